This design comes from an exercise in tuning for small area on the open sky130 flow, not from production work.
Only simulation tests tie the RTL to the original design; equivalence was not proved.
The runs stand in the order in which they began. Some may have run side by side, so a run need not build on the results above it, and the first need not be the original design.
Some runs may be left out. An edit can pass the tests and still lose a function that they never use.
Power figures rest on the tool's default switching activity, not on a simulated workload.

File: flow/design.v
`timescale 1ns/1ns
package gpu_isa_pkg;
  localparam int opc_w = 7;
  localparam int f3_w  = 3;
  localparam int reg_w = 5;
  localparam logic [opc_w-1:0] opc_lui    = 7'b0110111;
  localparam logic [opc_w-1:0] opc_auipc  = 7'b0010111;
  localparam logic [opc_w-1:0] opc_jal    = 7'b1101111;
  localparam logic [opc_w-1:0] opc_jalr   = 7'b1100111;
  localparam logic [opc_w-1:0] opc_branch = 7'b1100011;
  localparam logic [opc_w-1:0] opc_load   = 7'b0000011;
  localparam logic [opc_w-1:0] opc_store  = 7'b0100011;
  localparam logic [opc_w-1:0] opc_arithi = 7'b0010011;
  localparam logic [opc_w-1:0] opc_arith  = 7'b0110011;
  localparam logic [opc_w-1:0] opc_nop    = 7'h0b;    
  localparam logic [f3_w-1:0] f3_beqd = 3'b010;
  localparam logic [f3_w-1:0] f3_bned = 3'b011;
  typedef union packed {
    struct packed {
      logic [6:0] funct7;
      logic [4:0] rs2;
      logic [4:0] rs1;
      logic [2:0] funct3;
      logic [4:0] rd;
      logic [6:0] opcode;
    } r;
    struct packed {
      logic [11:0] imm_11_0;
      logic [4:0]  rs1;
      logic [2:0]  funct3;
      logic [4:0]  rd;
      logic [6:0]  opcode;
    } i;
    struct packed {
      logic [6:0] imm_11_5;
      logic [4:0] rs2;
      logic [4:0] rs1;
      logic [2:0] funct3;
      logic [4:0] imm_4_0;
      logic [6:0] opcode;
    } s;
    struct packed {
      logic       imm_12;
      logic [5:0] imm_10_5;
      logic [4:0] rs2;
      logic [4:0] rs1;
      logic [2:0] funct3;
      logic [3:0] imm_4_1;
      logic       imm_11;
      logic [6:0] opcode;
    } b;
    struct packed {
      logic [19:0] imm_31_12;
      logic [4:0]  rd;
      logic [6:0]  opcode;
    } u;
    struct packed {
      logic       imm_20;
      logic [9:0] imm_10_1;
      logic       imm_11;
      logic [7:0] imm_19_12;
      logic [4:0] rd;
      logic [6:0] opcode;
    } j;
  } raw_inst_u;
endpackage
`timescale 1ns/1ns
package gpu_pipe_pkg;
  localparam int num_warps  = 8;
  localparam int warp_w     = 3;
  localparam int addr_w     = 32;
  localparam int data_w     = 32;
  localparam int apb_addr_w = 8;
  localparam int ibuf_depth = 4;
  localparam int ibuf_ptr_w = $clog2(ibuf_depth);
  localparam int ibuf_cnt_w = $clog2(ibuf_depth + 1);
  localparam int ibuf_ent_w = addr_w + warp_w + 7 + 3 + 3 * 5 + data_w;
  localparam logic st_idle   = 1'b0;
  localparam logic st_update = 1'b1;
  localparam logic [apb_addr_w-1:0] reg_pc         = 8'h00;
  localparam logic [apb_addr_w-1:0] reg_warp       = 8'h04;
  localparam logic [apb_addr_w-1:0] reg_inst       = 8'h08;   
  localparam logic [apb_addr_w-1:0] reg_status     = 8'h0C;   
  localparam logic [apb_addr_w-1:0] reg_split_base = 8'h40;
  localparam logic [apb_addr_w-1:0] reg_split_end  = 8'h60;   
endpackage
`timescale 1ns/1ns
module inst_fetch_apb (
  input  logic                                clk,
  input  logic                                rst_n,
  input  logic [gpu_pipe_pkg::apb_addr_w-1:0] paddr,
  input  logic                                psel,
  input  logic                                penable,
  input  logic                                pwrite,
  input  logic [gpu_pipe_pkg::data_w-1:0]     pwdata,
  output logic [gpu_pipe_pkg::data_w-1:0]     prdata,
  output logic                                pready,
  output logic                                pslverr,
  output logic                                fd_valid,   
  input  logic                                fd_busy,    
  output logic [gpu_pipe_pkg::addr_w-1:0]     fd_pc,
  output logic [gpu_pipe_pkg::warp_w-1:0]     fd_warp,
  output gpu_isa_pkg::raw_inst_u              fd_inst,
  output logic [gpu_pipe_pkg::warp_w-1:0]     split_rd_warp,
  input  logic [gpu_pipe_pkg::data_w-1:0]     split_rd_data,
  input  logic [gpu_pipe_pkg::ibuf_cnt_w-1:0] ibuf_count
);
  localparam int addr_w = gpu_pipe_pkg::addr_w;
  localparam int warp_w = gpu_pipe_pkg::warp_w;
  localparam int data_w = gpu_pipe_pkg::data_w;
  logic [addr_w-1:0] pc_q;
  logic [warp_w-1:0] warp_q;
  logic access, wr_inst, issue, in_split, rd_hit;
  assign access  = psel && penable;
  assign wr_inst = access && pwrite && (paddr == gpu_pipe_pkg::reg_inst);
  assign pready  = access && !(wr_inst && (fd_busy || fd_valid));
  assign issue   = wr_inst && pready;
  assign in_split      = (paddr >= gpu_pipe_pkg::reg_split_base) &&
                         (paddr < gpu_pipe_pkg::reg_split_end);
  assign split_rd_warp = paddr[warp_w+1:2];   
  always_comb begin
    prdata = '0;
    rd_hit = 1'b1;
    if (in_split) begin
      prdata = split_rd_data;
    end else begin
      case (paddr)
        gpu_pipe_pkg::reg_pc:     prdata = pc_q;
        gpu_pipe_pkg::reg_warp:   prdata = data_w'(warp_q);
        gpu_pipe_pkg::reg_inst:   prdata = fd_inst;           
        gpu_pipe_pkg::reg_status: prdata = data_w'(ibuf_count);
        default:                  rd_hit = 1'b0;
      endcase
    end
  end
  assign pslverr = access && !pwrite && !rd_hit;
  always_ff @(posedge clk or negedge rst_n) begin
    if (!rst_n) begin
      pc_q   <= '0;
      warp_q <= '0;
    end else if (access && pwrite && pready) begin
      if (paddr == gpu_pipe_pkg::reg_pc) pc_q <= pwdata;
      if (paddr == gpu_pipe_pkg::reg_warp) warp_q <= pwdata[warp_w-1:0];
    end
  end
  always_ff @(posedge clk or negedge rst_n) begin
    if (!rst_n) fd_valid <= 1'b0;
    else fd_valid <= issue;   
  end
  always_ff @(posedge clk) begin
    if (issue) begin
      fd_pc   <= pc_q;
      fd_warp <= warp_q;
      fd_inst <= gpu_isa_pkg::raw_inst_u'(pwdata);
    end
  end
endmodule
`timescale 1ns/1ns
module inst_decode (
  input  logic                                clk,
  input  logic                                rst_n,
  input  logic                                fd_valid,
  output logic                                fd_busy,
  input  logic [gpu_pipe_pkg::addr_w-1:0]     fd_pc,
  input  logic [gpu_pipe_pkg::warp_w-1:0]     fd_warp,
  input  gpu_isa_pkg::raw_inst_u              fd_inst,
  output logic                                ds_valid,
  output logic [gpu_pipe_pkg::warp_w-1:0]     ds_warp,
  output logic [gpu_pipe_pkg::addr_w-1:0]     ds_next_pc,
  output logic                                ds_stall,
  output logic                                ds_active,
  output logic                                di_valid,   
  input  logic                                di_full,
  output logic [gpu_pipe_pkg::addr_w-1:0]     di_pc,
  output logic [gpu_pipe_pkg::warp_w-1:0]     di_warp,
  output logic [gpu_isa_pkg::opc_w-1:0]       di_opcode,
  output logic [gpu_isa_pkg::f3_w-1:0]        di_funct3,
  output logic [gpu_isa_pkg::reg_w-1:0]       di_rd,
  output logic [gpu_isa_pkg::reg_w-1:0]       di_rs1,
  output logic [gpu_isa_pkg::reg_w-1:0]       di_rs2,
  output logic [gpu_pipe_pkg::data_w-1:0]     di_imm,
  output logic                                illegal_inst
);
  localparam int addr_w = gpu_pipe_pkg::addr_w;
  localparam int warp_w = gpu_pipe_pkg::warp_w;
  localparam int data_w = gpu_pipe_pkg::data_w;
  localparam int opc_w  = gpu_isa_pkg::opc_w;
  localparam int f3_w   = gpu_isa_pkg::f3_w;
  localparam int reg_w  = gpu_isa_pkg::reg_w;
  logic state;
  logic [f3_w-1:0]   dec_funct3;
  logic [reg_w-1:0]  dec_rd, dec_rs1, dec_rs2;
  logic [data_w-1:0] dec_imm;
  logic              dec_legal;
  logic [addr_w-1:0] pc_q;
  logic [warp_w-1:0] warp_q;
  logic [opc_w-1:0]  opcode_q;
  logic [f3_w-1:0]   funct3_q;
  logic [reg_w-1:0]  rd_q, rs1_q, rs2_q;
  logic [data_w-1:0] imm_q;
  logic              legal_q;
  logic              is_branch, is_jump;
  always_comb begin
    dec_funct3 = '0;
    dec_rd     = '0;
    dec_rs1    = '0;
    dec_rs2    = '0;
    dec_imm    = '0;
    dec_legal  = 1'b1;
    case (fd_inst.r.opcode)
      gpu_isa_pkg::opc_lui, gpu_isa_pkg::opc_auipc: begin
        dec_rd  = fd_inst.u.rd;
        dec_imm = {fd_inst.u.imm_31_12, 12'b0};
      end
      gpu_isa_pkg::opc_jal: begin
        dec_rd  = fd_inst.j.rd;
        dec_imm = {{12{fd_inst.j.imm_20}}, fd_inst.j.imm_19_12, fd_inst.j.imm_11,
                   fd_inst.j.imm_10_1, 1'b0};
      end
      gpu_isa_pkg::opc_jalr, gpu_isa_pkg::opc_load, gpu_isa_pkg::opc_arithi: begin   
        dec_rd     = fd_inst.i.rd;
        dec_rs1    = fd_inst.i.rs1;
        dec_funct3 = fd_inst.i.funct3;
        dec_imm    = {{20{fd_inst.i.imm_11_0[11]}}, fd_inst.i.imm_11_0};
      end
      gpu_isa_pkg::opc_branch: begin
        dec_rs1    = fd_inst.b.rs1;
        dec_rs2    = fd_inst.b.rs2;
        dec_funct3 = fd_inst.b.funct3;
        dec_imm    = {{20{fd_inst.b.imm_12}}, fd_inst.b.imm_11, fd_inst.b.imm_10_5,
                      fd_inst.b.imm_4_1, 1'b0};
      end
      gpu_isa_pkg::opc_store: begin
        dec_rs1    = fd_inst.s.rs1;
        dec_rs2    = fd_inst.s.rs2;
        dec_funct3 = fd_inst.s.funct3;
        dec_imm    = {{20{fd_inst.s.imm_11_5[6]}}, fd_inst.s.imm_11_5, fd_inst.s.imm_4_0};
      end
      gpu_isa_pkg::opc_arith: begin
        dec_rd     = fd_inst.r.rd;
        dec_rs1    = fd_inst.r.rs1;
        dec_rs2    = fd_inst.r.rs2;
        dec_funct3 = fd_inst.r.funct3;
      end
      gpu_isa_pkg::opc_nop:  dec_legal = 1'b1;   
      default:               dec_legal = 1'b0;
    endcase
  end
  always_ff @(posedge clk or negedge rst_n) begin
    if (!rst_n) begin
      state <= gpu_pipe_pkg::st_idle;
    end else if (state == gpu_pipe_pkg::st_idle) begin
      if (fd_valid) state <= gpu_pipe_pkg::st_update;
    end else if (!legal_q || !di_full) begin
      state <= gpu_pipe_pkg::st_idle;   
    end
  end
  always_ff @(posedge clk) begin
    if (state == gpu_pipe_pkg::st_idle && fd_valid) begin
      pc_q     <= fd_pc;
      warp_q   <= fd_warp;
      opcode_q <= fd_inst.r.opcode;
      funct3_q <= dec_funct3;
      rd_q     <= dec_rd;
      rs1_q    <= dec_rs1;
      rs2_q    <= dec_rs2;
      imm_q    <= dec_imm;
      legal_q  <= dec_legal;
    end
  end
  assign fd_busy      = (state == gpu_pipe_pkg::st_update);
  assign illegal_inst = (state == gpu_pipe_pkg::st_update) && !legal_q;
  assign di_valid     = (state == gpu_pipe_pkg::st_update) && legal_q && !di_full;
  assign di_pc     = pc_q;
  assign di_warp   = warp_q;
  assign di_opcode = opcode_q;
  assign di_funct3 = funct3_q;
  assign di_rd     = rd_q;
  assign di_rs1    = rs1_q;
  assign di_rs2    = rs2_q;
  assign di_imm    = imm_q;
  assign is_branch  = (opcode_q == gpu_isa_pkg::opc_branch);
  assign is_jump    = (opcode_q == gpu_isa_pkg::opc_jal) || (opcode_q == gpu_isa_pkg::opc_jalr);
  assign ds_valid   = di_valid;
  assign ds_warp    = warp_q;
  assign ds_stall   = (opcode_q == gpu_isa_pkg::opc_auipc) || is_branch;
  assign ds_next_pc = is_jump ? pc_q + imm_q : pc_q + addr_w'(4);
  assign ds_active  = !(is_branch && (funct3_q == gpu_isa_pkg::f3_beqd ||
                                     funct3_q == gpu_isa_pkg::f3_bned));
endmodule
`timescale 1ns/1ns
module split_table (
  input  logic                            clk,
  input  logic                            rst_n,
  input  logic                            ds_valid,
  input  logic [gpu_pipe_pkg::warp_w-1:0] ds_warp,
  input  logic [gpu_pipe_pkg::addr_w-1:0] ds_next_pc,
  input  logic                            ds_stall,
  input  logic                            ds_active,
  input  logic [gpu_pipe_pkg::warp_w-1:0] rd_warp,
  output logic [gpu_pipe_pkg::data_w-1:0] rd_data
);
  localparam int num_warps = gpu_pipe_pkg::num_warps;
  localparam int addr_w    = gpu_pipe_pkg::addr_w;
  logic [addr_w-1:0]    next_pc_q [num_warps];
  logic [num_warps-1:0] stall_q;
  logic [num_warps-1:0] active_q;
  always_ff @(posedge clk or negedge rst_n) begin
    if (!rst_n) begin
      for (int w = 0; w < num_warps; w++) begin
        next_pc_q[w] <= '0;
      end
      stall_q  <= '0;
      active_q <= '1;   
    end else if (ds_valid) begin
      next_pc_q[ds_warp] <= ds_next_pc;
      stall_q[ds_warp]   <= ds_stall;
      active_q[ds_warp]  <= ds_active;
    end
  end
  assign rd_data = {next_pc_q[rd_warp][addr_w-1:2], active_q[rd_warp], stall_q[rd_warp]};
endmodule
`timescale 1ns/1ns
module inst_buffer (
  input  logic                                clk,
  input  logic                                rst_n,
  input  logic                                di_valid,   
  output logic                                di_full,
  output logic [gpu_pipe_pkg::ibuf_cnt_w-1:0] di_count,
  input  logic [gpu_pipe_pkg::addr_w-1:0]     di_pc,
  input  logic [gpu_pipe_pkg::warp_w-1:0]     di_warp,
  input  logic [gpu_isa_pkg::opc_w-1:0]       di_opcode,
  input  logic [gpu_isa_pkg::f3_w-1:0]        di_funct3,
  input  logic [gpu_isa_pkg::reg_w-1:0]       di_rd,
  input  logic [gpu_isa_pkg::reg_w-1:0]       di_rs1,
  input  logic [gpu_isa_pkg::reg_w-1:0]       di_rs2,
  input  logic [gpu_pipe_pkg::data_w-1:0]     di_imm,
  output logic                                out_valid,
  input  logic                                out_ready,
  output logic [gpu_pipe_pkg::addr_w-1:0]     out_pc,
  output logic [gpu_pipe_pkg::warp_w-1:0]     out_warp,
  output logic [gpu_isa_pkg::opc_w-1:0]       out_opcode,
  output logic [gpu_isa_pkg::f3_w-1:0]        out_funct3,
  output logic [gpu_isa_pkg::reg_w-1:0]       out_rd,
  output logic [gpu_isa_pkg::reg_w-1:0]       out_rs1,
  output logic [gpu_isa_pkg::reg_w-1:0]       out_rs2,
  output logic [gpu_pipe_pkg::data_w-1:0]     out_imm
);
  localparam int ibuf_depth = gpu_pipe_pkg::ibuf_depth;
  localparam int ibuf_ptr_w = gpu_pipe_pkg::ibuf_ptr_w;
  localparam int ibuf_cnt_w = gpu_pipe_pkg::ibuf_cnt_w;
  localparam int ibuf_ent_w = gpu_pipe_pkg::ibuf_ent_w;
  logic [ibuf_ent_w-1:0] mem [ibuf_depth];
  logic [ibuf_ptr_w-1:0] wr_ptr, rd_ptr;
  logic [ibuf_cnt_w-1:0] count;
  logic                  pop;
  assign pop       = out_valid && out_ready;
  assign out_valid = (count != '0);
  assign di_count  = count;
  assign di_full   = (count == ibuf_cnt_w'(ibuf_depth));
  always_ff @(posedge clk or negedge rst_n) begin
    if (!rst_n) begin
      wr_ptr <= '0;
      rd_ptr <= '0;
      count  <= '0;
    end else begin
      if (di_valid) wr_ptr <= wr_ptr + 1'b1;   
      if (pop) rd_ptr <= rd_ptr + 1'b1;
      if (di_valid && !pop) count <= count + 1'b1;
      else if (pop && !di_valid) count <= count - 1'b1;
    end
  end
  always_ff @(posedge clk) begin
    if (di_valid) begin
      mem[wr_ptr] <= {di_pc, di_warp, di_opcode, di_funct3, di_rd, di_rs1, di_rs2, di_imm};
    end
  end
  assign {out_pc, out_warp, out_opcode, out_funct3, out_rd, out_rs1, out_rs2, out_imm} =
    mem[rd_ptr];
endmodule
`timescale 1ns/1ns
module gpu_frontend_top (
  input  logic                                clk,
  input  logic                                rst_n,
  input  logic [gpu_pipe_pkg::apb_addr_w-1:0] paddr,
  input  logic                                psel,
  input  logic                                penable,
  input  logic                                pwrite,
  input  logic [gpu_pipe_pkg::data_w-1:0]     pwdata,
  output logic [gpu_pipe_pkg::data_w-1:0]     prdata,
  output logic                                pready,
  output logic                                pslverr,
  output logic                                out_valid,
  input  logic                                out_ready,
  output logic [gpu_pipe_pkg::addr_w-1:0]     out_pc,
  output logic [gpu_pipe_pkg::warp_w-1:0]     out_warp,
  output logic [gpu_isa_pkg::opc_w-1:0]       out_opcode,
  output logic [gpu_isa_pkg::f3_w-1:0]        out_funct3,
  output logic [gpu_isa_pkg::reg_w-1:0]       out_rd,
  output logic [gpu_isa_pkg::reg_w-1:0]       out_rs1,
  output logic [gpu_isa_pkg::reg_w-1:0]       out_rs2,
  output logic [gpu_pipe_pkg::data_w-1:0]     out_imm,
  output logic                                illegal_inst
);
  logic                                fd_valid, fd_busy;
  logic [gpu_pipe_pkg::addr_w-1:0]     fd_pc;
  logic [gpu_pipe_pkg::warp_w-1:0]     fd_warp;
  gpu_isa_pkg::raw_inst_u              fd_inst;
  logic                                ds_valid, ds_stall, ds_active;
  logic [gpu_pipe_pkg::warp_w-1:0]     ds_warp;
  logic [gpu_pipe_pkg::addr_w-1:0]     ds_next_pc;
  logic                                di_valid, di_full;
  logic [gpu_pipe_pkg::ibuf_cnt_w-1:0] di_count;
  logic [gpu_pipe_pkg::addr_w-1:0]     di_pc;
  logic [gpu_pipe_pkg::warp_w-1:0]     di_warp;
  logic [gpu_isa_pkg::opc_w-1:0]       di_opcode;
  logic [gpu_isa_pkg::f3_w-1:0]        di_funct3;
  logic [gpu_isa_pkg::reg_w-1:0]       di_rd, di_rs1, di_rs2;
  logic [gpu_pipe_pkg::data_w-1:0]     di_imm;
  logic [gpu_pipe_pkg::warp_w-1:0] split_rd_warp;
  logic [gpu_pipe_pkg::data_w-1:0] split_rd_data;
  inst_fetch_apb inst_fetch_apb_inst (
    .clk, .rst_n, .paddr, .psel, .penable, .pwrite, .pwdata, .prdata, .pready, .pslverr,
    .fd_valid, .fd_busy, .fd_pc, .fd_warp, .fd_inst,
    .split_rd_warp (split_rd_warp),
    .split_rd_data (split_rd_data),
    .ibuf_count    (di_count)
  );
  inst_decode inst_decode_inst (
    .clk, .rst_n,
    .fd_valid, .fd_busy, .fd_pc, .fd_warp, .fd_inst,
    .ds_valid, .ds_warp, .ds_next_pc, .ds_stall, .ds_active,
    .di_valid, .di_full, .di_pc, .di_warp, .di_opcode, .di_funct3,
    .di_rd, .di_rs1, .di_rs2, .di_imm,
    .illegal_inst (illegal_inst)
  );
  split_table split_table_inst (
    .clk, .rst_n,
    .ds_valid, .ds_warp, .ds_next_pc, .ds_stall, .ds_active,
    .rd_warp (split_rd_warp),
    .rd_data (split_rd_data)
  );
  inst_buffer inst_buffer_inst (
    .clk, .rst_n,
    .di_valid, .di_full, .di_count, .di_pc, .di_warp, .di_opcode, .di_funct3,
    .di_rd, .di_rs1, .di_rs2, .di_imm,
    .out_valid, .out_ready, .out_pc, .out_warp, .out_opcode, .out_funct3,
    .out_rd, .out_rs1, .out_rs2, .out_imm
  );
endmodule
File: flow/run.sh
#!/bin/bash
# synth_recipe.tcl (not shown) runs the flow's synth.tcl, then flattens the netlist and writes it again
# the make line also repeats each setting of config.mk as NAME=value (left out here)
make -C /OpenROAD-flow-scripts/flow DESIGN_CONFIG=/design/flow/config.mk WORK_HOME=/design/flow/orfs CLKGATE_MAP_FILE= SYNTH_SCRIPT=/design/flow/synth_recipe.tcl finish
File: flow/config.mk
export PLATFORM = sky130hd
export DESIGN_NAME = gpu_frontend_top
export DESIGN_NICKNAME = gpu_frontend_top
export VERILOG_FILES = /design/flow/design.v
export SDC_FILE = /design/flow/constraint.sdc
export NUM_CORES = 4
export LEC_CHECK = 0
export CAP_MARGIN = 20
export CORE_MARGIN = 2
export CORE_UTILIZATION = 40
export PLACE_DENSITY = 0.6
export SLEW_MARGIN = 20
File: flow/constraint.sdc
create_clock -name core_clock -period 6.0 [get_ports {clk}]
set_input_delay 1.2000 -clock core_clock [delete_from_list [all_inputs] [get_ports {clk}]]
set_output_delay 1.2000 -clock core_clock [all_outputs]
set_load 0.01 [all_outputs]
==> results.txt, run 1 <==
Max IR drop VDD 0.327 mV; Setup crit start paddr[2]; Fillers 7231; CP Data Required Time 4.80 ns; register area share after synthesis 67.4%; Tcrit/Tclk final 87.1%; initial antenna violation count 2; CTS buffer count 85; sequential power share 46.8%; most frequent cell after synthesis edfxtp_1; Pint 0.0102 W; part of the power in the clock network 38.9%; dpl cell area 37800 um2; Reg clk slew, reported paths 0.06 ns; Initial DRT Pass Iterations 5; Fin Setup TNS 0 ns; TritonCTS clock tree done; CTS H-tree lvls 3; GRT Total Usage 20.9%; post-synth top area cell edfxtp_1; Slew @ Worst Pin 1.12 ns; total number of vias 21192; startpoint types input port; critical path fanouts, max 21; dpl hpwl 62.7 mm; Mapped Avg Cell Area 14.6 um2; insertion delay of the later-clocked pin in the worst-skew pair 0.65 ns; Final WS setup 0.774 ns; IO Port Bufs 173; post-layout min period 5.23 ns; CTS sink cnt 828; Final Hold Viols 0; critical path class input port to output port; Final Max Tran Viols 0; arrival time worst endpoint 4.03 ns; global placement routability congestion 0.885; synthesized cell area 34700 um2; status no timing/DRC/antenna violations; Post-DRT Antenna Nets 0; postcts setup bufs 0; site row count 107; die height 298 um; Root Driver clkbuf_16; Synth cell types 72; number of synthesized register bits 828; hold_sp inst_fetch_apb_inst.fd_pc[10]; WL per Instance 24.8 um; Worst Skew 0.0305 ns; area fraction of the dominant cell type after synthesis 45.8%; Worst R2R Setup Slack 2.29 ns; Leak 14.9 nW; synth top area cells edfxtp_1 46%, dfrtp_1 21%, mux4_2 7.4%; Post-synth top cells 528 x edfxtp_1, 308 x nand2_1, 292 x dfrtp_1, 119 x mux2_2, 114 x mux4_2; core box area 85500 um2; Crit. End Element output port; asr flop ratio synth 36.2%; Gate power share 14.3%; drt initial violations 1953; final core utilization 47.3%; MaxCap Viol Count 0; total grt overflow 0; hold endpoint inst_decode_inst.pc_q[10]; final setup fails 0; capturing point of the worst reg2reg path split_table_inst.next_pc_q[3][24]; DRC 0; largest net degree at the start of global routing 113; fin nets 2633; pre-CTS WS 0.816 ns; Main synth FF type edfxtp_1; Max transition margin 25.2%; HP Class flop to flop; clock buffer depth 3; Post-Synthesis Cells 2370; number of synthesized flops with an enable pin 528; die width 298 um; fmax 0.191 GHz; yosys warns 5; sw frac 23.7%; Area Growth Syn to Fin 16.8%; vias in the first global route 21104; global-route wire length before repair 139 mm; cts repair resizes 0; PwrDens 331 nW/um2; hold_buf cts 0; Starting Density 40.5%; via/cell ratio 5.64; Final Cell Area 40500 um2; Post-Route WL 93.2 mm; IO Pins 174; P_sw 0.00317 W; share of cells above drive strength 1 16.7%; die area 89000 um2; RSZ-0062 raised after global routing no; hold depth 0; RR Startpoint inst_decode_inst.pc_q[7]; Total Power 0.0134 W; r2r worst-path depth 10
## critical path, cell delays in order
cell             delay, ns
buf_2                 0.41
buf_4                 0.35
nor2b_1               0.18
a221oi_1              0.28
a31oi_1               0.07
a2111oi_0             0.81
nor2_1                0.16
clkdlybuf4s50_1       0.54
## routing by layer
| metal | vias to the layer above | global-route usage [%] | wire length [um] |
|---|---|---|---|
| met4 | 0 | 7.30 | 2880 |
| li1 | 9320 | - | - |
| met5 | - | 0 | 0 |
| met3 | 153 | 3.29 | 6410 |
| met2 | 843 | 33.2 | 43700 |
| met1 | 10876 | 29.4 | 40200 |
## cells by family (layout without fill, tap and decap cells)
| logic type | after synthesis | count (layout) | share of synthesized area (%) |
|---|---|---|---|
| buf+inv | 140 | 380 | 1.54 |
| compound gates | 462 | 462 | 8.37 |
| fa+ha+maj | 43 | 43 | 1.57 |
| xor+xnor | 51 | 51 | 1.29 |
| other cells | 0 | 1 | 0 |
| simple gates | 572 | 572 | 7.31 |
| flops | 828 | 828 | 67.4 |
| mux | 274 | 274 | 12.5 |
## worst max-delay path by stage
stage                                     end  slack, ns  depth (start not counted)
2_1_floorplan  inst_fetch_apb_inst.fd_inst[0]       0.42                          8
3_3_place_gp                       prdata[14]       0.83                          9
3_5_place_dp                       prdata[14]       0.82                          9
4_1_cts                             prdata[4]       0.80                          9
5_1_grt                             prdata[4]       0.58                          9
6_report                           prdata[21]       0.77                          8
## placed cells by master (no fill, tap or decap), drive strengths merged, types with 5 or more instances in the layout
cell type | Yosys | layout
mux4 | 114 | 114
o22ai | 11 | 11
o21ai | 189 | 189
clkdlybuf4s50 | 0 | 169
dfrtp | 292 | 292
clkbuf | 96 | 115
and2 | 38 | 38
xor2 | 20 | 20
nor3 | 16 | 16
nand2b | 6 | 6
a22o | 18 | 18
buf | 33 | 46
a22oi | 37 | 37
bufinv | 0 | 8
nand2 | 308 | 308
mux2 | 121 | 121
a211oi | 12 | 12
a221oi | 22 | 22
ha | 42 | 42
o21a | 8 | 8
mux2i | 39 | 39
or2 | 6 | 6
a21oi | 93 | 93
nor2 | 102 | 102
and4 | 6 | 6
nand4 | 9 | 9
or3 | 6 | 6
edfxtp | 528 | 528
nor2b | 17 | 17
a31oi | 10 | 10
xnor2 | 31 | 31
dfstp | 8 | 8
and3 | 13 | 13
clkinv | 0 | 26
inv | 11 | 13
nor4 | 5 | 5
a21o | 25 | 25
nand3 | 31 | 31
o31ai | 10 | 10
## cell type report
type / instances / area [um2] / share of cell area [%]
timing repair buffer: 216 / 2110 / 5.21
sequential: 828 / 23400 / 57.7
antenna: 1 / 2.50 / 0.00618
inverter: 11 / 41.3 / 0.102
multi-input combinational: 1402 / 10800 / 26.7
clock inverter: 39 / 424 / 1.05
tap: 1144 / 1430 / 3.54
clock buffer: 114 / 2300 / 5.67
## through the flow
step / std cells / hold slack (ns)
detailed placement: 3600 / 0.405
global placement: 3600 / 0.401
floorplan: 2370 / 0.400
global route: 3754 / 0.415
finish: 3755 / 0.410
CTS: 3753 / 0.394
## sequential cells by signal, summed over array words and instances (netlist names), 8 cells and up
name / cells
inst_buffer_inst.mem: 368
inst_decode_inst.imm_q: 32
inst_decode_inst.pc_q: 32
inst_fetch_apb_inst.fd_inst: 32
inst_fetch_apb_inst.fd_pc: 32
inst_fetch_apb_inst.pc_q: 32
split_table_inst.active_q: 8
split_table_inst.next_pc_q: 240
split_table_inst.stall_q: 8
## power groups by stage
stage               logic, W  clock network (W)  registers, W
CTS                  0.00197            0.00530       0.00628
finish               0.00191            0.00521       0.00626
floorplan            0.00114                  0       0.00618
global placement     0.00196                  0       0.00638
global route         0.00203            0.00553       0.00628
detailed placement   0.00197                  0       0.00639
==> inputs of run 2 (changes only) <==
--- a/flow/design.v
+++ b/flow/design.v
@@ -101,5 +101,5 @@
   output logic [gpu_pipe_pkg::addr_w-1:0]     fd_pc,
   output logic [gpu_pipe_pkg::warp_w-1:0]     fd_warp,
-  output gpu_isa_pkg::raw_inst_u              fd_inst,
+  output logic [gpu_pipe_pkg::data_w-1:0]     fd_inst,
   output logic [gpu_pipe_pkg::warp_w-1:0]     split_rd_warp,
   input  logic [gpu_pipe_pkg::data_w-1:0]     split_rd_data,
@@ -115,7 +115,6 @@
   assign wr_inst = access && pwrite && (paddr == gpu_pipe_pkg::reg_inst);
   assign pready  = access && !(wr_inst && (fd_busy || fd_valid));
-  assign issue   = wr_inst && pready;
-  assign in_split      = (paddr >= gpu_pipe_pkg::reg_split_base) &&
-                         (paddr < gpu_pipe_pkg::reg_split_end);
+  assign issue   = wr_inst && !(fd_busy || fd_valid);
+  assign in_split      = (paddr[7:5] == 3'b010);
   assign split_rd_warp = paddr[warp_w+1:2];   
   always_comb begin
@@ -139,5 +138,5 @@
       pc_q   <= '0;
       warp_q <= '0;
-    end else if (access && pwrite && pready) begin
+    end else if (access && pwrite) begin
       if (paddr == gpu_pipe_pkg::reg_pc) pc_q <= pwdata;
       if (paddr == gpu_pipe_pkg::reg_warp) warp_q <= pwdata[warp_w-1:0];
@@ -152,5 +151,5 @@
       fd_pc   <= pc_q;
       fd_warp <= warp_q;
-      fd_inst <= gpu_isa_pkg::raw_inst_u'(pwdata);
+      fd_inst <= pwdata;
     end
   end
@@ -164,128 +163,60 @@
   input  logic [gpu_pipe_pkg::addr_w-1:0]     fd_pc,
   input  logic [gpu_pipe_pkg::warp_w-1:0]     fd_warp,
-  input  gpu_isa_pkg::raw_inst_u              fd_inst,
+  input  logic [gpu_pipe_pkg::data_w-1:0]     fd_inst,
   output logic                                ds_valid,
   output logic [gpu_pipe_pkg::warp_w-1:0]     ds_warp,
-  output logic [gpu_pipe_pkg::addr_w-1:0]     ds_next_pc,
+  output logic [gpu_pipe_pkg::addr_w-1:2]     ds_next_pc,
   output logic                                ds_stall,
   output logic                                ds_active,
   output logic                                di_valid,   
   input  logic                                di_full,
-  output logic [gpu_pipe_pkg::addr_w-1:0]     di_pc,
-  output logic [gpu_pipe_pkg::warp_w-1:0]     di_warp,
-  output logic [gpu_isa_pkg::opc_w-1:0]       di_opcode,
-  output logic [gpu_isa_pkg::f3_w-1:0]        di_funct3,
-  output logic [gpu_isa_pkg::reg_w-1:0]       di_rd,
-  output logic [gpu_isa_pkg::reg_w-1:0]       di_rs1,
-  output logic [gpu_isa_pkg::reg_w-1:0]       di_rs2,
-  output logic [gpu_pipe_pkg::data_w-1:0]     di_imm,
+  output logic [3:0]                          di_code,    
   output logic                                illegal_inst
 );
   localparam int addr_w = gpu_pipe_pkg::addr_w;
-  localparam int warp_w = gpu_pipe_pkg::warp_w;
-  localparam int data_w = gpu_pipe_pkg::data_w;
-  localparam int opc_w  = gpu_isa_pkg::opc_w;
-  localparam int f3_w   = gpu_isa_pkg::f3_w;
-  localparam int reg_w  = gpu_isa_pkg::reg_w;
-  logic state;
-  logic [f3_w-1:0]   dec_funct3;
-  logic [reg_w-1:0]  dec_rd, dec_rs1, dec_rs2;
-  logic [data_w-1:0] dec_imm;
-  logic              dec_legal;
-  logic [addr_w-1:0] pc_q;
-  logic [warp_w-1:0] warp_q;
-  logic [opc_w-1:0]  opcode_q;
-  logic [f3_w-1:0]   funct3_q;
-  logic [reg_w-1:0]  rd_q, rs1_q, rs2_q;
-  logic [data_w-1:0] imm_q;
-  logic              legal_q;
-  logic              is_branch, is_jump;
+  logic              busy;    
+  logic              legal;
+  logic [3:0]        code;
+  logic [6:0]        opc;
+  logic [addr_w-1:0] jimm, iimm, add_b, sum;
+  assign opc = fd_inst[6:0];
   always_comb begin
-    dec_funct3 = '0;
-    dec_rd     = '0;
-    dec_rs1    = '0;
-    dec_rs2    = '0;
-    dec_imm    = '0;
-    dec_legal  = 1'b1;
-    case (fd_inst.r.opcode)
-      gpu_isa_pkg::opc_lui, gpu_isa_pkg::opc_auipc: begin
-        dec_rd  = fd_inst.u.rd;
-        dec_imm = {fd_inst.u.imm_31_12, 12'b0};
-      end
-      gpu_isa_pkg::opc_jal: begin
-        dec_rd  = fd_inst.j.rd;
-        dec_imm = {{12{fd_inst.j.imm_20}}, fd_inst.j.imm_19_12, fd_inst.j.imm_11,
-                   fd_inst.j.imm_10_1, 1'b0};
-      end
-      gpu_isa_pkg::opc_jalr, gpu_isa_pkg::opc_load, gpu_isa_pkg::opc_arithi: begin   
-        dec_rd     = fd_inst.i.rd;
-        dec_rs1    = fd_inst.i.rs1;
-        dec_funct3 = fd_inst.i.funct3;
-        dec_imm    = {{20{fd_inst.i.imm_11_0[11]}}, fd_inst.i.imm_11_0};
-      end
-      gpu_isa_pkg::opc_branch: begin
-        dec_rs1    = fd_inst.b.rs1;
-        dec_rs2    = fd_inst.b.rs2;
-        dec_funct3 = fd_inst.b.funct3;
-        dec_imm    = {{20{fd_inst.b.imm_12}}, fd_inst.b.imm_11, fd_inst.b.imm_10_5,
-                      fd_inst.b.imm_4_1, 1'b0};
-      end
-      gpu_isa_pkg::opc_store: begin
-        dec_rs1    = fd_inst.s.rs1;
-        dec_rs2    = fd_inst.s.rs2;
-        dec_funct3 = fd_inst.s.funct3;
-        dec_imm    = {{20{fd_inst.s.imm_11_5[6]}}, fd_inst.s.imm_11_5, fd_inst.s.imm_4_0};
-      end
-      gpu_isa_pkg::opc_arith: begin
-        dec_rd     = fd_inst.r.rd;
-        dec_rs1    = fd_inst.r.rs1;
-        dec_rs2    = fd_inst.r.rs2;
-        dec_funct3 = fd_inst.r.funct3;
-      end
-      gpu_isa_pkg::opc_nop:  dec_legal = 1'b1;   
-      default:               dec_legal = 1'b0;
+    legal = 1'b1;
+    code  = 4'd0;
+    case (opc)
+      gpu_isa_pkg::opc_lui:    code = 4'd0;
+      gpu_isa_pkg::opc_auipc:  code = 4'd1;
+      gpu_isa_pkg::opc_jal:    code = 4'd2;
+      gpu_isa_pkg::opc_jalr:   code = 4'd3;
+      gpu_isa_pkg::opc_branch: code = 4'd4;
+      gpu_isa_pkg::opc_load:   code = 4'd5;
+      gpu_isa_pkg::opc_store:  code = 4'd6;
+      gpu_isa_pkg::opc_arithi: code = 4'd7;
+      gpu_isa_pkg::opc_arith:  code = 4'd8;
+      gpu_isa_pkg::opc_nop:    code = 4'd9;
+      default:                 legal = 1'b0;
     endcase
   end
   always_ff @(posedge clk or negedge rst_n) begin
-    if (!rst_n) begin
-      state <= gpu_pipe_pkg::st_idle;
-    end else if (state == gpu_pipe_pkg::st_idle) begin
-      if (fd_valid) state <= gpu_pipe_pkg::st_update;
-    end else if (!legal_q || !di_full) begin
-      state <= gpu_pipe_pkg::st_idle;   
-    end
-  end
-  always_ff @(posedge clk) begin
-    if (state == gpu_pipe_pkg::st_idle && fd_valid) begin
-      pc_q     <= fd_pc;
-      warp_q   <= fd_warp;
-      opcode_q <= fd_inst.r.opcode;
-      funct3_q <= dec_funct3;
-      rd_q     <= dec_rd;
-      rs1_q    <= dec_rs1;
-      rs2_q    <= dec_rs2;
-      imm_q    <= dec_imm;
-      legal_q  <= dec_legal;
-    end
+    if (!rst_n) busy <= 1'b0;
+    else if (fd_valid) busy <= 1'b1;
+    else if (!legal || !di_full) busy <= 1'b0;   
   end
-  assign fd_busy      = (state == gpu_pipe_pkg::st_update);
-  assign illegal_inst = (state == gpu_pipe_pkg::st_update) && !legal_q;
-  assign di_valid     = (state == gpu_pipe_pkg::st_update) && legal_q && !di_full;
-  assign di_pc     = pc_q;
-  assign di_warp   = warp_q;
-  assign di_opcode = opcode_q;
-  assign di_funct3 = funct3_q;
-  assign di_rd     = rd_q;
-  assign di_rs1    = rs1_q;
-  assign di_rs2    = rs2_q;
-  assign di_imm    = imm_q;
-  assign is_branch  = (opcode_q == gpu_isa_pkg::opc_branch);
-  assign is_jump    = (opcode_q == gpu_isa_pkg::opc_jal) || (opcode_q == gpu_isa_pkg::opc_jalr);
+  assign fd_busy      = busy;
+  assign illegal_inst = busy && !legal;
+  assign di_valid     = busy && legal && !di_full;
+  assign di_code      = code;
+  assign jimm  = {{12{fd_inst[31]}}, fd_inst[19:12], fd_inst[20], fd_inst[30:21], 1'b0};
+  assign iimm  = {{20{fd_inst[31]}}, fd_inst[31:20]};
+  assign add_b = (opc == gpu_isa_pkg::opc_jal)  ? jimm :
+                 (opc == gpu_isa_pkg::opc_jalr) ? iimm : addr_w'(4);
+  assign sum   = fd_pc + add_b;
   assign ds_valid   = di_valid;
-  assign ds_warp    = warp_q;
-  assign ds_stall   = (opcode_q == gpu_isa_pkg::opc_auipc) || is_branch;
-  assign ds_next_pc = is_jump ? pc_q + imm_q : pc_q + addr_w'(4);
-  assign ds_active  = !(is_branch && (funct3_q == gpu_isa_pkg::f3_beqd ||
-                                     funct3_q == gpu_isa_pkg::f3_bned));
+  assign ds_warp    = fd_warp;
+  assign ds_next_pc = sum[addr_w-1:2];
+  assign ds_stall   = (opc == gpu_isa_pkg::opc_auipc) || (opc == gpu_isa_pkg::opc_branch);
+  assign ds_active  = !((opc == gpu_isa_pkg::opc_branch) &&
+                        (fd_inst[14:12] == gpu_isa_pkg::f3_beqd ||
+                         fd_inst[14:12] == gpu_isa_pkg::f3_bned));
 endmodule
 `timescale 1ns/1ns
@@ -295,5 +226,5 @@
   input  logic                            ds_valid,
   input  logic [gpu_pipe_pkg::warp_w-1:0] ds_warp,
-  input  logic [gpu_pipe_pkg::addr_w-1:0] ds_next_pc,
+  input  logic [gpu_pipe_pkg::addr_w-1:2] ds_next_pc,
   input  logic                            ds_stall,
   input  logic                            ds_active,
@@ -303,21 +234,14 @@
   localparam int num_warps = gpu_pipe_pkg::num_warps;
   localparam int addr_w    = gpu_pipe_pkg::addr_w;
-  logic [addr_w-1:0]    next_pc_q [num_warps];
-  logic [num_warps-1:0] stall_q;
-  logic [num_warps-1:0] active_q;
+  logic [addr_w-1:0]    ent_q [num_warps];   
+  logic [num_warps-1:0] written_q;
   always_ff @(posedge clk or negedge rst_n) begin
-    if (!rst_n) begin
-      for (int w = 0; w < num_warps; w++) begin
-        next_pc_q[w] <= '0;
-      end
-      stall_q  <= '0;
-      active_q <= '1;   
-    end else if (ds_valid) begin
-      next_pc_q[ds_warp] <= ds_next_pc;
-      stall_q[ds_warp]   <= ds_stall;
-      active_q[ds_warp]  <= ds_active;
-    end
+    if (!rst_n) written_q <= '0;
+    else if (ds_valid) written_q[ds_warp] <= 1'b1;
+  end
+  always_ff @(posedge clk) begin
+    if (ds_valid) ent_q[ds_warp] <= {ds_next_pc, ds_active, ds_stall};
   end
-  assign rd_data = {next_pc_q[rd_warp][addr_w-1:2], active_q[rd_warp], stall_q[rd_warp]};
+  assign rd_data = written_q[rd_warp] ? ent_q[rd_warp] : 32'h2;
 endmodule
 `timescale 1ns/1ns
@@ -330,10 +254,6 @@
   input  logic [gpu_pipe_pkg::addr_w-1:0]     di_pc,
   input  logic [gpu_pipe_pkg::warp_w-1:0]     di_warp,
-  input  logic [gpu_isa_pkg::opc_w-1:0]       di_opcode,
-  input  logic [gpu_isa_pkg::f3_w-1:0]        di_funct3,
-  input  logic [gpu_isa_pkg::reg_w-1:0]       di_rd,
-  input  logic [gpu_isa_pkg::reg_w-1:0]       di_rs1,
-  input  logic [gpu_isa_pkg::reg_w-1:0]       di_rs2,
-  input  logic [gpu_pipe_pkg::data_w-1:0]     di_imm,
+  input  logic [3:0]                          di_code,
+  input  logic [31:7]                         di_word,
   output logic                                out_valid,
   input  logic                                out_ready,
@@ -350,13 +270,15 @@
   localparam int ibuf_ptr_w = gpu_pipe_pkg::ibuf_ptr_w;
   localparam int ibuf_cnt_w = gpu_pipe_pkg::ibuf_cnt_w;
-  localparam int ibuf_ent_w = gpu_pipe_pkg::ibuf_ent_w;
-  logic [ibuf_ent_w-1:0] mem [ibuf_depth];
+  localparam int ent_w      = 32 + 3 + 4 + 25;
+  logic [ent_w-1:0]      mem [ibuf_depth];
   logic [ibuf_ptr_w-1:0] wr_ptr, rd_ptr;
   logic [ibuf_cnt_w-1:0] count;
   logic                  pop;
+  logic [3:0]            code;
+  logic [31:0]           w;
   assign pop       = out_valid && out_ready;
   assign out_valid = (count != '0);
   assign di_count  = count;
-  assign di_full   = (count == ibuf_cnt_w'(ibuf_depth));
+  assign di_full   = count[2];
   always_ff @(posedge clk or negedge rst_n) begin
     if (!rst_n) begin
@@ -372,10 +294,64 @@
   end
   always_ff @(posedge clk) begin
-    if (di_valid) begin
-      mem[wr_ptr] <= {di_pc, di_warp, di_opcode, di_funct3, di_rd, di_rs1, di_rs2, di_imm};
-    end
+    if (di_valid) mem[wr_ptr] <= {di_pc, di_warp, di_code, di_word};
+  end
+  assign {out_pc, out_warp, code, w[31:7]} = mem[rd_ptr];
+  always_comb begin
+    case (code)
+      4'd0:    w[6:0] = gpu_isa_pkg::opc_lui;
+      4'd1:    w[6:0] = gpu_isa_pkg::opc_auipc;
+      4'd2:    w[6:0] = gpu_isa_pkg::opc_jal;
+      4'd3:    w[6:0] = gpu_isa_pkg::opc_jalr;
+      4'd4:    w[6:0] = gpu_isa_pkg::opc_branch;
+      4'd5:    w[6:0] = gpu_isa_pkg::opc_load;
+      4'd6:    w[6:0] = gpu_isa_pkg::opc_store;
+      4'd7:    w[6:0] = gpu_isa_pkg::opc_arithi;
+      4'd8:    w[6:0] = gpu_isa_pkg::opc_arith;
+      default: w[6:0] = gpu_isa_pkg::opc_nop;
+    endcase
+  end
+  assign out_opcode = w[6:0];
+  always_comb begin
+    out_funct3 = '0;
+    out_rd     = '0;
+    out_rs1    = '0;
+    out_rs2    = '0;
+    out_imm    = '0;
+    case (code)
+      4'd0, 4'd1: begin   
+        out_rd  = w[11:7];
+        out_imm = {w[31:12], 12'b0};
+      end
+      4'd2: begin   
+        out_rd  = w[11:7];
+        out_imm = {{12{w[31]}}, w[19:12], w[20], w[30:21], 1'b0};
+      end
+      4'd3, 4'd5, 4'd7: begin   
+        out_rd     = w[11:7];
+        out_rs1    = w[19:15];
+        out_funct3 = w[14:12];
+        out_imm    = {{20{w[31]}}, w[31:20]};
+      end
+      4'd4: begin   
+        out_rs1    = w[19:15];
+        out_rs2    = w[24:20];
+        out_funct3 = w[14:12];
+        out_imm    = {{20{w[31]}}, w[7], w[30:25], w[11:8], 1'b0};
+      end
+      4'd6: begin   
+        out_rs1    = w[19:15];
+        out_rs2    = w[24:20];
+        out_funct3 = w[14:12];
+        out_imm    = {{20{w[31]}}, w[31:25], w[11:7]};
+      end
+      4'd8: begin   
+        out_rd     = w[11:7];
+        out_rs1    = w[19:15];
+        out_rs2    = w[24:20];
+        out_funct3 = w[14:12];
+      end
+      default: ;   
+    endcase
   end
-  assign {out_pc, out_warp, out_opcode, out_funct3, out_rd, out_rs1, out_rs2, out_imm} =
-    mem[rd_ptr];
 endmodule
 `timescale 1ns/1ns
@@ -406,16 +382,11 @@
   logic [gpu_pipe_pkg::addr_w-1:0]     fd_pc;
   logic [gpu_pipe_pkg::warp_w-1:0]     fd_warp;
-  gpu_isa_pkg::raw_inst_u              fd_inst;
+  logic [gpu_pipe_pkg::data_w-1:0]     fd_inst;
   logic                                ds_valid, ds_stall, ds_active;
   logic [gpu_pipe_pkg::warp_w-1:0]     ds_warp;
-  logic [gpu_pipe_pkg::addr_w-1:0]     ds_next_pc;
+  logic [gpu_pipe_pkg::addr_w-1:2]     ds_next_pc;
   logic                                di_valid, di_full;
   logic [gpu_pipe_pkg::ibuf_cnt_w-1:0] di_count;
-  logic [gpu_pipe_pkg::addr_w-1:0]     di_pc;
-  logic [gpu_pipe_pkg::warp_w-1:0]     di_warp;
-  logic [gpu_isa_pkg::opc_w-1:0]       di_opcode;
-  logic [gpu_isa_pkg::f3_w-1:0]        di_funct3;
-  logic [gpu_isa_pkg::reg_w-1:0]       di_rd, di_rs1, di_rs2;
-  logic [gpu_pipe_pkg::data_w-1:0]     di_imm;
+  logic [3:0]                          di_code;
   logic [gpu_pipe_pkg::warp_w-1:0] split_rd_warp;
   logic [gpu_pipe_pkg::data_w-1:0] split_rd_data;
@@ -431,6 +402,5 @@
     .fd_valid, .fd_busy, .fd_pc, .fd_warp, .fd_inst,
     .ds_valid, .ds_warp, .ds_next_pc, .ds_stall, .ds_active,
-    .di_valid, .di_full, .di_pc, .di_warp, .di_opcode, .di_funct3,
-    .di_rd, .di_rs1, .di_rs2, .di_imm,
+    .di_valid, .di_full, .di_code,
     .illegal_inst (illegal_inst)
   );
@@ -443,6 +413,9 @@
   inst_buffer inst_buffer_inst (
     .clk, .rst_n,
-    .di_valid, .di_full, .di_count, .di_pc, .di_warp, .di_opcode, .di_funct3,
-    .di_rd, .di_rs1, .di_rs2, .di_imm,
+    .di_valid, .di_full, .di_count,
+    .di_pc   (fd_pc),
+    .di_warp (fd_warp),
+    .di_code,
+    .di_word (fd_inst[31:7]),
     .out_valid, .out_ready, .out_pc, .out_warp, .out_opcode, .out_funct3,
     .out_rd, .out_rs1, .out_rs2, .out_imm
==> results.txt, run 2 <==
Root Driver clkbuf_16 (unchanged); via/cell ratio 5.55 (was 5.64); startpoint types input port (unchanged); Hold WS 0.451 ns (was 0.410 ns); CTS H-tree lvls 2 (was 3); capturing point of the worst reg2reg path split_table_inst.ent_q[1][31] (was split_table_inst.next_pc_q[3][24]); Worst R2R Setup Slack 1.21 ns (was 2.29 ns); drt initial violations 1167 (was 1953); GRT Total Usage 18.6% (was 20.9%); dpl hpwl 41.3 mm (was 62.7 mm); fin nets 1701 (was 2633); Area Growth Syn to Fin 18.2% (was 16.8%); post-layout min period 5.16 ns (was 5.23 ns); arrival time worst endpoint 3.96 ns (was 4.03 ns); total number of vias 14052 (was 21192); synthesized cell area 26300 um2 (was 34700 um2); CP max-delay cell clkdlybuf4s50_1 (was a2111oi_0); Main synth FF type edfxtp_1 (unchanged); Multi-input gate area 7270 um2 (was 10800 um2); RSZ-0062 raised after global routing no (unchanged); area fraction of the dominant cell type after synthesis 66.1% (was 45.8%); MaxCap Viol Count 0 (unchanged); asr flop ratio synth 8.24% (was 36.2%); total grt overflow 0 (unchanged); largest net degree at the start of global routing 71 (was 113); status no timing/DRC/antenna violations (unchanged); most frequent cells in the layout 579 x edfxtp_1, 167 x clkdlybuf4s50_1, 133 x mux4_2 (was 528 x edfxtp_1, 305 x nand2_1, 290 x dfrtp_1); hold_buf cts 0 (unchanged); initial antenna violation count 1 (was 2); critical path fanouts, max 33 (was 21); Crit. End Element output port (unchanged); RR Startpoint inst_fetch_apb_inst.fd_inst[4] (was inst_decode_inst.pc_q[7]); Critical Path, Cell by Cell buf_4 > mux4_2 > mux2_2 > nand3_1 > buf_12 > o22ai_1 > clkdlybuf4s50_1 (was buf_2 > buf_4 > nor2b_1 > a221oi_1 > a31oi_1 > a2111oi_0 > nor2_1 > clkdlybuf4s50_1); leading cell type in the layout, fill and taps excluded edfxtp_1 (unchanged); register area share after synthesis 71.0% (was 67.4%); Tcrit/Tclk final 86.1% (was 87.1%); die height 260 um (was 298 um); postcts setup bufs 0 (unchanged); clock buffer depth 3 (unchanged); CTS buffer count 59 (was 85); Sequential cell area 18700 um2 (was 23400 um2); # diodes 0 (was 1); DRC 0 (unchanged); Post-synth top cells 579 x edfxtp_1, 133 x mux4_2, 63 x mux2i_1, 52 x dfrtp_1, 51 x a21oi_1 (was 528 x edfxtp_1, 308 x nand2_1, 292 x dfrtp_1, 119 x mux2_2, 114 x mux4_2); Post-Synthesis Cells 1432 (was 2370); IO Port Bufs 171 (was 173); Max IR drop VDD 0.220 mV (was 0.327 mV); PwrDens 349 nW/um2 (was 331 nW/um2); global placement routability congestion 0.855 (was 0.885); synth top area cells edfxtp_1 66%, mux4_2 11%, dfrtp_1 4.9% (was edfxtp_1 46%, dfrtp_1 21%, mux4_2 7.4%); max incr delay on CP 0.62 ns (was 0.81 ns); Max transition margin 35.3% (was 25.2%); CP top delay family buffers and inverters (unchanged); site row count 94 (was 107); CP Depth 7 (was 8); vias in the first global route 14183 (was 21104); Reg clk slew, reported paths 0.06 ns (about the same); Fin Setup TNS 0 ns (unchanged); Synth cell types 70 (was 72); share of cells above drive strength 1 17.5% (was 16.7%); Starting Density 40.2% (was 40.5%); yosys warns 4 (was 5); critical path class input port to output port (unchanged); die width 260 um (was 298 um); die area 67800 um2 (was 89000 um2); Setup crit start paddr[3] (was paddr[2]); Post-DRT Antenna Nets 0 (unchanged); Final Max Tran Viols 0 (unchanged); core box area 65400 um2 (was 85500 um2); CTS sink cnt 631 (was 828); Final Hold Viols 0 (unchanged); global-route wire length before repair 92.9 mm (was 139 mm); WP buf/inv 3 (unchanged); Fillers 5504 (was 7231); r2r worst-path depth 11 (was 10); HP Class flop to flop (unchanged); CP endpoint prdata[23] (was prdata[21]); Worst Skew 0.0163 ns (was 0.0305 ns); cts repair resizes 0 (unchanged); most frequent cell after synthesis edfxtp_1 (unchanged); number of synthesized flops with an enable pin 579 (was 528); Post-Route WL 63.2 mm (was 93.2 mm); fmax 0.194 GHz (was 0.191 GHz); post-synth top area cell edfxtp_1 (unchanged); WL per Instance 25.0 um (was 24.8 um); Top Registers inst_buffer_inst.mem (256), split_table_inst.ent_q (256) (was inst_buffer_inst.mem (368), split_table_inst.next_pc_q (240)); final setup fails 0 (unchanged); IO Pins 174 (unchanged); Slew @ Worst Pin 0.964 ns (was 1.12 ns); CP Data Required Time 4.80 ns (about the same); number of synthesized register bits 631 (was 828); Leak 10.9 nW (was 14.9 nW); insertion delay of the later-clocked pin in the worst-skew pair 0.62 ns (was 0.65 ns); TritonCTS clock tree done (unchanged); Mapped Avg Cell Area 18.4 um2 (was 14.6 um2); Initial DRT Pass Iterations 7 (was 5)
run 2: cell count changes after synthesis, moves of 34 or more:
cell / change
o21ai_0: -100
o21ai_1: -69
nand2_1: -263
mux2_1: +35
dfrtp_1: -240
clkbuf_1: -59
nor2_1: -56
edfxtp_1: +51
mux2_2: -117
a21oi_1: -34
run 2: worst min path at each step:
stage | start | cells past startpoint | endpoint
6_report | split_table_inst.written_q[1] | 1 | split_table_inst.written_q[1]
5_1_grt | split_table_inst.written_q[1] | 1 | split_table_inst.written_q[1]
3_3_place_gp | split_table_inst.written_q[2] | 1 | split_table_inst.written_q[2]
4_1_cts | split_table_inst.written_q[1] | 1 | split_table_inst.written_q[1]
2_1_floorplan | split_table_inst.written_q[2] | 1 | split_table_inst.written_q[2]
3_5_place_dp | split_table_inst.written_q[1] | 1 | split_table_inst.written_q[1]
run 2: logic make-up after synthesis:
family | after synthesis | synth area share [%]
DFF | 631 | 71.0
muxes | 235 | 15.5
and+or+nand+nor | 207 | 4.11
AOI/OAI and AO/OA | 187 | 4.67
buffers and inverters | 94 | 1.55
adders and majority gates | 39 | 1.88
xor gates and xnor gates | 38 | 1.27
other | 1 | 0.0143
run 2: where the power goes:
part           switching, W  internal, W
combinational      0.000925      0.00114
clock               0.00162      0.00228
sequential         0.000120      0.00476
total               0.00267      0.00817
run 2: stage by stage:
stage                     setup WS, ns  util [%]  cell area (um2)  total power [W]  cells
after floorplan                   1.03         -            26300          0.00611   1433
after detailed placement         0.886      44.4            29000          0.00707   2419
after global placement           0.871      44.4            29000          0.00706   2419
after CTS                        0.697      47.5            31100           0.0110   2530
final                            0.836      47.5            31100           0.0108   2530
after global routing             0.562      47.5            31100           0.0112   2530
run 2: final cells by class:
| cell class | instances | area share, % |
|---|---|---|
| multi-input cells | 708 | 23.4 |
| well taps | 864 | 3.48 |
| clock buffers | 75 | 5.14 |
| flip-flops and latches | 631 | 60.1 |
| clock inverters | 36 | 1.42 |
| inverters | 18 | 0.217 |
| repair buffers | 198 | 6.23 |
run 2: layer usage:
| layer | vias to the layer above | wire, um | GRT usage, % |
|---|---|---|---|
| met1 | 7367 | 28700 | 27.0 |
| met2 | 464 | 29200 | 28.8 |
| met4 | 0 | 1770 | 5.90 |
| li1 | 6127 | - | - |
| met3 | 94 | 3520 | 3.33 |
| met5 | - | 0 | 0 |
run 2: worst register-to-register path: stages, from the launching register on:
cell	delay, ns
edfxtp_1	0.55
and4b_1	0.31
buf_4	0.19
and3_1	0.63
ha_1	0.43
a211oi_1	0.31
o21ai_1	0.13
a221o_1	0.34
a32oi_1	0.20
nand3_1	0.31
o31ai_1	0.38
xor2_1	0.70
==> inputs of run 3 (changes only) <==
--- a/flow/design.v
+++ b/flow/design.v
@@ -102,4 +102,5 @@
   output logic [gpu_pipe_pkg::warp_w-1:0]     fd_warp,
   output logic [gpu_pipe_pkg::data_w-1:0]     fd_inst,
+  output logic                                split_rd_en,
   output logic [gpu_pipe_pkg::warp_w-1:0]     split_rd_warp,
   input  logic [gpu_pipe_pkg::data_w-1:0]     split_rd_data,
@@ -118,19 +119,16 @@
   assign in_split      = (paddr[7:5] == 3'b010);
   assign split_rd_warp = paddr[warp_w+1:2];   
-  always_comb begin
-    prdata = '0;
-    rd_hit = 1'b1;
-    if (in_split) begin
-      prdata = split_rd_data;
-    end else begin
-      case (paddr)
-        gpu_pipe_pkg::reg_pc:     prdata = pc_q;
-        gpu_pipe_pkg::reg_warp:   prdata = data_w'(warp_q);
-        gpu_pipe_pkg::reg_inst:   prdata = fd_inst;           
-        gpu_pipe_pkg::reg_status: prdata = data_w'(ibuf_count);
-        default:                  rd_hit = 1'b0;
-      endcase
-    end
-  end
+  logic sel_pc, sel_warp, sel_inst, sel_status;
+  assign split_rd_en = in_split;
+  assign sel_pc      = (paddr == gpu_pipe_pkg::reg_pc);
+  assign sel_warp    = (paddr == gpu_pipe_pkg::reg_warp);
+  assign sel_inst    = (paddr == gpu_pipe_pkg::reg_inst);   
+  assign sel_status  = (paddr == gpu_pipe_pkg::reg_status);
+  assign rd_hit      = in_split || sel_pc || sel_warp || sel_inst || sel_status;
+  assign prdata = split_rd_data |
+                  ({data_w{sel_pc}}     & pc_q) |
+                  ({data_w{sel_warp}}   & data_w'(warp_q)) |
+                  ({data_w{sel_inst}}   & fd_inst) |
+                  ({data_w{sel_status}} & data_w'(ibuf_count));
   assign pslverr = access && !pwrite && !rd_hit;
   always_ff @(posedge clk or negedge rst_n) begin
@@ -229,6 +227,7 @@
   input  logic                            ds_stall,
   input  logic                            ds_active,
+  input  logic                            rd_en,     
   input  logic [gpu_pipe_pkg::warp_w-1:0] rd_warp,
-  output logic [gpu_pipe_pkg::data_w-1:0] rd_data
+  output logic [gpu_pipe_pkg::data_w-1:0] rd_data    
 );
   localparam int num_warps = gpu_pipe_pkg::num_warps;
@@ -243,5 +242,15 @@
     if (ds_valid) ent_q[ds_warp] <= {ds_next_pc, ds_active, ds_stall};
   end
-  assign rd_data = written_q[rd_warp] ? ent_q[rd_warp] : 32'h2;
+  logic [num_warps-1:0] sel;
+  logic                 unwritten;
+  always_comb begin
+    rd_data = '0;
+    for (int w = 0; w < num_warps; w++) begin
+      sel[w]  = rd_en && (rd_warp == w[2:0]) && written_q[w];
+      rd_data = rd_data | ({addr_w{sel[w]}} & ent_q[w]);
+    end
+    unwritten  = rd_en && !written_q[rd_warp];
+    rd_data[1] = rd_data[1] | unwritten;
+  end
 endmodule
 `timescale 1ns/1ns
@@ -296,5 +305,12 @@
     if (di_valid) mem[wr_ptr] <= {di_pc, di_warp, di_code, di_word};
   end
-  assign {out_pc, out_warp, code, w[31:7]} = mem[rd_ptr];
+  logic [ent_w-1:0] head;
+  always_comb begin
+    head = '0;
+    for (int i = 0; i < ibuf_depth; i++) begin
+      head = head | ({ent_w{rd_ptr == i[1:0]}} & mem[i]);
+    end
+  end
+  assign {out_pc, out_warp, code, w[31:7]} = head;
   always_comb begin
     case (code)
@@ -389,4 +405,5 @@
   logic [gpu_pipe_pkg::ibuf_cnt_w-1:0] di_count;
   logic [3:0]                          di_code;
+  logic                            split_rd_en;
   logic [gpu_pipe_pkg::warp_w-1:0] split_rd_warp;
   logic [gpu_pipe_pkg::data_w-1:0] split_rd_data;
@@ -394,4 +411,5 @@
     .clk, .rst_n, .paddr, .psel, .penable, .pwrite, .pwdata, .prdata, .pready, .pslverr,
     .fd_valid, .fd_busy, .fd_pc, .fd_warp, .fd_inst,
+    .split_rd_en   (split_rd_en),
     .split_rd_warp (split_rd_warp),
     .split_rd_data (split_rd_data),
@@ -408,4 +426,5 @@
     .clk, .rst_n,
     .ds_valid, .ds_warp, .ds_next_pc, .ds_stall, .ds_active,
+    .rd_en   (split_rd_en),
     .rd_warp (split_rd_warp),
     .rd_data (split_rd_data)
==> results.txt, run 3 <==
status no timing/DRC/antenna violations (unchanged); r2r worst-path depth 12 (was 11); clock buffer depth 3 (unchanged); area fraction of the dominant cell type after synthesis 68.6% (was 66.1%); post-synthesis xor/xnor area fraction 1.17% (was 1.27%); Fin Setup TNS 0 ns (unchanged); most frequent cell after synthesis edfxtp_1 (unchanged); Tcrit/Tclk final 89.6% (was 86.1%); final core utilization 48.3% (was 47.5%); Post-DRT Antenna Nets 0 (unchanged); hold_buf cts 0 (unchanged); critical path fanouts, max 15 (was 33); via/cell ratio 5.71 (was 5.55); synth top area cells edfxtp_1 69%, dfrtp_1 5.1%, a22oi_1 2.9% (was edfxtp_1 66%, mux4_2 11%, dfrtp_1 4.9%); yosys warns 4 (unchanged); fmax 0.186 GHz (was 0.194 GHz); Starting Density 40.4% (was 40.2%); Critical Path, Cell by Cell clkdlybuf4s50_1 > buf_4 > mux2_2 > a22o_1 > a22o_1 > a221oi_1 > nand3_1 > clkdlybuf4s50_1 (was buf_4 > mux4_2 > mux2_2 > nand3_1 > buf_12 > o22ai_1 > clkdlybuf4s50_1); pre-CTS WS 0.665 ns (was 0.886 ns); CP Data Required Time 4.80 ns (about the same); capturing point of the worst reg2reg path split_table_inst.ent_q[7][31] (was split_table_inst.ent_q[1][31]); Worst R2R Setup Slack 1.30 ns (was 1.21 ns); sw frac 27.5% (was 24.6%); total grt overflow 0 (unchanged); Initial DRT Pass Iterations 8 (was 7); most frequent cells in the layout 579 x edfxtp_1, 169 x clkdlybuf4s50_1, 122 x nand2_1 (was 579 x edfxtp_1, 167 x clkdlybuf4s50_1, 133 x mux4_2); Leak 10.6 nW (was 10.9 nW); PwrDens 382 nW/um2 (was 349 nW/um2); Post-Route WL 69.1 mm (was 63.2 mm); Pint 0.00842 W (was 0.00817 W); final setup fails 0 (unchanged); post-layout min period 5.38 ns (was 5.16 ns); IO Pins 174 (unchanged); CTS buffer count 61 (was 59); Root Driver clkbuf_16 (unchanged); DRC 0 (unchanged); insertion delay of the later-clocked pin in the worst-skew pair 0.63 ns (was 0.62 ns); Crit. End Element output port (unchanged); TritonCTS clock tree done (unchanged); fin nets 1910 (was 1701); CP top delay family buffers and inverters (unchanged); dpl hpwl 46.6 mm (was 41.3 mm); share of cells above drive strength 1 12.9% (was 17.5%); max incr delay on CP 0.83 ns (was 0.62 ns); number of synthesized register bits 631 (unchanged); Max transition margin 30.3% (was 35.3%); largest net degree at the start of global routing 65 (was 71); mux cell area share after synthesis 2.70% (was 15.5%); startpoint types input port (unchanged); P_sw 0.00319 W (was 0.00267 W); global placement routability congestion 0.851 (was 0.855); CTS sink cnt 631 (unchanged); global-route wire length before repair 102 mm (was 92.9 mm); drt initial violations 1659 (was 1167); Reg clk slew, reported paths 0.06 ns (about the same); vias in the first global route 15102 (was 14183); Worst Skew 0.0147 ns (was 0.0163 ns); hold_sp inst_fetch_apb_inst.pc_q[31] (was split_table_inst.written_q[1]); die height 256 um (was 260 um); adder-cell area share of the yosys netlist 2.15% (was 1.88%); CP max-delay cell clkdlybuf4s50_1 (unchanged); Compound-Gate Fraction of Synth Area 12.1% (was 4.67%); initial antenna violation count 1 (unchanged); # diodes 0 (unchanged); Max IR drop VDD 0.221 mV (was 0.220 mV); Mapped Avg Cell Area 15.7 um2 (was 18.4 um2); Synth cell types 75 (was 70); postcts setup bufs 0 (unchanged); total number of vias 15533 (was 14052); Simple-Gate Fraction of Synth Area 6.50% (was 4.11%); GRT Total Usage 20.8% (was 18.6%); WP buf/inv 3 (unchanged); largest family of logic cells by synthesized area compound AO/OA/AOI/OAI gates (was multiplexers); Area Growth Syn to Fin 19.8% (was 18.2%); asr flop ratio synth 8.24% (unchanged); Final WS setup 0.624 ns (was 0.836 ns); critical path class input port to output port (unchanged); hold depth 0 (was 1); Final Max Tran Viols 0 (unchanged); WL per Instance 25.4 um (was 25.0 um); post-synth top area cell edfxtp_1 (unchanged); Top Registers inst_buffer_inst.mem (256), split_table_inst.ent_q (256) (unchanged); core box area 62900 um2 (was 65400 um2); Final Hold Viols 0 (unchanged); Post-Synthesis Cells 1619 (was 1432); IO Port Bufs 171 (unchanged); Main synth FF type edfxtp_1 (unchanged); MaxCap Viol Count 0 (unchanged); site row count 92 (was 94); RR Startpoint inst_fetch_apb_inst.fd_inst[4] (unchanged); RSZ-0062 raised after global routing no (unchanged); register area share after synthesis 73.7% (was 71.0%); number of synthesized flops with an enable pin 579 (unchanged); synthesized cell area 25400 um2 (was 26300 um2); Post-synth top cells 579 x edfxtp_1, 122 x nand2_1, 98 x a22oi_1, 85 x nor2_1, 68 x clkbuf_1 (was 579 x edfxtp_1, 133 x mux4_2, 63 x mux2i_1, 52 x dfrtp_1, 51 x a21oi_1); die width 256 um (was 260 um); leading cell type in the layout, fill and taps excluded edfxtp_1 (unchanged); hold endpoint inst_fetch_apb_inst.fd_pc[31] (was split_table_inst.written_q[1]); HP Class flop to flop (unchanged); CTS H-tree lvls 2 (unchanged); sequential power share 41.3% (was 45.0%); arrival time worst endpoint 4.18 ns (was 3.96 ns); Gate power share 24.9% (was 19.0%); cts repair resizes 0 (unchanged); die area 65400 um2 (was 67800 um2); Slew @ Worst Pin 1.04 ns (was 0.964 ns); part of the power in the clock network 33.9% (was 36.0%)
==> run 3: logic make-up (layout without fill, tap and decap cells) <==
kind of cell             after synthesis  count (layout)
buffers and inverters                107             361
multiplexers                          60              60
XOR/XNOR                              34              34
other                                  1               2
AO/OA/AOI/OAI                        399             399
flip-flops                           631             631
AND/OR/NAND/NOR                      344             344
adder cells (fa/ha/maj)               43              43
==> run 3: cell type report <==
| class | instances | area, um2 |
|---|---|---|
| inverter | 15 | 56.3 |
| clock inverter | 20 | 259 |
| fill | 5358 | 32500 |
| multi-input combinational | 882 | 6330 |
| tap | 846 | 1060 |
| timing repair buffer | 230 | 2160 |
| sequential | 631 | 18700 |
| clock buffer | 96 | 1830 |
==> run 3: power by group through the flow <==
stage,sequential [W],clock (W),combinational [W]
final,0.00479,0.00393,0.00289
after CTS,0.00479,0.00400,0.00294
after detailed placement,0.00488,0,0.00294
after global placement,0.00488,0,0.00292
after floorplan,0.00487,0,0.00138
after global routing,0.00479,0.00417,0.00314
==> run 3: worst max-delay path by stage <==
stage	from	cells after the start	endpoint	slack, ns
5_1_grt	paddr[2]	9	prdata[27]	0.51
4_1_cts	paddr[2]	8	prdata[0]	0.65
3_3_place_gp	paddr[2]	9	prdata[27]	0.67
3_5_place_dp	paddr[2]	8	prdata[0]	0.66
6_report	paddr[2]	8	prdata[0]	0.62
2_1_floorplan	paddr[4]	5	inst_fetch_apb_inst.fd_inst[0]	1.60
==> run 3: stage by stage <==
step           power [W]  hold WS (ns)  instances  cell area [um2]
4_1_cts           0.0117         0.470       2720            30400
3_3_place_gp     0.00780         0.450       2604            28300
2_1_floorplan    0.00625         0.436       1620            25400
3_5_place_dp     0.00782         0.456       2604            28300
5_1_grt           0.0121         0.486       2720            30400
6_report          0.0116         0.471       2720            30400
==> run 3: worst reg2reg max path, delay by kind of cell (launching register included) <==
family                     cells  cell delay [ns]
DFF                            1             0.54
adders and majority gates      1             0.29
xor gates and xnor gates       1             0.73
AOI/OAI and AO/OA              4             0.86
and+or+nand+nor                6             1.94
==> run 3: layer usage <==
metal	part of all wire, %	up-vias	global-route usage [%]
met1	44	7944	29.7
met4	2.1	0	5.20
met2	47	632	33.0
li1	-	6871	-
met3	7.2	86	3.78
met5	0	-	0
==> inputs of run 4 (changes only) <==
==> flow/flow/run.sh (new file) <==
#!/bin/bash
# Own layout flow: the standard ORFS flow with three changes that only
# affect how the layout is made:
#  - ABC maps the logic with an area-oriented script (flow/abc_area.script)
#    in place of ORFS's speed script; registers are untouched;
#  - every input and output port still gets a buffer, but a buf_1;
#  - CTS builds the tree from clkbuf_8 with larger sink clusters and
#    without dummy loads.
# Each step's full output is in orfs/logs/...; make's output in the logs below.
set -euo pipefail
WORK=$(pwd)
rm -rf "$WORK/scripts_own"
cp -r "$FLOW_HOME/scripts" "$WORK/scripts_own"
cp "$WORK/flow/abc_area.script" "$WORK/scripts_own/abc_speed.script"
export SCRIPTS_DIR="$WORK/scripts_own"
export BUFFER_PORTS_ARGS="-buffer_cell sky130_fd_sc_hd__buf_1"
export CTS_ARGS="-sink_clustering_enable -repair_clock_nets -dont_use_dummy_load -buf_list sky130_fd_sc_hd__clkbuf_8 -sink_clustering_size 20 -sink_clustering_max_diameter 60"
bash standard.sh synth > "$WORK/flow_synth.log" 2>&1
bash standard.sh > "$WORK/flow_layout.log" 2>&1
==> flow/flow/abc_area.script (new file) <==
&get -n
&st
&syn2
&synch2
&dch -f
&nf -a
&st
&syn3
&synch2
&dch -f
&nf -a
&st
&syn4
&dch -f
&nf -a
&st
&syn3
&synch2
&dch -f
&nf -a
&st
&syn4
&dch -f
&nf -a
&put
topo
stime -c
==> flow/standard.sh (new file) <==
#!/bin/bash
# synth_recipe.tcl (not shown) runs the flow's synth.tcl, then flattens the netlist and writes it again
# the make line also repeats each setting of config.mk as NAME=value (left out here)
make -C /OpenROAD-flow-scripts/flow DESIGN_CONFIG=/design/flow/config.mk WORK_HOME=/design/flow/orfs CLKGATE_MAP_FILE= SYNTH_SCRIPT=/design/flow/synth_recipe.tcl "${@:-finish}"
--- a/flow/config.mk
+++ b/flow/config.mk
@@ -8,5 +8,5 @@
 export CAP_MARGIN = 20
 export CORE_MARGIN = 2
-export CORE_UTILIZATION = 40
-export PLACE_DENSITY = 0.6
+export CORE_UTILIZATION = 60
+export PLACE_DENSITY = 0.75
 export SLEW_MARGIN = 20
removed: flow/run.sh
==> results.txt, run 4 <==
Layout Cells excl Fill 2219 (was 2720); CTS H-tree lvls 2 (unchanged); global-route wire length before repair 91.5 mm (was 102 mm); Setup crit start inst_fetch_apb_inst.fd_inst[4] (was paddr[2]); core box area 39500 um2 (was 62900 um2); critical path fanouts, max 8 (was 15); Leak 9.64 nW (was 10.6 nW); drt initial violations 2223 (was 1659); share of cells above drive strength 1 11.4% (was 12.9%); total number of vias 14973 (was 15533); startpoint types flop (was input port); dpl hpwl 37.9 mm (was 46.6 mm); Main synth FF type edfxtp_1 (unchanged); HP Class flop to flop (unchanged); DRC 0 (unchanged); Worst Skew 0.0571 ns (was 0.0147 ns); capturing point of the worst reg2reg path split_table_inst.ent_q[0][31] (was split_table_inst.ent_q[7][31]); area fraction of the dominant cell type after synthesis 72.5% (was 68.6%); Fin Setup TNS -15.87 ns (was 0 ns); die area 41600 um2 (was 65400 um2); synth top area cells edfxtp_1 72%, dfrtp_1 5.4%, a222oi_1 5.2% (was edfxtp_1 69%, dfrtp_1 5.1%, a22oi_1 2.9%); Placed Instances 2150 (was 2604); number of synthesized register bits 631 (unchanged); Final Hold Viols 0 (unchanged); Synth cell types 48 (was 75); Fail Reasons negative setup slack; insertion delay of the later-clocked pin in the worst-skew pair 0.61 ns (was 0.63 ns); clock buffer depth 3 (unchanged); Starting Density 60.6% (was 40.4%); PwrDens 320 nW/um2 (was 382 nW/um2); WL per Instance 28.4 um (was 25.4 um); Root Driver clkbuf_8 (was clkbuf_16); CP Data Required Time 6.31 ns (was 4.80 ns); Hold WS 0.481 ns (was 0.471 ns); IO Pins 174 (unchanged); Reg clk slew, reported paths 0.12 ns (was 0.06 ns); Tcrit/Tclk final 111% (was 89.6%); fmax 0.151 GHz (was 0.186 GHz); register area share after synthesis 77.9% (was 73.7%); Post-synth top cells 579 x edfxtp_1, 131 x nand2_1, 125 x a222oi_1, 59 x nor2_1, 52 x dfrtp_1 (was 579 x edfxtp_1, 122 x nand2_1, 98 x a22oi_1, 85 x nor2_1, 68 x clkbuf_1); Final WS setup -0.631 ns (was 0.624 ns); initial antenna violation count 2 (was 1); leading cell type in the layout, fill and taps excluded edfxtp_1 (unchanged); Area Growth Syn to Fin 12.3% (was 19.8%); Initial DRT Pass Iterations 8 (unchanged); Max transition margin 29.3% (was 30.3%); hold_buf cts 0 (unchanged); MaxCap Viol Count 0 (unchanged); post-layout min period 6.63 ns (was 5.38 ns); largest net degree at the start of global routing 69 (was 65); synthesized cell area 24000 um2 (was 25400 um2); site row count 73 (was 92); GRT Total Usage 30.4% (was 20.8%); Fillers 2644 (was 5358); post-synth top area cell edfxtp_1 (unchanged); Crit. End Element flop (was output port); vias in the first global route 14578 (was 15102); hold endpoint inst_fetch_apb_inst.fd_pc[20] (was inst_fetch_apb_inst.fd_pc[31]); Final Max Tran Viols 0 (unchanged); die height 204 um (was 256 um); via/cell ratio 6.75 (was 5.71); status finished with violations (was no timing/DRC/antenna violations); Max IR drop VDD 0.192 mV (was 0.221 mV); Worst R2R Setup Slack -0.63 ns (was 1.30 ns); Post-Synthesis Cells 1379 (was 1619); fin nets 1785 (was 1910); Mapped Avg Cell Area 17.4 um2 (was 15.7 um2); # diodes 0 (unchanged); Top Registers inst_buffer_inst.mem (256), split_table_inst.ent_q (256) (unchanged); critical path class flop to flop (was input port to output port); max incr delay on CP 0.49 ns (was 0.83 ns); hold depth 0 (unchanged); CTS buffer count 40 (was 61); Total Power 0.00862 W (was 0.0116 W); Slew @ Worst Pin 1.06 ns (was 1.04 ns); r2r worst-path depth 33 (was 12); total grt overflow 0 (unchanged); Post-DRT Antenna Nets 0 (unchanged); most frequent cells in the layout 579 x edfxtp_1, 170 x buf_1, 130 x nand2_1 (was 579 x edfxtp_1, 169 x clkdlybuf4s50_1, 122 x nand2_1); Post-Route WL 63.1 mm (was 69.1 mm); global placement routability congestion 0.895 (was 0.851); hold_sp inst_fetch_apb_inst.pc_q[20] (was inst_fetch_apb_inst.pc_q[31]); CP max-delay cell or3_1 (was clkdlybuf4s50_1); final setup fails 40 (was 0); yosys warns 4 (unchanged); RR Startpoint inst_fetch_apb_inst.fd_inst[4] (unchanged); number of synthesized flops with an enable pin 579 (unchanged); die width 204 um (was 256 um); TritonCTS clock tree done (unchanged); IO Port Bufs 171 (unchanged); asr flop ratio synth 8.24% (unchanged); most frequent cell after synthesis edfxtp_1 (unchanged); arrival time worst endpoint 6.95 ns (was 4.18 ns); Top cell by count, worst path a21o_1; CTS sink cnt 631 (unchanged); RSZ-0062 raised after global routing yes (was no)
run 4: changes by cell type in the layout (fill, tap and decap cells not counted), moves of 36 or more:
cell,previous run,this run
buf_1,0,170
clkdlybuf4s50_1,169,0
a222oi_1,41,125
a22oi_1,98,15
clkbuf_16,63,0
a221oi_1,56,11
buf_4,58,102
mux2_2,38,0
a21oi_1,49,12
mux2_1,0,36
run 4: per-layer routing:
layer	global-route usage, %	vias up	part of all wire (%)
met5	0	-	0.021
met4	11.4	2	3.6
met3	5.39	150	11
met2	48.5	1017	47
met1	42.6	7504	38
li1	-	6300	-
run 4: logic make-up (layout without fill, tap and decap cells):
| kind of cell | Yosys count | in the layout | synth area share [%] |
|---|---|---|---|
| mux | 36 | 36 | 1.69 |
| xor+xnor | 37 | 37 | 1.35 |
| fa+ha+maj | 43 | 43 | 2.27 |
| buf+inv | 22 | 336 | 0.376 |
| simple gates | 306 | 306 | 5.81 |
| other cells | 1 | 2 | 0.0156 |
| compound gates | 303 | 303 | 10.6 |
| flops | 631 | 631 | 77.9 |
run 4: through the flow:
stage / instance area [um2] / worst slack (ns) / util (%)
after floorplan: 24000 / -0.486 / -
after global placement: 26000 / -0.350 / 65.7
after detailed placement: 26000 / -0.633 / 65.7
after CTS: 26800 / -0.456 / 67.8
after global routing: 26900 / -0.942 / 68.1
final: 26900 / -0.631 / 68.1
run 4: final cells by class:
class	instances	area, um2	share of cell area (%)
clock buffers	40	551	2.04
inverters	20	75.1	0.279
multi-input cells	727	5500	20.4
flip-flops and latches	631	18700	69.4
well taps	525	657	2.44
repair buffers	276	1450	5.39
run 4: critical path, delay by kind of cell, from the launching register on:
family,cells,cell delay (ns)
compound gates,29,4.72
simple gates,2,0.78
flops,1,0.41
fa+ha+maj,1,0.24
xor+xnor,1,0.15
run 4: repair_timing:
action,CTS,global route
endpoints found under the setup margin,48,72
hold endpoints to repair,0,0
gates resized for setup,15,8
pin swaps,17,13
setup buffers,22,11
run 4: power by group:
part	total (W)	switching (W)	internal (W)
combinational	0.00203	0.00141	0.000614
sequential	0.00478	0.0000330	0.00475
clock	0.00181	0.00121	0.000604
run 4: worst max path at each step:
| stage | to | slack (ns) | cells past startpoint |
|---|---|---|---|
| 2_1_floorplan | split_table_inst.ent_q[0][31] | -0.49 | 36 |
| 3_3_place_gp | split_table_inst.ent_q[2][31] | -0.35 | 33 |
| 3_5_place_dp | split_table_inst.ent_q[1][30] | -0.63 | 32 |
| 4_1_cts | split_table_inst.ent_q[0][31] | -0.46 | 33 |
| 5_1_grt | split_table_inst.ent_q[0][31] | -0.94 | 36 |
| 6_report | split_table_inst.ent_q[0][31] | -0.63 | 33 |
==> inputs of run 5 (changes only) <==
--- a/flow/design.v
+++ b/flow/design.v
@@ -183,14 +183,14 @@
     code  = 4'd0;
     case (opc)
-      gpu_isa_pkg::opc_lui:    code = 4'd0;
-      gpu_isa_pkg::opc_auipc:  code = 4'd1;
-      gpu_isa_pkg::opc_jal:    code = 4'd2;
-      gpu_isa_pkg::opc_jalr:   code = 4'd3;
-      gpu_isa_pkg::opc_branch: code = 4'd4;
-      gpu_isa_pkg::opc_load:   code = 4'd5;
-      gpu_isa_pkg::opc_store:  code = 4'd6;
-      gpu_isa_pkg::opc_arithi: code = 4'd7;
-      gpu_isa_pkg::opc_arith:  code = 4'd8;
-      gpu_isa_pkg::opc_nop:    code = 4'd9;
+      gpu_isa_pkg::opc_lui:    code = 4'd7;
+      gpu_isa_pkg::opc_auipc:  code = 4'd3;
+      gpu_isa_pkg::opc_jal:    code = 4'd15;
+      gpu_isa_pkg::opc_jalr:   code = 4'd13;
+      gpu_isa_pkg::opc_branch: code = 4'd12;
+      gpu_isa_pkg::opc_load:   code = 4'd0;
+      gpu_isa_pkg::opc_store:  code = 4'd4;
+      gpu_isa_pkg::opc_arithi: code = 4'd2;
+      gpu_isa_pkg::opc_arith:  code = 4'd6;
+      gpu_isa_pkg::opc_nop:    code = 4'd1;
       default:                 legal = 1'b0;
     endcase
@@ -281,5 +281,5 @@
   localparam int ent_w      = 32 + 3 + 4 + 25;
   logic [ent_w-1:0]      mem [ibuf_depth];
-  logic [ibuf_ptr_w-1:0] wr_ptr, rd_ptr;
+  logic [ibuf_ptr_w-1:0] wr_ptr, rd_ptr;   
   logic [ibuf_cnt_w-1:0] count;
   logic                  pop;
@@ -290,12 +290,11 @@
   assign di_count  = count;
   assign di_full   = count[2];
+  assign rd_ptr    = wr_ptr - count[ibuf_ptr_w-1:0];
   always_ff @(posedge clk or negedge rst_n) begin
     if (!rst_n) begin
       wr_ptr <= '0;
-      rd_ptr <= '0;
       count  <= '0;
     end else begin
       if (di_valid) wr_ptr <= wr_ptr + 1'b1;   
-      if (pop) rd_ptr <= rd_ptr + 1'b1;
       if (di_valid && !pop) count <= count + 1'b1;
       else if (pop && !di_valid) count <= count - 1'b1;
@@ -315,14 +314,15 @@
   always_comb begin
     case (code)
-      4'd0:    w[6:0] = gpu_isa_pkg::opc_lui;
-      4'd1:    w[6:0] = gpu_isa_pkg::opc_auipc;
-      4'd2:    w[6:0] = gpu_isa_pkg::opc_jal;
-      4'd3:    w[6:0] = gpu_isa_pkg::opc_jalr;
-      4'd4:    w[6:0] = gpu_isa_pkg::opc_branch;
-      4'd5:    w[6:0] = gpu_isa_pkg::opc_load;
-      4'd6:    w[6:0] = gpu_isa_pkg::opc_store;
-      4'd7:    w[6:0] = gpu_isa_pkg::opc_arithi;
-      4'd8:    w[6:0] = gpu_isa_pkg::opc_arith;
-      default: w[6:0] = gpu_isa_pkg::opc_nop;
+      4'd7: w[6:0] = gpu_isa_pkg::opc_lui;
+      4'd3: w[6:0] = gpu_isa_pkg::opc_auipc;
+      4'd15: w[6:0] = gpu_isa_pkg::opc_jal;
+      4'd13: w[6:0] = gpu_isa_pkg::opc_jalr;
+      4'd12: w[6:0] = gpu_isa_pkg::opc_branch;
+      4'd0: w[6:0] = gpu_isa_pkg::opc_load;
+      4'd4: w[6:0] = gpu_isa_pkg::opc_store;
+      4'd2: w[6:0] = gpu_isa_pkg::opc_arithi;
+      4'd6: w[6:0] = gpu_isa_pkg::opc_arith;
+      4'd1: w[6:0] = gpu_isa_pkg::opc_nop;
+      default: w[6:0] = 7'b0000011;
     endcase
   end
@@ -335,13 +335,13 @@
     out_imm    = '0;
     case (code)
-      4'd0, 4'd1: begin   
+      4'd7, 4'd3: begin   
         out_rd  = w[11:7];
         out_imm = {w[31:12], 12'b0};
       end
-      4'd2: begin   
+      4'd15: begin   
         out_rd  = w[11:7];
         out_imm = {{12{w[31]}}, w[19:12], w[20], w[30:21], 1'b0};
       end
-      4'd3, 4'd5, 4'd7: begin   
+      4'd13, 4'd0, 4'd2: begin   
         out_rd     = w[11:7];
         out_rs1    = w[19:15];
@@ -349,5 +349,5 @@
         out_imm    = {{20{w[31]}}, w[31:20]};
       end
-      4'd4: begin   
+      4'd12: begin   
         out_rs1    = w[19:15];
         out_rs2    = w[24:20];
@@ -355,5 +355,5 @@
         out_imm    = {{20{w[31]}}, w[7], w[30:25], w[11:8], 1'b0};
       end
-      4'd6: begin   
+      4'd4: begin   
         out_rs1    = w[19:15];
         out_rs2    = w[24:20];
@@ -361,5 +361,5 @@
         out_imm    = {{20{w[31]}}, w[31:25], w[11:7]};
       end
-      4'd8: begin   
+      4'd6: begin   
         out_rd     = w[11:7];
         out_rs1    = w[19:15];
--- a/flow/flow/abc_area.script
+++ b/flow/flow/abc_area.script
@@ -20,7 +20,7 @@
 &nf -a
 &st
-&syn4
-&dch -f
-&nf -a
+&if -g -K 6
+&synch2
+&nf -R 20
 &put
 topo
==> results.txt, run 5 <==
status no timing/DRC/antenna violations (was finished with violations); hold_sp inst_fetch_apb_inst.pc_q[20] (unchanged); register area share after synthesis 75.7% (was 77.9%); critical path fanouts, max 11 (was 8); Main synth FF type edfxtp_1 (unchanged); final setup fails 0 (was 40); DRT met1 WL 23.9 mm (was 24.2 mm); Leak 9.04 nW (was 9.64 nW); leading cell type in the layout, fill and taps excluded edfxtp_1 (unchanged); fmax 0.177 GHz (was 0.151 GHz); CP Data Required Time 6.35 ns (was 6.31 ns); Post-synth top cells 579 x edfxtp_1, 97 x a22oi_1, 64 x mux4_2, 50 x dfrtp_1, 45 x nor2_1 (was 579 x edfxtp_1, 131 x nand2_1, 125 x a222oi_1, 59 x nor2_1, 52 x dfrtp_1); Post-Synthesis Cells 1329 (was 1379); Post-DRT Antenna Nets 0 (unchanged); largest net degree at the start of global routing 69 (unchanged); Worst R2R Setup Slack 0.35 ns (was -0.63 ns); number of synthesized flops with an enable pin 579 (unchanged); site row count 74 (was 73); WL per Instance 28.2 um (was 28.4 um); synthesized cell area 24600 um2 (was 24000 um2); total grt overflow 0 (unchanged); final core utilization 66.0% (was 68.1%); arrival time worst endpoint 6.00 ns (was 6.95 ns); initial antenna violation count 1 (was 2); Top Registers inst_buffer_inst.mem (256), split_table_inst.ent_q (256) (unchanged); Root Driver clkbuf_8 (unchanged); number of synthesized register bits 629 (was 631); dpl hpwl 36.7 mm (was 37.9 mm); dpl cell area 26300 um2 (was 26000 um2); Max IR drop VDD 0.197 mV (was 0.192 mV); CTS sink cnt 629 (was 631); die height 207 um (was 204 um); top sig layer met5 (unchanged); share of cells above drive strength 1 9.99% (was 11.4%); pre-CTS WS 0.155 ns (was -0.633 ns); most frequent cell after synthesis edfxtp_1 (unchanged); most frequent cells in the layout 579 x edfxtp_1, 170 x buf_1, 97 x a22oi_1 (was 579 x edfxtp_1, 170 x buf_1, 130 x nand2_1); CP top delay family compound AO/OA/AOI/OAI gates (unchanged); Critical Path, Cell by Cell nand4b_1 > nor2_2 > and2_0 > ha_1 > o21ai_0 > a21oi_1 > o21ai_0 > a31oi_1 > a41oi_1 > a211oi_1 > o21ai_1 > o211ai_1 > a31oi_1 > nor2b_1 > a311o_1 > a21oi_1 > xor2_1; Sequential cell area 18600 um2 (was 18700 um2); die area 42600 um2 (was 41600 um2); WP buf/inv 0 (unchanged); clock buffer depth 3 (unchanged); IO Pins 174 (unchanged); Crit. End Element flop (unchanged); Starting Density 60.5% (was 60.6%); via/cell ratio 6.61 (was 6.75); Max transition margin 22.7% (was 29.3%); synth top area cells edfxtp_1 71%, mux4_2 5.9%, dfrtp_1 5.1% (was edfxtp_1 72%, dfrtp_1 5.4%, a222oi_1 5.2%); Final Hold Viols 0 (unchanged); global-route wire length before repair 86.2 mm (was 91.5 mm); Multi-input gate area 6010 um2 (was 5500 um2); Final Max Tran Viols 0 (unchanged); TritonCTS clock tree done (unchanged); area fraction of the dominant cell type after synthesis 70.7% (was 72.5%); DRC 0 (unchanged); RR Startpoint inst_fetch_apb_inst.fd_inst[4] (unchanged); PwrDens 337 nW/um2 (was 320 nW/um2); die width 207 um (was 204 um); hold_buf cts 0 (unchanged); r2r worst-path depth 17 (was 33); Hold WS 0.472 ns (was 0.481 ns); Mapped Avg Cell Area 18.5 um2 (was 17.4 um2); yosys warns 4 (unchanged); hold depth 0 (unchanged); asr flop ratio synth 7.95% (was 8.24%); capturing point of the worst reg2reg path split_table_inst.ent_q[2][31] (was split_table_inst.ent_q[0][31]); Fillers 2722 (was 2644); Synth cell types 51 (was 48); HP Class flop to flop (unchanged); routed wl met2 28.6 mm (was 30.0 mm); fin nets 1659 (was 1785); Initial DRT Pass Iterations 5 (was 8); drt initial violations 1565 (was 2223); post-synth top area cell edfxtp_1 (unchanged); critical path class flop to flop (unchanged); MaxCap Viol Count 0 (unchanged); Fin Setup TNS 0 ns (was -15.87 ns); post-layout min period 5.65 ns (was 6.63 ns); Worst Skew 0.0652 ns (was 0.0571 ns); global placement routability congestion 0.883 (was 0.895); CP max-delay cell xor2_1 (was or3_1); Area Growth Syn to Fin 9.04% (was 12.3%); IO Port Bufs 171 (unchanged); GRT Total Usage 28.2% (was 30.4%); routed wl met3 5.33 mm (was 6.68 mm); insertion delay of the later-clocked pin in the worst-skew pair 0.62 ns (was 0.61 ns); core box area 40600 um2 (was 39500 um2); Tcrit/Tclk final 94.2% (was 111%); total number of vias 13911 (was 14973); Post-Route WL 59.3 mm (was 63.1 mm); Final WS setup 0.348 ns (was -0.631 ns); startpoint types flop (unchanged); hold endpoint inst_fetch_apb_inst.fd_pc[20] (unchanged); Reg clk slew, reported paths 0.12 ns (about the same); Final Cell Area 26800 um2 (was 26900 um2); Slew @ Worst Pin 1.15 ns (was 1.06 ns); CTS H-tree lvls 2 (unchanged); vias in the first global route 13597 (was 14578); max incr delay on CP 0.51 ns (was 0.49 ns); CTS buffer count 39 (was 40)
==> run 5: power breakdown <==
| group | leakage (nW) | switching [W] | internal, W |
|---|---|---|---|
| clock network | 0.280 | 0.00121 | 0.000590 |
| registers | 6.01 | 0.0000228 | 0.00473 |
| logic | 2.74 | 0.00145 | 0.00105 |
==> run 5: worst register-to-register path, delay by kind of cell, from the launching register on <==
family / cells / cell delay, ns
flops: 1 / 0.50
compound gates: 11 / 2.96
simple gates: 4 / 1.14
fa+ha+maj: 1 / 0.27
xor+xnor: 1 / 0.51
==> run 5: layout make-up <==
cell class / count / share of cell area [%]
inverters: 17 / 0.238
repair buffers: 204 / 3.41
clock buffers: 39 / 2.00
flip-flops and latches: 629 / 69.5
diodes: 1 / 0.00933
well taps: 532 / 2.48
multi-input cells: 682 / 22.4
==> run 5: how the worst max path moves through the flow <==
stage / from / endpoint / slack (ns) / depth (start not counted)
floorplan: inst_buffer_inst.wr_ptr[0] / out_imm[20] / 0.36 / 10
global placement: inst_fetch_apb_inst.fd_inst[4] / split_table_inst.ent_q[4][31] / 0.49 / 17
detailed placement: inst_fetch_apb_inst.fd_inst[4] / split_table_inst.ent_q[4][31] / 0.15 / 17
CTS: inst_fetch_apb_inst.fd_inst[4] / split_table_inst.ent_q[1][31] / 0.10 / 17
global route: inst_fetch_apb_inst.fd_inst[4] / split_table_inst.ent_q[7][31] / -0.01 / 17
finish: inst_fetch_apb_inst.fd_inst[4] / split_table_inst.ent_q[2][31] / 0.35 / 17
==> run 5: metrics by stage <==
stage / total power (W) / instances
6_report: 0.00905 / 2104
5_1_grt: 0.00945 / 2103
4_1_cts: 0.00911 / 2103
3_5_place_dp: 0.00738 / 2064
3_3_place_gp: 0.00737 / 2064
2_1_floorplan: 0.00657 / 1330
==> run 5: cells by family after synthesis <==
logic type | share of synthesized area (%)
other | 0.0152
flip-flops | 75.7
AND/OR/NAND/NOR | 5.21
multiplexers | 7.51
buffers and inverters | 0.320
AO/OA/AOI/OAI | 8.00
XOR/XNOR | 1.14
adder cells (fa/ha/maj) | 2.06
==> run 5: what timing repair did <==
item / CTS / global route
endpoints found under the hold margin: 0 / 0
setup endpoints to repair: 0 / 27
setup buffers: 0 / 0
resized for setup: 0 / 3
==> run 5: metal layers <==
metal / GRT usage [%] / vias up
met1: 41.1 / 7082
li1: - / 5946
met5: 0 / -
met3: 3.97 / 102
met2: 45.5 / 779
met4: 7.78 / 2
==> inputs of run 6 (changes only) <==
--- a/flow/design.v
+++ b/flow/design.v
@@ -177,23 +177,23 @@
   logic [3:0]        code;
   logic [6:0]        opc;
-  logic [addr_w-1:0] jimm, iimm, add_b, sum;
+  logic              is_jal, is_jalr, is_branch, is_auipc;
+  logic [addr_w-1:0] jimm, iimm;
+  logic [20:0]       add_b;
+  logic [addr_w-1:2] sum;
   assign opc = fd_inst[6:0];
   always_comb begin
-    legal = 1'b1;
-    code  = 4'd0;
     case (opc)
-      gpu_isa_pkg::opc_lui:    code = 4'd7;
-      gpu_isa_pkg::opc_auipc:  code = 4'd3;
-      gpu_isa_pkg::opc_jal:    code = 4'd15;
-      gpu_isa_pkg::opc_jalr:   code = 4'd13;
-      gpu_isa_pkg::opc_branch: code = 4'd12;
-      gpu_isa_pkg::opc_load:   code = 4'd0;
-      gpu_isa_pkg::opc_store:  code = 4'd4;
-      gpu_isa_pkg::opc_arithi: code = 4'd2;
-      gpu_isa_pkg::opc_arith:  code = 4'd6;
-      gpu_isa_pkg::opc_nop:    code = 4'd1;
-      default:                 legal = 1'b0;
+      gpu_isa_pkg::opc_lui, gpu_isa_pkg::opc_auipc, gpu_isa_pkg::opc_jal,
+      gpu_isa_pkg::opc_jalr, gpu_isa_pkg::opc_branch, gpu_isa_pkg::opc_load,
+      gpu_isa_pkg::opc_store, gpu_isa_pkg::opc_arithi, gpu_isa_pkg::opc_arith,
+      gpu_isa_pkg::opc_nop: legal = 1'b1;
+      default:              legal = 1'b0;
     endcase
   end
+  assign code = {opc[6], opc[5], opc[4] | (opc[6] & opc[3]), opc[2] | opc[3]};
+  assign is_jal    = opc[6] & opc[3];
+  assign is_jalr   = opc[6] & opc[2] & !opc[3];
+  assign is_branch = opc[6] & !opc[2];
+  assign is_auipc  = !opc[6] & !opc[5] & opc[4] & opc[2];
   always_ff @(posedge clk or negedge rst_n) begin
     if (!rst_n) busy <= 1'b0;
@@ -207,15 +207,24 @@
   assign jimm  = {{12{fd_inst[31]}}, fd_inst[19:12], fd_inst[20], fd_inst[30:21], 1'b0};
   assign iimm  = {{20{fd_inst[31]}}, fd_inst[31:20]};
-  assign add_b = (opc == gpu_isa_pkg::opc_jal)  ? jimm :
-                 (opc == gpu_isa_pkg::opc_jalr) ? iimm : addr_w'(4);
-  assign sum   = fd_pc + add_b;
+  assign add_b = is_jal  ? jimm[20:0] :
+                 is_jalr ? iimm[20:0] : 21'd4;
+  pc_adder u_add (.a(fd_pc), .b(add_b), .s(sum));
   assign ds_valid   = di_valid;
   assign ds_warp    = fd_warp;
-  assign ds_next_pc = sum[addr_w-1:2];
-  assign ds_stall   = (opc == gpu_isa_pkg::opc_auipc) || (opc == gpu_isa_pkg::opc_branch);
-  assign ds_active  = !((opc == gpu_isa_pkg::opc_branch) &&
+  assign ds_next_pc = sum;
+  assign ds_stall   = is_auipc || is_branch;
+  assign ds_active  = !(is_branch &&
                         (fd_inst[14:12] == gpu_isa_pkg::f3_beqd ||
                          fd_inst[14:12] == gpu_isa_pkg::f3_bned));
 endmodule
+module pc_adder (
+  input  logic [31:0] a,
+  input  logic [20:0] b,
+  output logic [31:2] s
+);
+  logic [31:0] sum;
+  assign sum = a + {{11{b[20]}}, b};
+  assign s   = sum[31:2];
+endmodule
 `timescale 1ns/1ns
 module split_table (
@@ -233,23 +242,27 @@
   localparam int num_warps = gpu_pipe_pkg::num_warps;
   localparam int addr_w    = gpu_pipe_pkg::addr_w;
-  logic [addr_w-1:0]    ent_q [num_warps];   
-  logic [num_warps-1:0] written_q;
+  logic [addr_w-1:2]    pc_q [num_warps];
+  logic [1:0]           st_q [num_warps];
+  logic [1:0]           st_new;
+  logic [num_warps-1:0] sel;
+  assign st_new = {ds_stall, !ds_stall || !ds_active};
   always_ff @(posedge clk or negedge rst_n) begin
-    if (!rst_n) written_q <= '0;
-    else if (ds_valid) written_q[ds_warp] <= 1'b1;
+    if (!rst_n) begin
+      for (int w = 0; w < num_warps; w++) st_q[w] <= 2'b00;
+    end else if (ds_valid) begin
+      st_q[ds_warp] <= st_new;
+    end
   end
   always_ff @(posedge clk) begin
-    if (ds_valid) ent_q[ds_warp] <= {ds_next_pc, ds_active, ds_stall};
+    if (ds_valid) pc_q[ds_warp] <= ds_next_pc;
   end
-  logic [num_warps-1:0] sel;
-  logic                 unwritten;
   always_comb begin
     rd_data = '0;
     for (int w = 0; w < num_warps; w++) begin
-      sel[w]  = rd_en && (rd_warp == w[2:0]) && written_q[w];
-      rd_data = rd_data | ({addr_w{sel[w]}} & ent_q[w]);
+      sel[w]  = rd_en && (rd_warp == w[2:0]);
+      rd_data = rd_data | {{(addr_w-2){sel[w] && (st_q[w] != 2'b00)}} & pc_q[w],
+                           sel[w] && (st_q[w] != 2'b11),
+                           sel[w] && st_q[w][1]};
     end
-    unwritten  = rd_en && !written_q[rd_warp];
-    rd_data[1] = rd_data[1] | unwritten;
   end
 endmodule
@@ -312,19 +325,7 @@
   end
   assign {out_pc, out_warp, code, w[31:7]} = head;
-  always_comb begin
-    case (code)
-      4'd7: w[6:0] = gpu_isa_pkg::opc_lui;
-      4'd3: w[6:0] = gpu_isa_pkg::opc_auipc;
-      4'd15: w[6:0] = gpu_isa_pkg::opc_jal;
-      4'd13: w[6:0] = gpu_isa_pkg::opc_jalr;
-      4'd12: w[6:0] = gpu_isa_pkg::opc_branch;
-      4'd0: w[6:0] = gpu_isa_pkg::opc_load;
-      4'd4: w[6:0] = gpu_isa_pkg::opc_store;
-      4'd2: w[6:0] = gpu_isa_pkg::opc_arithi;
-      4'd6: w[6:0] = gpu_isa_pkg::opc_arith;
-      4'd1: w[6:0] = gpu_isa_pkg::opc_nop;
-      default: w[6:0] = 7'b0000011;
-    endcase
-  end
+  assign w[6:0] = {code[3], code[2], code[1] & !code[3],
+                   (code[3] & code[1]) | (code[0] & !code[1] & !code[2] & !code[3]),
+                   code[0] & (code[1] | code[3]), 2'b11};
   assign out_opcode = w[6:0];
   always_comb begin
==> flow/flow/run.sh (replaced) <==
#!/bin/bash
# Own layout flow: the standard ORFS flow (standard.sh) with changes that
# only affect how the layout is made:
#  - synthesis keeps the combinational pc_adder module apart until mapping;
#    ABC maps pc_adder with a speed-oriented script (flow/abc_fast.script)
#    and everything else with an area-oriented one (flow/abc_area.script).
#    Registers are mapped by ORFS as usual, and synth_recipe.tcl flattens and
#    renames as in the standard synthesis;
#  - every input and output port still gets a buffer, but a buf_1;
#  - CTS builds the tree from clkbuf_8 with larger sink clusters and
#    without dummy loads.
# Each ORFS step writes its full log under orfs/logs/; make's own output
# goes to flow_synth.log and flow_layout.log here.
set -euo pipefail
WORK=$(pwd)
rm -rf "$WORK/scripts_own"
cp -r "$FLOW_HOME/scripts" "$WORK/scripts_own"
cp "$WORK/flow/abc_area.script" "$WORK/scripts_own/abc_speed.script"
cp "$WORK/flow/abc_fast.script" "$WORK/scripts_own/abc_fast.script"
python3 - "$WORK/scripts_own/synth.tcl" <<'PY'
import sys
p = sys.argv[1]
s = open(p).read()
old = "  log_cmd abc {*}$abc_args\n"
new = """  if { [llength [tee -q -s result.string select -list-mod pc_adder]] > 0 } {
    set abc_fast_args [lreplace $abc_args 1 1 $::env(SCRIPTS_DIR)/abc_fast.script]
    log_cmd abc {*}$abc_fast_args pc_adder
    log_cmd abc {*}$abc_args * pc_adder %d
  } else {
    log_cmd abc {*}$abc_args
  }
"""
assert s.count(old) == 1
open(p, "w").write(s.replace(old, new))
PY
export SCRIPTS_DIR="$WORK/scripts_own"
export SYNTH_KEEP_MODULES=pc_adder
export BUFFER_PORTS_ARGS="-buffer_cell sky130_fd_sc_hd__buf_1"
export CTS_ARGS="-sink_clustering_enable -repair_clock_nets -dont_use_dummy_load -buf_list sky130_fd_sc_hd__clkbuf_8 -sink_clustering_size 18 -sink_clustering_max_diameter 60"
bash standard.sh synth > "$WORK/flow_synth.log" 2>&1
bash standard.sh > "$WORK/flow_layout.log" 2>&1
--- a/flow/flow/abc_area.script
+++ b/flow/flow/abc_area.script
@@ -20,7 +20,7 @@
 &nf -a
 &st
-&if -g -K 6
-&synch2
-&nf -R 20
+&syn4
+&dch -f
+&nf -a
 &put
 topo
==> flow/flow/abc_fast.script (new file) <==
&get -n
&st
&syn2
&synch2
&dch -f
&nf -a
&st
&syn3
&synch2
&dch -f
&nf -a
&st
&syn4
&dch -f
&nf -a
&st
&syn3
&synch2
&dch -f
&nf -a
&st
&if -g -K 6
&synch2
&nf -R 20
&put
topo
stime -c
==> results.txt, run 6 <==
Max IR drop VDD 0.214 mV (was 0.197 mV); Synth cell types 61 (was 51); pre-CTS WS 0.679 ns (was 0.155 ns); Top cell by count, worst path clkinv_1; MaxCap Viol Count 0 (unchanged); drt initial violations 2265 (was 1565); largest net degree at the start of global routing 65 (was 69); GRT Total Usage 29.1% (was 28.2%); Top reg by flops inst_buffer_inst.mem; CTS H-tree lvls 2 (unchanged); DRC 0 (unchanged); most frequent cells in the layout 563 x edfxtp_1, 170 x buf_1, 144 x nand2_1 (was 579 x edfxtp_1, 170 x buf_1, 97 x a22oi_1); sw frac 33.5% (was 29.6%); number of synthesized register bits 621 (was 629); Pint 0.00630 W (was 0.00637 W); CP top delay family buffers and inverters (was compound AO/OA/AOI/OAI gates); IO Pins 174 (unchanged); via/cell ratio 6.73 (was 6.61); register area share after synthesis 76.0% (was 75.7%); CTS sink cnt 621 (was 629); CTS buffer count 42 (was 39); total number of vias 14663 (was 13911); die area 41900 um2 (was 42600 um2); Main synth FF type edfxtp_1 (unchanged); yosys warns 5 (was 4); sequential power share 49.6% (was 52.5%); global placement routability congestion 0.829 (was 0.883); hold_buf cts 0 (unchanged); Area Growth Syn to Fin 9.44% (was 9.04%); Starting Density 60.8% (was 60.5%); CP Data Required Time 4.80 ns (was 6.35 ns); PwrDens 358 nW/um2 (was 337 nW/um2); Post-Route WL 60.3 mm (was 59.3 mm); synthesized cell area 24200 um2 (was 24600 um2); Max transition margin 29.6% (was 22.7%); share of cells above drive strength 1 6.29% (was 9.99%); initial antenna violation count 1 (unchanged); leading cell type in the layout, fill and taps excluded edfxtp_1 (unchanged); Critical Path, Cell by Cell clkinv_1 > ha_1 > clkinvlp_4 > mux4_2 > clkinv_1 > or2_0 > a221o_1 > a21bo_1 > buf_1 (was nand4b_1 > nor2_2 > and2_0 > ha_1 > o21ai_0 > a21oi_1 > o21ai_0 > a31oi_1 > a41oi_1 > a211oi_1 > o21ai_1 > o211ai_1 > a31oi_1 > nor2b_1 > a311o_1 > a21oi_1 > xor2_1); number of synthesized flops with an enable pin 563 (was 579); HP Class flop to flop (unchanged); cts repair resizes 0 (unchanged); die width 205 um (was 207 um); die height 205 um (was 207 um); synth top area cells edfxtp_1 70%, dfrtp_1 6.0%, a222oi_1 5.7% (was edfxtp_1 71%, mux4_2 5.9%, dfrtp_1 5.1%); insertion delay of the later-clocked pin in the worst-skew pair 0.65 ns (was 0.62 ns); fmax 0.181 GHz (was 0.177 GHz); postcts setup bufs 0 (unchanged); max reg flops 256; total grt overflow 0 (unchanged); startpoint types flop (unchanged); Crit. End Element output port (was flop); fin nets 1739 (was 1659); Final Hold Viols 0 (unchanged); final core utilization 66.5% (was 66.0%); post-synth top area cell edfxtp_1 (unchanged); clock buffer depth 3 (unchanged); critical path fanouts, max 12 (was 11); critical path class flop to output port (was flop to flop); Tcrit/Tclk final 92.0% (was 94.2%); final setup fails 0 (unchanged); Final Max Tran Viols 0 (unchanged); max incr delay on CP 0.64 ns (was 0.51 ns); Reg clk slew, reported paths 0.11 ns (was 0.12 ns); TritonCTS clock tree done (unchanged); post-layout min period 5.52 ns (was 5.65 ns); core box area 39700 um2 (was 40600 um2); part of the power in the clock network 19.3% (was 19.9%); site row count 73 (was 74); IO Port Bufs 171 (unchanged); WP buf/inv 4 (was 0); Root Driver clkbuf_8 (unchanged); Leak 9.44 nW (was 9.04 nW); dpl hpwl 36.6 mm (was 36.7 mm); arrival time worst endpoint 4.32 ns (was 6.00 ns); CP max-delay cell ha_1 (was xor2_1); area fraction of the dominant cell type after synthesis 70.0% (was 70.7%); RSZ-0062 raised after global routing no; P_sw 0.00317 W (was 0.00268 W); Fin Setup TNS 0 ns (unchanged); Gate power share 31.1% (was 27.6%); Post-Synthesis Cells 1406 (was 1329); global-route wire length before repair 88.5 mm (was 86.2 mm); WL per Instance 27.7 um (was 28.2 um); status no timing/DRC/antenna violations (unchanged); asr flop ratio synth 9.34% (was 7.95%); Mapped Avg Cell Area 17.2 um2 (was 18.5 um2); Hold WS 0.429 ns (was 0.472 ns); Top Registers inst_buffer_inst.mem (256), split_table_inst.pc_q (240) (was inst_buffer_inst.mem (256), split_table_inst.ent_q (256)); most frequent cell after synthesis edfxtp_1 (unchanged); Post-synth top cells 563 x edfxtp_1, 144 x nand2_1, 137 x a222oi_1, 61 x nand3_1, 58 x dfrtp_1 (was 579 x edfxtp_1, 97 x a22oi_1, 64 x mux4_2, 50 x dfrtp_1, 45 x nor2_1); Post-DRT Antenna Nets 0 (unchanged); Worst Skew 0.0527 ns (was 0.0652 ns); Slew @ Worst Pin 1.06 ns (was 1.15 ns); Initial DRT Pass Iterations 10 (was 5); vias in the first global route 14203 (was 13597); Final WS setup 0.478 ns (was 0.348 ns)
## run 6: worst reg2reg max path, stage by stage, from the launching register on
cell and delay, ns:
edfxtp_1 0.51, or2_0 0.57, and3_1 0.36, ha_1 0.27
a31oi_1 0.16, a221oi_1 0.46, o31a_1 0.24, a41oi_1 0.26
a211oi_1 0.49, o21ai_0 0.19, o22ai_1 0.37, nor4_1 0.12
o21a_1 0.24, a21oi_1 0.22, a21o_1 0.18, a21oi_1 0.08
xnor2_1 0.47
## run 6: path summary, 6_finish.rpt
path	start	endpoint	slack, ns	depth (start not counted)
min in group asynchronous	rst_n	inst_fetch_apb_inst.pc_q[27]	0.79	2
worst min register to register	inst_fetch_apb_inst.warp_q[0]	inst_fetch_apb_inst.fd_warp[0]	0.43	0
worst max-delay path	inst_buffer_inst.wr_ptr[0]	out_imm[18]	0.48	9
max in group asynchronous	rst_n	inst_fetch_apb_inst.pc_q[16]	4.55	2
worst min-delay path	inst_fetch_apb_inst.warp_q[0]	inst_fetch_apb_inst.fd_warp[0]	0.43	0
worst max register to register	inst_fetch_apb_inst.fd_inst[2]	split_table_inst.pc_q[2][29]	0.55	16
## run 6: final cells by class
type | count | area, um2
diodes | 1 | 2.50
inverters | 22 | 86.3
flip-flops and latches | 621 | 18400
multi-input cells | 762 | 5800
fillers | 2681 | 13300
clock buffers | 42 | 578
repair buffers | 207 | 951
well taps | 525 | 657
## run 6: power by group through the flow
stage | combinational (W) | clock [W] | sequential (W)
6_report | 0.00295 | 0.00183 | 0.00470
5_1_grt | 0.00322 | 0.00201 | 0.00470
4_1_cts | 0.00296 | 0.00186 | 0.00469
3_5_place_dp | 0.00295 | 0 | 0.00479
3_3_place_gp | 0.00290 | 0 | 0.00479
2_1_floorplan | 0.00181 | 0 | 0.00478
## run 6: modules after synthesis (local to each module, per instance)
| module | times used | cell area (um2) |
|---|---|---|
| gpu_frontend_top | 1 | 23100 |
| pc_adder | 1 | 1060 |
## run 6: routing by layer
| layer | vias up | wire (um) | global-route usage [%] |
|---|---|---|---|
| li1 | 6321 | - | - |
| met1 | 7298 | 22900 | 41.1 |
| met2 | 923 | 29200 | 47.2 |
| met3 | 121 | 6580 | 4.26 |
| met4 | 0 | 1740 | 9.65 |
| met5 | - | 0 | 0 |
## run 6: through the flow
stage | power (W) | std cells | cell area (um2)
floorplan | 0.00659 | 1407 | 24200
finish | 0.00947 | 2180 | 26400
detailed placement | 0.00774 | 2137 | 25900
CTS | 0.00951 | 2179 | 26400
global placement | 0.00769 | 2137 | 25900
global route | 0.00993 | 2179 | 26400
## run 6: logic make-up (layout without fill, tap and decap cells)
kind of cell	after synthesis	in the layout	share of synthesized area, %
compound gates	298	298	10.6
xor+xnor	30	30	1.21
fa+ha+maj	37	37	1.95
buf+inv	24	271	0.404
flops	621	621	76.0
mux	60	60	3.12
other cells	1	3	0.0155
simple gates	335	335	6.72
==> inputs of run 7 (changes only) <==
==> flow/flow/abc_area.script (replaced) <==
&get -n
&st
&syn2
&synch2
&dch -f
&nf -a -A 10 -F 16 -C 32
&st
&syn3
&synch2
&dch -f
&nf -a -A 10 -F 16 -C 32
&st
&syn4
&dch -f
&nf -a -A 10 -F 16 -C 32
&put
topo
stime -c
==> results.txt, run 7 <==
status no timing/DRC/antenna violations (unchanged); fin nets 1700 (was 1739); dpl hpwl 36.0 mm (was 36.6 mm); clock buffer depth 3 (unchanged); yosys warns 5 (unchanged); GRT Total Usage 27.5% (was 29.1%); Post-Synthesis Cells 1366 (was 1406); MaxCap Viol Count 0 (unchanged); global placement routability congestion 0.898 (was 0.829); Worst Skew 0.0448 ns (was 0.0527 ns); RSZ-0062 raised after global routing no (unchanged); r2r worst-path depth 16 (unchanged); Main synth FF type edfxtp_1 (unchanged); Tcrit/Tclk final 93.6% (was 92.0%); most frequent cells in the layout 563 x edfxtp_1, 170 x buf_1, 166 x nand2_1 (was 563 x edfxtp_1, 170 x buf_1, 144 x nand2_1); dpl cell area 25600 um2 (was 25900 um2); WL per Instance 26.3 um (was 27.7 um); Root Driver clkbuf_8 (unchanged); Post-synth top cells 563 x edfxtp_1, 166 x nand2_1, 149 x a222oi_1, 58 x dfrtp_1, 52 x mux2_1 (was 563 x edfxtp_1, 144 x nand2_1, 137 x a222oi_1, 61 x nand3_1, 58 x dfrtp_1); DRT met1 WL 22.9 mm (about the same); site row count 73 (unchanged); CP max-delay cell a211oi_1 (was ha_1); Sequential cell area 18400 um2 (unchanged); cts repair resizes 0 (unchanged); CP Data Required Time 6.33 ns (was 4.80 ns); CTS H-tree lvls 2 (unchanged); Multi-input gate area 5560 um2 (was 5800 um2); Max transition margin 32.4% (was 29.6%); insertion delay of the later-clocked pin in the worst-skew pair 0.60 ns (was 0.65 ns); vias in the first global route 13545 (was 14203); hold_sp inst_fetch_apb_inst.warp_q[1] (was inst_fetch_apb_inst.warp_q[0]); Final Max Tran Viols 0 (unchanged); startpoint types flop (unchanged); PwrDens 358 nW/um2 (about the same); global-route wire length before repair 84.1 mm (was 88.5 mm); Post-DRT Antenna Nets 0 (unchanged); HP Class flop to flop (unchanged); asr flop ratio synth 9.34% (unchanged); Initial DRT Pass Iterations 10 (unchanged); max reg flops 256 (unchanged); total number of vias 14156 (was 14663); postcts setup bufs 0 (unchanged); Leak 9.18 nW (was 9.44 nW); final setup fails 0 (unchanged); Area Growth Syn to Fin 9.48% (was 9.44%); Top reg by flops inst_buffer_inst.mem (unchanged); post-synth top area cell edfxtp_1 (unchanged); drt initial violations 2410 (was 2265); Slew @ Worst Pin 1.01 ns (was 1.06 ns); DRC 0 (unchanged); die width 204 um (was 205 um); number of synthesized flops with an enable pin 563 (unchanged); WP buf/inv 0 (was 4); critical path fanouts, max 16 (was 12); Reg clk slew, reported paths 0.11 ns (about the same); post-layout min period 5.62 ns (was 5.52 ns); Final Cell Area 26200 um2 (was 26400 um2); Synth cell types 57 (was 61); CTS buffer count 42 (unchanged); Mapped Avg Cell Area 17.5 um2 (was 17.2 um2); TritonCTS clock tree done (unchanged); Max IR drop VDD 0.209 mV (was 0.214 mV); total grt overflow 0 (unchanged); routed wl met3 5.74 mm (was 6.58 mm); CTS sink cnt 621 (unchanged); largest net degree at the start of global routing 69 (was 65); IO Pins 174 (unchanged); top sig layer met4 (unchanged); Worst R2R Setup Slack 0.38 ns (was 0.55 ns); register area share after synthesis 76.8% (was 76.0%); synth top area cells edfxtp_1 71%, a222oi_1 6.2%, dfrtp_1 6.1% (was edfxtp_1 70%, dfrtp_1 6.0%, a222oi_1 5.7%); CP top delay family compound AO/OA/AOI/OAI gates (was buffers and inverters); fmax 0.178 GHz (was 0.181 GHz); core box area 39500 um2 (was 39700 um2); hold depth 0 (unchanged); leading cell type in the layout, fill and taps excluded edfxtp_1 (unchanged); Post-Route WL 56.4 mm (was 60.3 mm); die area 41500 um2 (was 41900 um2); Fillers 2692 (was 2681); critical path class flop to flop (was flop to output port); Starting Density 60.5% (was 60.8%); max incr delay on CP 0.55 ns (was 0.64 ns); number of synthesized register bits 621 (unchanged); share of cells above drive strength 1 6.69% (was 6.29%); Top Registers inst_buffer_inst.mem (256), split_table_inst.pc_q (240) (unchanged); Final Hold Viols 0 (unchanged); most frequent cell after synthesis edfxtp_1 (unchanged); Critical Path, Cell by Cell or2_0 > and3_1 > ha_1 > a31oi_1 > a221oi_1 > o31a_1 > a41oi_1 > a211oi_1 > o21ai_0 > o22ai_1 > nor4_1 > o21a_1 > a21oi_1 > a21o_1 > a21oi_1 > xnor2_1 (was clkinv_1 > ha_1 > clkinvlp_4 > mux4_2 > clkinv_1 > or2_0 > a221o_1 > a21bo_1 > buf_1); RR Startpoint inst_fetch_apb_inst.fd_inst[2] (unchanged); hold_buf cts 0 (unchanged); initial antenna violation count 3 (was 1); via/cell ratio 6.60 (was 6.73); Crit. End Element flop (was output port); area fraction of the dominant cell type after synthesis 70.7% (was 70.0%); synthesized cell area 23900 um2 (was 24200 um2); capturing point of the worst reg2reg path split_table_inst.pc_q[1][29] (was split_table_inst.pc_q[2][29]); die height 204 um (was 205 um); arrival time worst endpoint 5.94 ns (was 4.32 ns); Top cell by count, worst path a21oi_1 (was clkinv_1); hold endpoint inst_fetch_apb_inst.fd_warp[1] (was inst_fetch_apb_inst.fd_warp[0]); routed wl met2 26.5 mm (was 29.2 mm); IO Port Bufs 171 (unchanged); Fin Setup TNS 0 ns (unchanged)
run 7: changes by cell type in the layout (fill, tap and decap cells not counted), moves of 8 or more:
cell      delta
nand3_1     -54
nand4_1     +24
nand2_1     +22
a21o_1      +19
a21boi_0    -16
a222oi_1    +12
o21ai_0     -11
a22o_1      -10
o211a_1      -9
a21bo_1      -8
run 7: logic make-up after synthesis:
family,synth area share (%)
other,0.0157
XOR/XNOR,1.13
AND/OR/NAND/NOR,6.80
flip-flops,76.8
multiplexers,3.47
buffers and inverters,0.361
adder cells (fa/ha/maj),1.97
AO/OA/AOI/OAI,9.47
run 7: per-module statistics from Yosys, one instance, submodules excluded:
module | copies in the design | cells | cell area, um2
gpu_frontend_top | 1 | 1231 | 22900
pc_adder | 1 | 135 | 1060
run 7: worst max-delay path by stage:
| stage | to | depth (start not counted) | slack [ns] | from |
|---|---|---|---|---|
| CTS | out_imm[22] | 8 | 0.44 | inst_buffer_inst.wr_ptr[0] |
| floorplan | inst_fetch_apb_inst.pc_q[0] | 5 | 0.23 | paddr[6] |
| global placement | split_table_inst.pc_q[2][29] | 16 | 0.90 | inst_fetch_apb_inst.fd_inst[2] |
| detailed placement | split_table_inst.pc_q[3][29] | 16 | 0.63 | inst_fetch_apb_inst.fd_inst[2] |
| finish | split_table_inst.pc_q[1][29] | 16 | 0.38 | inst_fetch_apb_inst.fd_inst[2] |
| global route | split_table_inst.pc_q[6][29] | 16 | 0.06 | inst_fetch_apb_inst.fd_inst[2] |
run 7: power breakdown:
group          total, W  switching [W]  leakage, nW  internal [W]
clock network   0.00181        0.00118        0.302      0.000633
registers       0.00469      0.0000221         5.95       0.00466
logic           0.00287        0.00187         2.92      0.000996
total           0.00936        0.00307         9.18       0.00629
run 7: per-stage QoR:
| step | hold slack (ns) | total power [W] | util, % | std cells | worst slack [ns] |
|---|---|---|---|---|---|
| floorplan | 0.438 | 0.00656 | - | 1367 | 0.229 |
| global placement | 0.458 | 0.00764 | 64.6 | 2097 | 0.896 |
| detailed placement | 0.459 | 0.00766 | 64.6 | 2097 | 0.629 |
| CTS | 0.459 | 0.00942 | 66.1 | 2139 | 0.436 |
| global route | 0.453 | 0.00984 | 66.2 | 2143 | 0.0572 |
| finish | 0.460 | 0.00936 | 66.2 | 2144 | 0.385 |
run 7: area by class of cell:
cell class | count | area share (%)
multi-input combinational | 725 | 21.3
clock buffer | 42 | 2.21
sequential | 621 | 70.1
tap | 525 | 2.51
timing repair buffer | 208 | 3.58
antenna | 4 | 0.0382
inverter | 19 | 0.272
run 7: routing by layer:
metal	track usage [%]	vias to the layer above
met3	4.33	72
met4	7.38	0
met5	0	-
li1	-	6180
met1	41.6	7098
met2	42.3	806
run 7: worst reg2reg max path, stage by stage, from the launching register on:
cell      delay [ns]
edfxtp_1        0.51
or2_0           0.53
and3_1          0.32
ha_1            0.26
a31oi_1         0.15
a221oi_1        0.52
o31a_1          0.26
a41oi_1         0.24
a211oi_1        0.55
o21ai_0         0.31
o22ai_1         0.36
nor4_1          0.11
o21a_1          0.22
a21oi_1         0.26
a21o_1          0.20
a21oi_1         0.08
xnor2_1         0.47
==> inputs of run 8 (changes only) <==
--- a/flow/config.mk
+++ b/flow/config.mk
@@ -8,5 +8,5 @@
 export CAP_MARGIN = 20
 export CORE_MARGIN = 2
-export CORE_UTILIZATION = 60
-export PLACE_DENSITY = 0.75
+export CORE_UTILIZATION = 70
+export PLACE_DENSITY = 0.85
 export SLEW_MARGIN = 20
==> results.txt, run 8 <==
status no timing/DRC/antenna violations (unchanged); WL per Instance 27.1 um (was 26.3 um); Placed Instances 2025 (was 2097); Initial DRT Pass Iterations 10 (unchanged); Leak 9.19 nW (was 9.18 nW); capturing point of the worst reg2reg path split_table_inst.pc_q[7][29] (was split_table_inst.pc_q[1][29]); Max transition margin 22.7% (was 32.4%); PwrDens 360 nW/um2 (was 358 nW/um2); insertion delay of the later-clocked pin in the worst-skew pair 0.61 ns (was 0.60 ns); register area share after synthesis 76.8% (unchanged); CTS sink cnt 621 (unchanged); Post-Synthesis Cells 1366 (unchanged); hold_buf cts 0 (unchanged); Fin Setup TNS 0 ns (unchanged); RR Startpoint inst_fetch_apb_inst.fd_inst[2] (unchanged); die height 189 um (was 204 um); fin nets 1705 (was 1700); initial antenna violation count 1 (was 3); Main synth FF type edfxtp_1 (unchanged); Tcrit/Tclk final 91.8% (was 93.6%); hold endpoint inst_decode_inst.busy (was inst_fetch_apb_inst.fd_warp[1]); Layout Cells excl Fill 2069 (was 2144); IO Port Bufs 171 (unchanged); dpl hpwl 36.1 mm (was 36.0 mm); MaxCap Viol Count 0 (unchanged); hold_sp inst_fetch_apb_inst.fd_valid (was inst_fetch_apb_inst.warp_q[1]); site row count 67 (was 73); synth top area cells edfxtp_1 71%, a222oi_1 6.2%, dfrtp_1 6.1% (unchanged); HP Class flop to flop (unchanged); total grt overflow 0 (unchanged); number of synthesized flops with an enable pin 563 (unchanged); Critical Path, Cell by Cell clkinv_1 > ha_1 > xor3_1 > mux4_2 > nor2b_1 > and2_0 > a21o_1 > buf_1 (was or2_0 > and3_1 > ha_1 > a31oi_1 > a221oi_1 > o31a_1 > a41oi_1 > a211oi_1 > o21ai_0 > o22ai_1 > nor4_1 > o21a_1 > a21oi_1 > a21o_1 > a21oi_1 > xnor2_1); Root Driver clkbuf_8 (unchanged); Starting Density 71.1% (was 60.5%); RSZ-0062 raised after global routing no (unchanged); area fraction of the dominant cell type after synthesis 70.7% (unchanged); die area 35700 um2 (was 41500 um2); CTS buffer count 41 (was 42); Area Growth Syn to Fin 9.14% (was 9.48%); TritonCTS clock tree done (unchanged); die width 189 um (was 204 um); yosys warns 5 (unchanged); vias in the first global route 13973 (was 13545); Top reg by flops inst_buffer_inst.mem (unchanged); Final Hold Viols 0 (unchanged); final setup fails 0 (unchanged); Worst Skew 0.0548 ns (was 0.0448 ns); via/cell ratio 7.03 (was 6.60); leading cell type in the layout, fill and taps excluded edfxtp_1 (unchanged); critical path class flop to output port (was flop to flop); arrival time worst endpoint 4.31 ns (was 5.94 ns); largest net degree at the start of global routing 69 (unchanged); CP Data Required Time 4.80 ns (was 6.33 ns); Post-Route WL 56.2 mm (was 56.4 mm); Worst R2R Setup Slack 0.50 ns (was 0.38 ns); global-route wire length before repair 82.2 mm (was 84.1 mm); IO Pins 174 (unchanged); asr flop ratio synth 9.34% (unchanged); global placement routability congestion 0.890 (was 0.898); core box area 33600 um2 (was 39500 um2); final core utilization 77.6% (was 66.2%); post-synth top area cell edfxtp_1 (unchanged); startpoint types flop (unchanged); Final Max Tran Viols 0 (unchanged); drt initial violations 2757 (was 2410); postcts setup bufs 0 (unchanged); Crit. End Element output port (was flop); post-layout min period 5.51 ns (was 5.62 ns); pre-CTS WS 0.676 ns (was 0.629 ns); max incr delay on CP 0.94 ns (was 0.55 ns); number of synthesized register bits 621 (unchanged); Final WS setup 0.491 ns (was 0.385 ns); cts repair resizes 0 (unchanged); CP max-delay cell xor3_1 (was a211oi_1); DRC 0 (unchanged); fmax 0.182 GHz (was 0.178 GHz); total number of vias 14539 (was 14156); share of cells above drive strength 1 6.85% (was 6.69%); Post-DRT Antenna Nets 0 (unchanged); Post-synth top cells 563 x edfxtp_1, 166 x nand2_1, 149 x a222oi_1, 58 x dfrtp_1, 52 x mux2_1 (unchanged); Reg clk slew, reported paths 0.11 ns (about the same); synthesized cell area 23900 um2 (unchanged); max reg flops 256 (unchanged); r2r worst-path depth 16 (unchanged); Total Power 0.00938 W (was 0.00936 W); Top Registers inst_buffer_inst.mem (256), split_table_inst.pc_q (240) (unchanged); Slew @ Worst Pin 1.15 ns (was 1.01 ns); hold depth 2 (was 0); CTS H-tree lvls 2 (unchanged); Mapped Avg Cell Area 17.5 um2 (unchanged); most frequent cell after synthesis edfxtp_1 (unchanged); GRT Total Usage 31.3% (was 27.5%); Max IR drop VDD 0.361 mV (was 0.209 mV); clock buffer depth 3 (unchanged); critical path fanouts, max 12 (was 16); Synth cell types 57 (unchanged); most frequent cells in the layout 563 x edfxtp_1, 170 x buf_1, 166 x nand2_1 (unchanged)
==> run 8: cell counts after synthesis <==
Identical to the previous run, type by type.
==> run 8: how the worst max path moves through the flow <==
stage	from	endpoint	slack (ns)
after CTS	inst_buffer_inst.wr_ptr[0]	out_imm[26]	0.44
after floorplan	paddr[6]	inst_fetch_apb_inst.pc_q[0]	0.23
after global placement	inst_fetch_apb_inst.fd_inst[2]	split_table_inst.pc_q[1][29]	0.93
final	inst_buffer_inst.wr_ptr[0]	out_imm[26]	0.49
after detailed placement	inst_fetch_apb_inst.fd_inst[2]	split_table_inst.pc_q[1][29]	0.68
after global routing	inst_fetch_apb_inst.fd_inst[2]	split_table_inst.pc_q[7][29]	0.02
==> run 8: layer usage <==
metal	vias up	global-route usage [%]	wire, um
li1	6186	-	-
met1	7204	45.8	21300
met2	1021	47.6	26100
met3	128	6.71	6930
met4	0	11.8	1910
met5	-	0	0
==> run 8: worst max-delay path: cells and delay by family, from the launching register on <==
kind            cells  cell delay (ns)
buf+inv             2             0.31
flops               1             0.40
mux                 1             0.76
fa+ha+maj           1             0.22
xor+xnor            1             0.94
simple gates        2             0.88
compound gates      1             0.19
==> run 8: layout make-up <==
cell class / instances / area, um2
timing repair buffer: 214 / 978
multi-input combinational: 725 / 5560
sequential: 621 / 18400
inverter: 19 / 71.3
fill: 1816 / 7520
tap: 448 / 561
clock buffer: 41 / 564
antenna: 1 / 2.50
==> run 8: per-module statistics from Yosys, one instance, submodules excluded <==
| module | cells inside | area (um2) | copies in the design |
|---|---|---|---|
| gpu_frontend_top | 1231 | 22900 | 1 |
| pc_adder | 135 | 1060 | 1 |
==> run 8: through the flow <==
stage                     hold slack (ns)  instance area, um2
after floorplan                     0.438               23900
after global placement              0.455               25500
after detailed placement            0.461               25500
after CTS                           0.471               26100
after global routing                0.495               26100
final                               0.475               26100
==> run 8: cell families (layout without fill, tap and decap cells) <==
logic type / count (synthesis) / after routing / synth area share, %
AOI/OAI and AO/OA: 262 / 262 / 9.47
xor gates and xnor gates: 29 / 29 / 1.13
adders and majority gates: 37 / 37 / 1.97
buffers and inverters: 21 / 274 / 0.361
DFF: 621 / 621 / 76.8
muxes: 64 / 64 / 3.47
other: 1 / 3 / 0.0157
and+or+nand+nor: 331 / 331 / 6.80
==> run 8: where the power goes <==
part	switching, W	internal, W	total, W	leakage (nW)
clock	0.00118	0.000618	0.00180	0.295
combinational	0.00187	0.00104	0.00290	2.95
sequential	0.0000235	0.00466	0.00469	5.95
total	0.00307	0.00632	0.00938	9.19
==> inputs of run 9 (changes only) <==
--- a/flow/design.v
+++ b/flow/design.v
@@ -294,5 +294,5 @@
   localparam int ent_w      = 32 + 3 + 4 + 25;
   logic [ent_w-1:0]      mem [ibuf_depth];
-  logic [ibuf_ptr_w-1:0] wr_ptr, rd_ptr;   
+  logic [ibuf_ptr_w-1:0] wr_ptr, rd_ptr;
   logic [ibuf_cnt_w-1:0] count;
   logic                  pop;
@@ -303,11 +303,12 @@
   assign di_count  = count;
   assign di_full   = count[2];
-  assign rd_ptr    = wr_ptr - count[ibuf_ptr_w-1:0];
   always_ff @(posedge clk or negedge rst_n) begin
     if (!rst_n) begin
       wr_ptr <= '0;
+      rd_ptr <= '0;
       count  <= '0;
     end else begin
       if (di_valid) wr_ptr <= wr_ptr + 1'b1;   
+      if (pop) rd_ptr <= rd_ptr + 1'b1;
       if (di_valid && !pop) count <= count + 1'b1;
       else if (pop && !di_valid) count <= count - 1'b1;
--- a/flow/config.mk
+++ b/flow/config.mk
@@ -8,5 +8,5 @@
 export CAP_MARGIN = 20
 export CORE_MARGIN = 2
-export CORE_UTILIZATION = 70
-export PLACE_DENSITY = 0.85
+export CORE_UTILIZATION = 60
+export PLACE_DENSITY = 0.75
 export SLEW_MARGIN = 20
==> results.txt, run 9 <==
status no timing/DRC/antenna violations (unchanged); Final WS setup 0.432 ns (was 0.491 ns); met3 Usage GRT 4.01% (was 6.71%); clock buffer depth 3 (unchanged); Fillers 2721 (was 1816); total grt overflow 0 (unchanged); cts repair resizes 0 (unchanged); share of cells above drive strength 1 6.12% (was 6.85%); Top reg by flops inst_buffer_inst.mem (unchanged); dpl hpwl 36.2 mm (was 36.1 mm); Synth cell types 53 (was 57); insertion delay of the later-clocked pin in the worst-skew pair 0.63 ns (was 0.61 ns); GRT Total Usage 27.2% (was 31.3%); Placed Instances 2116 (was 2025); TritonCTS clock tree done (unchanged); global placement routability congestion 0.881 (was 0.890); Main synth FF type edfxtp_1 (unchanged); grt met2 use 40.9% (was 47.6%); die height 204 um (was 189 um); critical path class flop to flop (was flop to output port); drt initial violations 2654 (was 2757); CTS H-tree lvls 2 (unchanged); MaxCap Viol Count 0 (unchanged); number of synthesized flops with an enable pin 563 (unchanged); Crit. End Element flop (was output port); Starting Density 60.4% (was 71.1%); Post-synth top cells 563 x edfxtp_1, 131 x nand2_1, 122 x a222oi_1, 60 x dfrtp_1, 54 x mux2_1 (was 563 x edfxtp_1, 166 x nand2_1, 149 x a222oi_1, 58 x dfrtp_1, 52 x mux2_1); Most Crowded Layer GR met1 (was met2); via/cell ratio 6.72 (was 7.03); final setup fails 0 (unchanged); Worst Skew 0.0643 ns (was 0.0548 ns); vias in the first global route 13320 (was 13973); most frequent cells in the layout 563 x edfxtp_1, 170 x buf_1, 131 x nand2_1 (was 563 x edfxtp_1, 170 x buf_1, 166 x nand2_1); max reg flops 256 (unchanged); routing usage on met1 42.2% (was 45.8%); hold_buf cts 0 (unchanged); largest net degree at the start of global routing 69 (unchanged); RSZ-0062 raised after global routing no (unchanged); Top Registers inst_buffer_inst.mem (256), split_table_inst.pc_q (240) (unchanged); most frequent cell after synthesis edfxtp_1 (unchanged); Root Driver clkbuf_8 (unchanged); number of synthesized register bits 623 (was 621); register area share after synthesis 77.1% (was 76.8%); synth top area cells edfxtp_1 71%, dfrtp_1 6.3%, a222oi_1 5.1% (was edfxtp_1 71%, a222oi_1 6.2%, dfrtp_1 6.1%); post-synth top area cell edfxtp_1 (unchanged); CP Data Required Time 6.32 ns (was 4.80 ns); synthesized cell area 23900 um2 (about the same); DRC 0 (unchanged); pre-CTS WS 0.692 ns (was 0.676 ns); initial antenna violation count 1 (unchanged); Layout Cells excl Fill 2159 (was 2069); Reg clk slew, reported paths 0.11 ns (about the same); arrival time worst endpoint 5.89 ns (was 4.31 ns); site row count 73 (was 67); die width 204 um (was 189 um); Slew @ Worst Pin 0.999 ns (was 1.15 ns); IO Port Bufs 171 (unchanged); Area Growth Syn to Fin 9.40% (was 9.14%); Post-Synthesis Cells 1384 (was 1366); HP Class flop to flop (unchanged); Leak 9.06 nW (was 9.19 nW); Post-DRT Antenna Nets 0 (unchanged); leading cell type in the layout, fill and taps excluded edfxtp_1 (unchanged); area fraction of the dominant cell type after synthesis 70.8% (was 70.7%); Max IR drop VDD 0.192 mV (was 0.361 mV); IO Pins 174 (unchanged); CTS buffer count 42 (was 41); asr flop ratio synth 9.63% (was 9.34%); Mapped Avg Cell Area 17.3 um2 (was 17.5 um2); postcts setup bufs 0 (unchanged); Fin Setup TNS 0 ns (unchanged); Post-Route WL 56.4 mm (was 56.2 mm); Final Max Tran Viols 0 (unchanged); critical path fanouts, max 16 (was 12); Initial DRT Pass Iterations 10 (unchanged); CTS sink cnt 623 (was 621); total number of vias 14517 (was 14539); yosys warns 5 (unchanged); Max transition margin 33.4% (was 22.7%); post-layout min period 5.57 ns (was 5.51 ns); fin nets 1721 (was 1705); Tcrit/Tclk final 92.8% (was 91.8%); startpoint types flop (unchanged); PwrDens 325 nW/um2 (was 360 nW/um2); Final Hold Viols 0 (unchanged); WL per Instance 26.1 um (was 27.1 um); fmax 0.180 GHz (was 0.182 GHz); global-route wire length before repair 83.0 mm (was 82.2 mm); core box area 39500 um2 (was 33600 um2); die area 41400 um2 (was 35700 um2); Hold WS 0.439 ns (was 0.475 ns)
[run 9: cell count changes after synthesis, moves of 12 or more]
cell,before,now
a21o_1,33,14
nand2_1,166,131
a221oi_1,2,14
o21ai_0,10,28
and2_0,25,4
a21boi_0,1,23
a22oi_1,3,35
nor2_1,26,46
nand3_1,7,29
a222oi_1,149,122
[run 9: cell families (layout without fill, tap and decap cells)]
group	after synthesis	in the layout	synth area share (%)
AND/OR/NAND/NOR	320	320	6.44
adder cells (fa/ha/maj)	40	40	2.13
flip-flops	623	623	77.1
multiplexers	54	54	2.55
XOR/XNOR	29	29	1.06
other	1	3	0.0157
buffers and inverters	16	264	0.283
AO/OA/AOI/OAI	301	301	10.5
[run 9: final timing paths]
| kind | start | to | slack [ns] | depth (start not counted) |
|---|---|---|---|---|
| setup / recovery | inst_fetch_apb_inst.fd_inst[2] | split_table_inst.pc_q[2][29] | 0.43 | 16 |
| hold / removal | inst_fetch_apb_inst.warp_q[1] | inst_fetch_apb_inst.fd_warp[1] | 0.44 | 0 |
| setup reg to reg | inst_fetch_apb_inst.fd_inst[2] | split_table_inst.pc_q[2][29] | 0.43 | 16 |
| hold reg to reg | inst_fetch_apb_inst.warp_q[1] | inst_fetch_apb_inst.fd_warp[1] | 0.44 | 0 |
| max in group asynchronous | rst_n | inst_fetch_apb_inst.pc_q[25] | 4.63 | 2 |
| min in group asynchronous | rst_n | split_table_inst.st_q[4][1] | 0.76 | 2 |
[run 9: critical path, stage by stage (launching register included)]
cell and delay, ns:
edfxtp_1 0.49, or2_0 0.53, and3_1 0.33, ha_1 0.26
a31oi_1 0.15, a221oi_1 0.50, o31a_1 0.25, a41oi_1 0.26
a211oi_1 0.54, o21ai_0 0.24, o22ai_1 0.40, nor4_1 0.13
o21a_1 0.24, a21oi_1 0.21, a21o_1 0.18, a21oi_1 0.09
xnor2_1 0.46
[run 9: routing by layer]
metal / part of all wire, % / wire length, um / up-vias
li1: - / - / 6274
met1: 41 / 23100 / 7253
met2: 46 / 25900 / 892
met3: 11 / 6050 / 98
met4: 2.5 / 1430 / 0
met5: 0 / 0 / -
[run 9: layout make-up]
class	count	area [um2]	area share, %
sequential	623	18400	70.4
multi-input combinational	746	5520	21.1
timing repair buffer	208	921	3.52
tap	525	657	2.51
clock buffer	42	578	2.21
inverter	14	52.6	0.201
antenna	1	2.50	0.00958
[run 9: report_power, final]
group / total (W) / switching (W) / internal [W] / leakage (nW)
registers: 0.00472 / 0.0000313 / 0.00468 / 5.98
clock network: 0.00183 / 0.00119 / 0.000632 / 0.302
logic: 0.00195 / 0.00134 / 0.000611 / 2.79
[run 9: modules after synthesis (local to each module, per instance)]
module	flip-flops and latches	cells inside	cell area, um2	times used
gpu_frontend_top	623	1249	22800	1
pc_adder	0	135	1060	1
[run 9: metrics by stage]
| stage | total power [W] | utilization (%) | instance area, um2 |
|---|---|---|---|
| after CTS | 0.00853 | 66.0 | 26100 |
| after detailed placement | 0.00677 | 64.6 | 25500 |
| after floorplan | 0.00598 | - | 23900 |
| after global placement | 0.00675 | 64.6 | 25500 |
| final | 0.00849 | 66.1 | 26100 |
| after global routing | 0.00886 | 66.1 | 26100 |
==> inputs of run 10 (changes only) <==
--- a/flow/design.v
+++ b/flow/design.v
@@ -294,5 +294,4 @@
   localparam int ent_w      = 32 + 3 + 4 + 25;
   logic [ent_w-1:0]      mem [ibuf_depth];
-  logic [ibuf_ptr_w-1:0] wr_ptr, rd_ptr;
   logic [ibuf_cnt_w-1:0] count;
   logic                  pop;
@@ -305,10 +304,6 @@
   always_ff @(posedge clk or negedge rst_n) begin
     if (!rst_n) begin
-      wr_ptr <= '0;
-      rd_ptr <= '0;
       count  <= '0;
     end else begin
-      if (di_valid) wr_ptr <= wr_ptr + 1'b1;   
-      if (pop) rd_ptr <= rd_ptr + 1'b1;
       if (di_valid && !pop) count <= count + 1'b1;
       else if (pop && !di_valid) count <= count - 1'b1;
@@ -316,5 +311,8 @@
   end
   always_ff @(posedge clk) begin
-    if (di_valid) mem[wr_ptr] <= {di_pc, di_warp, di_code, di_word};
+    if (di_valid) begin
+      mem[0] <= {di_pc, di_warp, di_code, di_word};
+      for (int i = 1; i < ibuf_depth; i++) mem[i] <= mem[i-1];
+    end
   end
   logic [ent_w-1:0] head;
@@ -322,5 +320,5 @@
     head = '0;
     for (int i = 0; i < ibuf_depth; i++) begin
-      head = head | ({ent_w{rd_ptr == i[1:0]}} & mem[i]);
+      head = head | ({ent_w{count == 3'(i + 1)}} & mem[i]);
     end
   end
==> results.txt, run 10 <==
status no timing/DRC/antenna violations (unchanged); IO Pins 174 (unchanged); sw frac 29.5% (was 30.2%); arrival time worst endpoint 4.42 ns (was 5.89 ns); MaxCap Viol Count 0 (unchanged); RR Startpoint inst_fetch_apb_inst.fd_inst[2] (unchanged); Post-Route WL 58.7 mm (was 56.4 mm); dpl hpwl 35.8 mm (was 36.2 mm); die height 203 um (was 204 um); total grt overflow 0 (unchanged); post-layout min period 5.62 ns (was 5.57 ns); share of cells above drive strength 1 6.57% (was 6.12%); insertion delay of the later-clocked pin in the worst-skew pair 0.65 ns (was 0.63 ns); IO Port Bufs 171 (unchanged); DRT met1 WL 23.2 mm (was 23.1 mm); r2r worst-path depth 16 (unchanged); area fraction of the dominant cell type after synthesis 71.1% (was 70.8%); startpoint types flop (unchanged); Initial DRT Pass Iterations 10 (unchanged); most frequent cells in the layout 563 x edfxtp_1, 170 x buf_1, 121 x a222oi_1 (was 563 x edfxtp_1, 170 x buf_1, 131 x nand2_1); die width 203 um (was 204 um); Leak 8.85 nW (was 9.06 nW); drt initial violations 2067 (was 2654); CTS buffer count 42 (unchanged); HP Class flop to flop (unchanged); Top Registers inst_buffer_inst.mem (256), split_table_inst.pc_q (240) (unchanged); Main synth FF type edfxtp_1 (unchanged); Post-Synthesis Cells 1371 (was 1384); most frequent cell after synthesis edfxtp_1 (unchanged); critical path class flop to output port (was flop to flop); Multi-input gate area 5570 um2 (was 5520 um2); Worst Skew 0.0482 ns (was 0.0643 ns); Reg clk slew, reported paths 0.11 ns (about the same); asr flop ratio synth 9.05% (was 9.63%); RSZ-0062 raised after global routing no (unchanged); max reg flops 256 (unchanged); P_sw 0.00245 W (was 0.00256 W); routed wl met2 27.6 mm (was 25.9 mm); Top reg by flops inst_buffer_inst.mem (unchanged); Worst R2R Setup Slack 0.62 ns (was 0.43 ns); via/cell ratio 6.80 (was 6.72); register area share after synthesis 77.0% (was 77.1%); clock buffer depth 3 (unchanged); Fillers 2706 (was 2721); critical path fanouts, max 40 (was 16); Max IR drop VDD 0.231 mV (was 0.192 mV); Slew @ Worst Pin 1.16 ns (was 0.999 ns); synth top area cells edfxtp_1 71%, dfrtp_1 5.9%, a222oi_1 5.1% (was edfxtp_1 71%, dfrtp_1 6.3%, a222oi_1 5.1%); Area Growth Syn to Fin 9.66% (was 9.40%); number of synthesized flops with an enable pin 563 (unchanged); initial antenna violation count 1 (unchanged); final setup fails 0 (unchanged); hold endpoint inst_buffer_inst.mem[3][46] (was inst_fetch_apb_inst.fd_warp[1]); PwrDens 318 nW/um2 (was 325 nW/um2); part of the power in the clock network 22.3% (was 21.5%); routed wl met3 6.34 mm (was 6.05 mm); Tcrit/Tclk final 93.7% (was 92.8%); Synth cell types 54 (was 53); Sequential cell area 18300 um2 (was 18400 um2); number of synthesized register bits 619 (was 623); Mapped Avg Cell Area 17.3 um2 (about the same); TritonCTS clock tree done (unchanged); fmax 0.178 GHz (was 0.180 GHz); top sig layer met5 (was met4); hold_sp inst_buffer_inst.mem[2][46] (was inst_fetch_apb_inst.warp_q[1]); dpl cell area 25500 um2 (about the same); DRC 0 (unchanged); Post-synth top cells 563 x edfxtp_1, 121 x a222oi_1, 109 x nand2_1, 56 x dfrtp_1, 51 x mux2_1 (was 563 x edfxtp_1, 131 x nand2_1, 122 x a222oi_1, 60 x dfrtp_1, 54 x mux2_1); Final Max Tran Viols 0 (unchanged); Final Cell Area 26100 um2 (about the same); capturing point of the worst reg2reg path split_table_inst.pc_q[2][29] (unchanged); leading cell type in the layout, fill and taps excluded edfxtp_1 (unchanged); vias in the first global route 14346 (was 13320); GRT Total Usage 28.8% (was 27.2%); sequential power share 56.6% (was 55.6%); yosys warns 6 (was 5); CP Data Required Time 4.80 ns (was 6.32 ns); Gate power share 21.1% (was 22.9%); CTS H-tree lvls 2 (unchanged); # diodes 0 (was 1); core box area 38900 um2 (was 39500 um2); Max transition margin 22.7% (was 33.4%); Pint 0.00584 W (was 0.00593 W); Final Hold Viols 0 (unchanged); global-route wire length before repair 88.1 mm (was 83.0 mm); CTS sink cnt 619 (was 623); WL per Instance 27.5 um (was 26.1 um); synthesized cell area 23800 um2 (was 23900 um2); Root Driver clkbuf_8 (unchanged); die area 41200 um2 (was 41400 um2); Starting Density 61.1% (was 60.4%); hold depth 0 (unchanged); global placement routability congestion 0.874 (was 0.881); Hold WS 0.448 ns (was 0.439 ns); post-synth top area cell edfxtp_1 (unchanged); largest net degree at the start of global routing 181 (was 69); total number of vias 14490 (was 14517); Post-DRT Antenna Nets 0 (unchanged); Crit. End Element output port (was flop); site row count 72 (was 73); fin nets 1698 (was 1721)
[run 10: critical path, cell delays in order, from the launching register on]
cell      delay, ns
dfrtp_1        0.88
clkinv_1       0.31
ha_2           0.58
nand2_1        0.19
nand4_1        0.47
nor3_1         0.74
a211oi_1       0.24
a21oi_1        0.21
buf_1          0.17
[run 10: per-stage QoR]
stage | power (W) | setup WS (ns) | setup TNS, ns | utilization, % | cells
after CTS | 0.00831 | 0.119 | 0 | 66.9 | 2131
after global routing | 0.00862 | 0.0581 | 0 | 67.0 | 2131
after detailed placement | 0.00652 | 0.801 | 0 | 65.5 | 2089
after floorplan | 0.00582 | -6.65 | -2570.82 | - | 1372
after global placement | 0.00648 | 0.986 | 0 | 65.4 | 2089
final | 0.00829 | 0.379 | 0 | 67.0 | 2131
[run 10: power by group through the flow]
stage | clock network (W) | registers [W] | logic [W]
5_1_grt | 0.00200 | 0.00469 | 0.00193
6_report | 0.00185 | 0.00469 | 0.00175
3_5_place_dp | 0 | 0.00478 | 0.00174
2_1_floorplan | 0 | 0.00476 | 0.00106
3_3_place_gp | 0 | 0.00478 | 0.00170
4_1_cts | 0.00188 | 0.00469 | 0.00174
[run 10: worst max path at each step]
stage	start	end	slack (ns)	cells past startpoint
2_1_floorplan	inst_fetch_apb_inst.fd_inst[6]	split_table_inst.st_q[2][0]	-6.65	5
3_5_place_dp	inst_fetch_apb_inst.fd_inst[2]	split_table_inst.pc_q[2][29]	0.80	16
4_1_cts	inst_buffer_inst.count[2]	out_imm[16]	0.12	8
5_1_grt	inst_buffer_inst.count[2]	out_imm[28]	0.06	8
6_report	inst_buffer_inst.count[2]	out_rd[4]	0.38	8
3_3_place_gp	inst_fetch_apb_inst.fd_inst[2]	split_table_inst.pc_q[2][29]	0.99	16
[run 10: cells by family (layout without fill, tap and decap cells)]
logic type | count (synthesis) | after routing | share of synthesized area, %
multiplexers | 55 | 55 | 2.80
flip-flops | 619 | 619 | 77.0
adder cells (fa/ha/maj) | 37 | 37 | 1.95
AO/OA/AOI/OAI | 314 | 314 | 10.6
AND/OR/NAND/NOR | 302 | 302 | 6.31
buffers and inverters | 17 | 258 | 0.300
other | 1 | 2 | 0.0158
XOR/XNOR | 26 | 26 | 0.958
[run 10: final cells by class]
type	instances	share of cell area (%)
sequential	619	70.2
multi-input combinational	736	21.4
timing repair buffer	201	3.43
tap	518	2.49
clock buffer	42	2.22
inverter	15	0.235
[run 10: layer usage]
| metal | track usage [%] | vias up |
|---|---|---|
| met5 | 0 | - |
| met4 | 9.83 | 2 |
| met3 | 5.36 | 108 |
| met2 | 45.1 | 901 |
| met1 | 41.4 | 7282 |
| li1 | - | 6197 |
[run 10: timing repair]
| item | 4_1_cts | 5_1_grt |
|---|---|---|
| setup buffers | 0 | 0 |
| hold buffers | 0 | 0 |
| hold endpoints to repair | 0 | 0 |
| setup endpoints to repair | 0 | 9 |
| gates resized for setup | 0 | 2 |
[run 10: modules after synthesis, one instance, submodules excluded]
| module | times used | flops+latches | cells inside |
|---|---|---|---|
| gpu_frontend_top | 1 | 619 | 1236 |
| pc_adder | 1 | 0 | 135 |

-- re-timing with driven ports --
How much do the figures lean on ideal ports? The routed layouts below were timed once more, with nothing changed but the port constraints. Step 1 assumes that a clkbuf_16 drives the clock port and a buf_2 every other input. Step 2, shift: input delay + t, output delay - t, t = (earliest + latest rising clock arrival at the registers) / 2. This alone moves slack from input paths to output paths. Slacks: ideal / step 1 / step 2; pairs: ideal / step 1.
run	t (ns)	slack for setup (ns)	worst slew at a driven data input, ns	pins driven straight from the clock port
run 1	0.692	0.774 / 0.745 / 0.745	0.06	1
run 2	0.673	0.836 / 0.781 / 0.814	0.05	1
run 3	0.673	0.624 / 0.576 / 0.576	0.05	1
run 4	0.633	-0.631 / -0.631 / -0.631	0.05	1
run 5	0.639	0.348 / 0.348 / 0.348	0.06	1
run 6	0.671	0.478 / 0.428 / 0.548	0.05	1
run 7	0.627	0.385 / 0.385 / 0.385	0.10	1
run 8	0.633	0.491 / 0.442 / 0.500	0.08	1
run 9	0.649	0.432 / 0.432 / 0.432	0.10	1
run 10	0.681	0.379 / 0.327 / 0.623	0.08	1
The setup slack of run 3, which loses most, moves by -0.048 ns with the drivers and by -0.048 ns with both steps.
